Context: an optimization exercise on an open-source flow, tuned for small area. The choices shown serve that exercise and are no tape-out recipe.
Where RTL was checked, it was by simulation tests only, not by an equivalence proof against the original.
Order is by start time. A run may have started before the one above it ended, and the first run may already hold edits.
Some runs may be left out. An edit can pass the tests and still lose a function that they never use.
No functional check of the RTL was part of run 9.
In runs 16 to 31 the design's own scripts or RTL, not TritonCTS, make the clock network.
No driver is modelled on the clock port, so clock power and skew are understated where the tree is cut down; a real chip needs a root buffer or a tree.

$ cat flow/constraint.sdc
create_clock -name core_clock -period 5.0 [get_ports {clk}]
set_input_delay 1.0000 -clock core_clock [delete_from_list [all_inputs] [get_ports {clk}]]
set_output_delay 1.0000 -clock core_clock [all_outputs]
set_load 0.01 [all_outputs]
$ cat flow/config.mk
export PLATFORM = sky130hd
export DESIGN_NAME = cpu16_backend
export DESIGN_NICKNAME = cpu16_backend
export VERILOG_FILES = /design/flow/design.v
export SDC_FILE = /design/flow/constraint.sdc
export NUM_CORES = 4
export LEC_CHECK = 0
export CAP_MARGIN = 20
export CORE_MARGIN = 2
export CORE_UTILIZATION = 40
export PLACE_DENSITY = 0.6
export SLEW_MARGIN = 20
$ cat flow/design.v
package cpu16_pkg;
    localparam int WORD_W    = 16;
    localparam int NUM_REGS  = 8;
    localparam int NUM_LANES = 2;
    localparam int MEM_WORDS = 256;
    localparam int LANE_W    = (NUM_LANES > 1) ? $clog2(NUM_LANES) : 1;
    localparam int REGVAL_W  = NUM_REGS * WORD_W;
    localparam int ISSUE_W   = 16 + 2 * WORD_W + 2;
    localparam int RESULT_W  = 16 + 2 + 2 * WORD_W;
    localparam int RETIRE_W  = 16 + 1 + WORD_W;
    typedef logic [WORD_W-1:0]   word_t;
    typedef logic [15:0]         instr_t;
    typedef logic [2:0]          reg_idx_t;
    typedef logic [7:0]          mem_addr_t;
    typedef logic [LANE_W-1:0]   lane_idx_t;
    typedef logic [REGVAL_W-1:0] regval_t;
    typedef enum logic [3:0] {
        OP_ADD = 4'h0,
        OP_SUB = 4'h1,
        OP_AND = 4'h2,
        OP_OR  = 4'h3,
        OP_XOR = 4'h4,
        OP_SHL = 4'h5,
        OP_LDI = 4'h6,
        OP_LD  = 4'h7,
        OP_NOP = 4'hf
    } opcode_t;
    typedef struct packed {
        instr_t instr;
        word_t  a;
        word_t  b;
        logic   iswb;
        logic   isld;
    } issue_t;
    typedef struct packed {
        instr_t instr;
        logic   iswb;
        logic   isld;
        word_t  aluresult;
        word_t  ldresult;
    } lane_result_t;
    typedef struct packed {
        instr_t instr;
        logic   written;
        word_t  result;
    } retire_t;
    typedef struct packed {
        logic     valid;
        reg_idx_t idx;
        word_t    value;
    } commit_t;
endpackage
`timescale 1ns/100ps
module cpu16_backend
(
    input  logic         clk,
    input  logic         reset,
    input  logic         in_valid,
    output logic         in_ready,
    input  logic [15:0]  in_instr,
    output logic         retire_valid,
    input  logic         retire_ready,
    output logic [32:0]  retire,
    output logic [127:0] regval
);
    logic [15:0] regs [0:7];
    logic [15:0] ins;      
    logic [15:0] acc;      
    logic [1:0]  ph;       
    logic [3:0]  cnt;      
    wire [3:0]  op  = ins[15:12];
    wire        nop = op[3];
    wire [2:0]  rd  = ins[10:8];
    wire [2:0]  sel = ph[1] ? ins[4:2] : ins[7:5];
    wire [15:0] rv  = regs[sel];
    wire        is_sub = (op[2:0] == 3'd1);
    wire        is_ld  = (op[2:0] == 3'd7);
    wire        is_shl = (op[2:0] == 3'd5);
    wire [15:0] opb    = is_ld ? {11'd0, ins[4:0]} : (is_sub ? ~rv : rv);
    wire [15:0] sum    = acc + opb + {15'd0, is_sub};
    wire [15:0] romv   = (sum[7:4] == 4'd0) ? {8'h10, sum[3:0], sum[3:0]} : 16'h0000;
    wire        shdone = (cnt == rv[3:0]);
    logic [15:0] nxt;
    always_comb begin
        case (op[2:0])
            3'd0, 3'd1: nxt = sum;
            3'd2:       nxt = acc & rv;
            3'd3:       nxt = acc | rv;
            3'd4:       nxt = acc ^ rv;
            3'd5:       nxt = shdone ? acc : {acc[14:0], 1'b0};
            default:    nxt = romv;
        endcase
    end
    assign in_ready = (ph == 2'd0) && !retire_valid;
    assign retire   = {ins, !nop, acc};
    always_ff @(posedge clk) begin
        if (reset) begin
            ph           <= 2'd0;
            retire_valid <= 1'b0;
        end else begin
            case (ph)
                2'd0: if (in_valid && in_ready) ph <= 2'd1;
                2'd1: ph <= (nop || op[2:0] == 3'd6) ? 2'd3 : 2'd2;
                2'd2: if (!is_shl || shdone) ph <= 2'd3;
                default: ph <= 2'd0;
            endcase
            if (ph == 2'd3)
                retire_valid <= 1'b1;
            else if (retire_ready)
                retire_valid <= 1'b0;
        end
    end
    always_ff @(posedge clk) begin
        if (in_valid && in_ready)
            ins <= in_instr;
    end
    always_ff @(posedge clk) begin
        if (ph == 2'd1) begin
            cnt <= 4'd0;
            if (nop)
                acc <= 16'h0000;
            else if (op[2:0] == 3'd6)
                acc <= {8'h00, ins[7:0]};
            else
                acc <= rv;
        end else if (ph == 2'd2) begin
            cnt <= cnt + 4'd1;
            acc <= nxt;
        end
    end
    always_ff @(posedge clk) begin
        for (int i = 0; i < 8; i++) begin
            if (reset)
                regs[i] <= 16'h0000;
            else if (ph == 2'd3 && !nop && rd == 3'(i))
                regs[i] <= acc;
        end
    end
    always_comb begin
        for (int i = 0; i < 8; i++)
            regval[i*16 +: 16] = regs[i];
    end
endmodule
$ cat flow/run.sh
#!/bin/bash
# synth_recipe.tcl (not shown) runs the flow's synth.tcl, then flattens the netlist and writes it again
# the make line also repeats each setting of config.mk as NAME=value (left out here)
make -C /OpenROAD-flow-scripts/flow DESIGN_CONFIG=/design/flow/config.mk WORK_HOME=/design/flow/orfs CLKGATE_MAP_FILE= SYNTH_SCRIPT=/design/flow/synth_recipe.tcl finish
==> results_dict.tcl, run 1 <==
set metrics [dict create \
    end_kind "flop" \
    post-synth-top-area-fraction_pct 28.1 \
    finish_stage_setup_viols 0 \
    worstPathArrival_ns 4.79 \
    synth_sequential_area_ratio_pct 38.1 \
    clock.fmax_mhz 218 \
    timing.setup.tns_ns 0 \
    worstSetupPathDepth 19 \
    grt.overflow.total 0 \
    max_slew_margin_pct 26.8 \
    avgSynthCellArea_um2 7.59 \
    number_of_enable_flip_flop_cells_after_synthesis 32 \
    worstMarginPinSlew_ns 1.10 \
    worstSkewPairLatency_ns 0.45 \
    timing_worst_setup_path_type "reg -> reg" \
    core_area_um2 23500 \
    synthesis.nets 1340 \
    initial_drc_count 822 \
    path_cells "and3_1, o32ai_1, o22ai_1, o32ai_4, inv_1, nand2_1, a21oi_1, a21oi_1, o21ai_0, fa_1, a21oi_1, o221ai_1, a21oi_2, o21ai_0, nor4_1, nor3_1, a21oi_1, mux2i_1, o21ai_0" \
    postPlaceCellArea_um2 11800 \
    routed-via-count 9755 \
    stdcell_area_um2 12400 \
    cap_violations 0 \
    routed_via_density 5.59 \
    synthFlopType "sky130_fd_sc_hd__dfxtp_1" \
    synthToLayoutAreaGrowth_pct 29.3 \
    h-tree-depth 4 \
    crit_end "acc[14]" \
    antenna_found_initial 0 \
    finalCriticalPeriod_ns 4.60 \
    pin_count 183 \
    unrepaired_setup_endpoints_after_global_routing "no" \
    dr.pass1.iters 5 \
    timing.critical_path.slowest_stage_cell "sky130_fd_sc_hd__edfxtp_1" \
    grt.total_usage_pct 27.3 \
    cp.required_ns 5.19 \
    clock-skew-final_ns 0.0186 \
    largest_net_degree_at_the_start_of_global_routing 103 \
    reg2regPathDepth 19 \
    drt-wirelength-per-cell_um 19.9 \
    setup.worst_path.start "ins[7]" \
    number_of_nets_in_the_layout 1487 \
    cts_root_buf "sky130_fd_sc_hd__clkbuf_16" \
    worst_r2r_startpoint "ins[7]" \
    synthesis.yosys.warnings 2 \
    clk_pin_slew_ns 0.08 \
    cts_tree "built" \
    synth-seq-cells 167 \
    std_cell_rows 56 \
    hold_class "reg -> reg" \
    first_global_vias 9304 \
    netlist.top_cell.by_area "sky130_fd_sc_hd__dfxtp_1" \
    drt_wl_total_um 34800 \
    grt_first_pass_wirelength_um 54300 \
    status "no timing/DRC/antenna violations" \
    r2r_setup_slk_ns 0.40 \
    syn-instance-count 1267 \
    initial_cell_density_of_the_core_pct 40.8 \
    post-dp-hpwl_um 25200 \
    synthArstFlopShare_pct 0 \
    cts_hold_repair.buffers 0 \
    final_min_period_over_clock_period_pct 91.9 \
    chipWidth_um 159 \
    cts.sinks 167 \
    reg2reg_to "acc[14]" \
    floorplan.die_area_um2 25300 \
    n_antenna_cell 0 \
    report.final.slew_viol_count 0 \
    mostFrequentLayoutCell "sky130_fd_sc_hd__nand2_1" \
    syn_area_um2 9620 \
    globalplace.congestion 0.966 \
    ant_nets 0 \
    route.detailed.drc 0 \
    synth.lib_cells_used.distinct 67 \
    layout_common_cells "sky130_fd_sc_hd__nand2_1, sky130_fd_sc_hd__a21oi_1, sky130_fd_sc_hd__clkdlybuf4s50_1" \
    startpoint_type "flop" \
    synth_area_leaders "sky130_fd_sc_hd__dfxtp_1, sky130_fd_sc_hd__nand2_1, sky130_fd_sc_hd__a21oi_1, sky130_fd_sc_hd__edfxtp_1, sky130_fd_sc_hd__ha_1" \
    fp.dieH_um 159 \
    clockBufferDepth 2 \
    buffers_added_on_ports 182 \
    critPathMostFrequentCell "sky130_fd_sc_hd__a21oi_1" \
    number_of_cells_traversed_by_the_worst_hold_path 2 \
    hold_violations 0 \
    cts_inserted_buffers 17 \
    proportion_of_layout_cells_with_a_drive_suffix_above_1_pct 7.15 \
    path_delay_family "compound AO/OA/AOI/OAI gates" \
    timing.critical_path.fanout_max 8 \
    critPathMaxStageDelay_ns 0.56 \
    cp.buffers_inverters 1 \
]
## cells by family (layout without fill, tap and decap cells)
family / count (synthesis) / in the layout / synth area share, %
flip-flops: 167 / 167 / 38.1
XOR/XNOR: 20 / 20 / 1.82
AO/OA/AOI/OAI: 327 / 327 / 20.2
multiplexers: 41 / 41 / 4.68
buffers and inverters: 145 / 305 / 6.00
adder cells (fa/ha/maj): 53 / 53 / 7.05
AND/OR/NAND/NOR: 514 / 514 / 22.2
## cell usage after synthesis, drive strengths merged, types with 3 or more instances
cell type  count
nor2b          9
o21ai         45
a31oi          5
a21oi        193
mux2           3
a221oi         7
nor4           4
nand2        346
o22ai         23
nor2          75
xnor2         13
o211ai         4
inv           52
nand4          3
or2            3
xor2           7
or3            4
clkbuf        75
a221o          3
nor3b          4
a211o          3
nand2b         5
a211oi         3
dfxtp        135
o21a           3
nand3         36
a22oi          8
mux2i         36
o32ai          5
nor3          13
buf           18
and3           5
o221ai         9
edfxtp        32
ha            51
## layout make-up
type                       instances  area [um^2]
clock buffer                      18          439
timing repair buffer             221         2110
fill                            2294        11100
sequential                       167         3670
tap                              319          399
multi-input combinational        955         5450
clock inverter                    14          170
inverter                          52          195
## registers in the layout, summed over array words and instances (netlist names)
| signal | cells |
|---|---|
| cnt | 4 |
| retire_valid | 1 |
| ph | 2 |
| ins | 16 |
| acc | 16 |
| regs | 128 |
## per-layer routing
metal	share of wire, %	GRT usage [%]	up-vias
met4	2.5	8.76	0
met2	46	43.6	436
met3	7.6	5.63	66
met5	0	0	-
met1	43	36.9	4621
li1	-	-	4632
## worst reg2reg max path: stages (launching register included)
cell and delay [ns]:
sky130_fd_sc_hd__edfxtp_1 0.56, sky130_fd_sc_hd__and3_1 0.24, sky130_fd_sc_hd__o32ai_1 0.31, sky130_fd_sc_hd__o22ai_1 0.18
sky130_fd_sc_hd__o32ai_4 0.46, sky130_fd_sc_hd__inv_1 0.12, sky130_fd_sc_hd__nand2_1 0.08, sky130_fd_sc_hd__a21oi_1 0.06
sky130_fd_sc_hd__a21oi_1 0.13, sky130_fd_sc_hd__o21ai_0 0.17, sky130_fd_sc_hd__fa_1 0.45, sky130_fd_sc_hd__a21oi_1 0.22
sky130_fd_sc_hd__o221ai_1 0.22, sky130_fd_sc_hd__a21oi_2 0.20, sky130_fd_sc_hd__o21ai_0 0.13, sky130_fd_sc_hd__nor4_1 0.20
sky130_fd_sc_hd__nor3_1 0.13, sky130_fd_sc_hd__a21oi_1 0.20, sky130_fd_sc_hd__mux2i_1 0.19, sky130_fd_sc_hd__o21ai_0 0.09
## metrics by stage
stage | util, % | worst slack [ns] | hold slack, ns | instances
2_1_floorplan | - | 0.723 | 0.482 | 1267
3_5_place_dp | 50.1 | 0.256 | 0.473 | 1712
6_report | 52.8 | 0.403 | 0.484 | 1746
5_1_grt | 52.8 | 0.0538 | 0.501 | 1746
4_1_cts | 52.7 | 0.190 | 0.484 | 1744
3_3_place_gp | 50.1 | 0.320 | 0.462 | 1711
## worst min path at each step
stage	from	end	slack (ns)
final	regs[1][12]	regs[1][12]	0.48
after global routing	regs[3][10]	regs[3][10]	0.50
after CTS	regs[3][10]	regs[3][10]	0.48
after global placement	regs[2][1]	regs[2][1]	0.46
after floorplan	ph[0]	ph[0]	0.48
after detailed placement	regs[2][1]	regs[2][1]	0.47
## what timing repair did
item                                    in CTS  in global routing
endpoints found under the setup margin       0                  4
hold endpoints to repair                     0                  0
gates resized for setup                      0                  3
setup buffers                                0                  2
Power of run 1 is not shown: the default activity estimate is doubtful for this run.
==> inputs of run 2 (changes only) <==
--- a/flow/design.v
+++ b/flow/design.v
@@ -69,27 +69,68 @@
     logic [1:0]  ph;       
     logic [3:0]  cnt;      
-    wire [3:0]  op  = ins[15:12];
-    wire        nop = op[3];
-    wire [2:0]  rd  = ins[10:8];
-    wire [2:0]  sel = ph[1] ? ins[4:2] : ins[7:5];
-    wire [15:0] rv  = regs[sel];
+    logic        c;        
+    wire [3:0]  op     = ins[15:12];
+    wire        nop    = op[3];
+    wire [2:0]  rd     = ins[10:8];
     wire        is_sub = (op[2:0] == 3'd1);
+    wire        is_log = (op[2:1] == 2'd1) || (op[2:0] == 3'd4);
+    wire        is_shl = (op[2:0] == 3'd5);
+    wire        is_ldi = (op[2:0] == 3'd6);
     wire        is_ld  = (op[2:0] == 3'd7);
-    wire        is_shl = (op[2:0] == 3'd5);
-    wire [15:0] opb    = is_ld ? {11'd0, ins[4:0]} : (is_sub ? ~rv : rv);
-    wire [15:0] sum    = acc + opb + {15'd0, is_sub};
-    wire [15:0] romv   = (sum[7:4] == 4'd0) ? {8'h10, sum[3:0], sum[3:0]} : 16'h0000;
-    wire        shdone = (cnt == rv[3:0]);
-    logic [15:0] nxt;
+    wire [2:0]  sel  = (ph == 2'd1) ? ins[7:5] : ins[4:2];
+    wire [15:0] rv   = regs[sel];
+    wire        rbit = rv[cnt];
+    wire [3:0]  k    = rv[3:0];
+    wire        ibit = ins[cnt[2:0]];
+    wire        first = (cnt == 4'd0);
+    wire        last  = (cnt == 4'd15);
+    wire        kend  = (cnt == ~k);
+    wire        bop  = is_ld ? (ibit && cnt < 4'd5) : rbit;
+    wire        bx   = bop ^ is_sub;
+    wire        ci   = first ? ((ph == 2'd3) ? (acc[7:4] == 4'd0) : is_sub) : c;
+    wire        a0   = acc[0];
+    logic nb;      
+    logic cn;      
+    logic fin;     
     always_comb begin
-        case (op[2:0])
-            3'd0, 3'd1: nxt = sum;
-            3'd2:       nxt = acc & rv;
-            3'd3:       nxt = acc | rv;
-            3'd4:       nxt = acc ^ rv;
-            3'd5:       nxt = shdone ? acc : {acc[14:0], 1'b0};
-            default:    nxt = romv;
+        nb  = 1'b0;
+        cn  = ci;
+        fin = 1'b0;
+        case (ph)
+            2'd1: begin
+                if (nop)
+                    nb = 1'b0;
+                else if (is_ldi)
+                    nb = ibit && !cnt[3];
+                else
+                    nb = rbit;
+                fin = last && (nop || is_ldi);
+            end
+            2'd2: begin
+                if (is_shl) begin
+                    nb = a0 && !ci;
+                    cn = ci || kend;
+                end else if (is_log) begin
+                    nb = (op[2:0] == 3'd2) ? (a0 & bop) :
+                         (op[2:0] == 3'd3) ? (a0 | bop) : (a0 ^ bop);
+                end else begin
+                    nb = a0 ^ bx ^ ci;
+                    cn = (a0 & bx) | (a0 & ci) | (bx & ci);
+                end
+                fin = last && !is_shl && !is_ld;
+            end
+            default: begin
+                if (is_shl) begin
+                    nb  = a0;
+                    fin = kend;
+                end else begin
+                    nb  = ci && (cnt[3:2] == 2'd0 ? a0 :
+                                 cnt[3:2] == 2'd1 ? acc[12] : (cnt == 4'd12));
+                    fin = last;
+                end
+            end
         endcase
     end
+    wire [15:0] accn = {nb, acc[15:1]};
     assign in_ready = (ph == 2'd0) && !retire_valid;
     assign retire   = {ins, !nop, acc};
@@ -99,11 +140,13 @@
             retire_valid <= 1'b0;
         end else begin
-            case (ph)
-                2'd0: if (in_valid && in_ready) ph <= 2'd1;
-                2'd1: ph <= (nop || op[2:0] == 3'd6) ? 2'd3 : 2'd2;
-                2'd2: if (!is_shl || shdone) ph <= 2'd3;
-                default: ph <= 2'd0;
-            endcase
-            if (ph == 2'd3)
+            if (ph == 2'd0) begin
+                if (in_valid && in_ready)
+                    ph <= 2'd1;
+            end else if (fin) begin
+                ph <= 2'd0;
+            end else if (last) begin
+                ph <= ph + 2'd1;
+            end
+            if (ph != 2'd0 && fin)
                 retire_valid <= 1'b1;
             else if (retire_ready)
@@ -116,16 +159,11 @@
     end
     always_ff @(posedge clk) begin
-        if (ph == 2'd1) begin
+        if (ph == 2'd0)
             cnt <= 4'd0;
-            if (nop)
-                acc <= 16'h0000;
-            else if (op[2:0] == 3'd6)
-                acc <= {8'h00, ins[7:0]};
-            else
-                acc <= rv;
-        end else if (ph == 2'd2) begin
+        else
             cnt <= cnt + 4'd1;
-            acc <= nxt;
-        end
+        c <= cn;
+        if (ph != 2'd0)
+            acc <= accn;
     end
     always_ff @(posedge clk) begin
@@ -133,6 +171,6 @@
             if (reset)
                 regs[i] <= 16'h0000;
-            else if (ph == 2'd3 && !nop && rd == 3'(i))
-                regs[i] <= acc;
+            else if (ph != 2'd0 && fin && !nop && rd == 3'(i))
+                regs[i] <= accn;
         end
     end
==> run 2 against run 1 <==
Non-clock buffer count did not move. Critical endpoint is now regs[0][15]. Flip-flop and latch count is 1 higher. Count of clock-buffer cells in the layout is 1 lower. Critical path depth is 2 higher.
==> results_dict.tcl, run 2 <==
set metrics [dict create \
    chipWidth_um 147 \
    report.final.slew_viol_count 0 \
    cts_hold_repair.buffers 0 \
    largest_register_ffs 128 \
    layout_common_cells "sky130_fd_sc_hd__clkdlybuf4s50_1, sky130_fd_sc_hd__mux2i_1, sky130_fd_sc_hd__nor2_1" \
    synth.lib_cells_used.distinct 72 \
    clock-skew-final_ns 0.0104 \
    avgSynthCellArea_um2 9.60 \
    status "no timing/DRC/antenna violations" \
    grt.total_usage_pct 26.2 \
    cts.sinks 168 \
    startpoint_type "flop" \
    worst_r2r_startpoint "ph[1]" \
    number_of_cells_traversed_by_the_worst_hold_path 2 \
    reg2regPathDepth 21 \
    syn-instance-count 853 \
    globalplace.congestion 0.934 \
    cts_inserted_buffers 17 \
    antenna_found_initial 0 \
    timing_worst_setup_path_type "reg -> reg" \
    dr.pass1.iters 5 \
    unrepaired_setup_endpoints_after_global_routing "no" \
    drt-wirelength-per-cell_um 22.1 \
    timing.setup.tns_ns 0 \
    routed-via-count 7242 \
    largest_registers "regs (128), acc (16), ins (16)" \
    synth_area_leaders "sky130_fd_sc_hd__dfxtp_1, sky130_fd_sc_hd__mux2i_1, sky130_fd_sc_hd__edfxtp_1, sky130_fd_sc_hd__nor2_1, sky130_fd_sc_hd__nand2_1" \
    syn_area_um2 8190 \
    core_area_um2 20200 \
    r2r_setup_slk_ns 0.43 \
    synthesis.yosys.warnings 2 \
    hold_class "reg -> reg" \
    grt.overflow.total 0 \
    clk_pin_slew_ns 0.07 \
    post-dp-hpwl_um 20700 \
    cts_tree "built" \
    cts_root_buf "sky130_fd_sc_hd__clkbuf_16" \
    grt_first_pass_wirelength_um 43300 \
    yosys-top-cells-count "sky130_fd_sc_hd__mux2i_1, sky130_fd_sc_hd__nor2_1, sky130_fd_sc_hd__dfxtp_1" \
    post-synth-top-area-fraction_pct 33.2 \
    synthArstFlopShare_pct 0 \
    synth_sequential_area_ratio_pct 45.0 \
    synthesis.nets 883 \
    max_slew_margin_pct 44.1 \
    cp.required_ns 5.32 \
    synth-seq-cells 168 \
    routed_via_density 5.57 \
    ant_nets 0 \
    worstSkewPairLatency_ns 0.44 \
    proportion_of_layout_cells_with_a_drive_suffix_above_1_pct 9.90 \
    synthToLayoutAreaGrowth_pct 33.5 \
    initial_cell_density_of_the_core_pct 40.6 \
    clock.fmax_mhz 219 \
    netlist.top_cell.by_area "sky130_fd_sc_hd__dfxtp_1" \
    n_antenna_cell 0 \
    drt_wl_total_um 28700 \
    cap_violations 0 \
    first_global_vias 6966 \
    source_of_the_worst_hold_timing_path "regs[6][15]" \
    route.detailed.drc 0 \
    h-tree-depth 4 \
    finish_stage_setup_viols 0 \
    hold_violations 0 \
    post-synth-top-count-cell "sky130_fd_sc_hd__mux2i_1" \
    final_min_period_over_clock_period_pct 91.3 \
    largest_net_degree_at_the_start_of_global_routing 80 \
    fp.dieH_um 147 \
    finalCriticalPeriod_ns 4.57 \
    buffers_added_on_ports 182 \
    worstPathArrival_ns 4.88 \
    number_of_nets_in_the_layout 1047 \
    floorplan.die_area_um2 21600 \
    std_cell_rows 52 \
    mostFrequentLayoutCell "sky130_fd_sc_hd__clkdlybuf4s50_1" \
    reg2reg_to "regs[0][15]" \
    timing.critical_path.fanout_max 32 \
    largest-register "regs" \
    initial_drc_count 592 \
    timing.hold.worst_endpoint "regs[6][15]" \
    setup.worst_path.start "ph[1]" \
    pin_count 183 \
    end_kind "flop" \
    clockBufferDepth 2 \
    synthFlopType "sky130_fd_sc_hd__dfxtp_1" \
    worstMarginPinSlew_ns 0.838 \
    number_of_enable_flip_flop_cells_after_synthesis 32 \
]
-- run 2: changes by cell type after synthesis, sizes merged, moves of 14 or more --
cell    delta
ha        -42
mux2i    +104
o22ai     -18
clkbuf    -28
o21ai     -14
nor2      +63
inv       -36
nand2    -297
a21oi    -162
-- run 2: cell type report --
class | instances | area, um^2
Fill cell | 1880 | 9230
Clock inverter | 15 | 180
Timing Repair Buffer | 221 | 2150
Tap cell | 270 | 338
Inverter | 17 | 63.8
Sequential cell | 168 | 3680
Clock buffer | 17 | 425
Multi-Input combinational cell | 592 | 4100
-- run 2: logic make-up after synthesis --
| kind of cell | share of synthesized area, % |
|---|---|
| xor+xnor | 0.534 |
| compound gates | 11.9 |
| simple gates | 16.8 |
| fa+ha+maj | 1.62 |
| mux | 18.5 |
| flops | 45.0 |
| buf+inv | 5.67 |
-- run 2: per-stage QoR --
step	utilization, %	hold slack [ns]	instances	instance area, um^2	setup slack, ns
2_1_floorplan	-	0.485	853	8190	0.488
3_3_place_gp	51.1	0.489	1268	10300	0.217
3_5_place_dp	51.1	0.488	1268	10300	0.135
4_1_cts	54.2	0.498	1300	10900	0.116
5_1_grt	54.2	0.510	1300	10900	0.0361
6_report	54.2	0.495	1300	10900	0.434
-- run 2: worst max-delay path: stages, from the launching register on --
cell and delay, ns:
sky130_fd_sc_hd__dfxtp_1 0.35, sky130_fd_sc_hd__inv_1 0.13, sky130_fd_sc_hd__ha_4 0.26, sky130_fd_sc_hd__mux2i_4 0.32, sky130_fd_sc_hd__buf_12 0.25, sky130_fd_sc_hd__mux2_2 0.37, sky130_fd_sc_hd__a221oi_1 0.24, sky130_fd_sc_hd__a31oi_1 0.08
sky130_fd_sc_hd__o221ai_1 0.16, sky130_fd_sc_hd__a41o_1 0.20, sky130_fd_sc_hd__a31oi_1 0.11, sky130_fd_sc_hd__a31oi_1 0.19, sky130_fd_sc_hd__mux2i_1 0.11, sky130_fd_sc_hd__fa_1 0.46, sky130_fd_sc_hd__nor2b_1 0.15, sky130_fd_sc_hd__a311oi_1 0.26
sky130_fd_sc_hd__a21oi_1 0.06, sky130_fd_sc_hd__o21ai_0 0.17, sky130_fd_sc_hd__nand3_1 0.11, sky130_fd_sc_hd__o211ai_1 0.19, sky130_fd_sc_hd__buf_4 0.18, sky130_fd_sc_hd__o21ai_0 0.08
-- run 2: timing repair --
| action | 4_1_cts | 5_1_grt |
|---|---|---|
| setup endpoints to repair | 0 | 9 |
| resized for setup | 0 | 3 |
| setup buffers | 0 | 0 |
-- run 2: layer usage --
metal,track usage [%],share of wire [%],vias up
li1,-,-,3395
met1,36.5,46,3534
met2,41.9,47,282
met3,5.19,6.0,31
met4,6.35,1.6,0
met5,0,0,-
-- run 2: how the worst max path moves through the flow --
stage / end / depth (start not counted)
3_3_place_gp: regs[0][15] / 21
4_1_cts: regs[3][15] / 21
6_report: regs[0][15] / 21
2_1_floorplan: regs[1][15] / 21
3_5_place_dp: regs[3][15] / 21
5_1_grt: regs[7][15] / 21
Power of run 2 is not shown: the default activity estimate is doubtful for this run.
==> inputs of run 3 (changes only) <==
==> flow/flow/run.sh (new file) <==
#!/bin/bash
# Own layout flow: the standard ORFS flow (standard.sh) with these changes:
#  - synthesis runs flow/synth.tcl, which is synth_recipe.tcl with the final ABC
#    mapping done by the area-oriented script flow/area.abc (no delay target);
#    registers are untouched, so they match the standard synthesis;
#  - every port still gets its own buffer, but a buf_1 rather than the default cell;
#  - clock tree synthesis uses small clock buffers and no dummy loads.
# Each tool's output goes to ORFS's own logs under orfs/logs; make's to flow.log.
set -euo pipefail
W=$PWD
export AREA_ABC_SCRIPT=$W/flow/area.abc
export BUFFER_PORTS_ARGS="-buffer_cell sky130_fd_sc_hd__buf_1"
export CTS_ARGS="-sink_clustering_enable -repair_clock_nets -dont_use_dummy_load -buf_list {sky130_fd_sc_hd__clkbuf_4 sky130_fd_sc_hd__clkbuf_8}"
sed "s|SYNTH_SCRIPT=[^ ]*|SYNTH_SCRIPT=$W/flow/synth.tcl|" standard.sh > own_standard.sh
bash own_standard.sh finish > flow.log 2>&1
==> flow/flow/area.abc (new file) <==
strash
&get -n
&st
&dch -f
&nf -a -R 1000
&put
topo
==> flow/flow/synth.tcl (new file) <==
# The standard flow's synthesis script (synth_recipe.tcl) with one change: the final ABC
# mapping runs an area-oriented script, without a delay target.
proc synth {args} { yosys synth -nofsm -noshare {*}$args }
proc abc {args} {
  set i [lsearch -exact $args -script]
  if {$i >= 0} { set args [lreplace $args [expr {$i + 1}] [expr {$i + 1}] $::env(AREA_ABC_SCRIPT)] }
  set i [lsearch -exact $args -D]
  if {$i >= 0} { set args [lreplace $args $i [expr {$i + 1}]] }
  puts "area abc: $args"
  yosys abc {*}$args
}
source $::env(SCRIPTS_DIR)/synth.tcl
# left out here: clear keep_hierarchy, flatten, clean up, hide names made inside functions, write 1_2_yosys.v
==> flow/standard.sh (new file) <==
#!/bin/bash
# synth_recipe.tcl (not shown) runs the flow's synth.tcl, then flattens the netlist and writes it again
# the make line also repeats each setting of config.mk as NAME=value (left out here)
make -C /OpenROAD-flow-scripts/flow DESIGN_CONFIG=/design/flow/config.mk WORK_HOME=/design/flow/orfs CLKGATE_MAP_FILE= SYNTH_SCRIPT=/design/flow/synth_recipe.tcl "${@:-finish}"
removed: flow/run.sh
==> run 3 against run 2 <==
Synthesized cell count shrank 8.6%. Critical path type unchanged. First-iteration DRC count grew 28%. Count of clock-buffer cells in the layout is the same. Wire length shrank 16%. Still clean. Worst hold slack lost 0.025 ns. Flip-flop and latch count is the same. Clock skew grew 0.031 ns. Fmax shrank 3.6%. Area after synthesis shrank 16%. Via count shrank 4.3%. Design area shrank 23%.
==> results_dict.tcl, run 3 <==
set metrics [dict create \
    pin_count 183 \
    worstSkewPairLatency_ns 0.46 \
    cts_root_buf "sky130_fd_sc_hd__clkbuf_8" \
    cts.sinks 168 \
    synthArstFlopShare_pct 0 \
    routed_via_density 5.59 \
    core_area_um2 16600 \
    use_met2_pct 41.7 \
    drt_wl_total_um 24200 \
    largest_register_ffs 128 \
    multi_input_area_um2 3190 \
    proportion_of_layout_cells_with_a_drive_suffix_above_1_pct 8.04 \
    synth_sequential_area_ratio_pct 53.7 \
    yosys-top-cells-count "sky130_fd_sc_hd__nand2_1, sky130_fd_sc_hd__a21oi_1, sky130_fd_sc_hd__dfxtp_1" \
    hold_violations 0 \
    number_of_enable_flip_flop_cells_after_synthesis 32 \
    cap_violations 0 \
    cp.required_ns 5.37 \
    worstMarginPinSlew_ns 0.989 \
    drt-wirelength-per-cell_um 19.5 \
    globalplace.congestion 0.931 \
    max_slew_margin_pct 34.1 \
    timing.critical_path.slowest_stage_cell "sky130_fd_sc_hd__a222oi_1" \
    status "no timing/DRC/antenna violations" \
    synthFlopType "sky130_fd_sc_hd__dfxtp_1" \
    dr.pass1.iters 7 \
    finalCriticalPeriod_ns 4.74 \
    first_global_vias 6407 \
    synth_area_leaders "sky130_fd_sc_hd__dfxtp_1, sky130_fd_sc_hd__nand2_1, sky130_fd_sc_hd__edfxtp_1, sky130_fd_sc_hd__a21oi_1, sky130_fd_sc_hd__a22oi_1" \
    avgSynthCellArea_um2 8.79 \
    antenna_found_initial 0 \
    largest_net_degree_at_the_start_of_global_routing 83 \
    final_min_period_over_clock_period_pct 94.8 \
    clock.fmax_mhz 211 \
    timing.critical_path.fanout_max 16 \
    clockBufferDepth 2 \
    synthesis.yosys.warnings 2 \
    initial_drc_count 755 \
    report.final.slew_viol_count 0 \
    chipWidth_um 135 \
    cts_tree "built" \
    routed-via-count 6931 \
    clk_pin_slew_ns 0.07 \
    fp.dieH_um 135 \
    critPathMaxStageDelay_ns 0.54 \
    cts_inserted_buffers 17 \
    synthesis.nets 810 \
    n_antenna_cell 0 \
    layout_common_cells "sky130_fd_sc_hd__nand2_1, sky130_fd_sc_hd__buf_1, sky130_fd_sc_hd__a21oi_1" \
    syn_area_um2 6860 \
    synth.lib_cells_used.distinct 39 \
    h-tree-depth 4 \
    floorplan.die_area_um2 18200 \
    grt_use_met3_pct 6.72 \
    unrepaired_setup_endpoints_after_global_routing "no" \
    cts_hold_repair.buffers 0 \
    netlist.top_cell.by_area "sky130_fd_sc_hd__dfxtp_1" \
    post-synth-top-count-cell "sky130_fd_sc_hd__nand2_1" \
    path_delay_family "compound AO/OA/AOI/OAI gates" \
    fillCellCount 1631 \
    met1_usage_pct 35.1 \
    grt_most_used_layer "met2" \
    regArea_um2 3690 \
    grt.total_usage_pct 26.5 \
    post-synth-top-area-fraction_pct 39.7 \
    grt_first_pass_wirelength_um 36600 \
    cp.buffers_inverters 3 \
    end_kind "flop" \
    post-dp-hpwl_um 17100 \
    timing_worst_setup_path_type "reg -> reg" \
    hold_class "reg -> reg" \
    clock-skew-final_ns 0.0410 \
    critPathMostFrequentCell "sky130_fd_sc_hd__a21oi_1" \
    timing.setup.tns_ns 0 \
    buffers_added_on_ports 182 \
    route.detailed.drc 0 \
    synthToLayoutAreaGrowth_pct 23.4 \
    initial_cell_density_of_the_core_pct 41.2 \
    largest_registers "regs (128), acc (16), ins (16)" \
    mostFrequentLayoutCell "sky130_fd_sc_hd__nand2_1" \
    largest-register "regs" \
    syn-instance-count 780 \
    std_cell_rows 47 \
    synth-seq-cells 168 \
    startpoint_type "flop" \
    grt.overflow.total 0 \
    number_of_nets_in_the_layout 1052 \
    worstPathArrival_ns 5.11 \
    ant_nets 0 \
    finish_stage_setup_viols 0 \
    r2r_setup_slk_ns 0.26 \
]
run 3: cell types whose count changed after synthesis, sizes merged, moves of 16 or more:
cell | before | now
a21oi | 31 | 143
a222oi | 0 | 16
a22oi | 1 | 26
buf | 29 | 2
clkbuf | 47 | 0
inv | 16 | 0
mux2i | 140 | 3
nand2 | 49 | 268
nand3 | 37 | 20
nor2 | 138 | 24
run 3: repair_timing:
| action | CTS | global route |
|---|---|---|
| gates resized for setup | 0 | 21 |
| setup buffers | 0 | 2 |
| endpoints found under the setup margin | 0 | 103 |
run 3: cell type report:
cell class / count / share of cell area [%]
multi-input cells: 601 / 37.7
clock buffers: 17 / 2.77
inverters: 9 / 0.399
repair buffers: 225 / 12.3
flip-flops and latches: 168 / 43.6
well taps: 220 / 3.25
run 3: worst paths after layout:
kind	start	endpoint	depth (start not counted)
worst max-delay path	ph[1]	regs[3][15]	25
worst min register to register	regs[7][2]	regs[7][2]	2
worst max register to register	ph[1]	regs[3][15]	25
worst min-delay path	regs[7][2]	regs[7][2]	2
run 3: cell families (layout without fill, tap and decap cells):
kind of cell	after synthesis	count (layout)	share of synthesized area (%)
compound gates	223	223	19.2
xor+xnor	7	7	0.894
fa+ha+maj	10	10	1.93
buf+inv	11	251	0.712
flops	168	168	53.7
mux	12	12	2.74
simple gates	349	349	20.8
run 3: worst min-delay path: stages (launching register included):
cell,delay (ns)
sky130_fd_sc_hd__dfxtp_1,0.32
sky130_fd_sc_hd__nand2_1,0.06
sky130_fd_sc_hd__a21oi_1,0.05
run 3: metal layers:
| metal | routed length (um) | share of wire, % |
|---|---|---|
| met5 | 0 | 0 |
| met4 | 793 | 3.3 |
| met3 | 2190 | 9.0 |
| met2 | 11200 | 46 |
| met1 | 10000 | 41 |
run 3: stage by stage:
step                hold WS (ns)  utilization, %  cells  setup WS, ns  instance area [um^2]
finish                     0.470            50.8   1240         0.262                  8460
global route               0.501            50.8   1240       0.00524                  8460
CTS                        0.474            50.3   1237        0.0374                  8380
detailed placement         0.462            48.9   1220        0.0609                  8150
global placement           0.453            48.9   1220        0.0784                  8150
floorplan                  0.479               -    780        0.0911                  6860
Power of run 3 is not shown: the default activity estimate is doubtful for this run.
==> inputs of run 4 (changes only) <==
--- a/flow/flow/run.sh
+++ b/flow/flow/run.sh
@@ -11,5 +11,5 @@
 export AREA_ABC_SCRIPT=$W/flow/area.abc
 export BUFFER_PORTS_ARGS="-buffer_cell sky130_fd_sc_hd__buf_1"
-export CTS_ARGS="-sink_clustering_enable -repair_clock_nets -dont_use_dummy_load -buf_list {sky130_fd_sc_hd__clkbuf_4 sky130_fd_sc_hd__clkbuf_8}"
+export CTS_ARGS="-sink_clustering_enable -repair_clock_nets -dont_use_dummy_load -sink_clustering_size 40 -sink_clustering_max_diameter 120 -buf_list {sky130_fd_sc_hd__clkbuf_4 sky130_fd_sc_hd__clkbuf_8}"
 sed "s|SYNTH_SCRIPT=[^ ]*|SYNTH_SCRIPT=$W/flow/synth.tcl|" standard.sh > own_standard.sh
 bash own_standard.sh finish > flow.log 2>&1
--- a/flow/config.mk
+++ b/flow/config.mk
@@ -9,4 +9,5 @@
 export CORE_MARGIN = 2
 export CORE_UTILIZATION = 40
+export GPL_TIMING_DRIVEN = 0
 export PLACE_DENSITY = 0.6
 export SLEW_MARGIN = 20
==> run 4 against run 3 <==
First-iteration DRC count decreased by 24%. Sequential share of layout area decreased by 1.7 points. Register-to-register slack got worse by 0.20 ns. Worst hold slack improved by 0.0034 ns. Via count increased by 2.3%. Global-route usage increased by 0.43 points. Flip-flop and latch count unchanged. Fmax decreased by 4.1%. Final cell count increased by 0.48%. Critical path depth decreased by 1.
==> results_dict.tcl, run 4 <==
set metrics [dict create \
    std_cell_rows 47 \
    synthesis.yosys.warnings 2 \
    proportion_of_layout_cells_with_a_drive_suffix_above_1_pct 11.3 \
    initial_cell_density_of_the_core_pct 41.2 \
    timing.hold.worst_endpoint "regs[7][12]" \
    grt.overflow.total 0 \
    report.final.slew_viol_count 0 \
    reg2reg_to "regs[3][15]" \
    status "no timing/DRC/antenna violations" \
    grt.total_usage_pct 26.9 \
    regArea_um2 3690 \
    critPathMostFrequentCell "sky130_fd_sc_hd__a21oi_1" \
    cts_root_buf "sky130_fd_sc_hd__clkbuf_8" \
    routed-via-count 7087 \
    n_antenna_cell 0 \
    reg2regPathDepth 24 \
    worstPathArrival_ns 5.33 \
    grt_first_pass_wirelength_um 37300 \
    synthArstFlopShare_pct 0 \
    worstSkewPairLatency_ns 0.46 \
    final_min_period_over_clock_period_pct 98.8 \
    end_kind "flop" \
    synth.lib_cells_used.distinct 39 \
    post-dp-hpwl_um 16700 \
    number_of_enable_flip_flop_cells_after_synthesis 32 \
    fp.dieH_um 135 \
    startpoint_type "flop" \
    drt_wl_total_um 25200 \
    largest_net_degree_at_the_start_of_global_routing 36 \
    clk_pin_slew_ns 0.09 \
    buffers_added_on_ports 182 \
    synthToLayoutAreaGrowth_pct 28.6 \
    post-synth-top-area-fraction_pct 39.7 \
    worst_r2r_startpoint "ph[1]" \
    pin_count 183 \
    number_of_cells_traversed_by_the_worst_hold_path 2 \
    cts.sinks 168 \
    timing.critical_path.slowest_stage_cell "sky130_fd_sc_hd__a222oi_1" \
    critPathMaxStageDelay_ns 0.56 \
    cp.required_ns 5.40 \
    layout_common_cells "sky130_fd_sc_hd__nand2_1, sky130_fd_sc_hd__buf_1, sky130_fd_sc_hd__a21oi_1" \
    number_of_nets_in_the_layout 1058 \
    finalCriticalPeriod_ns 4.94 \
    netlist.top_cell.by_area "sky130_fd_sc_hd__dfxtp_1" \
    worstMarginPinSlew_ns 0.811 \
    unrepaired_setup_endpoints_after_global_routing "yes" \
    cts_hold_repair.buffers 0 \
    hold_violations 0 \
    largest-register "regs" \
    synth-seq-cells 168 \
    synthesis.nets 810 \
    dr.pass1.iters 5 \
    chipWidth_um 135 \
    largest_registers "regs (128), acc (16), ins (16)" \
    timing.critical_path.fanout_max 6 \
    r2r_setup_slk_ns 0.06 \
    core_area_um2 16600 \
    path_cells "inv_2, ha_4, mux2_4, nand2b_4, nor2_4, buf_4, a222oi_1, nand3_1, mux4_2, o22ai_1, a21oi_1, nor2_1, a21oi_2, a21oi_2, xor2_1, fa_1, o21ai_1, a21oi_1, o21ai_1, a32oi_2, buf_4, clkbuf_16, nand2_1, a21oi_1" \
    routed_via_density 5.69 \
    source_of_the_worst_hold_timing_path "regs[7][12]" \
    floorplan.die_area_um2 18200 \
    first_global_vias 6406 \
    clock-skew-final_ns 0.0335 \
    h-tree-depth 4 \
    avgSynthCellArea_um2 8.79 \
    synth_sequential_area_ratio_pct 53.7 \
    timing_worst_setup_path_type "reg -> reg" \
    yosys-top-cells-count "sky130_fd_sc_hd__nand2_1, sky130_fd_sc_hd__a21oi_1, sky130_fd_sc_hd__dfxtp_1" \
    path_delay_family "compound AO/OA/AOI/OAI gates" \
    synth_area_leaders "sky130_fd_sc_hd__dfxtp_1, sky130_fd_sc_hd__nand2_1, sky130_fd_sc_hd__edfxtp_1, sky130_fd_sc_hd__a21oi_1, sky130_fd_sc_hd__a22oi_1" \
    fillCellCount 1616 \
    clock.fmax_mhz 203 \
    synthFlopType "sky130_fd_sc_hd__dfxtp_1" \
    initial_drc_count 575 \
    drt-wirelength-per-cell_um 20.2 \
    cap_violations 0 \
    finish_stage_setup_viols 0 \
    ant_nets 0 \
    multi_input_area_um2 3400 \
    syn-instance-count 780 \
    cp.buffers_inverters 4 \
    max_slew_margin_pct 46.0 \
    cts_tree "built" \
    post-synth-top-count-cell "sky130_fd_sc_hd__nand2_1" \
    clockBufferDepth 2 \
    route.detailed.drc 0 \
    finalCoreUtilization_pct 53.0 \
    antenna_found_initial 0 \
    hold_class "reg -> reg" \
    syn_area_um2 6860 \
    mostFrequentLayoutCell "sky130_fd_sc_hd__nand2_1" \
    cts_inserted_buffers 17 \
    globalplace.congestion 0.864 \
    largest_register_ffs 128 \
]
==> run 4: per-layer routing <==
layer	up-vias	track usage (%)	wire [um]
met4	0	7.25	452
met5	-	0	0
met2	321	44.4	12400
li1	3290	-	-
met3	18	6.46	2200
met1	3458	35.5	10200
==> run 4: cell type report <==
type	count	share of cell area [%]
sequential	168	41.8
multi-input combinational	604	38.6
timing repair buffer	226	13.3
tap	220	3.12
clock buffer	17	2.65
inverter	9	0.383
buffer	2	0.170
==> run 4: how the worst max path moves through the flow <==
stage               cells past startpoint  startpoint          end
CTS                                    20       ph[1]  regs[6][15]
finish                                 24       ph[1]  regs[3][15]
global route                           24       ph[1]      acc[15]
floorplan                              21       ph[1]  regs[3][15]
detailed placement                     17       ph[0]  regs[3][15]
global placement                       18       ph[1]   regs[3][5]
==> run 4: metrics by stage <==
step	setup TNS [ns]	worst slack (ns)	std cells	hold WS (ns)	instance area, um^2
2_1_floorplan	0	0.0911	780	0.479	6860
3_3_place_gp	-182.79	-2.26	1182	0.454	7820
3_5_place_dp	-151.71	-1.61	1192	0.459	8020
4_1_cts	0	0.00432	1220	0.467	8500
5_1_grt	-0.245	-0.0752	1246	0.497	8820
6_report	0	0.0620	1246	0.473	8820
==> run 4: kinds of logic after synthesis <==
family          synth area share, %
compound gates                 19.2
xor+xnor                      0.894
fa+ha+maj                      1.93
buf+inv                       0.712
flops                          53.7
mux                            2.74
simple gates                   20.8
==> run 4: timing repair <==
action	4_1_cts	5_1_grt
resized for setup	37	28
setup buffers	9	23
pin swaps	11	17
gates cloned	2	3
endpoints found under the setup margin	131	129
==> run 4: tightest hold or removal path, cell delays in order (launching register included) <==
cell                      delay [ns]
sky130_fd_sc_hd__dfxtp_1        0.33
sky130_fd_sc_hd__nand2_1        0.06
sky130_fd_sc_hd__a21oi_1        0.05
Power of run 4 is not shown: the default activity estimate is doubtful for this run.
==> inputs of run 5 (changes only) <==
--- a/flow/design.v
+++ b/flow/design.v
@@ -64,5 +64,5 @@
     output logic [127:0] regval
 );
-    logic [15:0] regs [0:7];
+    logic [127:0] rf;      
     logic [15:0] ins;      
     logic [15:0] acc;      
@@ -79,5 +79,17 @@
     wire        is_ld  = (op[2:0] == 3'd7);
     wire [2:0]  sel  = (ph == 2'd1) ? ins[7:5] : ins[4:2];
-    wire [15:0] rv   = regs[sel];
+    logic [15:0] rv;
+    always_comb begin
+        case (sel)
+            3'd0: rv = rf[15:0];
+            3'd1: rv = rf[31:16];
+            3'd2: rv = rf[47:32];
+            3'd3: rv = rf[63:48];
+            3'd4: rv = rf[79:64];
+            3'd5: rv = rf[95:80];
+            3'd6: rv = rf[111:96];
+            default: rv = rf[127:112];
+        endcase
+    end
     wire        rbit = rv[cnt];
     wire [3:0]  k    = rv[3:0];
@@ -167,15 +179,12 @@
             acc <= accn;
     end
+    wire        wr = ph != 2'd0 && fin && !nop;
+    wire [15:0] wd = accn & {16{!reset}};
     always_ff @(posedge clk) begin
         for (int i = 0; i < 8; i++) begin
-            if (reset)
-                regs[i] <= 16'h0000;
-            else if (ph != 2'd0 && fin && !nop && rd == 3'(i))
-                regs[i] <= accn;
+            if (reset || (wr && rd == 3'(i)))
+                rf[i*16 +: 16] <= wd;
         end
     end
-    always_comb begin
-        for (int i = 0; i < 8; i++)
-            regval[i*16 +: 16] = regs[i];
-    end
+    assign regval = rf;
 endmodule
--- a/flow/flow/run.sh
+++ b/flow/flow/run.sh
@@ -11,5 +11,5 @@
 export AREA_ABC_SCRIPT=$W/flow/area.abc
 export BUFFER_PORTS_ARGS="-buffer_cell sky130_fd_sc_hd__buf_1"
-export CTS_ARGS="-sink_clustering_enable -repair_clock_nets -dont_use_dummy_load -sink_clustering_size 40 -sink_clustering_max_diameter 120 -buf_list {sky130_fd_sc_hd__clkbuf_4 sky130_fd_sc_hd__clkbuf_8}"
+export CTS_ARGS="-sink_clustering_enable -repair_clock_nets -dont_use_dummy_load -sink_clustering_size 40 -sink_clustering_max_diameter 120 -buf_list {sky130_fd_sc_hd__clkbuf_8}"
 sed "s|SYNTH_SCRIPT=[^ ]*|SYNTH_SCRIPT=$W/flow/synth.tcl|" standard.sh > own_standard.sh
 bash own_standard.sh finish > flow.log 2>&1
--- a/flow/config.mk
+++ b/flow/config.mk
@@ -9,5 +9,4 @@
 export CORE_MARGIN = 2
 export CORE_UTILIZATION = 40
-export GPL_TIMING_DRIVEN = 0
 export PLACE_DENSITY = 0.6
 export SLEW_MARGIN = 20
==> run 5 against run 4 <==
Via count decreased by 31%. Global-route usage decreased by 4.5 points. Fmax increased by 7.1%. Worst hold slack improved by 0.0043 ns. Final cell count decreased by 32%. First-iteration DRC count decreased by 3.0%.
==> results_dict.tcl, run 5 <==
set metrics [dict create \
    path_cells "inv_2, ha_4, mux2i_2, buf_4, nand2b_1, nor2_1, buf_6, buf_4, a222oi_1, nand4_1, o21ai_0, mux4_2, a22o_1, a21oi_2, a21oi_2, xor2_1, fa_1, o21ai_0, a21oi_1, nand2_1, a31oi_2, nor2b_4" \
    combinational_family_with_the_most_area_after_synthesis "compound AO/OA/AOI/OAI gates" \
    drt-wirelength-per-cell_um 23.2 \
    synthToLayoutAreaGrowth_pct 22.4 \
    unrepaired_setup_endpoints_after_global_routing "no" \
    number_of_enable_flip_flop_cells_after_synthesis 160 \
    floorplan.die_area_um2 17500 \
    synthesis.yosys.warnings 1 \
    initial_cell_density_of_the_core_pct 41.2 \
    synth-seq-cells 168 \
    antenna_found_initial 0 \
    std_cell_rows 46 \
    startpoint_type "flop" \
    grt.overflow.total 0 \
    syn-instance-count 403 \
    final_min_period_over_clock_period_pct 92.2 \
    synthFlopType "sky130_fd_sc_hd__edfxtp_1" \
    synth_simple_gate_area_share_pct 6.58 \
    avgSynthCellArea_um2 16.4 \
    cts_tree "built" \
    proportion_of_layout_cells_with_a_drive_suffix_above_1_pct 9.98 \
    route.detailed.drc 0 \
    buffers_added_on_ports 182 \
    pin_count 183 \
    cts_inserted_buffers 17 \
    post-dp-hpwl_um 13700 \
    timing.critical_path.slowest_stage_cell "sky130_fd_sc_hd__fa_1" \
    chipWidth_um 132 \
    layout_common_cells "sky130_fd_sc_hd__buf_1, sky130_fd_sc_hd__edfxtp_1, sky130_fd_sc_hd__buf_4" \
    largest_net_degree_at_the_start_of_global_routing 28 \
    clockBufferDepth 2 \
    worstMarginPinSlew_ns 0.706 \
    finish_stage_setup_viols 0 \
    clock.fmax_mhz 217 \
    hold_violations 0 \
    max_slew_margin_pct 52.5 \
    synth.lib_cells_used.distinct 35 \
    number_of_nets_in_the_layout 663 \
    adder_cell_share_of_the_synthesized_area_pct 2.01 \
    finalCriticalPeriod_ns 4.61 \
    grt_first_pass_wirelength_um 29200 \
    grt.total_usage_pct 22.4 \
    worstPathArrival_ns 4.87 \
    largest_register_ffs 128 \
    synth.mux.area_fraction_pct 2.30 \
    post-synth-top-area-fraction_pct 72.8 \
    post-synth-top-count-cell "sky130_fd_sc_hd__edfxtp_1" \
    critPathMaxStageDelay_ns 0.52 \
    clock-skew-final_ns 0.0376 \
    fillCellCount 1454 \
    timing.critical_path.fanout_max 11 \
    drt_wl_total_um 19700 \
    core_area_um2 16000 \
    dr.pass1.iters 6 \
    status "no timing/DRC/antenna violations" \
    synthesis.nets 433 \
    first_global_vias 4919 \
    routed-via-count 4860 \
    cp.required_ns 5.27 \
    post_synthesis_compound_gate_area_fraction_pct 11.8 \
    initial_drc_count 558 \
    ant_nets 0 \
    globalplace.congestion 0.897 \
    timing.setup.tns_ns 0 \
    synth_xor_xnor_area_share_pct 0.929 \
    cts_root_buf "sky130_fd_sc_hd__clkbuf_8" \
    worstSkewPairLatency_ns 0.46 \
    routed_via_density 5.74 \
    timing_worst_setup_path_type "reg -> reg" \
    fp.dieH_um 132 \
    report.final.slew_viol_count 0 \
    n_antenna_cell 0 \
    end_kind "flop" \
    hold_class "reg -> reg" \
    synth_sequential_area_ratio_pct 75.3 \
    h-tree-depth 4 \
    synth_area_leaders "sky130_fd_sc_hd__edfxtp_1, sky130_fd_sc_hd__a222oi_1, sky130_fd_sc_hd__dfxtp_1, sky130_fd_sc_hd__a22oi_1, sky130_fd_sc_hd__o21ai_0" \
    yosys-top-cells-count "sky130_fd_sc_hd__edfxtp_1, sky130_fd_sc_hd__o21ai_0, sky130_fd_sc_hd__a22oi_1, sky130_fd_sc_hd__nor2_1, sky130_fd_sc_hd__nor2b_1" \
    mostFrequentLayoutCell "sky130_fd_sc_hd__buf_1" \
    cap_violations 0 \
    cts_hold_repair.buffers 0 \
    cts.sinks 168 \
    netlist.top_cell.by_area "sky130_fd_sc_hd__edfxtp_1" \
    largest-register "rf" \
    clk_pin_slew_ns 0.10 \
    syn_area_um2 6600 \
    largest_registers "rf (128), acc (16), ins (16)" \
    synthArstFlopShare_pct 0 \
]
run 5: stage by stage:
step | hold slack [ns] | area, um^2 | std cells | setup WS [ns] | util (%)
after floorplan | 0.500 | 6600 | 403 | 0.0689 | -
after global placement | 0.458 | 7760 | 829 | 0.0866 | 48.5
after detailed placement | 0.469 | 7760 | 829 | -0.170 | 48.5
after CTS | 0.476 | 8010 | 846 | 0.0121 | 50.0
after global routing | 0.489 | 8070 | 847 | 0.0869 | 50.5
final | 0.478 | 8070 | 847 | 0.391 | 50.5
run 5: critical path: cells and delay by family, from the launching register on:
kind	cells	cell delay, ns
XOR/XNOR	1	0.19
multiplexers	2	0.76
buffers and inverters	4	0.61
AND/OR/NAND/NOR	5	0.68
flip-flops	1	0.34
AO/OA/AOI/OAI	8	1.14
adder cells (fa/ha/maj)	2	0.72
run 5: area by class of cell:
cell class              count  area (um^2)  area share [%]
flip-flops and latches    168         4960            61.5
repair buffers            213          927            11.5
well taps                 216          270            3.35
inverters                  16         60.1           0.744
multi-input cells         217         1620            20.0
clock buffers              17          234            2.90
run 5: cells by family after synthesis:
logic type / Yosys count
flip-flops: 168
XOR/XNOR: 7
multiplexers: 10
adder cells (fa/ha/maj): 10
buffers and inverters: 18
AO/OA/AOI/OAI: 105
AND/OR/NAND/NOR: 85
run 5: layer usage:
metal  track usage [%]  part of all wire, %  vias up
li1                  -                    -     2104
met1              29.6                   41     2443
met2              36.4                   50      282
met3              5.17                  7.2       31
met4              8.54                  1.9        0
met5                 0                    0        -
run 5: final timing paths:
path | end | startpoint | depth (start not counted) | slack (ns)
setup / recovery | rf[47] | ph[1] | 22 | 0.39
setup reg to reg | rf[47] | ph[1] | 22 | 0.39
hold / removal | acc[7] | acc[8] | 0 | 0.48
hold reg to reg | acc[7] | acc[8] | 0 | 0.48
run 5: what timing repair did:
action | in CTS | in global routing
pin swaps | 0 | 1
gates resized for setup | 3 | 13
cloned | 0 | 0
setup buffers | 0 | 1
endpoints found under the setup margin | 8 | 9
Power of run 5 is not shown: the default activity estimate is doubtful for this run.
==> inputs of run 6 (changes only) <==
--- a/flow/config.mk
+++ b/flow/config.mk
@@ -6,7 +6,7 @@
 export NUM_CORES = 4
 export LEC_CHECK = 0
-export CAP_MARGIN = 20
+export CAP_MARGIN = 0
 export CORE_MARGIN = 2
 export CORE_UTILIZATION = 40
 export PLACE_DENSITY = 0.6
-export SLEW_MARGIN = 20
+export SLEW_MARGIN = 0
==> run 6 against run 5 <==
Still clean on timing, DRC and antenna. Sequential share of layout area is the same. Wire length stayed put. Area after synthesis did not move. Critical path depth is the same. Utilization unchanged. Register-to-register slack is essentially flat. Clock skew stayed put. Largest cell class unchanged. Highest routed layer unchanged.
==> results_dict.tcl, run 6 <==
set metrics [dict create \
    synth_area_leaders "sky130_fd_sc_hd__edfxtp_1, sky130_fd_sc_hd__a222oi_1, sky130_fd_sc_hd__dfxtp_1, sky130_fd_sc_hd__a22oi_1, sky130_fd_sc_hd__o21ai_0" \
    multi_input_area_um2 1620 \
    grt_first_pass_wirelength_um 29200 \
    setup.worst_path.start "ph[1]" \
    layout_common_cells "sky130_fd_sc_hd__buf_1, sky130_fd_sc_hd__edfxtp_1, sky130_fd_sc_hd__buf_4" \
    timing_worst_setup_path_type "reg -> reg" \
    cts_inserted_buffers 17 \
    core_area_um2 16000 \
    synth_sequential_area_ratio_pct 75.3 \
    chipWidth_um 132 \
    drt-wirelength-per-cell_um 23.2 \
    finalCriticalPeriod_ns 4.61 \
    critPathMaxStageDelay_ns 0.52 \
    initial_cell_density_of_the_core_pct 41.2 \
    worstPathArrival_ns 4.87 \
    timing.critical_path.slowest_stage_cell "sky130_fd_sc_hd__fa_1" \
    number_of_nets_in_the_layout 663 \
    setup_slack_ns 0.391 \
    cp.buffers_inverters 4 \
    fp.dieH_um 132 \
    largest_register_ffs 128 \
    hold_class "reg -> reg" \
    antenna_found_initial 0 \
    hold_violations 0 \
    post-dp-hpwl_um 13700 \
    stdcell_area_um2 8070 \
    number_of_enable_flip_flop_cells_after_synthesis 160 \
    synthFlopType "sky130_fd_sc_hd__edfxtp_1" \
    synthesis.nets 433 \
    drt_wl_total_um 19700 \
    route.detailed.drc 0 \
    placement.setup.worst_slack_ns -0.170 \
    clock-skew-final_ns 0.0376 \
    cts_tree "built" \
    largest-register "rf" \
    routed_via_density 5.74 \
    worstSkewPairLatency_ns 0.46 \
    std_cell_rows 46 \
    finish_stage_setup_viols 0 \
    cap_violations 0 \
    max_slew_margin_pct 52.5 \
    largest_net_degree_at_the_start_of_global_routing 28 \
    worst_r2r_startpoint "ph[1]" \
    clk_pin_slew_ns 0.10 \
    cp.required_ns 5.27 \
    cts.sinks 168 \
    grt.total_usage_pct 22.4 \
    regArea_um2 4960 \
    initial_drc_count 558 \
    worstSetupPathDepth 22 \
    clockBufferDepth 2 \
    path_delay_family "compound AO/OA/AOI/OAI gates" \
    timing.critical_path.fanout_max 11 \
    yosys-top-cells-count "sky130_fd_sc_hd__edfxtp_1, sky130_fd_sc_hd__o21ai_0, sky130_fd_sc_hd__a22oi_1, sky130_fd_sc_hd__nor2_1, sky130_fd_sc_hd__nor2b_1" \
    mostFrequentLayoutCell "sky130_fd_sc_hd__buf_1" \
    post-synth-top-count-cell "sky130_fd_sc_hd__edfxtp_1" \
    proportion_of_layout_cells_with_a_drive_suffix_above_1_pct 9.98 \
    dr.pass1.iters 6 \
    syn-instance-count 403 \
    synth.lib_cells_used.distinct 35 \
    largest_registers "rf (128), acc (16), ins (16)" \
    globalplace.congestion 0.897 \
    unrepaired_setup_endpoints_after_global_routing "no" \
    pin_count 183 \
    synthArstFlopShare_pct 0 \
    h-tree-depth 4 \
    path_cells "inv_2, ha_4, mux2i_2, buf_4, nand2b_1, nor2_1, buf_6, buf_4, a222oi_1, nand4_1, o21ai_0, mux4_2, a22o_1, a21oi_2, a21oi_2, xor2_1, fa_1, o21ai_0, a21oi_1, nand2_1, a31oi_2, nor2b_4" \
    reg2regPathDepth 22 \
    clock.fmax_mhz 217 \
    end_kind "flop" \
    fillCellCount 1454 \
    first_global_vias 4919 \
    routed-via-count 4860 \
    floorplan.die_area_um2 17500 \
    ant_nets 0 \
    final_min_period_over_clock_period_pct 92.2 \
    synth-seq-cells 168 \
    syn_area_um2 6600 \
    synthToLayoutAreaGrowth_pct 22.4 \
    grt.overflow.total 0 \
    r2r_setup_slk_ns 0.39 \
    netlist.top_cell.by_area "sky130_fd_sc_hd__edfxtp_1" \
    status "no timing/DRC/antenna violations" \
    cts_root_buf "sky130_fd_sc_hd__clkbuf_8" \
    avgSynthCellArea_um2 16.4 \
    synthesis.yosys.warnings 1 \
    n_antenna_cell 0 \
    buffers_added_on_ports 182 \
    startpoint_type "flop" \
    post-synth-top-area-fraction_pct 72.8 \
    report.final.slew_viol_count 0 \
    postPlaceCellArea_um2 7760 \
    reg2reg_to "rf[47]" \
    crit_end "rf[47]" \
    worstMarginPinSlew_ns 0.706 \
]
==> run 6: cell counts after synthesis <==
Identical to the previous run, type by type.
==> run 6: worst min-delay path by stage <==
stage	endpoint	startpoint	slack [ns]	cells past startpoint
finish	acc[7]	acc[8]	0.48	0
global route	acc[7]	acc[8]	0.49	0
CTS	acc[7]	acc[8]	0.48	0
detailed placement	acc[9]	acc[10]	0.47	0
global placement	acc[2]	acc[3]	0.46	0
floorplan	retire_valid	retire_valid	0.50	2
==> run 6: through the flow <==
| stage | util (%) | TNS [ns] | hold slack (ns) | std cells |
|---|---|---|---|---|
| after floorplan | - | 0 | 0.500 | 403 |
| after CTS | 50.0 | 0 | 0.476 | 846 |
| after global routing | 50.5 | 0 | 0.489 | 847 |
| after global placement | 48.5 | 0 | 0.458 | 829 |
| after detailed placement | 48.5 | -1.36 | 0.469 | 829 |
| final | 50.5 | 0 | 0.478 | 847 |
==> run 6: kinds of logic (layout without fill, tap and decap cells) <==
kind of cell             after synthesis  in the layout  share of synthesized area, %
AND/OR/NAND/NOR                       85             85                          6.58
multiplexers                          10             10                          2.30
AO/OA/AOI/OAI                        105            105                          11.8
flip-flops                           168            168                          75.3
adder cells (fa/ha/maj)               10             10                          2.01
XOR/XNOR                               7              7                         0.929
buffers and inverters                 18            246                          1.14
==> run 6: area by class of cell <==
| class | count | share of cell area, % |
|---|---|---|
| clock buffers | 17 | 2.90 |
| inverters | 16 | 0.744 |
| multi-input cells | 217 | 20.0 |
| flip-flops and latches | 168 | 61.5 |
| well taps | 216 | 3.35 |
| repair buffers | 213 | 11.5 |
==> run 6: worst register-to-register path: stages (launching register included) <==
cell                       delay (ns)
sky130_fd_sc_hd__dfxtp_1         0.34
sky130_fd_sc_hd__inv_2           0.09
sky130_fd_sc_hd__ha_4            0.20
sky130_fd_sc_hd__mux2i_2         0.28
sky130_fd_sc_hd__buf_4           0.17
sky130_fd_sc_hd__nand2b_1        0.07
sky130_fd_sc_hd__nor2_1          0.18
sky130_fd_sc_hd__buf_6           0.20
sky130_fd_sc_hd__buf_4           0.15
sky130_fd_sc_hd__a222oi_1        0.09
sky130_fd_sc_hd__nand4_1         0.10
sky130_fd_sc_hd__o21ai_0         0.08
sky130_fd_sc_hd__mux4_2          0.49
sky130_fd_sc_hd__a22o_1          0.21
sky130_fd_sc_hd__a21oi_2         0.18
sky130_fd_sc_hd__a21oi_2         0.11
sky130_fd_sc_hd__xor2_1          0.19
sky130_fd_sc_hd__fa_1            0.52
sky130_fd_sc_hd__o21ai_0         0.09
sky130_fd_sc_hd__a21oi_1         0.16
sky130_fd_sc_hd__nand2_1         0.09
sky130_fd_sc_hd__a31oi_2         0.22
sky130_fd_sc_hd__nor2b_4         0.24
==> run 6: repair_timing <==
| item | in CTS | in global routing |
|---|---|---|
| endpoints found under the setup margin | 8 | 9 |
| gates resized for setup | 3 | 13 |
| setup buffers | 0 | 1 |
| pin swaps | 0 | 1 |
| endpoints found under the hold margin | 0 | 0 |
| hold buffers | 0 | 0 |
==> run 6: routing by layer <==
layer | track usage (%) | vias to the layer above | wire length [um]
li1 | - | 2104 | -
met1 | 29.6 | 2443 | 8100
met2 | 36.4 | 282 | 9810
met3 | 5.17 | 31 | 1420
met4 | 8.54 | 0 | 374
met5 | 0 | - | 0
Power of run 6 is not shown: the default activity estimate is doubtful for this run.
==> inputs of run 7 (changes only) <==
--- a/flow/config.mk
+++ b/flow/config.mk
@@ -9,4 +9,5 @@
 export CORE_MARGIN = 2
 export CORE_UTILIZATION = 40
+export GPL_TIMING_DRIVEN = 0
 export PLACE_DENSITY = 0.6
 export SLEW_MARGIN = 0
==> run 7 against run 6 <==
Global-route usage shrank 0.25 points. Area after synthesis is the same. Synthesized cell count is the same. Setup slack lost 0.16 ns. Sequential share of layout area shrank 1.2 points. Clock skew grew 0.0028 ns. Die area is the same. Count of clock-buffer cells in the layout is the same. First-iteration DRC count shrank 20%. Wire length shrank 0.62%. Final cell count shrank 0.12%.
==> results_dict.tcl, run 7 <==
set metrics [dict create \
    grt_first_pass_wirelength_um 28300 \
    largest_register_ffs 128 \
    finalCriticalPeriod_ns 4.77 \
    synth_simple_gate_area_share_pct 6.58 \
    core_area_um2 16000 \
    synthesis.nets 433 \
    ant_nets 0 \
    dr.pass1.iters 5 \
    cp.required_ns 5.25 \
    cts_inserted_buffers 17 \
    first_global_vias 4698 \
    synthToLayoutAreaGrowth_pct 24.8 \
    combinational_family_with_the_most_area_after_synthesis "compound AO/OA/AOI/OAI gates" \
    number_of_enable_flip_flop_cells_after_synthesis 160 \
    antenna_found_initial 0 \
    std_cell_rows 46 \
    yosys-top-cells-count "sky130_fd_sc_hd__edfxtp_1, sky130_fd_sc_hd__o21ai_0, sky130_fd_sc_hd__a22oi_1, sky130_fd_sc_hd__nor2_1, sky130_fd_sc_hd__nor2b_1" \
    clk_pin_slew_ns 0.07 \
    cap_violations 0 \
    h-tree-depth 4 \
    setup_slack_ns 0.233 \
    post-synth-top-area-fraction_pct 72.8 \
    synth_sequential_area_ratio_pct 75.3 \
    hold_class "reg -> reg" \
    final_min_period_over_clock_period_pct 95.3 \
    n_antenna_cell 0 \
    largest_registers "rf (128), acc (16), ins (16)" \
    clockBufferDepth 2 \
    syn_area_um2 6600 \
    max_slew_margin_pct 34.1 \
    worstSkewPairLatency_ns 0.46 \
    status "no timing/DRC/antenna violations" \
    largest-register "rf" \
    synth_xor_xnor_area_share_pct 0.929 \
    number_of_nets_in_the_layout 662 \
    drt-wirelength-per-cell_um 23.1 \
    chipWidth_um 132 \
    route.detailed.drc 0 \
    floorplan.die_area_um2 17500 \
    grt.overflow.total 0 \
    fp.dieH_um 132 \
    globalplace.congestion 0.793 \
    cts_hold_repair.buffers 0 \
    netlist.top_cell.by_area "sky130_fd_sc_hd__edfxtp_1" \
    synth.mux.area_fraction_pct 2.30 \
    drt_wl_total_um 19600 \
    end_kind "flop" \
    synth-seq-cells 168 \
    grt.total_usage_pct 22.2 \
    layout_common_cells "sky130_fd_sc_hd__buf_1, sky130_fd_sc_hd__edfxtp_1, sky130_fd_sc_hd__o21ai_0" \
    largest_net_degree_at_the_start_of_global_routing 33 \
    initial_drc_count 449 \
    synthesis.yosys.warnings 1 \
    hold_slack_ns 0.479 \
    synth.lib_cells_used.distinct 35 \
    post_synthesis_compound_gate_area_fraction_pct 11.8 \
    startpoint_type "flop" \
    mostFrequentLayoutCell "sky130_fd_sc_hd__buf_1" \
    pin_count 183 \
    clock.fmax_mhz 210 \
    routed-via-count 4819 \
    hold_violations 0 \
    cts_tree "built" \
    clock-skew-final_ns 0.0404 \
    adder_cell_share_of_the_synthesized_area_pct 2.01 \
    syn-instance-count 403 \
    synthFlopType "sky130_fd_sc_hd__edfxtp_1" \
    cts_root_buf "sky130_fd_sc_hd__clkbuf_8" \
    report.final.slew_viol_count 0 \
    synthArstFlopShare_pct 0 \
    worstPathArrival_ns 5.02 \
    buffers_added_on_ports 182 \
    synth_area_leaders "sky130_fd_sc_hd__edfxtp_1, sky130_fd_sc_hd__a222oi_1, sky130_fd_sc_hd__dfxtp_1, sky130_fd_sc_hd__a22oi_1, sky130_fd_sc_hd__o21ai_0" \
    routed_via_density 5.70 \
    finish_stage_setup_viols 0 \
    post-synth-top-count-cell "sky130_fd_sc_hd__edfxtp_1" \
    worstMarginPinSlew_ns 0.988 \
    placement.setup.worst_slack_ns -1.10 \
    timing_worst_setup_path_type "reg -> reg" \
    post-dp-hpwl_um 13300 \
    avgSynthCellArea_um2 16.4 \
    cts.sinks 168 \
    initial_cell_density_of_the_core_pct 41.2 \
    timing.critical_path.fanout_max 10 \
    proportion_of_layout_cells_with_a_drive_suffix_above_1_pct 11.7 \
]
## run 7: area by class of cell
cell class	instances	area [um^2]
fillers	1412	7770
well taps	216	270
inverters	16	60.1
flip-flops and latches	168	4960
clock buffers	17	234
plain buffers	2	15.0
multi-input cells	217	1700
repair buffers	210	985
## run 7: what timing repair did
item | CTS | global route
setup buffers | 13 | 9
pin swaps | 4 | 5
gates cloned | 0 | 0
setup endpoints to repair | 138 | 137
gates resized for setup | 20 | 11
## run 7: final timing paths
kind	to	slack (ns)	cells past startpoint	from
setup / recovery	rf[79]	0.23	20	ph[0]
setup reg to reg	rf[79]	0.23	20	ph[0]
hold reg to reg	acc[14]	0.48	0	acc[15]
hold / removal	acc[14]	0.48	0	acc[15]
## run 7: cell families (layout without fill, tap and decap cells)
family | count (synthesis) | count (layout)
DFF | 168 | 168
muxes | 10 | 10
adders and majority gates | 10 | 10
AOI/OAI and AO/OA | 105 | 105
buffers and inverters | 18 | 245
xor gates and xnor gates | 7 | 7
and+or+nand+nor | 85 | 85
## run 7: routing by layer
layer | part of all wire (%) | wire length (um) | global-route usage, % | vias to the layer above
met5 | 0 | 0 | 0 | -
met4 | 1.6 | 316 | 7.89 | 0
met3 | 7.1 | 1400 | 5.17 | 25
met2 | 51 | 9880 | 37.5 | 224
met1 | 41 | 7970 | 28.0 | 2461
li1 | - | - | - | 2109
## run 7: critical path, stage by stage (launching register included)
cell and delay (ns):
sky130_fd_sc_hd__dfxtp_1 0.42, sky130_fd_sc_hd__ha_4 0.26, sky130_fd_sc_hd__mux2i_4 0.30, sky130_fd_sc_hd__nand2_1 0.17
sky130_fd_sc_hd__nor2_4 0.24, sky130_fd_sc_hd__buf_4 0.16, sky130_fd_sc_hd__buf_8 0.15, sky130_fd_sc_hd__a22oi_1 0.10
sky130_fd_sc_hd__nand4_1 0.09, sky130_fd_sc_hd__o21ai_0 0.11, sky130_fd_sc_hd__mux4_2 0.52, sky130_fd_sc_hd__a22o_1 0.21
sky130_fd_sc_hd__a21oi_2 0.17, sky130_fd_sc_hd__a21oi_2 0.11, sky130_fd_sc_hd__xor2_1 0.19, sky130_fd_sc_hd__fa_1 0.52
sky130_fd_sc_hd__o21ai_0 0.09, sky130_fd_sc_hd__a21oi_1 0.16, sky130_fd_sc_hd__nand2_1 0.08, sky130_fd_sc_hd__a31oi_2 0.26
sky130_fd_sc_hd__nor2b_4 0.28
## run 7: metrics by stage
stage,instance area [um^2],util (%),TNS [ns],cells
floorplan,6600,-,0,403
global placement,7550,47.2,-186.17,801
detailed placement,7670,47.9,-55.98,807
CTS,8130,50.8,0,837
global route,8230,51.4,-0.00966,846
finish,8230,51.4,0,846
Power of run 7 is not shown: the default activity estimate is doubtful for this run.
==> inputs of run 8 (changes only) <==
--- a/flow/flow/run.sh
+++ b/flow/flow/run.sh
@@ -11,4 +11,5 @@
 export AREA_ABC_SCRIPT=$W/flow/area.abc
 export BUFFER_PORTS_ARGS="-buffer_cell sky130_fd_sc_hd__buf_1"
+export GPL_KEEP_OVERFLOW=0
 export CTS_ARGS="-sink_clustering_enable -repair_clock_nets -dont_use_dummy_load -sink_clustering_size 40 -sink_clustering_max_diameter 120 -buf_list {sky130_fd_sc_hd__clkbuf_8}"
 sed "s|SYNTH_SCRIPT=[^ ]*|SYNTH_SCRIPT=$W/flow/synth.tcl|" standard.sh > own_standard.sh
--- a/flow/config.mk
+++ b/flow/config.mk
@@ -6,8 +6,7 @@
 export NUM_CORES = 4
 export LEC_CHECK = 0
-export CAP_MARGIN = 0
+export CAP_MARGIN = 20
 export CORE_MARGIN = 2
 export CORE_UTILIZATION = 40
-export GPL_TIMING_DRIVEN = 0
 export PLACE_DENSITY = 0.6
-export SLEW_MARGIN = 0
+export SLEW_MARGIN = 20
==> run 8 against run 7 <==
Still clean on timing, DRC and antenna. Design area is 1.8% lower. Sequential share of layout area rose by 1.1 points. Utilization decreased by 0.94 points. Wire length shrank 1.0%. Via count decreased by 2.1%. Critical path depth fell by 3. Fmax hardly changed. Clock skew down 0.011 ns. Flip-flop and latch count unchanged. Synthesized cell count unchanged. Die area unchanged. Count of clock-buffer cells in the layout is the same. Critical path type unchanged. Critical endpoint is now rf[31]. Largest cell class unchanged.
==> results_dict.tcl, run 8 <==
set metrics [dict create \
    largest_registers "rf (128), acc (16), ins (16)" \
    synth_sequential_area_ratio_pct 75.3 \
    syn_area_um2 6600 \
    synthFlopType "sky130_fd_sc_hd__edfxtp_1" \
    synthArstFlopShare_pct 0 \
    avgSynthCellArea_um2 16.4 \
    worstMarginPinSlew_ns 0.927 \
    synthToLayoutAreaGrowth_pct 22.5 \
    worstSetupPathDepth 17 \
    drt-wirelength-per-cell_um 23.3 \
    final_min_period_over_clock_period_pct 95.3 \
    synthesis.yosys.warnings 1 \
    finalCriticalPeriod_ns 4.76 \
    n_antenna_cell 0 \
    clk_pin_slew_ns 0.08 \
    route.detailed.drc 0 \
    grt.total_usage_pct 21.7 \
    worstPathArrival_ns 4.82 \
    largest-register "rf" \
    std_cell_rows 46 \
    max_slew_margin_pct 38.2 \
    critPathMaxStageDelay_ns 0.86 \
    clock.fmax_mhz 210 \
    pin_count 183 \
    layout_common_cells "sky130_fd_sc_hd__buf_1, sky130_fd_sc_hd__edfxtp_1, sky130_fd_sc_hd__o21ai_0" \
    hold_violations 0 \
    end_kind "flop" \
    post-synth-top-count-cell "sky130_fd_sc_hd__edfxtp_1" \
    path_cells "clkinv_1, ha_4, mux2i_4, nand2b_2, nor2_4, buf_4, buf_4, a222oi_1, nand4_1, o21ai_0, xnor2_1, nand4_1, nor2_1, o31ai_1, nand2b_1, nor2_1, a41o_1" \
    cts_inserted_buffers 17 \
    core_area_um2 16000 \
    mostFrequentLayoutCell "sky130_fd_sc_hd__buf_1" \
    buffers_added_on_ports 182 \
    cp.buffers_inverters 3 \
    cap_violations 0 \
    unrepaired_setup_endpoints_after_global_routing "yes" \
    yosys-top-cells-count "sky130_fd_sc_hd__edfxtp_1, sky130_fd_sc_hd__o21ai_0, sky130_fd_sc_hd__a22oi_1, sky130_fd_sc_hd__nor2_1, sky130_fd_sc_hd__nor2b_1" \
    startpoint_type "flop" \
    reg2regPathDepth 17 \
    status "no timing/DRC/antenna violations" \
    grt.overflow.total 0 \
    synth-seq-cells 168 \
    synthesis.nets 433 \
    cp.required_ns 5.06 \
    drt_wl_total_um 19400 \
    synth_area_leaders "sky130_fd_sc_hd__edfxtp_1, sky130_fd_sc_hd__a222oi_1, sky130_fd_sc_hd__dfxtp_1, sky130_fd_sc_hd__a22oi_1, sky130_fd_sc_hd__o21ai_0" \
    fp.dieH_um 132 \
    cts_tree "built" \
    clock-skew-final_ns 0.0289 \
    number_of_enable_flip_flop_cells_after_synthesis 160 \
    post-synth-top-area-fraction_pct 72.8 \
    cts_root_buf "sky130_fd_sc_hd__clkbuf_8" \
    initial_drc_count 599 \
    finish_stage_setup_viols 0 \
    ant_nets 0 \
    proportion_of_layout_cells_with_a_drive_suffix_above_1_pct 10.2 \
    timing.setup.tns_ns 0 \
    initial_cell_density_of_the_core_pct 41.2 \
    chipWidth_um 132 \
    post-dp-hpwl_um 13300 \
    synth.lib_cells_used.distinct 35 \
    timing.critical_path.fanout_max 16 \
    grt_first_pass_wirelength_um 27900 \
    largest_register_ffs 128 \
    floorplan.die_area_um2 17500 \
    number_of_cells_traversed_by_the_worst_hold_path 0 \
    largest_net_degree_at_the_start_of_global_routing 33 \
    timing.critical_path.slowest_stage_cell "sky130_fd_sc_hd__a41o_1" \
    h-tree-depth 4 \
    path_delay_family "compound AO/OA/AOI/OAI gates" \
    dr.pass1.iters 8 \
    syn-instance-count 403 \
    netlist.top_cell.by_area "sky130_fd_sc_hd__edfxtp_1" \
    antenna_found_initial 0 \
    clockBufferDepth 2 \
    timing_worst_setup_path_type "reg -> reg" \
    globalplace.congestion 0.818 \
    routed_via_density 5.67 \
    report.final.slew_viol_count 0 \
    cts.sinks 168 \
    worstSkewPairLatency_ns 0.45 \
    number_of_nets_in_the_layout 648 \
    first_global_vias 4589 \
    routed-via-count 4717 \
    hold_class "reg -> reg" \
]
run 8: metal layers:
layer	vias to the layer above	part of all wire (%)	global-route usage (%)
met1	2345	42	29.1
met5	-	0	0
met4	0	1.6	7.29
met3	25	6.9	3.83
li1	2081	-	-
met2	266	50	36.1
run 8: path summary, 6_finish.rpt:
path / from / endpoint / slack [ns]
max reg2reg: ph[1] / rf[31] / 0.24
max: ph[1] / rf[31] / 0.24
min reg2reg: acc[8] / acc[7] / 0.48
min: acc[8] / acc[7] / 0.48
run 8: cell families after synthesis:
logic type | synth area share [%]
buffers and inverters | 1.14
and+or+nand+nor | 6.58
DFF | 75.3
adders and majority gates | 2.01
xor gates and xnor gates | 0.929
muxes | 2.30
AOI/OAI and AO/OA | 11.8
run 8: metrics by stage:
| step | utilization, % | hold slack (ns) | instance area, um^2 | worst slack, ns | cells |
|---|---|---|---|---|---|
| after floorplan | - | 0.500 | 6600 | 0.0689 | 403 |
| after global placement | 47.1 | 0.460 | 7530 | -1.59 | 799 |
| after detailed placement | 47.5 | 0.464 | 7600 | -0.624 | 803 |
| after CTS | 50.1 | 0.485 | 8010 | 0.0255 | 830 |
| after global routing | 50.5 | 0.510 | 8080 | -0.0289 | 832 |
| final | 50.5 | 0.476 | 8080 | 0.236 | 832 |
run 8: layout make-up:
type                       count  area, um^2
sequential                   168        4970
timing repair buffer         198         861
inverter                      16        60.1
clock buffer                  17         234
fill                        1418        7920
multi-input combinational    217        1690
tap                          216         270
run 8: repair_timing:
item / 4_1_cts / 5_1_grt
setup buffers: 10 / 2
setup endpoints to repair: 137 / 137
pin swaps: 5 / 1
hold buffers: 0 / 0
resized for setup: 14 / 16
run 8: worst reg2reg max path: cells and delay by family, from the launching register on:
kind                       cells  cell delay (ns)
adders and majority gates      1             0.24
DFF                            1             0.36
and+or+nand+nor                7             1.38
muxes                          1             0.29
xor gates and xnor gates       1             0.17
buffers and inverters          3             0.48
AOI/OAI and AO/OA              4             1.48
Power of run 8 is not shown: the default activity estimate is doubtful for this run.
==> inputs of run 9 (changes only) <==
--- a/flow/design.v
+++ b/flow/design.v
@@ -95,11 +95,12 @@
     wire [3:0]  k    = rv[3:0];
     wire        ibit = ins[cnt[2:0]];
-    wire        first = (cnt == 4'd0);
     wire        last  = (cnt == 4'd15);
     wire        kend  = (cnt == ~k);
     wire        bop  = is_ld ? (ibit && cnt < 4'd5) : rbit;
     wire        bx   = bop ^ is_sub;
-    wire        ci   = first ? ((ph == 2'd3) ? (acc[7:4] == 4'd0) : is_sub) : c;
     wire        a0   = acc[0];
+    wire        sum  = a0 ^ bx ^ c;
+    wire        cry  = (a0 & bx) | (a0 & c) | (bx & c);
+    wire        is_ao = (op[2:1] == 2'd1);
     logic nb;      
     logic cn;      
@@ -107,5 +108,5 @@
     always_comb begin
         nb  = 1'b0;
-        cn  = ci;
+        cn  = c;
         fin = 1'b0;
         case (ph)
@@ -118,15 +119,14 @@
                     nb = rbit;
                 fin = last && (nop || is_ldi);
+                cn  = is_sub || (op[2:0] == 3'd3);
             end
             2'd2: begin
                 if (is_shl) begin
-                    nb = a0 && !ci;
-                    cn = ci || kend;
-                end else if (is_log) begin
-                    nb = (op[2:0] == 3'd2) ? (a0 & bop) :
-                         (op[2:0] == 3'd3) ? (a0 | bop) : (a0 ^ bop);
+                    nb = a0 && !c;
+                    cn = c || kend;
                 end else begin
-                    nb = a0 ^ bx ^ ci;
-                    cn = (a0 & bx) | (a0 & ci) | (bx & ci);
+                    nb = is_ao ? cry : sum;
+                    if (!is_log)
+                        cn = last ? (acc[8:5] == 4'd0) : cry;
                 end
                 fin = last && !is_shl && !is_ld;
@@ -137,6 +137,6 @@
                     fin = kend;
                 end else begin
-                    nb  = ci && (cnt[3:2] == 2'd0 ? a0 :
-                                 cnt[3:2] == 2'd1 ? acc[12] : (cnt == 4'd12));
+                    nb  = c && (cnt[3:2] == 2'd0 ? a0 :
+                                cnt[3:2] == 2'd1 ? acc[12] : (cnt == 4'd12));
                     fin = last;
                 end
--- a/flow/flow/run.sh
+++ b/flow/flow/run.sh
@@ -11,5 +11,4 @@
 export AREA_ABC_SCRIPT=$W/flow/area.abc
 export BUFFER_PORTS_ARGS="-buffer_cell sky130_fd_sc_hd__buf_1"
-export GPL_KEEP_OVERFLOW=0
 export CTS_ARGS="-sink_clustering_enable -repair_clock_nets -dont_use_dummy_load -sink_clustering_size 40 -sink_clustering_max_diameter 120 -buf_list {sky130_fd_sc_hd__clkbuf_8}"
 sed "s|SYNTH_SCRIPT=[^ ]*|SYNTH_SCRIPT=$W/flow/synth.tcl|" standard.sh > own_standard.sh
==> run 9 against run 8 <==
Still clean on timing, DRC and antenna. Fmax rose by 1.5%. Setup slack improved by 0.071 ns. Synthesized cell count fell by 3.0%. Clock skew rose by 0.010 ns. Count of clock-buffer cells in the layout did not move. Via count rose by 1.9%. Global-route usage rose by 1.2 points. Die area fell by 1.0%. Area after synthesis fell by 1.1%. Sequential share of layout area rose by 0.61 points. Design area fell by 0.79%. Worst hold slack improved by 0.0091 ns. Largest cell class unchanged.
==> results_dict.tcl, run 9 <==
set metrics [dict create \
    synthArstFlopShare_pct 0 \
    met3RoutedLength_um 2030 \
    proportion_of_layout_cells_with_a_drive_suffix_above_1_pct 10.7 \
    clockBufferDepth 2 \
    cts_hold_repair.buffers 0 \
    source_of_the_worst_hold_timing_path "acc[4]" \
    synth_sequential_area_ratio_pct 76.2 \
    post-synth-top-area-fraction_pct 74.1 \
    worstSkewPairLatency_ns 0.47 \
    largest-register "rf" \
    wl_met2_um 9680 \
    synthToLayoutAreaGrowth_pct 22.9 \
    hold_violations 0 \
    adder_cell_share_of_the_synthesized_area_pct 1.46 \
    largest_registers "rf (128), acc (16), ins (16)" \
    stdcell_area_um2 8020 \
    worstMarginPinSlew_ns 0.874 \
    status "no timing/DRC/antenna violations" \
    first_global_vias 4743 \
    post_synthesis_compound_gate_area_fraction_pct 11.0 \
    h-tree-depth 4 \
    setup_slack_ns 0.307 \
    clock-skew-final_ns 0.0393 \
    hold_class "reg -> reg" \
    ant_nets 0 \
    postPlaceCellArea_um2 7700 \
    placement.setup.worst_slack_ns -0.0698 \
    route.detailed.drc 0 \
    initial_drc_count 547 \
    floorplan.die_area_um2 17400 \
    post-synth-top-count-cell "sky130_fd_sc_hd__edfxtp_1" \
    synthFlopType "sky130_fd_sc_hd__edfxtp_1" \
    routed-via-count 4806 \
    cts_root_buf "sky130_fd_sc_hd__clkbuf_8" \
    yosys-top-cells-count "sky130_fd_sc_hd__edfxtp_1, sky130_fd_sc_hd__nor2_1, sky130_fd_sc_hd__a222oi_1, sky130_fd_sc_hd__nor2b_1" \
    top_layer "met4" \
    grt.overflow.total 0 \
    grt_first_pass_wirelength_um 29200 \
    clk_pin_slew_ns 0.10 \
    fillCellCount 1418 \
    number_of_nets_in_the_layout 645 \
    core_area_um2 15900 \
    synth_xor_xnor_area_share_pct 0.940 \
    worstPathArrival_ns 4.86 \
    timing_worst_setup_path_type "reg -> reg" \
    cts.sinks 168 \
    max_slew_margin_pct 41.4 \
    syn-instance-count 391 \
    post-dp-hpwl_um 13700 \
    cts_tree "built" \
    synth-seq-cells 168 \
    fp.dieH_um 132 \
    largest_net_degree_at_the_start_of_global_routing 28 \
    cts_inserted_buffers 17 \
    cp.required_ns 5.16 \
    routed_via_density 5.78 \
    post-cts-setup-buffer-count 0 \
    final_min_period_over_clock_period_pct 93.9 \
    drt_wl_total_um 19900 \
    buffers_added_on_ports 182 \
    report.final.slew_viol_count 0 \
    layout_common_cells "sky130_fd_sc_hd__buf_1, sky130_fd_sc_hd__edfxtp_1, sky130_fd_sc_hd__buf_4" \
    avgSynthCellArea_um2 16.7 \
    combinational_family_with_the_most_area_after_synthesis "compound AO/OA/AOI/OAI gates" \
    worst_r2r_startpoint "ph[1]" \
    n_antenna_cell 0 \
    grt.total_usage_pct 22.9 \
    synth_simple_gate_area_share_pct 7.15 \
    initial_cell_density_of_the_core_pct 40.9 \
    finalCriticalPeriod_ns 4.69 \
    finish_stage_setup_viols 0 \
    syn_area_um2 6530 \
    startpoint_type "flop" \
    dr.pass1.iters 8 \
    drt-wirelength-per-cell_um 23.9 \
    met1Wirelength_um 7840 \
    globalplace.congestion 0.876 \
    synthesis.yosys.warnings 1 \
    synthesis.nets 418 \
    pin_count 183 \
    antenna_found_initial 0 \
    chipWidth_um 132 \
    largest_register_ffs 128 \
    mostFrequentLayoutCell "sky130_fd_sc_hd__buf_1" \
    end_kind "flop" \
    synth_area_leaders "sky130_fd_sc_hd__edfxtp_1, sky130_fd_sc_hd__a222oi_1, sky130_fd_sc_hd__dfxtp_1, sky130_fd_sc_hd__a22oi_1, sky130_fd_sc_hd__nor2b_1" \
    cap_violations 0 \
    clock.fmax_mhz 213 \
    synth.lib_cells_used.distinct 37 \
    setup.worst_path.start "ph[1]" \
    std_cell_rows 46 \
    number_of_enable_flip_flop_cells_after_synthesis 161 \
    synth.mux.area_fraction_pct 2.01 \
    netlist.top_cell.by_area "sky130_fd_sc_hd__edfxtp_1" \
    timing.critical_path.fanout_max 8 \
]
-- run 9: cell types whose count changed after synthesis, sizes merged, moves of 3 or more --
cell,change
a22oi,-4
ha,-3
o21ai,-16
and3,+3
nand2,+3
a21oi,+5
a221oi,+4
nand4,+3
-- run 9: cell families (layout without fill, tap and decap cells) --
family	Yosys count	in the layout
flip-flops	168	168
AND/OR/NAND/NOR	90	90
adder cells (fa/ha/maj)	7	7
buffers and inverters	18	243
XOR/XNOR	7	7
AO/OA/AOI/OAI	92	92
multiplexers	9	9
-- run 9: final cells by class --
type	instances	area (um^2)	area share (%)
repair buffers	210	910	11.3
clock buffers	17	234	2.92
well taps	216	270	3.37
multi-input cells	205	1570	19.5
inverters	16	60.1	0.749
flip-flops and latches	168	4980	62.1
-- run 9: final timing paths --
path	end	slack (ns)	cells after the start
worst max-delay path	rf[31]	0.31	19
worst min-delay path	acc[3]	0.48	0
worst max register to register	rf[31]	0.31	19
worst min register to register	acc[3]	0.48	0
-- run 9: critical path, cell delays in order, from the launching register on --
cell and delay [ns]:
sky130_fd_sc_hd__dfxtp_1 0.32, sky130_fd_sc_hd__inv_2 0.09, sky130_fd_sc_hd__ha_4 0.23, sky130_fd_sc_hd__mux2i_4 0.37, sky130_fd_sc_hd__nand2_2 0.12, sky130_fd_sc_hd__nor2_1 0.14
sky130_fd_sc_hd__buf_4 0.20, sky130_fd_sc_hd__a22oi_1 0.10, sky130_fd_sc_hd__nand4_1 0.10, sky130_fd_sc_hd__o21ai_0 0.14, sky130_fd_sc_hd__mux4_2 0.47, sky130_fd_sc_hd__a222oi_1 0.36
sky130_fd_sc_hd__a22oi_1 0.17, sky130_fd_sc_hd__xor2_1 0.17, sky130_fd_sc_hd__fa_1 0.48, sky130_fd_sc_hd__nand3b_1 0.09, sky130_fd_sc_hd__o221ai_1 0.11, sky130_fd_sc_hd__a32o_1 0.23
sky130_fd_sc_hd__mux2_1 0.32, sky130_fd_sc_hd__nor2b_2 0.20
-- run 9: metrics by stage --
stage	setup TNS [ns]	instances	hold WS, ns	utilization (%)
floorplan	0	391	0.499	-
global placement	0	815	0.471	48.3
detailed placement	-0.558	815	0.466	48.3
CTS	0	832	0.492	49.8
global route	-0.0162	832	0.495	50.3
finish	0	832	0.485	50.3
-- run 9: timing repair --
| action | in CTS | in global routing |
|---|---|---|
| gates resized for setup | 3 | 21 |
| setup endpoints to repair | 8 | 9 |
| pin swaps | 0 | 2 |
-- run 9: layer usage --
layer,track usage (%),vias to the layer above
li1,-,2063
met1,29.5,2394
met2,37.4,319
met3,6.40,30
met4,8.21,0
met5,0,-
Power of run 9 is not shown: the default activity estimate is doubtful for this run.
==> inputs of run 10 (changes only) <==
--- a/flow/design.v
+++ b/flow/design.v
@@ -70,4 +70,5 @@
     logic [3:0]  cnt;      
     logic        c;        
+    logic        wb;       
     wire [3:0]  op     = ins[15:12];
     wire        nop    = op[3];
@@ -145,9 +146,10 @@
     end
     wire [15:0] accn = {nb, acc[15:1]};
-    assign in_ready = (ph == 2'd0) && !retire_valid;
+    assign in_ready = (ph == 2'd0) && !wb && !retire_valid;
     assign retire   = {ins, !nop, acc};
     always_ff @(posedge clk) begin
         if (reset) begin
             ph           <= 2'd0;
+            wb           <= 1'b0;
             retire_valid <= 1'b0;
         end else begin
@@ -160,5 +162,6 @@
                 ph <= ph + 2'd1;
             end
-            if (ph != 2'd0 && fin)
+            wb <= ph != 2'd0 && fin;
+            if (wb)
                 retire_valid <= 1'b1;
             else if (retire_ready)
@@ -179,6 +182,6 @@
             acc <= accn;
     end
-    wire        wr = ph != 2'd0 && fin && !nop;
-    wire [15:0] wd = accn & {16{!reset}};
+    wire        wr = wb && !nop;
+    wire [15:0] wd = acc & {16{!reset}};
     always_ff @(posedge clk) begin
         for (int i = 0; i < 8; i++) begin
==> run 10 against run 9 <==
Synthesized cell count is 1.5% higher. Sequential share of layout area is 1.5 points higher. Non-clock buffer count is 14 lower. Wire length is 0.28% lower. Critical path type unchanged. First-iteration DRC count is 19% lower. Critical path depth stayed put. Register-to-register slack better by 0.13 ns. Still clean on timing, DRC and antenna. Die area is 0.82% higher.
==> results_dict.tcl, run 10 <==
set metrics [dict create \
    synthFlopType "sky130_fd_sc_hd__edfxtp_1" \
    pin_count 183 \
    path_delay_family "multiplexers" \
    post_cts_resized 0 \
    cts_tree "built" \
    unrepaired_setup_endpoints_after_global_routing "no" \
    synthesis.nets 424 \
    ant_nets 0 \
    worstMarginPinSlew_ns 1.14 \
    post-synth-top-count-cell "sky130_fd_sc_hd__edfxtp_1" \
    synth_area_leaders "sky130_fd_sc_hd__edfxtp_1, sky130_fd_sc_hd__a222oi_1, sky130_fd_sc_hd__a22oi_1, sky130_fd_sc_hd__dfxtp_1, sky130_fd_sc_hd__nor2b_1" \
    cts_root_buf "sky130_fd_sc_hd__clkbuf_8" \
    mostFrequentLayoutCell "sky130_fd_sc_hd__buf_1" \
    largest-register "rf" \
    fp.dieH_um 132 \
    routed_via_density 5.72 \
    cp.required_ns 5.27 \
    post-synth-top-area-fraction_pct 73.5 \
    h-tree-depth 4 \
    finalCriticalPeriod_ns 4.56 \
    yosys-top-cells-count "sky130_fd_sc_hd__edfxtp_1, sky130_fd_sc_hd__a22oi_1, sky130_fd_sc_hd__nor2_1" \
    chipWidth_um 132 \
    proportion_of_layout_cells_with_a_drive_suffix_above_1_pct 6.09 \
    post-cts-setup-buffer-count 0 \
    timing.setup.tns_ns 0 \
    stdcell_area_um2 7860 \
    startpoint_type "flop" \
    postPlaceCellArea_um2 7630 \
    finalCoreUtilization_pct 49.1 \
    number_of_enable_flip_flop_cells_after_synthesis 161 \
    clk_pin_slew_ns 0.09 \
    globalplace.congestion 0.811 \
    fillCellCount 1436 \
    synthToLayoutAreaGrowth_pct 19.5 \
    end_kind "flop" \
    clock-skew-final_ns 0.0338 \
    met1Wirelength_um 8120 \
    grt_first_pass_wirelength_um 28800 \
    clock.fmax_mhz 219 \
    worstSkewPairLatency_ns 0.46 \
    largest_net_degree_at_the_start_of_global_routing 33 \
    routed-via-count 4717 \
    synthesis.yosys.warnings 1 \
    multi_input_area_um2 1530 \
    syn_area_um2 6580 \
    largest_register_ffs 128 \
    critPathMaxStageDelay_ns 0.52 \
    cap_violations 0 \
    floorplan.die_area_um2 17500 \
    n_antenna_cell 0 \
    cp.buffers_inverters 2 \
    drt-wirelength-per-cell_um 24.1 \
    cts_hold_repair.buffers 0 \
    met3RoutedLength_um 1550 \
    report.final.slew_viol_count 0 \
    finish_stage_setup_viols 0 \
    synth.lib_cells_used.distinct 40 \
    dr.pass1.iters 7 \
    grt.overflow.total 0 \
    netlist.top_cell.by_area "sky130_fd_sc_hd__edfxtp_1" \
    timing_worst_setup_path_type "reg -> reg" \
    avgSynthCellArea_um2 16.6 \
    hold_slack_ns 0.491 \
    clockBufferDepth 2 \
    top_layer "met4" \
    post-dp-hpwl_um 13300 \
    hold_violations 0 \
    buffers_added_on_ports 182 \
    number_of_nets_in_the_layout 637 \
    final_min_period_over_clock_period_pct 91.2 \
    wl_met2_um 9860 \
    largest_registers "rf (128), acc (16), ins (16)" \
    initial_cell_density_of_the_core_pct 41.1 \
    hold_class "reg -> reg" \
    cts.sinks 169 \
    drt_wl_total_um 19800 \
    max_slew_margin_pct 24.2 \
    synth_sequential_area_ratio_pct 75.9 \
    path_cells "clkinv_1, ha_1, mux2i_1, nand2_1, nor2_1, buf_4, a22o_1, a221oi_1, nand3_1, o21ai_0, mux4_2, a21oi_1, mux2i_1, a21oi_1, xnor2_1, fa_1, nor3b_1, o21ai_0, a31oi_1" \
    core_area_um2 16000 \
    std_cell_rows 46 \
    antenna_found_initial 0 \
    timing.critical_path.fanout_max 16 \
    first_global_vias 4690 \
    grt.total_usage_pct 22.4 \
    status "no timing/DRC/antenna violations" \
    timing.critical_path.slowest_stage_cell "sky130_fd_sc_hd__mux4_2" \
    syn-instance-count 397 \
    worstPathArrival_ns 4.83 \
    initial_drc_count 445 \
    layout_common_cells "sky130_fd_sc_hd__buf_1, sky130_fd_sc_hd__edfxtp_1, sky130_fd_sc_hd__a22oi_1" \
    regArea_um2 4990 \
    synth-seq-cells 169 \
    synthArstFlopShare_pct 0 \
    cts_inserted_buffers 17 \
    route.detailed.drc 0 \
]
run 10: cell types whose count changed after synthesis, sizes merged, moves of 6 or more:
cell and change:
a22oi +7, a22o -7, a21oi -8, a41o -7, a221oi -6, o21ai +12
run 10: path summary, 6_finish.rpt:
kind,endpoint,slack [ns],startpoint,cells past startpoint
worst min register to register,acc[3],0.49,acc[4],0
worst min-delay path,acc[3],0.49,acc[4],0
worst max-delay path,acc[15],0.44,ph[1],19
worst max register to register,acc[15],0.44,ph[1],19
run 10: layout make-up:
cell class	instances	area share, %
flip-flops and latches	169	63.5
multi-input cells	215	19.5
repair buffers	196	10.0
well taps	216	3.44
clock buffers	17	2.98
inverters	11	0.525
run 10: logic make-up (layout without fill, tap and decap cells):
kind of cell	count (synthesis)	after routing	synth area share (%)
simple gates	96	96	7.64
compound gates	93	93	10.4
fa+ha+maj	7	7	1.45
buf+inv	13	224	0.856
xor+xnor	7	7	0.932
mux	12	12	2.80
flops	169	169	75.9
run 10: per-layer routing:
layer	vias up	track usage, %
met2	255	37.4
met1	2394	30.0
met5	-	0
met4	0	7.47
met3	25	3.92
li1	2043	-
run 10: stage by stage:
step,setup WS [ns],instances
6_report,0.438,824
3_3_place_gp,0.744,807
5_1_grt,0.103,824
2_1_floorplan,0.520,397
4_1_cts,0.489,824
3_5_place_dp,0.530,807
run 10: worst register-to-register path: stages, from the launching register on:
cell                       delay, ns
sky130_fd_sc_hd__dfxtp_1        0.33
sky130_fd_sc_hd__clkinv_1       0.07
sky130_fd_sc_hd__ha_1           0.34
sky130_fd_sc_hd__mux2i_1        0.47
sky130_fd_sc_hd__nand2_1        0.14
sky130_fd_sc_hd__nor2_1         0.15
sky130_fd_sc_hd__buf_4          0.32
sky130_fd_sc_hd__a22o_1         0.19
sky130_fd_sc_hd__a221oi_1       0.06
sky130_fd_sc_hd__nand3_1        0.09
sky130_fd_sc_hd__o21ai_0        0.12
sky130_fd_sc_hd__mux4_2         0.52
sky130_fd_sc_hd__a21oi_1        0.23
sky130_fd_sc_hd__mux2i_1        0.13
sky130_fd_sc_hd__a21oi_1        0.17
sky130_fd_sc_hd__xnor2_1        0.16
sky130_fd_sc_hd__fa_1           0.43
sky130_fd_sc_hd__nor3b_1        0.19
sky130_fd_sc_hd__o21ai_0        0.12
sky130_fd_sc_hd__a31oi_1        0.18
Power of run 10 is not shown: the default activity estimate is doubtful for this run.
==> inputs of run 11 (changes only) <==
--- a/flow/config.mk
+++ b/flow/config.mk
@@ -9,4 +9,5 @@
 export CORE_MARGIN = 2
 export CORE_UTILIZATION = 40
+export GPL_TIMING_DRIVEN = 0
 export PLACE_DENSITY = 0.6
 export SLEW_MARGIN = 20
==> run 11 against run 10 <==
Worst hold slack worse by 0.012 ns. Sequential share of layout area is 1.0 points lower. Flip-flop and latch count is the same. Final cell count is 0.24% lower. Highest routed layer unchanged. Setup slack got worse by 0.14 ns.
==> results_dict.tcl, run 11 <==
set metrics [dict create \
    status "no timing/DRC/antenna violations" \
    post-synth-top-area-fraction_pct 73.5 \
    finalCriticalPeriod_ns 4.70 \
    drt-wirelength-per-cell_um 24.0 \
    cts_hold_repair.buffers 0 \
    cts_tree "built" \
    grt.overflow.total 0 \
    globalplace.congestion 0.831 \
    grt_first_pass_wirelength_um 28700 \
    n_antenna_cell 0 \
    cp.buffers_inverters 2 \
    drt_wl_total_um 19800 \
    clk_pin_slew_ns 0.07 \
    report.final.slew_viol_count 0 \
    clockBufferDepth 2 \
    r2r_setup_slk_ns 0.30 \
    combinational_family_with_the_most_area_after_synthesis "compound AO/OA/AOI/OAI gates" \
    synth.mux.area_fraction_pct 2.80 \
    adder_cell_share_of_the_synthesized_area_pct 1.45 \
    largest_net_degree_at_the_start_of_global_routing 33 \
    syn-instance-count 397 \
    h-tree-depth 4 \
    worstSkewPairLatency_ns 0.46 \
    core_area_um2 16000 \
    final_min_period_over_clock_period_pct 94.0 \
    layout_common_cells "sky130_fd_sc_hd__buf_1, sky130_fd_sc_hd__edfxtp_1, sky130_fd_sc_hd__a22oi_1" \
    synthesis.nets 424 \
    antenna_found_initial 0 \
    worstMarginPinSlew_ns 1.12 \
    unrepaired_setup_endpoints_after_global_routing "no" \
    pin_count 183 \
    ant_nets 0 \
    avgSynthCellArea_um2 16.6 \
    floorplan.die_area_um2 17500 \
    timing.critical_path.fanout_max 9 \
    path_cells "clkinv_1, ha_2, mux2i_4, nand2_1, nor2_4, buf_6, a222oi_1, nand4_1, o21ai_0, mux4_2, a21oi_1, mux2i_1, a21oi_1, xnor2_1, fa_1, nor3b_1, o21ai_0, a31oi_1" \
    startpoint_type "flop" \
    initial_drc_count 506 \
    synth_area_leaders "sky130_fd_sc_hd__edfxtp_1, sky130_fd_sc_hd__a222oi_1, sky130_fd_sc_hd__a22oi_1, sky130_fd_sc_hd__dfxtp_1, sky130_fd_sc_hd__nor2b_1" \
    post-dp-hpwl_um 13400 \
    synthFlopType "sky130_fd_sc_hd__edfxtp_1" \
    synth.lib_cells_used.distinct 40 \
    path_delay_family "compound AO/OA/AOI/OAI gates" \
    finalCoreUtilization_pct 49.9 \
    netlist.top_cell.by_area "sky130_fd_sc_hd__edfxtp_1" \
    end_kind "flop" \
    timing.setup.tns_ns 0 \
    first_global_vias 4637 \
    route.detailed.drc 0 \
    worstPathArrival_ns 4.96 \
    synth-seq-cells 169 \
    std_cell_rows 46 \
    fp.dieH_um 132 \
    cts_inserted_buffers 17 \
    grt.total_usage_pct 22.4 \
    routed_via_density 5.72 \
    clock.fmax_mhz 213 \
    finish_stage_setup_viols 0 \
    number_of_enable_flip_flop_cells_after_synthesis 161 \
    dr.pass1.iters 5 \
    synthToLayoutAreaGrowth_pct 21.4 \
    synth_simple_gate_area_share_pct 7.64 \
    synth_xor_xnor_area_share_pct 0.932 \
    max_slew_margin_pct 25.4 \
    synth_sequential_area_ratio_pct 75.9 \
    largest-register "rf" \
    chipWidth_um 132 \
    mostFrequentLayoutCell "sky130_fd_sc_hd__buf_1" \
    timing_worst_setup_path_type "reg -> reg" \
    yosys-top-cells-count "sky130_fd_sc_hd__edfxtp_1, sky130_fd_sc_hd__a22oi_1, sky130_fd_sc_hd__nor2_1" \
    post_synthesis_compound_gate_area_fraction_pct 10.4 \
    clock-skew-final_ns 0.0352 \
    initial_cell_density_of_the_core_pct 41.1 \
    largest_registers "rf (128), acc (16), ins (16)" \
    number_of_nets_in_the_layout 635 \
    cts.sinks 169 \
    hold_violations 0 \
    cts_root_buf "sky130_fd_sc_hd__clkbuf_8" \
    cp.required_ns 5.26 \
    critPathMaxStageDelay_ns 0.50 \
    timing.critical_path.slowest_stage_cell "sky130_fd_sc_hd__mux4_2" \
    synthesis.yosys.warnings 1 \
    routed-via-count 4698 \
    hold_class "reg -> reg" \
    post-synth-top-count-cell "sky130_fd_sc_hd__edfxtp_1" \
    synthArstFlopShare_pct 0 \
    cap_violations 0 \
    buffers_added_on_ports 182 \
    proportion_of_layout_cells_with_a_drive_suffix_above_1_pct 7.92 \
    largest_register_ffs 128 \
    syn_area_um2 6580 \
]
[run 11: logic make-up (layout without fill, tap and decap cells)]
kind of cell / after synthesis / after routing
XOR/XNOR: 7 / 7
AO/OA/AOI/OAI: 93 / 93
buffers and inverters: 13 / 222
multiplexers: 12 / 12
AND/OR/NAND/NOR: 96 / 96
adder cells (fa/ha/maj): 7 / 7
flip-flops: 169 / 169
[run 11: layout make-up]
cell class / instances / area, um^2
fillers: 1431 / 8010
flip-flops and latches: 169 / 4990
multi-input cells: 215 / 1620
repair buffers: 192 / 811
well taps: 216 / 270
clock buffers: 17 / 234
inverters: 11 / 41.3
plain buffers: 2 / 15.0
[run 11: worst paths after layout]
path	startpoint	end	cells past startpoint
min reg2reg	acc[15]	acc[14]	0
max reg2reg	ph[1]	acc[15]	18
max	ph[1]	acc[15]	18
min	acc[15]	acc[14]	0
[run 11: layer usage]
metal / up-vias / part of all wire [%] / GRT usage, %
li1: 2042 / - / -
met1: 2380 / 39 / 28.3
met2: 251 / 50 / 37.5
met3: 25 / 9.3 / 6.31
met4: 0 / 1.4 / 6.99
met5: - / 0 / 0
[run 11: through the flow]
step / worst slack (ns) / instances / instance area, um^2 / hold slack, ns
after floorplan: 0.520 / 397 / 6580 / 0.452
after global placement: -1.41 / 795 / 7530 / 0.462
after detailed placement: 0.148 / 803 / 7640 / 0.460
after CTS: 0.134 / 820 / 7880 / 0.480
after global routing: 0.000577 / 822 / 7990 / 0.498
final: 0.300 / 822 / 7990 / 0.480
[run 11: repair_timing]
action                                  4_1_cts  5_1_grt
resized for setup                             0       15
endpoints found under the setup margin        0        1
setup buffers                                 0        2
Power of run 11 is not shown: the default activity estimate is doubtful for this run.
==> inputs of run 12 (changes only) <==
--- a/flow/config.mk
+++ b/flow/config.mk
@@ -8,6 +8,5 @@
 export CAP_MARGIN = 20
 export CORE_MARGIN = 2
-export CORE_UTILIZATION = 40
-export GPL_TIMING_DRIVEN = 0
-export PLACE_DENSITY = 0.6
+export CORE_UTILIZATION = 60
+export PLACE_DENSITY = 0.75
 export SLEW_MARGIN = 20
==> run 12 against run 11 <==
Design area shrank 2.9%. Critical path depth grew 1. Wire length shrank 10%. Register-to-register slack gained 0.28 ns. Synthesized cell count is the same. Still clean on timing, DRC and antenna. Sequential share of layout area grew 1.9 points. Utilization grew 22 points. Highest routed layer unchanged. Critical endpoint unchanged. Setup slack gained 0.28 ns. Flip-flop and latch count is the same. Non-clock buffer count is the same. Clock skew shrank 0.0083 ns. Via count grew 1.3%.
==> results_dict.tcl, run 12 <==
set metrics [dict create \
    status "no timing/DRC/antenna violations" \
    cts.sinks 169 \
    synth.lib_cells_used.distinct 40 \
    reg2reg_to "acc[15]" \
    worst_r2r_startpoint "ph[1]" \
    largest-register "rf" \
    synth_area_leaders "sky130_fd_sc_hd__edfxtp_1, sky130_fd_sc_hd__a222oi_1, sky130_fd_sc_hd__a22oi_1, sky130_fd_sc_hd__dfxtp_1, sky130_fd_sc_hd__nor2b_1" \
    fillCellCount 749 \
    n_antenna_cell 0 \
    cap_violations 0 \
    pin_count 183 \
    floorplan.die_area_um2 11800 \
    hold_class "reg -> reg" \
    placement.setup.worst_slack_ns 0.631 \
    route.detailed.drc 0 \
    use_met2_pct 47.1 \
    drt_wl_total_um 17800 \
    timing_worst_setup_path_type "reg -> reg" \
    grt.total_usage_pct 30.6 \
    post-synth-top-area-fraction_pct 73.5 \
    routed_via_density 6.38 \
    finalCriticalPeriod_ns 4.42 \
    core_area_um2 10800 \
    r2r_setup_slk_ns 0.58 \
    unrepaired_setup_endpoints_after_global_routing "no" \
    ant_nets 0 \
    clock.fmax_mhz 226 \
    grt_first_pass_wirelength_um 25200 \
    post-synth-top-count-cell "sky130_fd_sc_hd__edfxtp_1" \
    source_of_the_worst_hold_timing_path "acc[9]" \
    synth_sequential_area_ratio_pct 75.9 \
    clock-skew-final_ns 0.0269 \
    initial_drc_count 601 \
    routed-via-count 4761 \
    cts_root_buf "sky130_fd_sc_hd__clkbuf_8" \
    std_cell_rows 38 \
    grt_use_met3_pct 6.75 \
    met1_usage_pct 42.5 \
    syn_area_um2 6580 \
    chipWidth_um 109 \
    initial_cell_density_of_the_core_pct 61.0 \
    synth-seq-cells 169 \
    post-cts-setup-buffer-count 0 \
    synthesis.nets 424 \
    synthArstFlopShare_pct 0 \
    post_cts_resized 0 \
    first_global_vias 4512 \
    synthToLayoutAreaGrowth_pct 17.8 \
    end_kind "flop" \
    mostFrequentLayoutCell "sky130_fd_sc_hd__buf_1" \
    max_slew_margin_pct 27.7 \
    reg2regPathDepth 19 \
    timing.hold.worst_endpoint "acc[8]" \
    timing.critical_path.fanout_max 10 \
    timing.setup.tns_ns 0 \
    worstMarginPinSlew_ns 1.08 \
    avgSynthCellArea_um2 16.6 \
    h-tree-depth 4 \
    yosys-top-cells-count "sky130_fd_sc_hd__edfxtp_1, sky130_fd_sc_hd__a22oi_1, sky130_fd_sc_hd__nor2_1" \
    syn-instance-count 397 \
    clockBufferDepth 2 \
    drt-wirelength-per-cell_um 23.8 \
    netlist.top_cell.by_area "sky130_fd_sc_hd__edfxtp_1" \
    synthFlopType "sky130_fd_sc_hd__edfxtp_1" \
    report.final.slew_viol_count 0 \
    cts_tree "built" \
    clk_pin_slew_ns 0.07 \
    buffers_added_on_ports 182 \
    largest_register_ffs 128 \
    worstSkewPairLatency_ns 0.45 \
    finish_stage_setup_viols 0 \
    largest_registers "rf (128), acc (16), ins (16)" \
    setup_slack_ns 0.578 \
    synthesis.yosys.warnings 1 \
    fp.dieH_um 109 \
    layout_common_cells "sky130_fd_sc_hd__buf_1, sky130_fd_sc_hd__edfxtp_1, sky130_fd_sc_hd__a22oi_1" \
    number_of_cells_traversed_by_the_worst_hold_path 0 \
    startpoint_type "flop" \
    grt.overflow.total 0 \
    worstPathArrival_ns 4.70 \
    dr.pass1.iters 6 \
    proportion_of_layout_cells_with_a_drive_suffix_above_1_pct 5.78 \
    hold_violations 0 \
    cp.required_ns 5.28 \
    grt_most_used_layer "met2" \
    final_min_period_over_clock_period_pct 88.4 \
    post-dp-hpwl_um 11900 \
    largest_net_degree_at_the_start_of_global_routing 33 \
    globalplace.congestion 0.904 \
    antenna_found_initial 0 \
    cts_inserted_buffers 17 \
    number_of_nets_in_the_layout 635 \
    cts_hold_repair.buffers 0 \
    number_of_enable_flip_flop_cells_after_synthesis 161 \
]
==> run 12: changes by cell type in the layout (fill, tap and decap cells not counted), moves of 2 or more <==
cell / before / now
sky130_fd_sc_hd__mux2i_1: 3 / 6
sky130_fd_sc_hd__nor2_4: 6 / 0
sky130_fd_sc_hd__buf_6: 5 / 0
sky130_fd_sc_hd__mux2i_4: 2 / 0
sky130_fd_sc_hd__buf_12: 2 / 0
sky130_fd_sc_hd__buf_4: 4 / 12
sky130_fd_sc_hd__nor2_1: 17 / 23
==> run 12: worst max-delay path by stage <==
stage / start / endpoint / slack (ns)
after floorplan: ph[1] / acc[15] / 0.52
after global placement: ph[1] / acc[15] / 0.95
after detailed placement: ph[1] / acc[15] / 0.63
after CTS: ph[1] / acc[15] / 0.59
after global routing: ph[1] / acc[15] / 0.26
final: ph[1] / acc[15] / 0.58
==> run 12: per-stage QoR <==
step | area (um^2) | util [%] | std cells | hold slack [ns]
6_report | 7750 | 71.8 | 746 | 0.490
5_1_grt | 7750 | 71.8 | 746 | 0.505
4_1_cts | 7750 | 71.8 | 746 | 0.484
3_5_place_dp | 7520 | 69.7 | 729 | 0.458
3_3_place_gp | 7520 | 69.7 | 729 | 0.460
2_1_floorplan | 6580 | - | 397 | 0.452
==> run 12: worst max-delay path, stage by stage (launching register included) <==
cell and delay [ns]:
sky130_fd_sc_hd__dfxtp_1 0.33, sky130_fd_sc_hd__clkinv_1 0.07, sky130_fd_sc_hd__ha_1 0.35, sky130_fd_sc_hd__mux2i_1 0.47
sky130_fd_sc_hd__clkinv_1 0.13, sky130_fd_sc_hd__nand2_1 0.11, sky130_fd_sc_hd__nor2_1 0.06, sky130_fd_sc_hd__buf_4 0.20
sky130_fd_sc_hd__a222oi_1 0.34, sky130_fd_sc_hd__nand4_1 0.16, sky130_fd_sc_hd__o21ai_0 0.21, sky130_fd_sc_hd__mux4_2 0.32
sky130_fd_sc_hd__mux2i_1 0.07, sky130_fd_sc_hd__mux2i_1 0.20, sky130_fd_sc_hd__a21oi_1 0.11, sky130_fd_sc_hd__xnor2_1 0.20
sky130_fd_sc_hd__fa_1 0.45, sky130_fd_sc_hd__nor3b_1 0.21, sky130_fd_sc_hd__o21ai_0 0.12, sky130_fd_sc_hd__a31oi_1 0.17
==> run 12: per-layer routing <==
| layer | vias to the layer above | share of wire (%) | routed length (um) |
|---|---|---|---|
| met3 | 34 | 11 | 1900 |
| met4 | 0 | 1.8 | 325 |
| met2 | 377 | 49 | 8630 |
| met1 | 2309 | 39 | 6910 |
| met5 | - | 0 | 0 |
| li1 | 2041 | - | - |
==> run 12: layout make-up <==
class,count,area [um^2],area share (%)
flip-flops and latches,169,4990,64.4
inverters,11,41.3,0.533
well taps,140,175,2.26
multi-input cells,215,1530,19.8
clock buffers,17,234,3.02
repair buffers,194,773,9.97
==> run 12: kinds of logic (layout without fill, tap and decap cells) <==
kind of cell / Yosys count / in the layout / synth area share [%]
xor+xnor: 7 / 7 / 0.932
fa+ha+maj: 7 / 7 / 1.45
flops: 169 / 169 / 75.9
mux: 12 / 12 / 2.80
compound gates: 93 / 93 / 10.4
simple gates: 96 / 96 / 7.64
buf+inv: 13 / 222 / 0.856
Power of run 12 is not shown: the default activity estimate is doubtful for this run.
==> inputs of run 13 (changes only) <==
--- a/flow/flow/run.sh
+++ b/flow/flow/run.sh
@@ -11,4 +11,5 @@
 export AREA_ABC_SCRIPT=$W/flow/area.abc
 export BUFFER_PORTS_ARGS="-buffer_cell sky130_fd_sc_hd__buf_1"
+export GPL_KEEP_OVERFLOW=0
 export CTS_ARGS="-sink_clustering_enable -repair_clock_nets -dont_use_dummy_load -sink_clustering_size 40 -sink_clustering_max_diameter 120 -buf_list {sky130_fd_sc_hd__clkbuf_8}"
 sed "s|SYNTH_SCRIPT=[^ ]*|SYNTH_SCRIPT=$W/flow/synth.tcl|" standard.sh > own_standard.sh
--- a/flow/config.mk
+++ b/flow/config.mk
@@ -8,5 +8,5 @@
 export CAP_MARGIN = 20
 export CORE_MARGIN = 2
-export CORE_UTILIZATION = 60
-export PLACE_DENSITY = 0.75
+export CORE_UTILIZATION = 40
+export PLACE_DENSITY = 0.6
 export SLEW_MARGIN = 20
==> run 13 against run 12 <==
Largest cell class unchanged. Critical path depth decreased by 1. Wire length increased by 9.4%. Utilization decreased by 23 points. Still clean. Global-route usage decreased by 8.5 points. Count of clock-buffer cells in the layout unchanged. Critical path type unchanged. Sequential share of layout area decreased by 1.1 points.
==> results_dict.tcl, run 13 <==
set metrics [dict create \
    drt-wirelength-per-cell_um 23.8 \
    clk_pin_slew_ns 0.09 \
    finish_stage_setup_viols 0 \
    worstMarginPinSlew_ns 1.05 \
    layout_common_cells "sky130_fd_sc_hd__buf_1, sky130_fd_sc_hd__edfxtp_1, sky130_fd_sc_hd__a22oi_1" \
    cts.sinks 169 \
    layout.cells.non_filler 817 \
    first_global_vias 4610 \
    post-synth-top-area-fraction_pct 73.5 \
    synthArstFlopShare_pct 0 \
    grt.total_usage_pct 22.1 \
    synthToLayoutAreaGrowth_pct 19.8 \
    path_delay_family "multiplexers" \
    number_of_cells_traversed_by_the_worst_hold_path 0 \
    post-cts-setup-buffer-count 0 \
    routed-via-count 4649 \
    h-tree-depth 4 \
    reg2reg_to "acc[15]" \
    floorplan.die_area_um2 17500 \
    routed_via_density 5.69 \
    largest-register "rf" \
    status "no timing/DRC/antenna violations" \
    timing_worst_setup_path_type "reg -> reg" \
    r2r_setup_slk_ns 0.28 \
    combinational_family_with_the_most_area_after_synthesis "compound AO/OA/AOI/OAI gates" \
    synth_xor_xnor_area_share_pct 0.932 \
    globalplace.congestion 0.857 \
    post-synth-top-count-cell "sky130_fd_sc_hd__edfxtp_1" \
    end_kind "flop" \
    stdcell_area_um2 7880 \
    clock.fmax_mhz 212 \
    netlist.top_cell.by_area "sky130_fd_sc_hd__edfxtp_1" \
    synth_sequential_area_ratio_pct 75.9 \
    drt_wl_total_um 19400 \
    worstPathArrival_ns 5.02 \
    synth_area_leaders "sky130_fd_sc_hd__edfxtp_1, sky130_fd_sc_hd__a222oi_1, sky130_fd_sc_hd__a22oi_1, sky130_fd_sc_hd__dfxtp_1, sky130_fd_sc_hd__nor2b_1" \
    startpoint_type "flop" \
    number_of_enable_flip_flop_cells_after_synthesis 161 \
    n_antenna_cell 0 \
    unrepaired_setup_endpoints_after_global_routing "no" \
    cap_violations 0 \
    grt_use_met3_pct 5.00 \
    adder_cell_share_of_the_synthesized_area_pct 1.45 \
    chipWidth_um 132 \
    grt.overflow.total 0 \
    source_of_the_worst_hold_timing_path "acc[4]" \
    post-place-cells 800 \
    finalCriticalPeriod_ns 4.72 \
    std_cell_rows 46 \
    synth.mux.area_fraction_pct 2.80 \
    post_synthesis_compound_gate_area_fraction_pct 10.4 \
    postPlaceCellArea_um2 7630 \
    synthesis.nets 424 \
    post-dp-hpwl_um 13700 \
    final_min_period_over_clock_period_pct 94.5 \
    ant_nets 0 \
    max_slew_margin_pct 30.3 \
    met1_usage_pct 29.0 \
    initial_drc_count 470 \
    largest_register_ffs 128 \
    core_area_um2 16000 \
    cts_root_buf "sky130_fd_sc_hd__clkbuf_8" \
    synthFlopType "sky130_fd_sc_hd__edfxtp_1" \
    buffers_added_on_ports 182 \
    hold_slack_ns 0.491 \
    mostFrequentLayoutCell "sky130_fd_sc_hd__buf_1" \
    pin_count 183 \
    synth-seq-cells 169 \
    critPathMaxStageDelay_ns 0.52 \
    setup.worst_path.start "ph[1]" \
    yosys-top-cells-count "sky130_fd_sc_hd__edfxtp_1, sky130_fd_sc_hd__a22oi_1, sky130_fd_sc_hd__nor2_1" \
    worst_r2r_startpoint "ph[1]" \
    timing.critical_path.fanout_max 9 \
    synth.lib_cells_used.distinct 40 \
    worstSkewPairLatency_ns 0.46 \
    use_met2_pct 36.3 \
    largest_net_degree_at_the_start_of_global_routing 33 \
    initial_cell_density_of_the_core_pct 41.1 \
    avgSynthCellArea_um2 16.6 \
    clockBufferDepth 2 \
    timing.hold.worst_endpoint "acc[3]" \
    timing.critical_path.slowest_stage_cell "sky130_fd_sc_hd__mux2i_1" \
    fp.dieH_um 132 \
    grt_most_used_layer "met2" \
    hold_violations 0 \
    route.detailed.drc 0 \
    number_of_nets_in_the_layout 630 \
    syn-instance-count 397 \
    cts_inserted_buffers 17 \
    cp.buffers_inverters 2 \
    timing.setup.tns_ns 0 \
    synthesis.yosys.warnings 1 \
    path_cells "clkinv_1, ha_1, mux2i_1, nand2b_1, nor2_2, buf_8, a222oi_1, nand4_1, o21ai_0, mux4_2, a21oi_1, mux2i_1, a21oi_1, xnor2_1, fa_1, nor3b_1, o21ai_0, a31oi_1" \
    cts_tree "built" \
    reg2regPathDepth 18 \
    clock-skew-final_ns 0.0302 \
    synth_simple_gate_area_share_pct 7.64 \
    report.final.slew_viol_count 0 \
    proportion_of_layout_cells_with_a_drive_suffix_above_1_pct 6.32 \
    grt_first_pass_wirelength_um 28200 \
    hold_class "reg -> reg" \
    largest_registers "rf (128), acc (16), ins (16)" \
    cp.required_ns 5.29 \
    dr.pass1.iters 7 \
    antenna_found_initial 0 \
    syn_area_um2 6580 \
]
==> run 13: worst max-delay path by stage <==
| stage | to | slack, ns | cells past startpoint |
|---|---|---|---|
| detailed placement | acc[15] | 0.16 | 17 |
| global placement | acc[15] | -0.79 | 17 |
| CTS | acc[15] | 0.15 | 17 |
| floorplan | acc[15] | 0.52 | 17 |
| finish | acc[15] | 0.28 | 18 |
| global route | acc[15] | 0.002 | 18 |
==> run 13: cell type report <==
cell class	instances	area (um^2)
tap	216	270
clock buffer	17	234
fill	1477	8120
sequential	169	4990
timing repair buffer	189	774
inverter	11	41.3
multi-input combinational	215	1570
==> run 13: per-stage QoR <==
step / setup slack [ns] / util [%]
final: 0.275 / 49.3
after global routing: 0.00171 / 49.3
after CTS: 0.152 / 49.1
after detailed placement: 0.162 / 47.7
after global placement: -0.789 / 47.0
after floorplan: 0.520 / -
==> run 13: kinds of logic after synthesis <==
logic type                 Yosys count
buffers and inverters               13
DFF                                169
xor gates and xnor gates             7
and+or+nand+nor                     96
adders and majority gates            7
muxes                               12
AOI/OAI and AO/OA                   93
==> run 13: metal layers <==
layer	share of wire (%)	routed length [um]	up-vias
met1	41	7990	2342
li1	-	-	2036
met2	49	9570	245
met3	7.9	1530	26
met4	1.7	337	0
met5	0	0	-
==> run 13: repair_timing <==
action                     4_1_cts  5_1_grt
resized for setup                0        4
hold buffers                     0        0
setup endpoints to repair        0        2
Power of run 13 is not shown: the default activity estimate is doubtful for this run.
==> inputs of run 14 (changes only) <==
--- a/flow/flow/run.sh
+++ b/flow/flow/run.sh
@@ -11,5 +11,4 @@
 export AREA_ABC_SCRIPT=$W/flow/area.abc
 export BUFFER_PORTS_ARGS="-buffer_cell sky130_fd_sc_hd__buf_1"
-export GPL_KEEP_OVERFLOW=0
 export CTS_ARGS="-sink_clustering_enable -repair_clock_nets -dont_use_dummy_load -sink_clustering_size 40 -sink_clustering_max_diameter 120 -buf_list {sky130_fd_sc_hd__clkbuf_8}"
 sed "s|SYNTH_SCRIPT=[^ ]*|SYNTH_SCRIPT=$W/flow/synth.tcl|" standard.sh > own_standard.sh
--- a/flow/config.mk
+++ b/flow/config.mk
@@ -8,5 +8,6 @@
 export CAP_MARGIN = 20
 export CORE_MARGIN = 2
-export CORE_UTILIZATION = 40
-export PLACE_DENSITY = 0.6
+export CORE_UTILIZATION = 60
+export GPL_TIMING_DRIVEN = 0
+export PLACE_DENSITY = 0.75
 export SLEW_MARGIN = 20
==> run 14 against run 13 <==
Still clean. Flip-flop and latch count is the same. Setup slack better by 0.015 ns. Worst hold slack got worse by 0.0060 ns. Wire length down 7.3%. Utilization grew 23 points. Critical path type unchanged.
==> results_dict.tcl, run 14 <==
set metrics [dict create \
    cp.required_ns 5.22 \
    max_slew_margin_pct 31.5 \
    mostFrequentLayoutCell "sky130_fd_sc_hd__buf_1" \
    hold_class "reg -> reg" \
    first_global_vias 4356 \
    timing.hold.worst_endpoint "acc[10]" \
    globalplace.congestion 0.864 \
    reg2regPathDepth 17 \
    report.final.slew_viol_count 0 \
    grt_first_pass_wirelength_um 25200 \
    syn_area_um2 6580 \
    synth_area_leaders "sky130_fd_sc_hd__edfxtp_1, sky130_fd_sc_hd__a222oi_1, sky130_fd_sc_hd__a22oi_1, sky130_fd_sc_hd__dfxtp_1, sky130_fd_sc_hd__nor2b_1" \
    h-tree-depth 4 \
    grt.total_usage_pct 30.8 \
    status "no timing/DRC/antenna violations" \
    clock-skew-final_ns 0.0279 \
    post-dp-hpwl_um 11900 \
    synth.lib_cells_used.distinct 40 \
    synthFlopType "sky130_fd_sc_hd__edfxtp_1" \
    antenna_found_initial 0 \
    finalCriticalPeriod_ns 4.71 \
    largest_net_degree_at_the_start_of_global_routing 33 \
    initial_cell_density_of_the_core_pct 61.0 \
    synthToLayoutAreaGrowth_pct 19.1 \
    yosys-top-cells-count "sky130_fd_sc_hd__edfxtp_1, sky130_fd_sc_hd__a22oi_1, sky130_fd_sc_hd__nor2_1" \
    cap_violations 0 \
    timing_worst_setup_path_type "reg -> reg" \
    timing.critical_path.fanout_max 12 \
    synthesis.yosys.warnings 1 \
    cts_root_buf "sky130_fd_sc_hd__clkbuf_8" \
    grt.overflow.total 0 \
    buffers_added_on_ports 182 \
    placement.setup.worst_slack_ns -0.000842 \
    worstSkewPairLatency_ns 0.44 \
    cts.sinks 169 \
    post-synth-top-count-cell "sky130_fd_sc_hd__edfxtp_1" \
    cts_tree "built" \
    end_kind "flop" \
    largest_register_ffs 128 \
    dr.pass1.iters 5 \
    netlist.top_cell.by_area "sky130_fd_sc_hd__edfxtp_1" \
    setup_slack_ns 0.290 \
    largest_registers "rf (128), acc (16), ins (16)" \
    syn-instance-count 397 \
    proportion_of_layout_cells_with_a_drive_suffix_above_1_pct 7.28 \
    finish_stage_setup_viols 0 \
    initial_drc_count 530 \
    clk_pin_slew_ns 0.09 \
    drt-wirelength-per-cell_um 24.2 \
    routed_via_density 6.27 \
    cts_inserted_buffers 17 \
    final_min_period_over_clock_period_pct 94.2 \
    synthesis.nets 424 \
    synth-seq-cells 169 \
    worstPathArrival_ns 4.93 \
    cts_hold_repair.buffers 0 \
    clock.fmax_mhz 212 \
    worstMarginPinSlew_ns 1.03 \
    routed-via-count 4667 \
    number_of_enable_flip_flop_cells_after_synthesis 161 \
    drt_wl_total_um 18000 \
    n_antenna_cell 0 \
    synth_sequential_area_ratio_pct 75.9 \
    floorplan.die_area_um2 11800 \
    reg2reg_to "acc[15]" \
    std_cell_rows 38 \
    post-synth-top-area-fraction_pct 73.5 \
    fillCellCount 728 \
    post-cts-setup-buffer-count 0 \
    worst_r2r_startpoint "ph[0]" \
    route.detailed.drc 0 \
    ant_nets 0 \
    layout_common_cells "sky130_fd_sc_hd__buf_1, sky130_fd_sc_hd__edfxtp_1, sky130_fd_sc_hd__a22oi_1" \
    core_area_um2 10800 \
    fp.dieH_um 109 \
    r2r_setup_slk_ns 0.29 \
    largest-register "rf" \
    synthArstFlopShare_pct 0 \
    pin_count 183 \
    number_of_cells_traversed_by_the_worst_hold_path 0 \
    source_of_the_worst_hold_timing_path "acc[11]" \
    number_of_nets_in_the_layout 633 \
    startpoint_type "flop" \
    clockBufferDepth 2 \
    avgSynthCellArea_um2 16.6 \
    chipWidth_um 109 \
    hold_violations 0 \
]
==> run 14: worst max path at each step <==
stage           from  endpoint  slack [ns]  cells past startpoint
6_report       ph[0]   acc[15]        0.29                     17
5_1_grt        ph[1]   acc[15]      -0.004                     18
4_1_cts        ph[1]   acc[15]        0.14                     18
3_5_place_dp   ph[1]   acc[15]     -0.0008                     14
3_3_place_gp   ph[1]   acc[15]       -1.14                     17
2_1_floorplan  ph[1]   acc[15]        0.52                     17
==> run 14: cells by family (layout without fill, tap and decap cells) <==
logic type | count (synthesis) | after routing | share of synthesized area [%]
AOI/OAI and AO/OA | 93 | 93 | 10.4
xor gates and xnor gates | 7 | 7 | 0.932
adders and majority gates | 7 | 7 | 1.45
buffers and inverters | 13 | 220 | 0.856
DFF | 169 | 169 | 75.9
muxes | 12 | 12 | 2.80
and+or+nand+nor | 96 | 96 | 7.64
==> run 14: cell type report <==
class	count	area, um^2	area share, %
sequential	169	4990	63.7
multi-input combinational	215	1590	20.3
buffer	2	15.0	0.192
timing repair buffer	190	790	10.1
inverter	11	41.3	0.527
clock buffer	17	234	2.98
tap	140	175	2.23
==> run 14: what timing repair did <==
| action | CTS | global route |
|---|---|---|
| pin swaps | 0 | 1 |
| cloned | 0 | 0 |
| resized for setup | 1 | 9 |
| endpoints found under the setup margin | 1 | 1 |
==> run 14: stage by stage <==
| step | hold slack, ns | TNS [ns] | util (%) | instance area, um^2 | std cells |
|---|---|---|---|---|---|
| floorplan | 0.452 | 0 | - | 6580 | 397 |
| global placement | 0.451 | -3.05 | 68.9 | 7440 | 719 |
| detailed placement | 0.466 | -0.000842 | 70.1 | 7560 | 727 |
| CTS | 0.487 | 0 | 72.3 | 7800 | 744 |
| global route | 0.502 | -0.00383 | 72.6 | 7840 | 744 |
| finish | 0.485 | 0 | 72.6 | 7840 | 744 |
==> run 14: per-layer routing <==
metal	wire (um)	global-route usage, %	vias to the layer above
li1	-	-	2035
met1	6730	40.8	2254
met2	8860	49.9	345
met3	2020	7.41	33
met4	411	12.1	0
met5	0	0	-
==> run 14: worst max-delay path: stages, from the launching register on <==
cell                       delay (ns)
sky130_fd_sc_hd__dfxtp_1         0.38
sky130_fd_sc_hd__ha_2            0.34
sky130_fd_sc_hd__mux2i_2         0.43
sky130_fd_sc_hd__nand2_1         0.25
sky130_fd_sc_hd__nor2_4          0.26
sky130_fd_sc_hd__buf_8           0.22
sky130_fd_sc_hd__a222oi_1        0.13
sky130_fd_sc_hd__nand4_1         0.13
sky130_fd_sc_hd__o21ai_0         0.14
sky130_fd_sc_hd__mux4_2          0.48
sky130_fd_sc_hd__mux2i_1         0.17
sky130_fd_sc_hd__mux2i_1         0.16
sky130_fd_sc_hd__a21oi_1         0.21
sky130_fd_sc_hd__xnor2_1         0.16
sky130_fd_sc_hd__fa_1            0.45
sky130_fd_sc_hd__nor3b_1         0.21
sky130_fd_sc_hd__o21ai_0         0.11
sky130_fd_sc_hd__a31oi_1         0.27
Power of run 14 is not shown: the default activity estimate is doubtful for this run.
==> inputs of run 15 (changes only) <==
--- a/flow/config.mk
+++ b/flow/config.mk
@@ -8,6 +8,5 @@
 export CAP_MARGIN = 20
 export CORE_MARGIN = 2
-export CORE_UTILIZATION = 60
-export GPL_TIMING_DRIVEN = 0
-export PLACE_DENSITY = 0.75
+export CORE_UTILIZATION = 75
+export PLACE_DENSITY = 0.85
 export SLEW_MARGIN = 20
==> run 15 against run 14 <==
Synthesized cell count did not move. Critical endpoint unchanged. Wire length rose by 9.4%. Still clean. Via count rose by 12%. Worst hold slack got worse by 0.0086 ns. Design area fell by 1.7%.
==> results_dict.tcl, run 15 <==
set metrics [dict create \
    finalCriticalPeriod_ns 4.81 \
    placement.setup.worst_slack_ns 0.287 \
    status "no timing/DRC/antenna violations" \
    post-synth-top-area-fraction_pct 73.5 \
    n_antenna_cell 0 \
    post-cts-setup-buffer-count 0 \
    timing.critical_path.fanout_max 12 \
    floorplan.die_area_um2 9540 \
    synthesis.yosys.warnings 1 \
    std_cell_rows 34 \
    synthToLayoutAreaGrowth_pct 17.2 \
    routed-via-count 5234 \
    largest-register "rf" \
    reg2regPathDepth 18 \
    cts.sinks 169 \
    startpoint_type "flop" \
    antenna_found_initial 0 \
    timing.setup.tns_ns 0 \
    hold_class "reg -> reg" \
    post-synth-top-count-cell "sky130_fd_sc_hd__edfxtp_1" \
    worst_r2r_startpoint "ph[1]" \
    grt.overflow.total 0 \
    drt_wl_total_um 19700 \
    unrepaired_setup_endpoints_after_global_routing "no" \
    timing.critical_path.slowest_stage_cell "sky130_fd_sc_hd__mux4_2" \
    ant_nets 0 \
    number_of_cells_traversed_by_the_worst_hold_path 0 \
    routed_via_density 7.34 \
    hold_violations 0 \
    reg2reg_to "acc[15]" \
    r2r_setup_slk_ns 0.19 \
    route.detailed.drc 0 \
    setup.worst_path.start "ph[1]" \
    synthesis.nets 424 \
    postPlaceCellArea_um2 7470 \
    proportion_of_layout_cells_with_a_drive_suffix_above_1_pct 5.95 \
    cp.required_ns 5.26 \
    worstMarginPinSlew_ns 1.11 \
    layout_common_cells "sky130_fd_sc_hd__buf_1, sky130_fd_sc_hd__edfxtp_1, sky130_fd_sc_hd__a22oi_1" \
    worstPathArrival_ns 5.07 \
    hold_slack_ns 0.477 \
    chipWidth_um 97.7 \
    worstSkewPairLatency_ns 0.44 \
    cts_tree "built" \
    end_kind "flop" \
    crit_end "acc[15]" \
    number_of_enable_flip_flop_cells_after_synthesis 161 \
    number_of_nets_in_the_layout 634 \
    core_area_um2 8590 \
    fillCellCount 334 \
    grt.total_usage_pct 40.7 \
    clockBufferDepth 2 \
    timing_worst_setup_path_type "reg -> reg" \
    cap_violations 0 \
    critPathMostFrequentCell "sky130_fd_sc_hd__mux2i_1" \
    initial_drc_count 914 \
    syn-instance-count 397 \
    mostFrequentLayoutCell "sky130_fd_sc_hd__buf_1" \
    netlist.top_cell.by_area "sky130_fd_sc_hd__edfxtp_1" \
    clk_pin_slew_ns 0.09 \
    globalplace.congestion 0.955 \
    buffers_added_on_ports 182 \
    finish_stage_setup_viols 0 \
    synth_area_leaders "sky130_fd_sc_hd__edfxtp_1, sky130_fd_sc_hd__a222oi_1, sky130_fd_sc_hd__a22oi_1, sky130_fd_sc_hd__dfxtp_1, sky130_fd_sc_hd__nor2b_1" \
    path_cells "clkinv_1, ha_1, mux2i_1, nand2_1, nor2_2, buf_4, a22oi_1, nand4_1, o21ai_0, mux4_2, mux2i_1, mux2i_1, a21oi_1, xnor2_1, fa_1, nor3b_1, o21ai_0, a31oi_1" \
    avgSynthCellArea_um2 16.6 \
    synth-seq-cells 169 \
    synth.lib_cells_used.distinct 40 \
    syn_area_um2 6580 \
    max_slew_margin_pct 26.1 \
    fp.dieH_um 97.7 \
    largest_register_ffs 128 \
    clock-skew-final_ns 0.0327 \
    stdcell_area_um2 7710 \
    final_min_period_over_clock_period_pct 96.3 \
    initial_cell_density_of_the_core_pct 76.6 \
    synthArstFlopShare_pct 0 \
    drt-wirelength-per-cell_um 27.6 \
    setup_slack_ns 0.187 \
    cts_root_buf "sky130_fd_sc_hd__clkbuf_8" \
    largest_net_degree_at_the_start_of_global_routing 33 \
    synthFlopType "sky130_fd_sc_hd__edfxtp_1" \
    synth_sequential_area_ratio_pct 75.9 \
    report.final.slew_viol_count 0 \
    dr.pass1.iters 9 \
    cts_inserted_buffers 17 \
    clock.fmax_mhz 208 \
    pin_count 183 \
    yosys-top-cells-count "sky130_fd_sc_hd__edfxtp_1, sky130_fd_sc_hd__a22oi_1, sky130_fd_sc_hd__nor2_1" \
    post-dp-hpwl_um 13100 \
    critPathMaxStageDelay_ns 0.52 \
    largest_registers "rf (128), acc (16), ins (16)" \
    grt_first_pass_wirelength_um 28400 \
    first_global_vias 4977 \
    h-tree-depth 4 \
]
run 15: cell counts after synthesis:
Identical to the previous run, type by type.
run 15: kinds of logic after synthesis:
| logic type | after synthesis | synth area share [%] |
|---|---|---|
| xor+xnor | 7 | 0.932 |
| fa+ha+maj | 7 | 1.45 |
| simple gates | 96 | 7.64 |
| mux | 12 | 2.80 |
| flops | 169 | 75.9 |
| buf+inv | 13 | 0.856 |
| compound gates | 93 | 10.4 |
run 15: worst min path at each step:
stage                     slack, ns           end     from
after floorplan                0.45  retire_valid       wb
after global placement         0.46        acc[3]   acc[4]
after detailed placement       0.47        acc[3]   acc[4]
after CTS                      0.48        acc[3]   acc[4]
after global routing           0.51        acc[9]  acc[10]
final                          0.48        acc[3]   acc[4]
run 15: metal layers:
| layer | global-route usage, % | wire, um | vias up |
|---|---|---|---|
| met1 | 53.8 | 6100 | 2425 |
| li1 | - | - | 2039 |
| met5 | 0 | 0 | - |
| met4 | 18.1 | 880 | 0 |
| met3 | 9.14 | 3160 | 109 |
| met2 | 66.3 | 9570 | 661 |
run 15: area by class of cell:
class	instances	area (um^2)	share of cell area (%)
flip-flops and latches	169	4990	64.8
multi-input cells	215	1540	20.0
repair buffers	193	766	9.93
clock buffers	17	234	3.03
well taps	108	135	1.75
inverters	11	41.3	0.536
run 15: stage by stage:
stage | utilization (%) | std cells
6_report | 89.7 | 713
5_1_grt | 89.7 | 713
4_1_cts | 89.7 | 713
3_5_place_dp | 86.9 | 696
3_3_place_gp | 86.9 | 696
2_1_floorplan | - | 397
run 15: repair_timing:
| action | 4_1_cts | 5_1_grt |
|---|---|---|
| endpoints found under the hold margin | 0 | 0 |
| gates resized for setup | 0 | 2 |
| endpoints found under the setup margin | 0 | 1 |
| hold buffers | 0 | 0 |
run 15: worst max-delay path: cells and delay by family (launching register included):
family	cells	cell delay [ns]
compound gates	5	0.84
xor+xnor	1	0.16
fa+ha+maj	2	0.81
buf+inv	2	0.37
flops	1	0.34
mux	4	1.30
simple gates	4	0.82
Power of run 15 is not shown: the default activity estimate is doubtful for this run.
==> inputs of run 16 (changes only) <==
==> flow/flow/run.sh (replaced) <==
#!/bin/bash
# Own layout flow: the standard ORFS flow (standard.sh) with these changes:
#  - synthesis runs flow/synth.tcl, which is synth_recipe.tcl with the final ABC
#    mapping done by the area-oriented script flow/area.abc (no delay target);
#    registers are untouched, so they match the standard synthesis;
#  - every port still gets its own buffer, but a buf_1 rather than the default cell;
#  - the clock tree is built by flow/manual_cts.tcl (run as ORFS's PRE_CTS_TCL
#    hook): one root clock buffer driving leaf clock buffers, each driving a
#    compact cluster of at most about 17 flip-flops; ORFS's own
#    clock_tree_synthesis is skipped, the rest of its CTS step runs as usual.
# Each tool's output goes to ORFS's own logs under orfs/logs; make's to flow.log.
set -euo pipefail
W=$PWD
export AREA_ABC_SCRIPT=$W/flow/area.abc
export BUFFER_PORTS_ARGS="-buffer_cell sky130_fd_sc_hd__buf_1"
export PRE_CTS_TCL=$W/flow/manual_cts.tcl
export MCTS_SINKS=17
export MCTS_LEAF_CELL=sky130_fd_sc_hd__clkbuf_8
export MCTS_ROOT_CELL=sky130_fd_sc_hd__clkbuf_8
sed "s|SYNTH_SCRIPT=[^ ]*|SYNTH_SCRIPT=$W/flow/synth.tcl|" standard.sh > own_standard.sh
bash own_standard.sh finish > flow.log 2>&1
==> flow/flow/manual_cts.tcl (new file) <==
# Manual clock tree, run before ORFS's CTS step (PRE_CTS_TCL): the clock port
# drives one root clock buffer, which drives leaf clock buffers; each leaf
# drives a cluster of at most about MCTS_SINKS flip-flops, clustered by
# position (k-means with balanced cluster sizes).
# ORFS's clock_tree_synthesis is then skipped; the rest of its CTS step
# (legalisation, timing repair) runs as usual.
proc mcts_build {} {
  set block [ord::get_db_block]
  set db [ord::get_db]
  set leafm [$db findMaster $::env(MCTS_LEAF_CELL)]
  set rootm [$db findMaster $::env(MCTS_ROOT_CELL)]
  set clk [[$block findBTerm clk] getNet]
  $clk setSigType CLOCK
  set sinks {}
  set xs {}
  set ys {}
  foreach it [$clk getITerms] {
    set inst [$it getInst]
    set box [$inst getBBox]
    lappend sinks $it
    lappend xs [expr {([$box xMin] + [$box xMax]) / 2.0}]
    lappend ys [expr {([$box yMin] + [$box yMax]) / 2.0}]
  }
  set n [llength $sinks]
  set nleaf [expr {($n + $::env(MCTS_SINKS) - 1) / $::env(MCTS_SINKS)}]
  set cap [expr {($n + $nleaf - 1) / $nleaf}]
  # k-means, seeded with points spread along the sorted x order
  set order [lsort -real -indices $xs]
  set cx {}
  set cy {}
  for {set k 0} {$k < $nleaf} {incr k} {
    set i [lindex $order [expr {int(($k + 0.5) * $n / $nleaf)}]]
    lappend cx [lindex $xs $i]
    lappend cy [lindex $ys $i]
  }
  set asg [lrepeat $n 0]
  for {set iter 0} {$iter < 30} {incr iter} {
    # assign each sink to the nearest leaf that still has room, taking the
    # sink-leaf pairs from the closest one up
    set pairs {}
    for {set i 0} {$i < $n} {incr i} {
      for {set k 0} {$k < $nleaf} {incr k} {
        set dx [expr {[lindex $xs $i] - [lindex $cx $k]}]
        set dy [expr {[lindex $ys $i] - [lindex $cy $k]}]
        lappend pairs [list [expr {$dx * $dx + $dy * $dy}] $i $k]
      }
    }
    set room [lrepeat $nleaf $cap]
    set done [lrepeat $n 0]
    foreach p [lsort -real -index 0 $pairs] {
      lassign $p d i k
      if {[lindex $done $i] || [lindex $room $k] == 0} { continue }
      lset asg $i $k
      lset done $i 1
      lset room $k [expr {[lindex $room $k] - 1}]
    }
    set sx [lrepeat $nleaf 0.0]
    set sy [lrepeat $nleaf 0.0]
    set sc [lrepeat $nleaf 0]
    for {set i 0} {$i < $n} {incr i} {
      set k [lindex $asg $i]
      lset sx $k [expr {[lindex $sx $k] + [lindex $xs $i]}]
      lset sy $k [expr {[lindex $sy $k] + [lindex $ys $i]}]
      lset sc $k [expr {[lindex $sc $k] + 1}]
    }
    for {set k 0} {$k < $nleaf} {incr k} {
      if {[lindex $sc $k] > 0} {
        lset cx $k [expr {[lindex $sx $k] / [lindex $sc $k]}]
        lset cy $k [expr {[lindex $sy $k] / [lindex $sc $k]}]
      }
    }
  }
  # root buffer at the centre of the leaves
  set rx 0.0
  set ry 0.0
  for {set k 0} {$k < $nleaf} {incr k} {
    set rx [expr {$rx + [lindex $cx $k] / $nleaf}]
    set ry [expr {$ry + [lindex $cy $k] / $nleaf}]
  }
  set root [odb::dbInst_create $block $rootm clkbuf_mcts_root]
  $root setLocation [expr {int($rx)}] [expr {int($ry)}]
  $root setPlacementStatus PLACED
  set rootnet [odb::dbNet_create $block clknet_mcts_root]
  $rootnet setSigType CLOCK
  [$root findITerm A] connect $clk
  [$root findITerm X] connect $rootnet
  for {set k 0} {$k < $nleaf} {incr k} {
    set leaf [odb::dbInst_create $block $leafm clkbuf_mcts_leaf_$k]
    $leaf setLocation [expr {int([lindex $cx $k])}] [expr {int([lindex $cy $k])}]
    $leaf setPlacementStatus PLACED
    set net [odb::dbNet_create $block clknet_mcts_leaf_$k]
    $net setSigType CLOCK
    [$leaf findITerm A] connect $rootnet
    [$leaf findITerm X] connect $net
    set cnt 0
    for {set i 0} {$i < $n} {incr i} {
      if {[lindex $asg $i] == $k} {
        set it [lindex $sinks $i]
        $it disconnect
        $it connect $net
        incr cnt
      }
    }
    puts "mcts: leaf $k drives $cnt sinks"
  }
  puts "mcts: $n sinks, $nleaf leaves"
}
mcts_build
# the tree is built: skip ORFS's own clock tree synthesis
rename clock_tree_synthesis orfs_clock_tree_synthesis
proc clock_tree_synthesis {args} {
  puts "clock_tree_synthesis skipped: manual clock tree"
  set_propagated_clock [all_clocks]
}
--- a/flow/config.mk
+++ b/flow/config.mk
@@ -8,5 +8,5 @@
 export CAP_MARGIN = 20
 export CORE_MARGIN = 2
-export CORE_UTILIZATION = 75
-export PLACE_DENSITY = 0.85
+export CORE_UTILIZATION = 60
+export PLACE_DENSITY = 0.75
 export SLEW_MARGIN = 20
==> run 16 against run 15 <==
Utilization down 19 points. Design area decreased by 0.52%. Flip-flop and latch count did not move. Wire length decreased by 9.9%. Still clean. Final cell count is 3.8% higher. Area after synthesis did not move. Die area is 24% higher. Register-to-register slack better by 0.34 ns.
==> results_dict.tcl, run 16 <==
set metrics [dict create \
    synthToLayoutAreaGrowth_pct 16.6 \
    timing.setup.tns_ns 0 \
    synth_area_leaders "sky130_fd_sc_hd__edfxtp_1, sky130_fd_sc_hd__a222oi_1, sky130_fd_sc_hd__a22oi_1, sky130_fd_sc_hd__dfxtp_1, sky130_fd_sc_hd__nor2b_1" \
    number_of_enable_flip_flop_cells_after_synthesis 161 \
    setup.worst_path.start "ph[0]" \
    grt_first_pass_wirelength_um 25300 \
    hold_slack_ns 0.479 \
    cp.buffers_inverters 2 \
    worstMarginPinSlew_ns 1.09 \
    timing.critical_path.fanout_max 10 \
    proportion_of_layout_cells_with_a_drive_suffix_above_1_pct 4.83 \
    finalCriticalPeriod_ns 4.47 \
    cp.required_ns 5.28 \
    hold_class "reg -> reg" \
    source_of_the_worst_hold_timing_path "acc[10]" \
    routed-via-count 4727 \
    cap_violations 0 \
    post_cts_resized 0 \
    synth-seq-cells 169 \
    ant_nets 0 \
    grt.overflow.total 0 \
    drt_wl_total_um 17800 \
    timing_worst_setup_path_type "reg -> reg" \
    largest-register "rf" \
    yosys-top-cells-count "sky130_fd_sc_hd__edfxtp_1, sky130_fd_sc_hd__a22oi_1, sky130_fd_sc_hd__nor2_1" \
    cts_hold_repair.buffers 0 \
    grt.total_usage_pct 29.4 \
    largest_register_ffs 128 \
    syn-instance-count 397 \
    critPathMaxStageDelay_ns 0.47 \
    route.detailed.drc 0 \
    unrepaired_setup_endpoints_after_global_routing "no" \
    post-synth-top-count-cell "sky130_fd_sc_hd__edfxtp_1" \
    synthFlopType "sky130_fd_sc_hd__edfxtp_1" \
    finalCoreUtilization_pct 71.1 \
    syn_area_um2 6580 \
    globalplace.congestion 0.904 \
    routed_via_density 6.39 \
    number_of_nets_in_the_layout 629 \
    critPathMostFrequentCell "sky130_fd_sc_hd__mux2i_1" \
    timing.critical_path.slowest_stage_cell "sky130_fd_sc_hd__mux2i_1" \
    worstSkewPairLatency_ns 0.42 \
    synthArstFlopShare_pct 0 \
    clock-skew-final_ns 0.00951 \
    first_global_vias 4511 \
    floorplan.die_area_um2 11800 \
    largest_registers "rf (128), acc (16), ins (16)" \
    largest_net_degree_at_the_start_of_global_routing 33 \
    std_cell_rows 38 \
    synth.lib_cells_used.distinct 40 \
    layout.cells.non_filler 740 \
    report.final.slew_viol_count 0 \
    mostFrequentLayoutCell "sky130_fd_sc_hd__buf_1" \
    antenna_found_initial 0 \
    finish_stage_setup_viols 0 \
    clock.fmax_mhz 224 \
    final_min_period_over_clock_period_pct 89.4 \
    post-cts-setup-buffer-count 0 \
    worst_r2r_startpoint "ph[0]" \
    status "no timing/DRC/antenna violations" \
    worstPathArrival_ns 4.75 \
    clk_pin_slew_ns 0.10 \
    path_cells "ha_1, mux2i_1, clkinv_1, nand2_1, nor2_1, buf_4, a222oi_1, nand4_1, o21ai_0, mux4_2, mux2i_1, mux2i_1, a21oi_1, xnor2_1, fa_1, nor3b_1, o21ai_0, a31oi_1" \
    n_antenna_cell 0 \
    max_slew_margin_pct 27.2 \
    startpoint_type "flop" \
    post-dp-hpwl_um 11900 \
    path_delay_family "multiplexers" \
    pin_count 183 \
    dr.pass1.iters 7 \
    synth_sequential_area_ratio_pct 75.9 \
    post-place-cells 729 \
    buffers_added_on_ports 182 \
    hold_violations 0 \
    core_area_um2 10800 \
    synthesis.nets 424 \
    end_kind "flop" \
    post-synth-top-area-fraction_pct 73.5 \
    avgSynthCellArea_um2 16.6 \
    layout_common_cells "sky130_fd_sc_hd__buf_1, sky130_fd_sc_hd__edfxtp_1, sky130_fd_sc_hd__a22oi_1" \
    synthesis.yosys.warnings 1 \
    chipWidth_um 109 \
    initial_drc_count 516 \
    initial_cell_density_of_the_core_pct 61.0 \
    fp.dieH_um 109 \
    netlist.top_cell.by_area "sky130_fd_sc_hd__edfxtp_1" \
    drt-wirelength-per-cell_um 24.0 \
]
[run 16: cell counts after synthesis]
Identical to the previous run, type by type.
[run 16: worst reg2reg max path, delay by kind of cell (launching register included)]
family / cells / cell delay [ns]
AO/OA/AOI/OAI: 5 / 0.97
XOR/XNOR: 1 / 0.20
adder cells (fa/ha/maj): 2 / 0.83
buffers and inverters: 2 / 0.32
flip-flops: 1 / 0.39
multiplexers: 4 / 1.07
AND/OR/NAND/NOR: 4 / 0.54
[run 16: cells by family after synthesis]
logic type      Yosys count  share of synthesized area (%)
compound gates           93                           10.4
xor+xnor                  7                          0.932
fa+ha+maj                 7                           1.45
buf+inv                  13                          0.856
flops                   169                           75.9
mux                      12                           2.80
simple gates             96                           7.64
[run 16: worst paths after layout]
path | to | slack, ns | cells past startpoint
hold / removal | acc[9] | 0.48 | 0
setup / recovery | acc[15] | 0.53 | 18
setup reg to reg | acc[15] | 0.53 | 18
hold reg to reg | acc[9] | 0.48 | 0
[run 16: area by class of cell]
cell class	count	area, um^2
well taps	140	175
repair buffers	194	773
fillers	761	3120
plain buffers	11	151
multi-input cells	215	1530
flip-flops and latches	169	4990
inverters	11	41.3
[run 16: layer usage]
metal | part of all wire (%) | GRT usage (%) | vias to the layer above | wire length (um)
li1 | - | - | 2037 | -
met1 | 39 | 42.2 | 2292 | 6920
met2 | 48 | 47.5 | 350 | 8450
met3 | 11 | 4.12 | 48 | 1920
met4 | 2.6 | 8.88 | 0 | 461
met5 | 0 | 0 | - | 0
[run 16: through the flow]
step,area [um^2],worst slack (ns)
after CTS,7670,0.581
after detailed placement,7520,0.631
final,7670,0.531
after global placement,7520,0.947
after floorplan,6580,0.520
after global routing,7670,0.231
Power of run 16 is not shown: the default activity estimate is doubtful for this run.
==> inputs of run 17 (changes only) <==
--- a/flow/flow/run.sh
+++ b/flow/flow/run.sh
@@ -14,4 +14,5 @@
 export AREA_ABC_SCRIPT=$W/flow/area.abc
 export BUFFER_PORTS_ARGS="-buffer_cell sky130_fd_sc_hd__buf_1"
+export GPL_KEEP_OVERFLOW=0
 export PRE_CTS_TCL=$W/flow/manual_cts.tcl
 export MCTS_SINKS=17
==> run 17 against run 16 <==
Sequential share of layout area fell by 1.6 points. Worst hold slack got worse by 0.0098 ns. Still clean. Design area rose by 2.4%.
==> results_dict.tcl, run 17 <==
set metrics [dict create \
    worstMarginPinSlew_ns 1.11 \
    synth_area_leaders "sky130_fd_sc_hd__edfxtp_1, sky130_fd_sc_hd__a222oi_1, sky130_fd_sc_hd__a22oi_1, sky130_fd_sc_hd__dfxtp_1, sky130_fd_sc_hd__nor2b_1" \
    floorplan.die_area_um2 11800 \
    netlist.top_cell.by_area "sky130_fd_sc_hd__edfxtp_1" \
    mostFrequentLayoutCell "sky130_fd_sc_hd__buf_1" \
    pin_count 183 \
    chipWidth_um 109 \
    largest_net_degree_at_the_start_of_global_routing 33 \
    clk_pin_slew_ns 0.12 \
    synth_sequential_area_ratio_pct 75.9 \
    largest_register_ffs 128 \
    drt-wirelength-per-cell_um 24.6 \
    buffers_added_on_ports 182 \
    post-synth-top-count-cell "sky130_fd_sc_hd__edfxtp_1" \
    finalCriticalPeriod_ns 4.74 \
    report.final.slew_viol_count 0 \
    largest_registers "rf (128), acc (16), ins (16)" \
    source_of_the_worst_hold_timing_path "acc[10]" \
    max_slew_margin_pct 25.8 \
    grt_first_pass_wirelength_um 25700 \
    routed-via-count 4791 \
    avgSynthCellArea_um2 16.6 \
    reg2regPathDepth 14 \
    std_cell_rows 38 \
    grt.total_usage_pct 29.9 \
    number_of_enable_flip_flop_cells_after_synthesis 161 \
    drt_wl_total_um 18300 \
    reg2reg_to "acc[15]" \
    proportion_of_layout_cells_with_a_drive_suffix_above_1_pct 7.43 \
    largest-register "rf" \
    unrepaired_setup_endpoints_after_global_routing "no" \
    number_of_nets_in_the_layout 635 \
    initial_drc_count 651 \
    n_antenna_cell 0 \
    clock.fmax_mhz 211 \
    post-dp-hpwl_um 11900 \
    yosys-top-cells-count "sky130_fd_sc_hd__edfxtp_1, sky130_fd_sc_hd__a22oi_1, sky130_fd_sc_hd__nor2_1" \
    synth.lib_cells_used.distinct 40 \
    final_min_period_over_clock_period_pct 94.9 \
    clock-skew-final_ns 0.0260 \
    dr.pass1.iters 5 \
    r2r_setup_slk_ns 0.26 \
    routed_via_density 6.42 \
    finish_stage_setup_viols 0 \
    postPlaceCellArea_um2 7480 \
    setup.worst_path.start "ph[1]" \
    startpoint_type "flop" \
    end_kind "flop" \
    cap_violations 0 \
    post-place-cells 720 \
    synthesis.nets 424 \
    synthToLayoutAreaGrowth_pct 19.4 \
    hold_class "reg -> reg" \
    cp.required_ns 5.29 \
    status "no timing/DRC/antenna violations" \
    synthesis.yosys.warnings 1 \
    stdcell_area_um2 7860 \
    timing.critical_path.fanout_max 32 \
    synthArstFlopShare_pct 0 \
    crit_end "acc[15]" \
    first_global_vias 4347 \
    initial_cell_density_of_the_core_pct 61.0 \
    grt.overflow.total 0 \
    layout_common_cells "sky130_fd_sc_hd__buf_1, sky130_fd_sc_hd__edfxtp_1, sky130_fd_sc_hd__a22oi_1" \
    synth-seq-cells 169 \
    worst_r2r_startpoint "ph[1]" \
    syn-instance-count 397 \
    route.detailed.drc 0 \
    syn_area_um2 6580 \
    worstPathArrival_ns 5.03 \
    hold_slack_ns 0.469 \
    fillCellCount 689 \
    hold_violations 0 \
    fp.dieH_um 109 \
    finalCoreUtilization_pct 72.8 \
    synthFlopType "sky130_fd_sc_hd__edfxtp_1" \
    core_area_um2 10800 \
    timing_worst_setup_path_type "reg -> reg" \
    layout.cells.non_filler 746 \
    antenna_found_initial 0 \
    cts_hold_repair.buffers 0 \
    ant_nets 0 \
    worstSkewPairLatency_ns 0.45 \
    post-synth-top-area-fraction_pct 73.5 \
    globalplace.congestion 0.987 \
]
==> run 17: changes by cell type in the layout (fill, tap and decap cells not counted), sizes merged <==
| cell | delta |
|---|---|
| buf | +6 |
==> run 17: stage by stage <==
stage	worst slack, ns	TNS (ns)
2_1_floorplan	0.520	0
3_3_place_gp	-0.925	-2.53
3_5_place_dp	0.0369	0
4_1_cts	0.0256	0
5_1_grt	0.0296	0
6_report	0.257	0
==> run 17: final cells by class <==
| type | instances | area (um^2) | share of cell area (%) |
|---|---|---|---|
| buffer | 11 | 151 | 1.93 |
| inverter | 11 | 41.3 | 0.525 |
| multi-input combinational | 215 | 1590 | 20.2 |
| sequential | 169 | 4990 | 63.6 |
| tap | 140 | 175 | 2.23 |
| timing repair buffer | 200 | 906 | 11.5 |
==> run 17: cell families (layout without fill, tap and decap cells) <==
group                    Yosys count  in the layout  share of synthesized area, %
AO/OA/AOI/OAI                     93             93                          10.4
XOR/XNOR                           7              7                         0.932
AND/OR/NAND/NOR                   96             96                          7.64
adder cells (fa/ha/maj)            7              7                          1.45
buffers and inverters             13            222                         0.856
flip-flops                       169            169                          75.9
multiplexers                      12             12                          2.80
==> run 17: worst min-delay path by stage <==
stage / end / slack (ns) / depth (start not counted)
global placement: acc[9] / 0.46 / 0
detailed placement: acc[9] / 0.46 / 0
floorplan: retire_valid / 0.45 / 2
finish: acc[9] / 0.47 / 0
CTS: acc[9] / 0.46 / 0
global route: acc[9] / 0.49 / 0
==> run 17: repair_timing <==
item / CTS / global route
gates resized for setup: 1 / 7
setup endpoints to repair: 1 / 2
setup buffers: 0 / 15
pin swaps: 0 / 5
==> run 17: worst max-delay path: stages (launching register included) <==
cell and delay, ns:
sky130_fd_sc_hd__dfxtp_1 0.34, sky130_fd_sc_hd__clkinv_1 0.06, sky130_fd_sc_hd__ha_1 0.35, sky130_fd_sc_hd__mux2i_1 0.66, sky130_fd_sc_hd__or3_2 0.65, sky130_fd_sc_hd__o21ai_0 0.38, sky130_fd_sc_hd__mux4_2 0.53, sky130_fd_sc_hd__mux2i_1 0.18
sky130_fd_sc_hd__mux2i_1 0.12, sky130_fd_sc_hd__a21oi_1 0.18, sky130_fd_sc_hd__xnor2_1 0.18, sky130_fd_sc_hd__fa_1 0.46, sky130_fd_sc_hd__nor3b_1 0.21, sky130_fd_sc_hd__o21ai_0 0.11, sky130_fd_sc_hd__a31oi_1 0.17
==> run 17: metal layers <==
metal	wire length (um)	GRT usage (%)
met2	8820	47.5
met4	420	8.70
met1	6970	43.5
met3	2110	4.66
met5	0	0
Power of run 17 is not shown: the default activity estimate is doubtful for this run.
==> inputs of run 18 (changes only) <==
--- a/flow/flow/run.sh
+++ b/flow/flow/run.sh
@@ -14,5 +14,4 @@
 export AREA_ABC_SCRIPT=$W/flow/area.abc
 export BUFFER_PORTS_ARGS="-buffer_cell sky130_fd_sc_hd__buf_1"
-export GPL_KEEP_OVERFLOW=0
 export PRE_CTS_TCL=$W/flow/manual_cts.tcl
 export MCTS_SINKS=17
--- a/flow/config.mk
+++ b/flow/config.mk
@@ -8,5 +8,5 @@
 export CAP_MARGIN = 20
 export CORE_MARGIN = 2
-export CORE_UTILIZATION = 60
-export PLACE_DENSITY = 0.75
+export CORE_UTILIZATION = 50
+export PLACE_DENSITY = 0.7
 export SLEW_MARGIN = 20
==> run 18 against run 17 <==
Still clean. Design area shrank 1.9%. Via count shrank 2.6%. Area after synthesis is the same. Fmax increased by 3.0%. Global-route usage down 5.1 points. First-iteration DRC count fell by 15%. Largest cell class unchanged.
==> results_dict.tcl, run 18 <==
set metrics [dict create \
    status "no timing/DRC/antenna violations" \
    clock-skew-final_ns 0.0115 \
    proportion_of_layout_cells_with_a_drive_suffix_above_1_pct 4.83 \
    synth.lib_cells_used.distinct 40 \
    cp.required_ns 5.28 \
    largest_register_ffs 128 \
    post-synth-top-count-cell "sky130_fd_sc_hd__edfxtp_1" \
    largest_registers "rf (128), acc (16), ins (16)" \
    unrepaired_setup_endpoints_after_global_routing "no" \
    post-synth-top-area-fraction_pct 73.5 \
    end_kind "flop" \
    worstSkewPairLatency_ns 0.43 \
    number_of_enable_flip_flop_cells_after_synthesis 161 \
    multi_input_area_um2 1530 \
    fillCellCount 1055 \
    pin_count 183 \
    floorplan.die_area_um2 14100 \
    yosys-top-cells-count "sky130_fd_sc_hd__edfxtp_1, sky130_fd_sc_hd__a22oi_1, sky130_fd_sc_hd__nor2_1" \
    fp.dieH_um 119 \
    timing.critical_path.fanout_max 7 \
    timing.setup.tns_ns 0 \
    dr.pass1.iters 7 \
    cts_hold_repair.buffers 0 \
    timing_worst_setup_path_type "reg -> reg" \
    largest_net_degree_at_the_start_of_global_routing 22 \
    syn_area_um2 6580 \
    grt.total_usage_pct 24.8 \
    post-cts-setup-buffer-count 0 \
    initial_drc_count 552 \
    chipWidth_um 119 \
    post-dp-hpwl_um 12300 \
    regArea_um2 4990 \
    clk_pin_slew_ns 0.11 \
    antenna_found_initial 0 \
    ant_nets 0 \
    report.final.slew_viol_count 0 \
    routed_via_density 6.05 \
    grt_first_pass_wirelength_um 26400 \
    worstMarginPinSlew_ns 1.10 \
    synthArstFlopShare_pct 0 \
    syn-instance-count 397 \
    final_min_period_over_clock_period_pct 92.1 \
    worstPathArrival_ns 4.88 \
    std_cell_rows 41 \
    grt.overflow.total 0 \
    buffers_added_on_ports 182 \
    n_antenna_cell 0 \
    post_cts_resized 0 \
    finalCriticalPeriod_ns 4.60 \
    startpoint_type "flop" \
    drt-wirelength-per-cell_um 23.7 \
    hold_violations 0 \
    synth_area_leaders "sky130_fd_sc_hd__edfxtp_1, sky130_fd_sc_hd__a222oi_1, sky130_fd_sc_hd__a22oi_1, sky130_fd_sc_hd__dfxtp_1, sky130_fd_sc_hd__nor2b_1" \
    first_global_vias 4476 \
    synth_sequential_area_ratio_pct 75.9 \
    largest-register "rf" \
    core_area_um2 12700 \
    hold_class "reg -> reg" \
    synthFlopType "sky130_fd_sc_hd__edfxtp_1" \
    layout_common_cells "sky130_fd_sc_hd__buf_1, sky130_fd_sc_hd__edfxtp_1, sky130_fd_sc_hd__a22oi_1" \
    routed-via-count 4668 \
    synthToLayoutAreaGrowth_pct 17.2 \
    cap_violations 0 \
    synthesis.nets 424 \
    finish_stage_setup_viols 0 \
    synthesis.yosys.warnings 1 \
    drt_wl_total_um 18300 \
    route.detailed.drc 0 \
    clock.fmax_mhz 217 \
    synth-seq-cells 169 \
    mostFrequentLayoutCell "sky130_fd_sc_hd__buf_1" \
    number_of_nets_in_the_layout 629 \
    avgSynthCellArea_um2 16.6 \
    netlist.top_cell.by_area "sky130_fd_sc_hd__edfxtp_1" \
    initial_cell_density_of_the_core_pct 51.7 \
    globalplace.congestion 0.912 \
    max_slew_margin_pct 26.6 \
]
[run 18: routing by layer]
layer  up-vias  part of all wire [%]  track usage (%)
li1       2027                     -                -
met1      2301                    39             35.3
met2       312                    49             41.5
met3        28                   9.9             2.90
met4         0                   2.0             5.21
met5         -                     0                0
[run 18: critical path: stages, from the launching register on]
cell                       delay (ns)
sky130_fd_sc_hd__dfxtp_1         0.34
sky130_fd_sc_hd__clkinv_1        0.07
sky130_fd_sc_hd__ha_1            0.36
sky130_fd_sc_hd__mux2i_1         0.44
sky130_fd_sc_hd__nand2b_1        0.13
sky130_fd_sc_hd__nor2_1          0.46
sky130_fd_sc_hd__buf_4           0.25
sky130_fd_sc_hd__a22oi_1         0.07
sky130_fd_sc_hd__nand4_1         0.10
sky130_fd_sc_hd__o21ai_0         0.19
sky130_fd_sc_hd__mux4_2          0.51
sky130_fd_sc_hd__mux2i_1         0.14
sky130_fd_sc_hd__mux2i_1         0.12
sky130_fd_sc_hd__a21oi_1         0.19
sky130_fd_sc_hd__xnor2_1         0.16
sky130_fd_sc_hd__fa_1            0.44
sky130_fd_sc_hd__nor3b_1         0.22
sky130_fd_sc_hd__o21ai_0         0.12
sky130_fd_sc_hd__a31oi_1         0.16
[run 18: worst paths after layout]
path                            cells past startpoint  slack (ns)  startpoint       to
worst max-delay path                               18        0.40       ph[1]  acc[15]
worst min-delay path                                0        0.50      acc[4]   acc[3]
worst max register to register                     18        0.40       ph[1]  acc[15]
worst min register to register                      0        0.50      acc[4]   acc[3]
[run 18: layout make-up]
| class | instances | area share, % |
|---|---|---|
| Multi-Input combinational cell | 215 | 19.9 |
| Timing Repair Buffer | 194 | 10.0 |
| Inverter | 11 | 0.536 |
| Tap cell | 172 | 2.79 |
| Sequential cell | 169 | 64.8 |
| Buffer | 11 | 1.96 |
[run 18: kinds of logic (layout without fill, tap and decap cells)]
| kind of cell | count (synthesis) | count (layout) | share of synthesized area [%] |
|---|---|---|---|
| DFF | 169 | 169 | 75.9 |
| and+or+nand+nor | 96 | 96 | 7.64 |
| AOI/OAI and AO/OA | 93 | 93 | 10.4 |
| buffers and inverters | 13 | 216 | 0.856 |
| muxes | 12 | 12 | 2.80 |
| adders and majority gates | 7 | 7 | 1.45 |
| xor gates and xnor gates | 7 | 7 | 0.932 |
[run 18: stage by stage]
step	setup WS (ns)	area, um^2	utilization (%)	hold WS [ns]	instances
after global placement	0.660	7560	59.4	0.463	761
after floorplan	0.520	6580	-	0.452	397
after detailed placement	0.476	7560	59.4	0.471	761
after CTS	0.443	7710	60.6	0.498	772
after global routing	0.126	7710	60.6	0.513	772
final	0.396	7710	60.6	0.496	772
Power of run 18 is not shown: the default activity estimate is doubtful for this run.
==> inputs of run 19 (changes only) <==
--- a/flow/flow/run.sh
+++ b/flow/flow/run.sh
@@ -7,5 +7,6 @@
 #  - the clock tree is built by flow/manual_cts.tcl (run as ORFS's PRE_CTS_TCL
 #    hook): one root clock buffer driving leaf clock buffers, each driving a
-#    compact cluster of at most about 17 flip-flops; ORFS's own
+#    compact cluster of at most about 17 flip-flops (more leaves if the
+#    estimated clock-pin slew exceeds 110 ps); ORFS's own
 #    clock_tree_synthesis is skipped, the rest of its CTS step runs as usual.
 # Each tool's output goes to ORFS's own logs under orfs/logs; make's to flow.log.
@@ -16,4 +17,5 @@
 export PRE_CTS_TCL=$W/flow/manual_cts.tcl
 export MCTS_SINKS=17
+export MCTS_MAX_SLEW=0.110
 export MCTS_LEAF_CELL=sky130_fd_sc_hd__clkbuf_8
 export MCTS_ROOT_CELL=sky130_fd_sc_hd__clkbuf_8
--- a/flow/flow/manual_cts.tcl
+++ b/flow/flow/manual_cts.tcl
@@ -5,5 +5,5 @@
 # ORFS's clock_tree_synthesis is then skipped; the rest of its CTS step
 # (legalisation, timing repair) runs as usual.
-proc mcts_build {} {
+proc mcts_build {want} {
   set block [ord::get_db_block]
   set db [ord::get_db]
@@ -23,5 +23,5 @@
   }
   set n [llength $sinks]
-  set nleaf [expr {($n + $::env(MCTS_SINKS) - 1) / $::env(MCTS_SINKS)}]
+  set nleaf $want
   set cap [expr {($n + $nleaf - 1) / $nleaf}]
   # k-means, seeded with points spread along the sorted x order
@@ -106,5 +106,48 @@
   puts "mcts: $n sinks, $nleaf leaves"
 }
-mcts_build
+# worst slew at a flip-flop clock pin, from placement parasitics
+proc mcts_worst_slew {} {
+  set_propagated_clock [all_clocks]
+  estimate_parasitics -placement
+  set worst 0
+  foreach pin [get_pins -hierarchical */CLK] {
+    set s [get_property $pin slew_max]
+    if {$s > $worst} { set worst $s }
+  }
+  return $worst
+}
+# take the tree apart again: sinks back on the clock net, buffers removed
+proc mcts_undo {} {
+  set block [ord::get_db_block]
+  set clk [[$block findBTerm clk] getNet]
+  foreach inst [$block getInsts] {
+    if {![string match clkbuf_mcts_* [$inst getName]]} { continue }
+    set out [[$inst findITerm X] getNet]
+    if {[string match clkbuf_mcts_leaf_* [$inst getName]]} {
+      foreach it [$out getITerms] {
+        if {[$it getInst] ne $inst} { $it disconnect; $it connect $clk }
+      }
+    }
+  }
+  foreach inst [$block getInsts] {
+    if {[string match clkbuf_mcts_* [$inst getName]]} {
+      set out [[$inst findITerm X] getNet]
+      odb::dbInst_destroy $inst
+      odb::dbNet_destroy $out
+    }
+  }
+}
+# start from the leaf count that keeps clusters within MCTS_SINKS sinks and
+# add leaves while the estimated clock-pin slew exceeds MCTS_MAX_SLEW (ns)
+set mcts_n [llength [[[[ord::get_db_block] findBTerm clk] getNet] getITerms]]
+set mcts_k [expr {($mcts_n + $::env(MCTS_SINKS) - 1) / $::env(MCTS_SINKS)}]
+while {1} {
+  mcts_build $mcts_k
+  set mcts_s [mcts_worst_slew]
+  puts "mcts: $mcts_k leaves, worst clock-pin slew estimate $mcts_s"
+  if {$mcts_s <= $::env(MCTS_MAX_SLEW) || $mcts_k >= 40} { break }
+  mcts_undo
+  incr mcts_k
+}
 # the tree is built: skip ORFS's own clock tree synthesis
 rename clock_tree_synthesis orfs_clock_tree_synthesis
--- a/flow/config.mk
+++ b/flow/config.mk
@@ -8,5 +8,5 @@
 export CAP_MARGIN = 20
 export CORE_MARGIN = 2
-export CORE_UTILIZATION = 50
-export PLACE_DENSITY = 0.7
+export CORE_UTILIZATION = 60
+export PLACE_DENSITY = 0.75
 export SLEW_MARGIN = 20
==> run 19 against run 18 <==
Setup slack improved by 0.14 ns. Wire length decreased by 2.8%. Fmax increased by 3.0%. Clock skew decreased by 0.0020 ns. Design area decreased by 0.52%. Area after synthesis unchanged. Critical path type unchanged. Largest cell class unchanged.
==> results_dict.tcl, run 19 <==
set metrics [dict create \
    fp.dieH_um 109 \
    core_area_um2 10800 \
    timing_worst_setup_path_type "reg -> reg" \
    pin_count 183 \
    hold_class "reg -> reg" \
    r2r_setup_slk_ns 0.53 \
    clock.fmax_mhz 224 \
    route.detailed.drc 0 \
    routed_via_density 6.39 \
    synthFlopType "sky130_fd_sc_hd__edfxtp_1" \
    clock-skew-final_ns 0.00951 \
    netlist.top_cell.by_area "sky130_fd_sc_hd__edfxtp_1" \
    synthToLayoutAreaGrowth_pct 16.6 \
    yosys-top-cells-count "sky130_fd_sc_hd__edfxtp_1, sky130_fd_sc_hd__a22oi_1, sky130_fd_sc_hd__nor2_1" \
    mostFrequentLayoutCell "sky130_fd_sc_hd__buf_1" \
    largest-register "rf" \
    syn-instance-count 397 \
    antenna_found_initial 0 \
    clk_pin_slew_ns 0.10 \
    synthArstFlopShare_pct 0 \
    drt_wl_total_um 17800 \
    cap_violations 0 \
    synth_area_leaders "sky130_fd_sc_hd__edfxtp_1, sky130_fd_sc_hd__a222oi_1, sky130_fd_sc_hd__a22oi_1, sky130_fd_sc_hd__dfxtp_1, sky130_fd_sc_hd__nor2b_1" \
    finalCriticalPeriod_ns 4.47 \
    startpoint_type "flop" \
    timing.critical_path.fanout_max 10 \
    worstPathArrival_ns 4.75 \
    syn_area_um2 6580 \
    ant_nets 0 \
    final_min_period_over_clock_period_pct 89.4 \
    timing.critical_path.slowest_stage_cell "sky130_fd_sc_hd__mux2i_1" \
    path_cells "ha_1, mux2i_1, clkinv_1, nand2_1, nor2_1, buf_4, a222oi_1, nand4_1, o21ai_0, mux4_2, mux2i_1, mux2i_1, a21oi_1, xnor2_1, fa_1, nor3b_1, o21ai_0, a31oi_1" \
    layout_common_cells "sky130_fd_sc_hd__buf_1, sky130_fd_sc_hd__edfxtp_1, sky130_fd_sc_hd__a22oi_1" \
    drt-wirelength-per-cell_um 24.0 \
    largest_register_ffs 128 \
    cts_hold_repair.buffers 0 \
    hold_violations 0 \
    critPathMostFrequentCell "sky130_fd_sc_hd__mux2i_1" \
    grt_first_pass_wirelength_um 25300 \
    globalplace.congestion 0.904 \
    post-synth-top-count-cell "sky130_fd_sc_hd__edfxtp_1" \
    number_of_nets_in_the_layout 629 \
    initial_drc_count 516 \
    finish_stage_setup_viols 0 \
    largest_net_degree_at_the_start_of_global_routing 33 \
    synth-seq-cells 169 \
    largest_registers "rf (128), acc (16), ins (16)" \
    number_of_enable_flip_flop_cells_after_synthesis 161 \
    status "no timing/DRC/antenna violations" \
    report.final.slew_viol_count 0 \
    end_kind "flop" \
    post-synth-top-area-fraction_pct 73.5 \
    first_global_vias 4511 \
    initial_cell_density_of_the_core_pct 61.0 \
    synth.lib_cells_used.distinct 40 \
    post-cts-setup-buffer-count 0 \
    routed-via-count 4727 \
    worstSkewPairLatency_ns 0.42 \
    dr.pass1.iters 7 \
    critPathMaxStageDelay_ns 0.47 \
    buffers_added_on_ports 182 \
    chipWidth_um 109 \
    floorplan.die_area_um2 11800 \
    max_slew_margin_pct 27.2 \
    avgSynthCellArea_um2 16.6 \
    timing.setup.tns_ns 0 \
    cp.required_ns 5.28 \
    finalCoreUtilization_pct 71.1 \
    synth_sequential_area_ratio_pct 75.9 \
    n_antenna_cell 0 \
    unrepaired_setup_endpoints_after_global_routing "no" \
    grt.total_usage_pct 29.4 \
    proportion_of_layout_cells_with_a_drive_suffix_above_1_pct 4.83 \
    post-dp-hpwl_um 11900 \
    worstMarginPinSlew_ns 1.09 \
    synthesis.yosys.warnings 1 \
    grt.overflow.total 0 \
    post_cts_resized 0 \
    synthesis.nets 424 \
    std_cell_rows 38 \
]
run 19: changes by cell type in the layout (fill, tap and decap cells not counted):
cell,change
sky130_fd_sc_hd__and2_0,-1
sky130_fd_sc_hd__and2_1,+1
run 19: area by class of cell:
cell class,count,area [um^2]
Buffer,11,151
Fill cell,761,3120
Inverter,11,41.3
Multi-Input combinational cell,215,1530
Sequential cell,169,4990
Tap cell,140,175
Timing Repair Buffer,194,773
run 19: cell families (layout without fill, tap and decap cells):
logic type / count (synthesis) / in the layout / synth area share, %
XOR/XNOR: 7 / 7 / 0.932
flip-flops: 169 / 169 / 75.9
adder cells (fa/ha/maj): 7 / 7 / 1.45
multiplexers: 12 / 12 / 2.80
AND/OR/NAND/NOR: 96 / 96 / 7.64
buffers and inverters: 13 / 216 / 0.856
AO/OA/AOI/OAI: 93 / 93 / 10.4
run 19: routing by layer:
layer,vias to the layer above,part of all wire [%],global-route usage (%)
met5,-,0,0
met4,0,2.6,8.88
met3,48,11,4.12
met2,350,48,47.5
met1,2292,39,42.2
li1,2037,-,-
run 19: final timing paths:
check,from,end,depth (start not counted)
worst min register to register,acc[10],acc[9],0
worst min-delay path,acc[10],acc[9],0
worst max register to register,ph[0],acc[15],18
worst max-delay path,ph[0],acc[15],18
run 19: stage by stage:
| stage | cells | instance area, um^2 | hold WS (ns) | setup slack (ns) |
|---|---|---|---|---|
| 4_1_cts | 740 | 7670 | 0.480 | 0.581 |
| 5_1_grt | 740 | 7670 | 0.504 | 0.231 |
| 3_3_place_gp | 729 | 7520 | 0.460 | 0.947 |
| 6_report | 740 | 7670 | 0.479 | 0.531 |
| 3_5_place_dp | 729 | 7520 | 0.458 | 0.631 |
| 2_1_floorplan | 397 | 6580 | 0.452 | 0.520 |
run 19: worst max-delay path: cells and delay by family (launching register included):
kind / cells / cell delay, ns
buf+inv: 2 / 0.32
fa+ha+maj: 2 / 0.83
flops: 1 / 0.39
compound gates: 5 / 0.96
simple gates: 4 / 0.53
mux: 4 / 1.07
xor+xnor: 1 / 0.20
Power of run 19 is not shown: the default activity estimate is doubtful for this run.
==> inputs of run 20 (changes only) <==
--- a/flow/flow/run.sh
+++ b/flow/flow/run.sh
@@ -21,3 +21,3 @@
 export MCTS_ROOT_CELL=sky130_fd_sc_hd__clkbuf_8
 sed "s|SYNTH_SCRIPT=[^ ]*|SYNTH_SCRIPT=$W/flow/synth.tcl|" standard.sh > own_standard.sh
-bash own_standard.sh finish > flow.log 2>&1
+bash own_standard.sh MATCH_CELL_FOOTPRINT=0 finish > flow.log 2>&1
==> run 20 against run 19 <==
Still clean. Final cell count unchanged. Register-to-register slack about the same. Wire length unchanged. Design area unchanged. Global-route usage unchanged. Flip-flop and latch count unchanged. Worst hold slack unchanged. Clock skew unchanged. Area after synthesis unchanged. Fmax unchanged. Utilization unchanged. First-iteration DRC count unchanged. Critical endpoint unchanged.
==> results_dict.tcl, run 20 <==
set metrics [dict create \
    synthFlopType "sky130_fd_sc_hd__edfxtp_1" \
    avgSynthCellArea_um2 16.6 \
    drt-wirelength-per-cell_um 24.0 \
    number_of_enable_flip_flop_cells_after_synthesis 161 \
    worst_r2r_startpoint "ph[0]" \
    crit_end "acc[15]" \
    synth-seq-cells 169 \
    startpoint_type "flop" \
    pin_count 183 \
    first_global_vias 4511 \
    unrepaired_setup_endpoints_after_global_routing "no" \
    grt.total_usage_pct 29.4 \
    proportion_of_layout_cells_with_a_drive_suffix_above_1_pct 4.83 \
    post_synthesis_compound_gate_area_fraction_pct 10.4 \
    number_of_nets_in_the_layout 629 \
    max_slew_margin_pct 27.2 \
    syn-instance-count 397 \
    reg2regPathDepth 18 \
    mostFrequentLayoutCell "sky130_fd_sc_hd__buf_1" \
    synth_xor_xnor_area_share_pct 0.932 \
    routed_via_density 6.39 \
    n_antenna_cell 0 \
    largest_register_ffs 128 \
    timing_worst_setup_path_type "reg -> reg" \
    netlist.top_cell.by_area "sky130_fd_sc_hd__edfxtp_1" \
    route.detailed.drc 0 \
    hold_violations 0 \
    worstMarginPinSlew_ns 1.09 \
    worstPathArrival_ns 4.75 \
    chipWidth_um 109 \
    std_cell_rows 38 \
    combinational_family_with_the_most_area_after_synthesis "compound AO/OA/AOI/OAI gates" \
    globalplace.congestion 0.904 \
    core_area_um2 10800 \
    finalCriticalPeriod_ns 4.47 \
    clk_pin_slew_ns 0.10 \
    clock.fmax_mhz 224 \
    synth.lib_cells_used.distinct 40 \
    adder_cell_share_of_the_synthesized_area_pct 1.45 \
    buffers_added_on_ports 182 \
    setup.worst_path.start "ph[0]" \
    synth.mux.area_fraction_pct 2.80 \
    fillCellCount 761 \
    synth_sequential_area_ratio_pct 75.9 \
    hold_class "reg -> reg" \
    drt_wl_total_um 17800 \
    ant_nets 0 \
    synth_simple_gate_area_share_pct 7.64 \
    initial_drc_count 516 \
    r2r_setup_slk_ns 0.53 \
    yosys-top-cells-count "sky130_fd_sc_hd__edfxtp_1, sky130_fd_sc_hd__a22oi_1, sky130_fd_sc_hd__nor2_1" \
    timing.critical_path.fanout_max 10 \
    finish_stage_setup_viols 0 \
    initial_cell_density_of_the_core_pct 61.0 \
    floorplan.die_area_um2 11800 \
    post_cts_resized 0 \
    clock-skew-final_ns 0.00951 \
    synthArstFlopShare_pct 0 \
    synthesis.nets 424 \
    cap_violations 0 \
    synthesis.yosys.warnings 1 \
    grt.overflow.total 0 \
    fp.dieH_um 109 \
    largest-register "rf" \
    worstSkewPairLatency_ns 0.42 \
    timing.setup.tns_ns 0 \
    cp.required_ns 5.28 \
    grt_first_pass_wirelength_um 25300 \
    synthToLayoutAreaGrowth_pct 16.6 \
    cts_hold_repair.buffers 0 \
    largest_net_degree_at_the_start_of_global_routing 33 \
    reg2reg_to "acc[15]" \
    final_min_period_over_clock_period_pct 89.4 \
    status "no timing/DRC/antenna violations" \
    post-synth-top-count-cell "sky130_fd_sc_hd__edfxtp_1" \
    end_kind "flop" \
    largest_registers "rf (128), acc (16), ins (16)" \
    antenna_found_initial 0 \
    routed-via-count 4727 \
    dr.pass1.iters 7 \
    report.final.slew_viol_count 0 \
    post-dp-hpwl_um 11900 \
    post-cts-setup-buffer-count 0 \
    syn_area_um2 6580 \
    synth_area_leaders "sky130_fd_sc_hd__edfxtp_1, sky130_fd_sc_hd__a222oi_1, sky130_fd_sc_hd__a22oi_1, sky130_fd_sc_hd__dfxtp_1, sky130_fd_sc_hd__nor2b_1" \
    layout_common_cells "sky130_fd_sc_hd__buf_1, sky130_fd_sc_hd__edfxtp_1, sky130_fd_sc_hd__a22oi_1" \
    post-synth-top-area-fraction_pct 73.5 \
]
run 20: cell counts after synthesis:
Identical to the previous run, type by type.
run 20: routing by layer:
metal | GRT usage (%) | vias up | wire length (um)
met1 | 42.2 | 2292 | 6920
met5 | 0 | - | 0
met3 | 4.12 | 48 | 1920
met2 | 47.5 | 350 | 8450
li1 | - | 2037 | -
met4 | 8.88 | 0 | 461
run 20: layout make-up:
cell class              count  area, um^2  share of cell area (%)
plain buffers              11         151                    1.97
inverters                  11        41.3                   0.538
multi-input cells         215        1530                    20.0
flip-flops and latches    169        4990                    65.1
well taps                 140         175                    2.28
repair buffers            194         773                    10.1
run 20: kinds of logic after synthesis:
group	after synthesis
AO/OA/AOI/OAI	93
XOR/XNOR	7
adder cells (fa/ha/maj)	7
buffers and inverters	13
flip-flops	169
multiplexers	12
AND/OR/NAND/NOR	96
run 20: critical path, stage by stage (launching register included):
cell and delay, ns:
sky130_fd_sc_hd__dfxtp_1 0.39, sky130_fd_sc_hd__ha_1 0.38, sky130_fd_sc_hd__mux2i_1 0.47, sky130_fd_sc_hd__clkinv_1 0.13
sky130_fd_sc_hd__nand2_1 0.10, sky130_fd_sc_hd__nor2_1 0.06, sky130_fd_sc_hd__buf_4 0.19, sky130_fd_sc_hd__a222oi_1 0.34
sky130_fd_sc_hd__nand4_1 0.16, sky130_fd_sc_hd__o21ai_0 0.22, sky130_fd_sc_hd__mux4_2 0.33, sky130_fd_sc_hd__mux2i_1 0.07
sky130_fd_sc_hd__mux2i_1 0.20, sky130_fd_sc_hd__a21oi_1 0.11, sky130_fd_sc_hd__xnor2_1 0.20, sky130_fd_sc_hd__fa_1 0.45
sky130_fd_sc_hd__nor3b_1 0.21, sky130_fd_sc_hd__o21ai_0 0.12, sky130_fd_sc_hd__a31oi_1 0.17
run 20: worst min path at each step:
stage,startpoint,endpoint,slack (ns),cells past startpoint
3_5_place_dp,acc[10],acc[9],0.46,0
6_report,acc[10],acc[9],0.48,0
5_1_grt,acc[1],acc[0],0.50,0
4_1_cts,acc[10],acc[9],0.48,0
2_1_floorplan,wb,retire_valid,0.45,2
3_3_place_gp,acc[9],acc[8],0.46,0
run 20: through the flow:
| step | cell area, um^2 | utilization, % | hold slack [ns] | setup slack, ns | std cells |
|---|---|---|---|---|---|
| 3_3_place_gp | 7520 | 69.7 | 0.460 | 0.947 | 729 |
| 2_1_floorplan | 6580 | - | 0.452 | 0.520 | 397 |
| 3_5_place_dp | 7520 | 69.7 | 0.458 | 0.631 | 729 |
| 4_1_cts | 7670 | 71.1 | 0.480 | 0.581 | 740 |
| 5_1_grt | 7670 | 71.1 | 0.504 | 0.231 | 740 |
| 6_report | 7670 | 71.1 | 0.479 | 0.531 | 740 |
Power of run 20 is not shown: the default activity estimate is doubtful for this run.
==> inputs of run 21 (changes only) <==
--- a/flow/flow/run.sh
+++ b/flow/flow/run.sh
@@ -21,3 +21,3 @@
 export MCTS_ROOT_CELL=sky130_fd_sc_hd__clkbuf_8
 sed "s|SYNTH_SCRIPT=[^ ]*|SYNTH_SCRIPT=$W/flow/synth.tcl|" standard.sh > own_standard.sh
-bash own_standard.sh MATCH_CELL_FOOTPRINT=0 finish > flow.log 2>&1
+bash own_standard.sh finish > flow.log 2>&1
==> flow/flow/area.abc (replaced) <==
strash
&get -n
&st
&dch -f
&nf -a -R 1000
&put
strash
&get -n
&st
&dch -f
&nf -a -R 1000
&put
topo
==> run 21 against run 20 <==
Design area increased by 0.77%. Global-route usage decreased by 0.097 points. First-iteration DRC count shrank 12%. Synthesized cell count did not move. Sequential share of layout area shrank 0.50 points. Fmax is 0.59% higher. Utilization grew 0.86 points. Worst hold slack better by 0.016 ns. Highest routed layer unchanged.
==> results_dict.tcl, run 21 <==
set metrics [dict create \
    clk_pin_slew_ns 0.09 \
    critPathMostFrequentCell "sky130_fd_sc_hd__o21ai_0" \
    largest_registers "rf (128), acc (16), ins (16)" \
    grt.overflow.total 0 \
    buffers_added_on_ports 182 \
    post-dp-hpwl_um 12500 \
    post-synth-top-count-cell "sky130_fd_sc_hd__edfxtp_1" \
    cp.buffers_inverters 2 \
    clock.fmax_mhz 225 \
    std_cell_rows 38 \
    finish_stage_setup_viols 0 \
    routed-via-count 4818 \
    chipWidth_um 109 \
    worstSetupPathDepth 21 \
    timing_worst_setup_path_type "reg -> reg" \
    ant_nets 0 \
    synthFlopType "sky130_fd_sc_hd__edfxtp_1" \
    synthArstFlopShare_pct 0 \
    syn_area_um2 6560 \
    floorplan.die_area_um2 11800 \
    synth_sequential_area_ratio_pct 76.1 \
    cap_violations 0 \
    largest_register_ffs 128 \
    largest-register "rf" \
    initial_drc_count 454 \
    placement.setup.worst_slack_ns 0.521 \
    antenna_found_initial 0 \
    yosys-top-cells-count "sky130_fd_sc_hd__edfxtp_1, sky130_fd_sc_hd__a22oi_1, sky130_fd_sc_hd__nor2b_1, sky130_fd_sc_hd__o21ai_0" \
    synthesis.nets 424 \
    globalplace.congestion 0.949 \
    proportion_of_layout_cells_with_a_drive_suffix_above_1_pct 6.25 \
    syn-instance-count 397 \
    worstSkewPairLatency_ns 0.43 \
    max_slew_margin_pct 23.3 \
    r2r_setup_slk_ns 0.56 \
    synth_area_leaders "sky130_fd_sc_hd__edfxtp_1, sky130_fd_sc_hd__a222oi_1, sky130_fd_sc_hd__a22oi_1, sky130_fd_sc_hd__dfxtp_1, sky130_fd_sc_hd__nor2b_1" \
    grt.total_usage_pct 29.3 \
    timing.critical_path.fanout_max 7 \
    fillCellCount 758 \
    final_min_period_over_clock_period_pct 88.9 \
    mostFrequentLayoutCell "sky130_fd_sc_hd__buf_1" \
    avgSynthCellArea_um2 16.5 \
    unrepaired_setup_endpoints_after_global_routing "no" \
    routed_via_density 6.44 \
    timing.critical_path.slowest_stage_cell "sky130_fd_sc_hd__fa_1" \
    path_cells "clkinv_1, ha_2, mux2i_2, nand2b_1, nor2_1, buf_4, a22o_1, a221oi_1, nand3_1, o21ai_0, o21ai_0, o22ai_1, o21ai_0, a31oi_1, a211oi_1, a21oi_1, xor2_1, fa_1, nor3_1, o31ai_1, a31oi_1" \
    cp.required_ns 5.27 \
    layout_common_cells "sky130_fd_sc_hd__buf_1, sky130_fd_sc_hd__edfxtp_1, sky130_fd_sc_hd__a22oi_1" \
    crit_end "acc[15]" \
    finalCriticalPeriod_ns 4.44 \
    pin_count 183 \
    path_delay_family "compound AO/OA/AOI/OAI gates" \
    worst_r2r_startpoint "ph[1]" \
    post-cts-setup-buffer-count 0 \
    drt_wl_total_um 17800 \
    dr.pass1.iters 8 \
    synth.lib_cells_used.distinct 39 \
    number_of_nets_in_the_layout 637 \
    end_kind "flop" \
    regArea_um2 4990 \
    initial_cell_density_of_the_core_pct 61.1 \
    setup_slack_ns 0.557 \
    synth-seq-cells 169 \
    synthesis.yosys.warnings 1 \
    reg2regPathDepth 21 \
    core_area_um2 10700 \
    netlist.top_cell.by_area "sky130_fd_sc_hd__edfxtp_1" \
    report.final.slew_viol_count 0 \
    setup.worst_path.start "ph[1]" \
    critPathMaxStageDelay_ns 0.44 \
    clock-skew-final_ns 0.0135 \
    fp.dieH_um 109 \
    largest_net_degree_at_the_start_of_global_routing 29 \
    drt-wirelength-per-cell_um 23.8 \
    first_global_vias 4461 \
    hold_class "reg -> reg" \
    synthToLayoutAreaGrowth_pct 17.8 \
    timing.setup.tns_ns 0 \
    n_antenna_cell 0 \
    worstMarginPinSlew_ns 1.15 \
    grt_first_pass_wirelength_um 25300 \
    startpoint_type "flop" \
    multi_input_area_um2 1520 \
    worstPathArrival_ns 4.71 \
    status "no timing/DRC/antenna violations" \
    post-synth-top-area-fraction_pct 73.7 \
    hold_violations 0 \
    reg2reg_to "acc[15]" \
    route.detailed.drc 0 \
    number_of_enable_flip_flop_cells_after_synthesis 161 \
]
## run 21: cell types whose count changed in the layout (fill, tap and decap cells not counted), moves of 3 or more
| cell | previous run | this run |
|---|---|---|
| sky130_fd_sc_hd__nand4_1 | 16 | 13 |
| sky130_fd_sc_hd__nor2_1 | 23 | 19 |
| sky130_fd_sc_hd__a31oi_1 | 1 | 4 |
| sky130_fd_sc_hd__a211oi_1 | 0 | 4 |
| sky130_fd_sc_hd__a21oi_1 | 7 | 10 |
| sky130_fd_sc_hd__nand2_1 | 12 | 7 |
| sky130_fd_sc_hd__mux2i_1 | 6 | 1 |
| sky130_fd_sc_hd__buf_4 | 12 | 19 |
## run 21: kinds of logic after synthesis
family | after synthesis | share of synthesized area, %
flip-flops | 169 | 76.1
AND/OR/NAND/NOR | 86 | 6.98
adder cells (fa/ha/maj) | 7 | 1.45
multiplexers | 7 | 1.66
XOR/XNOR | 7 | 0.934
buffers and inverters | 15 | 0.972
AO/OA/AOI/OAI | 106 | 11.9
## run 21: per-layer routing
| metal | track usage, % | up-vias | share of wire [%] |
|---|---|---|---|
| li1 | - | 2063 | - |
| met1 | 38.5 | 2348 | 36 |
| met2 | 52.0 | 378 | 52 |
| met3 | 4.10 | 29 | 10 |
| met4 | 6.78 | 0 | 1.8 |
| met5 | 0 | - | 0 |
## run 21: per-stage QoR
stage,util [%],hold WS [ns],cells,instance area [um^2]
final,71.9,0.495,748,7730
after global routing,71.9,0.511,748,7730
after CTS,71.8,0.494,748,7720
after detailed placement,70.3,0.459,736,7550
after global placement,70.3,0.459,736,7550
after floorplan,-,0.452,397,6560
## run 21: layout make-up
| type | count | area share (%) |
|---|---|---|
| repair buffers | 201 | 10.7 |
| multi-input cells | 213 | 19.7 |
| well taps | 140 | 2.27 |
| flip-flops and latches | 169 | 64.6 |
| inverters | 13 | 0.631 |
| plain buffers | 12 | 2.14 |
## run 21: how the worst min path moves through the flow
stage,slack (ns),start,cells after the start,end
after global routing,0.51,acc[14],0,acc[13]
after CTS,0.49,acc[14],0,acc[13]
final,0.49,acc[14],0,acc[13]
after global placement,0.46,acc[4],0,acc[3]
after detailed placement,0.46,acc[14],0,acc[13]
after floorplan,0.45,wb,2,retire_valid
## run 21: what timing repair did
action,CTS,global route
hold buffers,0,0
resized for setup,0,3
setup endpoints to repair,0,1
Power of run 21 is not shown: the default activity estimate is doubtful for this run.
==> inputs of run 22 (changes only) <==
==> flow/flow/area.abc (replaced) <==
strash
&get -n
&st
&dch -f
&nf -a -R 1000 -C 32
&put
topo
==> run 22 against run 21 <==
Still clean. Via count fell by 2.3%. Clock skew shrank 0.0010 ns. Synthesized cell count is the same. Area after synthesis about the same. Setup slack worse by 0.16 ns. Global-route usage down 0.55 points. Worst hold slack improved by 0.015 ns. Final cell count shrank 0.94%. Die area hardly changed. Design area is 0.86% lower. Sequential share of layout area up 0.56 points. Critical path depth shrank 5. Largest cell class unchanged.
==> results_dict.tcl, run 22 <==
set metrics [dict create \
    globalplace.congestion 0.969 \
    n_antenna_cell 0 \
    synthArstFlopShare_pct 0 \
    initial_cell_density_of_the_core_pct 61.0 \
    number_of_enable_flip_flop_cells_after_synthesis 161 \
    hold_class "reg -> reg" \
    routed-via-count 4706 \
    post-synth-top-count-cell "sky130_fd_sc_hd__edfxtp_1" \
    path_delay_family "compound AO/OA/AOI/OAI gates" \
    post-cts-setup-buffer-count 0 \
    timing.critical_path.fanout_max 11 \
    finish_stage_setup_viols 0 \
    report.final.slew_viol_count 0 \
    worstPathArrival_ns 4.89 \
    clk_pin_slew_ns 0.09 \
    drt_wl_total_um 17500 \
    buffers_added_on_ports 182 \
    std_cell_rows 38 \
    syn_area_um2 6560 \
    multi_input_area_um2 1510 \
    avgSynthCellArea_um2 16.5 \
    timing.critical_path.slowest_stage_cell "sky130_fd_sc_hd__mux4_2" \
    final_min_period_over_clock_period_pct 92.1 \
    synthesis.nets 424 \
    initial_drc_count 554 \
    worstSkewPairLatency_ns 0.42 \
    hold_violations 0 \
    cts_hold_repair.buffers 0 \
    end_kind "flop" \
    post_cts_resized 0 \
    yosys-top-cells-count "sky130_fd_sc_hd__edfxtp_1, sky130_fd_sc_hd__nor2_1, sky130_fd_sc_hd__o21ai_0" \
    ant_nets 0 \
    post-synth-top-area-fraction_pct 73.7 \
    netlist.top_cell.by_area "sky130_fd_sc_hd__edfxtp_1" \
    largest-register "rf" \
    synth_area_leaders "sky130_fd_sc_hd__edfxtp_1, sky130_fd_sc_hd__a222oi_1, sky130_fd_sc_hd__dfxtp_1, sky130_fd_sc_hd__a22oi_1, sky130_fd_sc_hd__nor2b_1" \
    fp.dieH_um 109 \
    post-dp-hpwl_um 12200 \
    max_slew_margin_pct 31.9 \
    grt.total_usage_pct 28.7 \
    status "no timing/DRC/antenna violations" \
    number_of_nets_in_the_layout 630 \
    chipWidth_um 109 \
    clock-skew-final_ns 0.0125 \
    antenna_found_initial 0 \
    grt_first_pass_wirelength_um 25100 \
    drt-wirelength-per-cell_um 23.5 \
    syn-instance-count 397 \
    largest_registers "rf (128), acc (16), ins (16)" \
    cap_violations 0 \
    largest_net_degree_at_the_start_of_global_routing 23 \
    synth_sequential_area_ratio_pct 76.2 \
    core_area_um2 10700 \
    worstMarginPinSlew_ns 1.02 \
    layout_common_cells "sky130_fd_sc_hd__buf_1, sky130_fd_sc_hd__edfxtp_1, sky130_fd_sc_hd__nor2_1" \
    proportion_of_layout_cells_with_a_drive_suffix_above_1_pct 4.83 \
    first_global_vias 4388 \
    path_cells "ha_1, mux2i_1, nand2_1, nor2_1, buf_4, a22oi_1, nand4_1, o21ai_0, mux4_2, a221o_1, a21oi_1, xnor2_1, fa_1, nor3b_1, o21ai_0, a31oi_1" \
    unrepaired_setup_endpoints_after_global_routing "no" \
    synthFlopType "sky130_fd_sc_hd__edfxtp_1" \
    synthToLayoutAreaGrowth_pct 16.8 \
    regArea_um2 4990 \
    routed_via_density 6.35 \
    timing.setup.tns_ns 0 \
    floorplan.die_area_um2 11800 \
    synth.lib_cells_used.distinct 42 \
    critPathMaxStageDelay_ns 0.48 \
    largest_register_ffs 128 \
    synthesis.yosys.warnings 1 \
    timing_worst_setup_path_type "reg -> reg" \
    critPathMostFrequentCell "sky130_fd_sc_hd__o21ai_0" \
    finalCriticalPeriod_ns 4.61 \
    grt.overflow.total 0 \
    dr.pass1.iters 8 \
    startpoint_type "flop" \
    cp.required_ns 5.28 \
    pin_count 183 \
    fillCellCount 738 \
    route.detailed.drc 0 \
    cp.buffers_inverters 1 \
    clock.fmax_mhz 217 \
    mostFrequentLayoutCell "sky130_fd_sc_hd__buf_1" \
    synth-seq-cells 169 \
]
[run 22: cell count changes after synthesis, moves of 3 or more]
cell | previous run | this run
sky130_fd_sc_hd__a211oi_1 | 4 | 1
sky130_fd_sc_hd__a22oi_1 | 23 | 20
sky130_fd_sc_hd__nand2_1 | 7 | 12
sky130_fd_sc_hd__nand3_1 | 7 | 4
sky130_fd_sc_hd__nor2_1 | 19 | 27
sky130_fd_sc_hd__o211ai_1 | 7 | 1
[run 22: path summary, 6_finish.rpt]
path                            slack [ns]  depth (start not counted)      end  startpoint
worst min register to register        0.51                          2    ph[1]       ph[1]
worst max-delay path                  0.39                         16  acc[15]       ph[0]
worst min-delay path                  0.51                          2    ph[1]       ph[1]
worst max register to register        0.39                         16  acc[15]       ph[0]
[run 22: metal layers]
metal	track usage [%]	up-vias	routed length, um
li1	-	2036	-
met1	40.9	2285	6690
met2	47.9	349	8510
met3	4.82	36	1940
met4	5.04	0	315
met5	0	-	0
[run 22: through the flow]
stage | cell area, um^2 | instances | worst slack, ns | utilization (%) | hold WS (ns)
after floorplan | 6560 | 397 | 0.415 | - | 0.452
final | 7660 | 741 | 0.393 | 71.3 | 0.510
after CTS | 7660 | 741 | 0.465 | 71.3 | 0.504
after global routing | 7660 | 741 | 0.0404 | 71.3 | 0.514
after detailed placement | 7500 | 729 | 0.494 | 69.8 | 0.474
after global placement | 7500 | 729 | 0.697 | 69.8 | 0.459
[run 22: cell families (layout without fill, tap and decap cells)]
| logic type | Yosys count | in the layout | synth area share, % |
|---|---|---|---|
| xor gates and xnor gates | 7 | 7 | 0.935 |
| adders and majority gates | 7 | 7 | 1.45 |
| buffers and inverters | 13 | 217 | 0.858 |
| AOI/OAI and AO/OA | 100 | 100 | 11.3 |
| muxes | 9 | 9 | 2.16 |
| and+or+nand+nor | 92 | 92 | 7.12 |
| DFF | 169 | 169 | 76.2 |
[run 22: worst reg2reg max path, cell delays in order (launching register included)]
cell,delay [ns]
sky130_fd_sc_hd__dfxtp_1,0.38
sky130_fd_sc_hd__ha_1,0.37
sky130_fd_sc_hd__mux2i_1,0.47
sky130_fd_sc_hd__nand2_1,0.15
sky130_fd_sc_hd__nor2_1,0.40
sky130_fd_sc_hd__buf_4,0.31
sky130_fd_sc_hd__a22oi_1,0.10
sky130_fd_sc_hd__nand4_1,0.10
sky130_fd_sc_hd__o21ai_0,0.13
sky130_fd_sc_hd__mux4_2,0.48
sky130_fd_sc_hd__a221o_1,0.37
sky130_fd_sc_hd__a21oi_1,0.17
sky130_fd_sc_hd__xnor2_1,0.15
sky130_fd_sc_hd__fa_1,0.43
sky130_fd_sc_hd__nor3b_1,0.19
sky130_fd_sc_hd__o21ai_0,0.11
sky130_fd_sc_hd__a31oi_1,0.17
[run 22: final cells by class]
cell class              count  area share [%]
repair buffers            194            10.1
well taps                 140            2.29
inverters                  11           0.539
plain buffers              12            2.16
flip-flops and latches    169            65.2
multi-input cells         215            19.7
Power of run 22 is not shown: the default activity estimate is doubtful for this run.
==> inputs of run 23 (changes only) <==
--- a/flow/design.v
+++ b/flow/design.v
@@ -79,8 +79,11 @@
     wire        is_ldi = (op[2:0] == 3'd6);
     wire        is_ld  = (op[2:0] == 3'd7);
-    wire [2:0]  sel  = (ph == 2'd1) ? ins[7:5] : ins[4:2];
+    wire [2:0]  sel   = (ph == 2'd0) ? ins[10:8] : (ph == 2'd1) ? ins[7:5] : ins[4:2];
+    wire        rzero = (ph == 2'd0) && nop;
     logic [15:0] rv;
     always_comb begin
-        case (sel)
+        if (rzero)
+            rv = 16'h0000;
+        else case (sel)
             3'd0: rv = rf[15:0];
             3'd1: rv = rf[31:16];
@@ -147,5 +150,5 @@
     wire [15:0] accn = {nb, acc[15:1]};
     assign in_ready = (ph == 2'd0) && !wb && !retire_valid;
-    assign retire   = {ins, !nop, acc};
+    assign retire   = {ins, !nop, rv};
     always_ff @(posedge clk) begin
         if (reset) begin
@@ -179,6 +182,5 @@
             cnt <= cnt + 4'd1;
         c <= cn;
-        if (ph != 2'd0)
-            acc <= accn;
+        acc <= accn;
     end
     wire        wr = wb && !nop;
==> flow/flow/area.abc (replaced) <==
strash
&get -n
&st
&dch -f
&nf -a -R 1000
&put
topo
==> run 23 against run 22 <==
Setup slack got worse by 0.097 ns. Still clean. Register-to-register slack lost 0.097 ns. Wire length up 1.3%. Largest cell class unchanged. Highest routed layer unchanged. Final cell count rose by 3.4%. Utilization is 0.47 points higher. First-iteration DRC count increased by 11%. Fmax shrank 2.1%. Sequential share of layout area down 2.2 points. Design area rose by 0.21%. Clock skew down 0.00050 ns. Critical path depth increased by 7. Global-route usage rose by 0.42 points.
==> results_dict.tcl, run 23 <==
set metrics [dict create \
    critPathMostFrequentCell "sky130_fd_sc_hd__nor2_1" \
    largest-register "rf" \
    synth_area_leaders "sky130_fd_sc_hd__edfxtp_1, sky130_fd_sc_hd__dfxtp_1, sky130_fd_sc_hd__a22oi_1, sky130_fd_sc_hd__a222oi_1, sky130_fd_sc_hd__mux4_2" \
    initial_cell_density_of_the_core_pct 60.9 \
    worstMarginPinSlew_ns 1.04 \
    fillCellCount 783 \
    globalplace.congestion 0.930 \
    worstSkewPairLatency_ns 0.43 \
    synthArstFlopShare_pct 0 \
    finalCriticalPeriod_ns 4.70 \
    number_of_nets_in_the_layout 655 \
    chipWidth_um 108 \
    ant_nets 0 \
    synth-seq-cells 169 \
    syn-instance-count 419 \
    syn_area_um2 6520 \
    synth_sequential_area_ratio_pct 74.2 \
    first_global_vias 4325 \
    largest_net_degree_at_the_start_of_global_routing 22 \
    cap_violations 0 \
    floorplan.die_area_um2 11700 \
    max_slew_margin_pct 30.7 \
    mostFrequentLayoutCell "sky130_fd_sc_hd__buf_1" \
    placement.setup.worst_slack_ns 0.143 \
    cp.required_ns 5.36 \
    largest_register_ffs 128 \
    startpoint_type "flop" \
    timing_worst_setup_path_type "reg -> reg" \
    status "no timing/DRC/antenna violations" \
    finish_stage_setup_viols 0 \
    path_cells "clkinv_1, ha_4, mux2i_1, nor2_1, a21oi_2, clkinv_1, nand2_1, nor2_1, buf_4, a222oi_1, nand4_1, o21ai_0, nor2_1, mux4_2, mux2_1, nor2_1, a21oi_1, a21oi_1, xor2_1, fa_1, nor3b_1, o21ai_0, a31oi_1" \
    clk_pin_slew_ns 0.10 \
    report.final.slew_viol_count 0 \
    number_of_enable_flip_flop_cells_after_synthesis 145 \
    timing.critical_path.slowest_stage_cell "sky130_fd_sc_hd__mux4_2" \
    routed_via_density 6.26 \
    antenna_found_initial 0 \
    netlist.top_cell.by_area "sky130_fd_sc_hd__edfxtp_1" \
    clock.fmax_mhz 213 \
    post-synth-top-area-fraction_pct 66.8 \
    synth.lib_cells_used.distinct 42 \
    dr.pass1.iters 7 \
    synthesis.nets 446 \
    synthesis.yosys.warnings 1 \
    core_area_um2 10700 \
    setup_slack_ns 0.296 \
    drt_wl_total_um 17700 \
    post-dp-hpwl_um 12400 \
    grt_first_pass_wirelength_um 25300 \
    synthToLayoutAreaGrowth_pct 17.8 \
    largest_registers "rf (128), acc (16), ins (16)" \
    hold_slack_ns 0.350 \
    pin_count 183 \
    initial_drc_count 614 \
    buffers_added_on_ports 182 \
    post-cts-setup-buffer-count 0 \
    hold_class "reg -> reg" \
    hold_violations 0 \
    n_antenna_cell 0 \
    proportion_of_layout_cells_with_a_drive_suffix_above_1_pct 6.87 \
    end_kind "flop" \
    std_cell_rows 38 \
    regArea_um2 4830 \
    unrepaired_setup_endpoints_after_global_routing "no" \
    post-synth-top-count-cell "sky130_fd_sc_hd__edfxtp_1" \
    grt.total_usage_pct 29.1 \
    timing.critical_path.fanout_max 10 \
    synthFlopType "sky130_fd_sc_hd__edfxtp_1" \
    multi_input_area_um2 1670 \
    postPlaceCellArea_um2 7470 \
    drt-wirelength-per-cell_um 23.1 \
    worstPathArrival_ns 5.06 \
    route.detailed.drc 0 \
    yosys-top-cells-count "sky130_fd_sc_hd__edfxtp_1, sky130_fd_sc_hd__nor2_1, sky130_fd_sc_hd__a22oi_1" \
    clock-skew-final_ns 0.0120 \
    avgSynthCellArea_um2 15.6 \
    final_min_period_over_clock_period_pct 94.1 \
    layout_common_cells "sky130_fd_sc_hd__buf_1, sky130_fd_sc_hd__edfxtp_1, sky130_fd_sc_hd__a22oi_1" \
    routed-via-count 4794 \
    stdcell_area_um2 7680 \
    grt.overflow.total 0 \
    cts_hold_repair.buffers 0 \
    critPathMaxStageDelay_ns 0.48 \
    fp.dieH_um 108 \
    timing.setup.tns_ns 0 \
]
-- run 23: cell types whose count changed in the layout (fill, tap and decap cells not counted), moves of 9 or more --
cell	before	now
sky130_fd_sc_hd__and3_1	1	14
sky130_fd_sc_hd__a21oi_1	8	17
sky130_fd_sc_hd__edfxtp_1	161	145
sky130_fd_sc_hd__o21ai_0	22	6
sky130_fd_sc_hd__nand4_1	12	2
sky130_fd_sc_hd__dfxtp_1	8	24
sky130_fd_sc_hd__a22oi_1	20	32
-- run 23: final cells by class --
class / count / area share [%]
Buffer: 12 / 2.15
Inverter: 13 / 0.635
Multi-Input combinational cell: 236 / 21.7
Sequential cell: 169 / 63.0
Tap cell: 140 / 2.28
Timing Repair Buffer: 196 / 10.3
-- run 23: logic make-up (layout without fill, tap and decap cells) --
| logic type | Yosys count | after routing | synth area share [%] |
|---|---|---|---|
| flip-flops | 169 | 169 | 74.2 |
| AND/OR/NAND/NOR | 115 | 115 | 8.87 |
| AO/OA/AOI/OAI | 95 | 95 | 10.7 |
| buffers and inverters | 14 | 221 | 0.864 |
| multiplexers | 12 | 12 | 3.01 |
| adder cells (fa/ha/maj) | 7 | 7 | 1.46 |
| XOR/XNOR | 7 | 7 | 0.941 |
-- run 23: what timing repair did --
action	in CTS	in global routing
hold endpoints to repair	0	0
setup endpoints to repair	0	4
gates resized for setup	0	14
-- run 23: final timing paths --
kind,startpoint,to,slack [ns],cells past startpoint
max,ph[1],acc[15],0.30,23
min,acc[3],acc[2],0.35,0
max reg2reg,ph[1],acc[15],0.30,23
min reg2reg,acc[3],acc[2],0.35,0
-- run 23: through the flow --
step                      utilization [%]  cells
after floorplan                         -    419
after global placement               69.9    754
after detailed placement             69.9    754
after CTS                            71.4    766
after global routing                 71.8    766
final                                71.8    766
-- run 23: routing by layer --
metal | part of all wire, % | up-vias | GRT usage, %
met5 | 0 | - | 0
met2 | 48 | 332 | 46.8
met4 | 2.5 | 0 | 6.96
li1 | - | 2077 | -
met1 | 38 | 2350 | 43.9
met3 | 12 | 35 | 2.77
-- run 23: worst max-delay path: cells and delay by family (launching register included) --
kind / cells / cell delay (ns)
AND/OR/NAND/NOR: 7 / 0.87
adder cells (fa/ha/maj): 2 / 0.65
buffers and inverters: 3 / 0.46
XOR/XNOR: 1 / 0.21
AO/OA/AOI/OAI: 7 / 1.16
flip-flops: 1 / 0.38
multiplexers: 3 / 0.91
Power of run 23 is not shown: the default activity estimate is doubtful for this run.
==> inputs of run 24 (changes only) <==
==> flow/flow/area.abc (replaced) <==
strash
&get -n
&st
&dch -f
&nf -a -R 1000 -C 32
&put
topo
==> run 24 against run 23 <==
Worst hold slack worse by 0.0013 ns. Fmax fell by 2.1%. Global-route usage decreased by 0.093 points. Via count is 1.2% lower. Critical path depth shrank 4. Register-to-register slack worse by 0.10 ns. Utilization increased by 1.1 points. Design area decreased by 1.1%. Synthesized cell count fell by 4.1%. First-iteration DRC count increased by 7.2%. Area after synthesis fell by 0.71%.
==> results_dict.tcl, run 24 <==
set metrics [dict create \
    synthesis.nets 429 \
    worstPathArrival_ns 5.16 \
    combinational_family_with_the_most_area_after_synthesis "compound AO/OA/AOI/OAI gates" \
    synth_xor_xnor_area_share_pct 0.947 \
    grt.overflow.total 0 \
    worstSkewPairLatency_ns 0.42 \
    synthFlopType "sky130_fd_sc_hd__edfxtp_1" \
    largest_registers "rf (128), acc (16), ins (16)" \
    grt_first_pass_wirelength_um 24900 \
    post-dp-hpwl_um 12000 \
    worstMarginPinSlew_ns 1.10 \
    placement.setup.worst_slack_ns 0.186 \
    route.detailed.drc 0 \
    ant_nets 0 \
    mostFrequentLayoutCell "sky130_fd_sc_hd__buf_1" \
    clock-skew-final_ns 0.00860 \
    buffers_added_on_ports 182 \
    timing_worst_setup_path_type "reg -> reg" \
    synth_simple_gate_area_share_pct 6.92 \
    n_antenna_cell 0 \
    synth.mux.area_fraction_pct 3.19 \
    avgSynthCellArea_um2 16.1 \
    synthesis.yosys.warnings 1 \
    post-synth-top-count-cell "sky130_fd_sc_hd__edfxtp_1" \
    netlist.top_cell.by_area "sky130_fd_sc_hd__edfxtp_1" \
    cp.required_ns 5.36 \
    routed-via-count 4737 \
    clk_pin_slew_ns 0.09 \
    yosys-top-cells-count "sky130_fd_sc_hd__edfxtp_1, sky130_fd_sc_hd__a22oi_1, sky130_fd_sc_hd__nor2_1" \
    postPlaceCellArea_um2 7410 \
    hold_violations 0 \
    layout_common_cells "sky130_fd_sc_hd__buf_1, sky130_fd_sc_hd__edfxtp_1, sky130_fd_sc_hd__a22oi_1" \
    globalplace.congestion 0.942 \
    synth_area_leaders "sky130_fd_sc_hd__edfxtp_1, sky130_fd_sc_hd__dfxtp_1, sky130_fd_sc_hd__a22oi_1, sky130_fd_sc_hd__a222oi_1, sky130_fd_sc_hd__mux4_2" \
    post-synth-top-area-fraction_pct 67.3 \
    proportion_of_layout_cells_with_a_drive_suffix_above_1_pct 6.43 \
    synthArstFlopShare_pct 0 \
    adder_cell_share_of_the_synthesized_area_pct 1.47 \
    final_min_period_over_clock_period_pct 96.1 \
    clock.fmax_mhz 208 \
    end_kind "flop" \
    std_cell_rows 37 \
    synth_sequential_area_ratio_pct 74.7 \
    largest-register "rf" \
    drt_wl_total_um 17400 \
    finalCriticalPeriod_ns 4.81 \
    number_of_enable_flip_flop_cells_after_synthesis 145 \
    initial_drc_count 658 \
    synth-seq-cells 169 \
    syn-instance-count 402 \
    initial_cell_density_of_the_core_pct 62.1 \
    post-place-cells 731 \
    first_global_vias 4353 \
    number_of_nets_in_the_layout 636 \
    syn_area_um2 6470 \
    stdcell_area_um2 7600 \
    finalCoreUtilization_pct 72.9 \
    largest_net_degree_at_the_start_of_global_routing 29 \
    post_synthesis_compound_gate_area_fraction_pct 11.9 \
    floorplan.die_area_um2 11600 \
    grt.total_usage_pct 29.0 \
    cap_violations 0 \
    fp.dieH_um 108 \
    synth.lib_cells_used.distinct 41 \
    report.final.slew_viol_count 0 \
    core_area_um2 10400 \
    timing.critical_path.fanout_max 10 \
    synthToLayoutAreaGrowth_pct 17.4 \
    max_slew_margin_pct 26.5 \
    pin_count 183 \
    routed_via_density 6.38 \
    hold_class "reg -> reg" \
    chipWidth_um 108 \
    drt-wirelength-per-cell_um 23.4 \
    layout.cells.non_filler 743 \
    largest_register_ffs 128 \
    finish_stage_setup_viols 0 \
    status "no timing/DRC/antenna violations" \
    startpoint_type "flop" \
    antenna_found_initial 0 \
    setup_slack_ns 0.195 \
    dr.pass1.iters 9 \
]
run 24: cells by family (layout without fill, tap and decap cells):
| kind of cell | after synthesis | after routing |
|---|---|---|
| buf+inv | 14 | 219 |
| fa+ha+maj | 7 | 7 |
| mux | 13 | 13 |
| simple gates | 93 | 93 |
| compound gates | 99 | 99 |
| flops | 169 | 169 |
| xor+xnor | 7 | 7 |
run 24: final timing paths:
| check | depth (start not counted) | end | startpoint | slack, ns |
|---|---|---|---|---|
| setup reg to reg | 19 | acc[15] | ph[0] | 0.19 |
| setup / recovery | 19 | acc[15] | ph[0] | 0.19 |
| hold / removal | 0 | acc[10] | acc[11] | 0.35 |
| hold reg to reg | 0 | acc[10] | acc[11] | 0.35 |
run 24: final cells by class:
cell class                      instances  area (um^2)
Buffer                                 12          165
Fill cell                             712         2820
Inverter                               13         48.8
Multi-Input combinational cell        219         1600
Sequential cell                       169         4830
Tap cell                              136          170
Timing Repair Buffer                  194          773
run 24: worst max-delay path, stage by stage, from the launching register on:
cell and delay [ns]:
sky130_fd_sc_hd__dfxtp_1 0.37, sky130_fd_sc_hd__clkinv_1 0.15, sky130_fd_sc_hd__ha_1 0.35, sky130_fd_sc_hd__nor2_1 0.24, sky130_fd_sc_hd__a21oi_2 0.08, sky130_fd_sc_hd__nand2b_1 0.19
sky130_fd_sc_hd__nor2_1 0.73, sky130_fd_sc_hd__buf_4 0.31, sky130_fd_sc_hd__a222oi_1 0.09, sky130_fd_sc_hd__a41oi_1 0.34, sky130_fd_sc_hd__mux4_2 0.32, sky130_fd_sc_hd__mux2i_1 0.13
sky130_fd_sc_hd__nand2_1 0.11, sky130_fd_sc_hd__o21ai_1 0.08, sky130_fd_sc_hd__mux2i_1 0.20, sky130_fd_sc_hd__xnor2_1 0.16, sky130_fd_sc_hd__fa_1 0.44, sky130_fd_sc_hd__nor3b_1 0.19
sky130_fd_sc_hd__o21ai_0 0.11, sky130_fd_sc_hd__a31oi_1 0.16
run 24: layer usage:
layer | wire (um) | share of wire [%] | global-route usage (%)
met5 | 0 | 0 | 0
met4 | 403 | 2.3 | 7.60
met3 | 2000 | 12 | 4.42
met2 | 8350 | 48 | 46.7
met1 | 6610 | 38 | 42.2
run 24: stage by stage:
step / hold WS, ns / setup TNS [ns]
4_1_cts: 0.350 / 0
6_report: 0.349 / 0
3_5_place_dp: 0.328 / 0
3_3_place_gp: 0.330 / 0
5_1_grt: 0.362 / -0.0434
2_1_floorplan: 0.324 / 0
run 24: timing repair:
action / in CTS / in global routing
hold buffers: 0 / 0
setup buffers: 0 / 0
resized for setup: 0 / 9
setup endpoints to repair: 0 / 2
Power of run 24 is not shown: the default activity estimate is doubtful for this run.
==> inputs of run 25 (changes only) <==
==> flow/flow/area.abc (replaced) <==
strash
&get -n
&st
&dch -f
&nf -a -R 1000
&put
strash
&get -n
&st
&dch -f
&nf -a -R 1000
&put
strash
&get -n
&st
&dch -f
&nf -a -R 1000
&put
topo
==> run 25 against run 24 <==
Die area shrank 0.57%. Global-route usage grew 1.1 points. Setup slack gained 0.12 ns.
==> results_dict.tcl, run 25 <==
set metrics [dict create \
    status "no timing/DRC/antenna violations" \
    unrepaired_setup_endpoints_after_global_routing "no" \
    grt.total_usage_pct 30.2 \
    max_slew_margin_pct 23.5 \
    top_layer "met4" \
    mostFrequentLayoutCell "sky130_fd_sc_hd__buf_1" \
    critPathMaxStageDelay_ns 0.48 \
    dr.pass1.iters 6 \
    report.final.slew_viol_count 0 \
    reg2regPathDepth 21 \
    synth.lib_cells_used.distinct 39 \
    startpoint_type "flop" \
    cp.required_ns 5.34 \
    grt_first_pass_wirelength_um 25800 \
    end_kind "flop" \
    globalplace.congestion 0.861 \
    ant_nets 0 \
    antenna_found_initial 0 \
    largest-register "rf" \
    number_of_enable_flip_flop_cells_after_synthesis 145 \
    core_area_um2 10400 \
    number_of_cells_traversed_by_the_worst_hold_path 0 \
    layout_common_cells "sky130_fd_sc_hd__buf_1, sky130_fd_sc_hd__edfxtp_1, sky130_fd_sc_hd__nor2_1, sky130_fd_sc_hd__a222oi_1, sky130_fd_sc_hd__dfxtp_1" \
    source_of_the_worst_hold_timing_path "acc[2]" \
    largest_registers "rf (128), acc (16), ins (16)" \
    grt.overflow.total 0 \
    first_global_vias 4512 \
    worstMarginPinSlew_ns 1.15 \
    worstSkewPairLatency_ns 0.42 \
    post-cts-setup-buffer-count 0 \
    timing.critical_path.fanout_max 8 \
    hold_violations 0 \
    chipWidth_um 108 \
    timing_worst_setup_path_type "reg -> reg" \
    worstSetupPathDepth 21 \
    yosys-top-cells-count "sky130_fd_sc_hd__edfxtp_1, sky130_fd_sc_hd__nor2_1, sky130_fd_sc_hd__a222oi_1" \
    regArea_um2 4830 \
    buffers_added_on_ports 182 \
    routed_via_density 6.46 \
    cp.buffers_inverters 2 \
    postPlaceCellArea_um2 7380 \
    pin_count 183 \
    largest_register_ffs 128 \
    path_cells "clkinv_1, ha_2, mux2i_1, nor2_1, a21oi_2, or2_1, nor2_2, buf_4, a222oi_1, and3_1, a21oi_1, mux4_2, mux2i_1, nand2_1, o21ai_1, mux2i_1, xnor2_1, fa_1, o32ai_1, o21ai_0, a31oi_1" \
    synth-seq-cells 169 \
    finalCriticalPeriod_ns 4.69 \
    synth_sequential_area_ratio_pct 75.2 \
    path_delay_family "compound AO/OA/AOI/OAI gates" \
    synthArstFlopShare_pct 0 \
    synthesis.yosys.warnings 1 \
    avgSynthCellArea_um2 16.0 \
    post-synth-top-count-cell "sky130_fd_sc_hd__edfxtp_1" \
    synthFlopType "sky130_fd_sc_hd__edfxtp_1" \
    wl_met2_um 8850 \
    initial_cell_density_of_the_core_pct 62.0 \
    cap_violations 0 \
    std_cell_rows 37 \
    r2r_setup_slk_ns 0.31 \
    cts_hold_repair.buffers 0 \
    route.detailed.drc 0 \
    stdcell_area_um2 7570 \
    initial_drc_count 620 \
    largest_net_degree_at_the_start_of_global_routing 29 \
    clock-skew-final_ns 0.0166 \
    syn_area_um2 6430 \
    timing.hold.worst_endpoint "acc[1]" \
    worstPathArrival_ns 5.03 \
    n_antenna_cell 0 \
    drt-wirelength-per-cell_um 24.2 \
    netlist.top_cell.by_area "sky130_fd_sc_hd__edfxtp_1" \
    syn-instance-count 401 \
    met1Wirelength_um 6940 \
    floorplan.die_area_um2 11600 \
    critPathMostFrequentCell "sky130_fd_sc_hd__mux2i_1" \
    fp.dieH_um 108 \
    proportion_of_layout_cells_with_a_drive_suffix_above_1_pct 6.27 \
    clk_pin_slew_ns 0.10 \
    drt_wl_total_um 17900 \
    post-dp-hpwl_um 12100 \
    number_of_nets_in_the_layout 635 \
    post-synth-top-area-fraction_pct 67.7 \
    synthesis.nets 428 \
    routed-via-count 4793 \
    synthToLayoutAreaGrowth_pct 17.8 \
    worst_r2r_startpoint "ph[1]" \
    synth_area_leaders "sky130_fd_sc_hd__edfxtp_1, sky130_fd_sc_hd__dfxtp_1, sky130_fd_sc_hd__a222oi_1, sky130_fd_sc_hd__nor2b_1, sky130_fd_sc_hd__a22oi_1" \
    reg2reg_to "acc[15]" \
    met3RoutedLength_um 1710 \
    finish_stage_setup_viols 0 \
    timing.critical_path.slowest_stage_cell "sky130_fd_sc_hd__mux4_2" \
    timing.setup.tns_ns 0 \
    multi_input_area_um2 1580 \
    fillCellCount 734 \
    hold_class "reg -> reg" \
    final_min_period_over_clock_period_pct 93.7 \
    clock.fmax_mhz 213 \
]
[run 25: changes by cell type after synthesis, moves of 3 or more]
cell	previous run	this run
sky130_fd_sc_hd__o21bai_1	0	3
sky130_fd_sc_hd__a22oi_1	28	15
sky130_fd_sc_hd__a41oi_1	12	0
sky130_fd_sc_hd__o21ai_0	9	12
sky130_fd_sc_hd__a222oi_1	16	26
sky130_fd_sc_hd__a221oi_1	2	6
sky130_fd_sc_hd__a21oi_1	7	12
sky130_fd_sc_hd__a31oi_1	4	16
sky130_fd_sc_hd__nor3_1	2	5
sky130_fd_sc_hd__nand2_1	24	11
[run 25: cell families (layout without fill, tap and decap cells)]
| logic type | after synthesis | count (layout) | synth area share [%] |
|---|---|---|---|
| compound gates | 109 | 109 | 12.8 |
| xor+xnor | 6 | 6 | 0.817 |
| fa+ha+maj | 7 | 7 | 1.48 |
| buf+inv | 15 | 220 | 0.934 |
| flops | 169 | 169 | 75.2 |
| mux | 10 | 10 | 2.33 |
| simple gates | 85 | 85 | 6.52 |
[run 25: what timing repair did]
action / CTS / global route
hold endpoints to repair: 0 / 0
resized for setup: 0 / 11
endpoints found under the setup margin: 0 / 2
[run 25: layout make-up]
cell class | instances | share of cell area [%]
Buffer | 12 | 2.18
Multi-Input combinational cell | 217 | 20.8
Tap cell | 136 | 2.25
Inverter | 14 | 0.694
Timing Repair Buffer | 194 | 10.2
Sequential cell | 169 | 63.8
[run 25: metrics by stage]
| stage | hold WS (ns) | instances | setup WS, ns | utilization (%) |
|---|---|---|---|---|
| after global placement | 0.331 | 730 | 0.330 | 71.1 |
| final | 0.350 | 742 | 0.313 | 73.0 |
| after floorplan | 0.324 | 401 | 0.771 | - |
| after CTS | 0.350 | 742 | 0.00431 | 72.7 |
| after global routing | 0.357 | 742 | 0.0200 | 73.0 |
| after detailed placement | 0.329 | 730 | 0.0511 | 71.1 |
[run 25: routing by layer]
layer,vias up,global-route usage (%)
met5,-,0
met4,0,7.23
met3,39,4.48
met2,351,50.7
met1,2349,42.2
li1,2054,-
[run 25: worst max-delay path by stage]
stage / startpoint / to / slack, ns
2_1_floorplan: ph[1] / acc[15] / 0.77
3_3_place_gp: ph[1] / acc[15] / 0.33
3_5_place_dp: ph[1] / acc[15] / 0.05
4_1_cts: ph[1] / acc[15] / 0.004
5_1_grt: ph[1] / acc[15] / 0.02
6_report: ph[1] / acc[15] / 0.31
Power of run 25 is not shown: the default activity estimate is doubtful for this run.
==> inputs of run 26 (changes only) <==
--- a/flow/design.v
+++ b/flow/design.v
@@ -66,5 +66,6 @@
     logic [127:0] rf;      
     logic [15:0] ins;      
-    logic [15:0] acc;      
+    logic [15:0] acc_n;    
+    wire  [15:0] acc = ~acc_n;
     logic [1:0]  ph;       
     logic [3:0]  cnt;      
@@ -182,5 +183,5 @@
             cnt <= cnt + 4'd1;
         c <= cn;
-        acc <= accn;
+        acc_n <= ~accn;
     end
     wire        wr = wb && !nop;
@@ -188,5 +189,5 @@
     always_ff @(posedge clk) begin
         for (int i = 0; i < 8; i++) begin
-            if (reset || (wr && rd == 3'(i)))
+            if (reset || (wr && sel == 3'(i)))
                 rf[i*16 +: 16] <= wd;
         end
==> run 26 against run 25 <==
Flip-flop and latch count is the same. Clock skew shrank 0.0021 ns. Utilization grew 1.1 points. First-iteration DRC count grew 14%. Setup slack gained 0.071 ns. Still clean. Design area grew 1.6%. Die area shrank 0.11%. Fmax grew 1.5%. Synthesized cell count grew 2.2%. Register-to-register slack gained 0.07 ns. Wire length shrank 0.85%. Sequential share of layout area shrank 0.99 points.
==> results_dict.tcl, run 26 <==
set metrics [dict create \
    regArea_um2 4830 \
    first_global_vias 4504 \
    chipWidth_um 107 \
    postPlaceCellArea_um2 7490 \
    largest_register_ffs 128 \
    hold_class "reg -> reg" \
    proportion_of_layout_cells_with_a_drive_suffix_above_1_pct 8.29 \
    avgSynthCellArea_um2 15.7 \
    unrepaired_setup_endpoints_after_global_routing "no" \
    finish_stage_setup_viols 0 \
    timing.critical_path.fanout_max 17 \
    route.detailed.drc 0 \
    post-place-cells 749 \
    ant_nets 0 \
    grt.total_usage_pct 29.9 \
    globalplace.congestion 0.923 \
    core_area_um2 10400 \
    post-synth-top-area-fraction_pct 67.8 \
    largest-register "rf" \
    clock-skew-final_ns 0.0146 \
    startpoint_type "flop" \
    cap_violations 0 \
    report.final.slew_viol_count 0 \
    timing.critical_path.slowest_stage_cell "sky130_fd_sc_hd__mux4_2" \
    routed_via_density 6.31 \
    worstPathArrival_ns 4.98 \
    stdcell_area_um2 7690 \
    fillCellCount 699 \
    synth-seq-cells 169 \
    fp.dieH_um 107 \
    synth_sequential_area_ratio_pct 75.2 \
    synthesis.yosys.warnings 1 \
    worstSkewPairLatency_ns 0.43 \
    initial_cell_density_of_the_core_pct 62.0 \
    pin_count 183 \
    synthArstFlopShare_pct 0 \
    post-dp-hpwl_um 12300 \
    timing_worst_setup_path_type "reg -> reg" \
    end_kind "flop" \
    largest_registers "rf (128), acc_n (16), ins (16)" \
    syn_area_um2 6420 \
    floorplan.die_area_um2 11600 \
    status "no timing/DRC/antenna violations" \
    buffers_added_on_ports 182 \
    synthToLayoutAreaGrowth_pct 19.7 \
    std_cell_rows 37 \
    largest_net_degree_at_the_start_of_global_routing 29 \
    final_min_period_over_clock_period_pct 92.3 \
    netlist.top_cell.by_area "sky130_fd_sc_hd__edfxtp_1" \
    clk_pin_slew_ns 0.10 \
    layout_common_cells "sky130_fd_sc_hd__buf_1, sky130_fd_sc_hd__edfxtp_1, sky130_fd_sc_hd__nor2_1" \
    initial_drc_count 705 \
    cts_hold_repair.buffers 0 \
    post-synth-top-count-cell "sky130_fd_sc_hd__edfxtp_1" \
    number_of_enable_flip_flop_cells_after_synthesis 145 \
    cp.required_ns 5.36 \
    synth_area_leaders "sky130_fd_sc_hd__edfxtp_1, sky130_fd_sc_hd__dfxtp_1, sky130_fd_sc_hd__a222oi_1, sky130_fd_sc_hd__nor2_1, sky130_fd_sc_hd__mux4_2" \
    finalCriticalPeriod_ns 4.62 \
    multi_input_area_um2 1570 \
    path_cells "inv_2, ha_2, buf_4, mux2i_1, nor2_1, a21oi_2, nor2_1, buf_12, a221o_1, a221oi_1, a21oi_1, mux4_2, mux2_1, o21ai_2, mux2i_1, xnor2_1, fa_1, mux2i_1, nand2_1, nand3_1, o311ai_0, o21ai_1" \
    antenna_found_initial 0 \
    synthFlopType "sky130_fd_sc_hd__edfxtp_1" \
    timing.setup.tns_ns 0 \
    clock.fmax_mhz 217 \
    dr.pass1.iters 6 \
    grt.overflow.total 0 \
    synth.lib_cells_used.distinct 38 \
    hold_violations 0 \
    n_antenna_cell 0 \
    routed-via-count 4817 \
    critPathMostFrequentCell "sky130_fd_sc_hd__mux2i_1" \
    grt_first_pass_wirelength_um 25800 \
    layout.cells.non_filler 763 \
    max_slew_margin_pct 38.7 \
    yosys-top-cells-count "sky130_fd_sc_hd__edfxtp_1, sky130_fd_sc_hd__nor2_1, sky130_fd_sc_hd__a222oi_1" \
    drt-wirelength-per-cell_um 23.3 \
    drt_wl_total_um 17800 \
    synthesis.nets 437 \
    worstMarginPinSlew_ns 0.919 \
    syn-instance-count 410 \
    number_of_nets_in_the_layout 656 \
    critPathMaxStageDelay_ns 0.49 \
    mostFrequentLayoutCell "sky130_fd_sc_hd__buf_1" \
]
run 26: cell count changes in the layout (fill, tap and decap cells not counted), sizes merged, moves of 4 or more:
cell and change:
a21o +7, a21oi +11, a22oi -11, a31oi -12, buf +12, clkinv -4, nand3 +7, nor2 +22
nor2b -18, o21ai +9
run 26: cells by family (layout without fill, tap and decap cells):
logic type,count (synthesis),after routing,synth area share [%]
AOI/OAI and AO/OA,106,106,11.9
DFF,169,169,75.2
xor gates and xnor gates,7,7,0.954
buffers and inverters,13,230,0.818
and+or+nand+nor,96,96,6.52
adders and majority gates,7,7,1.48
muxes,12,12,3.06
run 26: area by class of cell:
class,instances,share of cell area [%]
well taps,136,2.21
multi-input cells,228,20.3
plain buffers,12,2.15
flip-flops and latches,169,62.8
inverters,12,0.585
repair buffers,206,11.9
run 26: stage by stage:
stage,setup slack [ns],hold WS (ns),util (%)
2_1_floorplan,0.573,0.332,-
3_3_place_gp,0.375,0.341,72.2
6_report,0.384,0.357,74.2
4_1_cts,0.0758,0.358,73.8
5_1_grt,0.0186,0.363,74.2
3_5_place_dp,0.0726,0.341,72.2
run 26: final timing paths:
check / start / endpoint / slack (ns) / cells past startpoint
setup / recovery: ph[1] / acc_n[15] / 0.38 / 22
hold / removal: acc_n[9] / acc_n[8] / 0.36 / 0
setup reg to reg: ph[1] / acc_n[15] / 0.38 / 22
hold reg to reg: acc_n[9] / acc_n[8] / 0.36 / 0
run 26: timing repair:
action,in CTS,in global routing
setup endpoints to repair,0,2
gates resized for setup,0,12
setup buffers,0,2
run 26: worst max-delay path: cells and delay by family (launching register included):
family                   cells  cell delay, ns
AO/OA/AOI/OAI                7            1.39
XOR/XNOR                     1            0.20
adder cells (fa/ha/maj)      2            0.68
buffers and inverters        3            0.39
flip-flops                   1            0.33
multiplexers                 5            1.19
AND/OR/NAND/NOR              4            0.36
run 26: metal layers:
metal	part of all wire [%]	track usage, %
met2	48	47.4
met3	12	4.72
met1	39	44.3
met4	2.2	6.78
met5	0	0
Power of run 26 is not shown: the default activity estimate is doubtful for this run.
==> inputs of run 27 (changes only) <==
==> flow/flow/area.abc (replaced) <==
strash
&get -n
&st
&dch -f
&nf -a -R 1000 -C 32
&put
topo
==> run 27 against run 26 <==
Still clean on timing, DRC and antenna. Global-route usage grew 0.23 points. Critical path depth shrank 2. Final cell count decreased by 3.0%. Synthesized cell count is 2.9% lower. Worst hold slack improved by 0.0051 ns. Design area down 2.1%. Flip-flop and latch count did not move. Die area down 0.19%. Clock skew increased by 0.012 ns. Register-to-register slack lost 0.08 ns. Via count shrank 1.5%. Largest cell class unchanged.
==> results_dict.tcl, run 27 <==
set metrics [dict create \
    synth_area_leaders "sky130_fd_sc_hd__edfxtp_1, sky130_fd_sc_hd__dfxtp_1, sky130_fd_sc_hd__a222oi_1, sky130_fd_sc_hd__nor2_1, sky130_fd_sc_hd__mux4_2" \
    critPathMaxStageDelay_ns 0.49 \
    avgSynthCellArea_um2 16.1 \
    proportion_of_layout_cells_with_a_drive_suffix_above_1_pct 5.46 \
    critPathMostFrequentCell "sky130_fd_sc_hd__clkinv_1" \
    largest_net_degree_at_the_start_of_global_routing 29 \
    hold_violations 0 \
    grt.overflow.total 0 \
    synthFlopType "sky130_fd_sc_hd__edfxtp_1" \
    cts_hold_repair.buffers 0 \
    synthArstFlopShare_pct 0 \
    met1_usage_pct 41.8 \
    chipWidth_um 107 \
    largest_register_ffs 128 \
    cp.required_ns 5.19 \
    end_kind "flop" \
    startpoint_type "flop" \
    post-synth-top-count-cell "sky130_fd_sc_hd__edfxtp_1" \
    worstSkewPairLatency_ns 0.45 \
    drt_wl_total_um 17900 \
    cap_violations 0 \
    std_cell_rows 37 \
    initial_drc_count 744 \
    hold_class "reg -> reg" \
    clk_pin_slew_ns 0.10 \
    worstMarginPinSlew_ns 0.983 \
    ant_nets 0 \
    timing.critical_path.fanout_max 17 \
    grt_most_used_layer "met2" \
    synthToLayoutAreaGrowth_pct 17.5 \
    layout_common_cells "sky130_fd_sc_hd__buf_1, sky130_fd_sc_hd__edfxtp_1, sky130_fd_sc_hd__nor2_1" \
    dr.pass1.iters 6 \
    grt.total_usage_pct 30.1 \
    timing.setup.tns_ns 0 \
    routed-via-count 4745 \
    worstPathArrival_ns 4.89 \
    timing.critical_path.slowest_stage_cell "sky130_fd_sc_hd__mux4_2" \
    post-cts-setup-buffer-count 0 \
    core_area_um2 10400 \
    mostFrequentLayoutCell "sky130_fd_sc_hd__buf_1" \
    grt_first_pass_wirelength_um 25900 \
    largest_registers "rf (128), acc_n (16), ins (16)" \
    number_of_enable_flip_flop_cells_after_synthesis 145 \
    worst_r2r_startpoint "ph[0]" \
    syn_area_um2 6410 \
    report.final.slew_viol_count 0 \
    r2r_setup_slk_ns 0.31 \
    buffers_added_on_ports 182 \
    finish_stage_setup_viols 0 \
    antenna_found_initial 0 \
    globalplace.congestion 0.888 \
    initial_cell_density_of_the_core_pct 61.8 \
    fp.dieH_um 107 \
    synthesis.yosys.warnings 1 \
    clock-skew-final_ns 0.0269 \
    post-dp-hpwl_um 12200 \
    number_of_cells_traversed_by_the_worst_hold_path 0 \
    synthesis.nets 425 \
    reg2regPathDepth 20 \
    max_slew_margin_pct 34.5 \
    reg2reg_to "c" \
    path_cells "clkinv_1, ha_1, clkinv_1, o21ai_2, nand2b_1, nor2_1, buf_4, a222oi_1, nand3_1, o211ai_1, clkinv_1, mux4_2, o221ai_1, mux2i_1, xor2_1, fa_1, nand2_1, o211ai_1, o311ai_0, o21ai_0" \
    clock.fmax_mhz 213 \
    n_antenna_cell 0 \
    timing.hold.worst_endpoint "acc_n[8]" \
    use_met2_pct 49.7 \
    final_min_period_over_clock_period_pct 93.9 \
    pin_count 183 \
    timing_worst_setup_path_type "reg -> reg" \
    post-synth-top-area-fraction_pct 67.9 \
    synth-seq-cells 169 \
    route.detailed.drc 0 \
    source_of_the_worst_hold_timing_path "acc_n[9]" \
    largest-register "rf" \
    yosys-top-cells-count "sky130_fd_sc_hd__edfxtp_1, sky130_fd_sc_hd__nor2_1, sky130_fd_sc_hd__a222oi_1" \
    status "no timing/DRC/antenna violations" \
    synth_sequential_area_ratio_pct 75.4 \
    first_global_vias 4600 \
    unrepaired_setup_endpoints_after_global_routing "no" \
    grt_use_met3_pct 4.84 \
    floorplan.die_area_um2 11500 \
    routed_via_density 6.41 \
    number_of_nets_in_the_layout 633 \
    syn-instance-count 398 \
    synth.lib_cells_used.distinct 39 \
    setup.worst_path.start "ph[0]" \
    post_cts_resized 0 \
    netlist.top_cell.by_area "sky130_fd_sc_hd__edfxtp_1" \
    drt-wirelength-per-cell_um 24.2 \
    finalCriticalPeriod_ns 4.69 \
]
[run 27: per-stage QoR]
step	cells	util [%]	setup slack [ns]	hold slack, ns	area, um^2
after detailed placement	727	70.9	0.210	0.342	7350
after global placement	727	70.9	0.532	0.335	7350
after CTS	740	72.6	0.201	0.360	7530
final	740	72.7	0.307	0.362	7530
after global routing	740	72.7	0.0492	0.364	7530
after floorplan	398	-	0.592	0.332	6410
[run 27: kinds of logic (layout without fill, tap and decap cells)]
group	count (synthesis)	in the layout	share of synthesized area (%)
adder cells (fa/ha/maj)	7	7	1.48
AO/OA/AOI/OAI	100	100	12.0
AND/OR/NAND/NOR	90	90	6.28
XOR/XNOR	7	7	0.956
flip-flops	169	169	75.4
multiplexers	12	12	3.04
buffers and inverters	13	219	0.820
[run 27: worst max path at each step]
stage,end,slack [ns],cells after the start
after floorplan,c,0.59,19
after global placement,c,0.53,20
after detailed placement,c,0.21,20
after CTS,c,0.20,20
after global routing,c,0.05,20
final,c,0.31,20
[run 27: cell type report]
class / count / area (um^2)
Buffer: 13 / 179
Fill cell: 709 / 2840
Inverter: 12 / 45.0
Multi-Input combinational cell: 216 / 1530
Sequential cell: 169 / 4830
Tap cell: 136 / 170
Timing Repair Buffer: 194 / 773
[run 27: per-layer routing]
layer  part of all wire [%]  routed length, um  vias to the layer above
met1                     37               6560                     2306
li1                       -                  -                     2035
met2                     49               8820                      361
met4                    2.9                528                        0
met3                     11               2010                       43
met5                      0                  0                        -
[run 27: critical path: cells and delay by family (launching register included)]
family | cells | cell delay (ns)
compound gates | 7 | 1.36
xor+xnor | 1 | 0.17
fa+ha+maj | 2 | 0.75
buf+inv | 4 | 0.74
flops | 1 | 0.35
mux | 2 | 0.62
simple gates | 4 | 0.44
Power of run 27 is not shown: the default activity estimate is doubtful for this run.
==> inputs of run 28 (changes only) <==
--- a/flow/flow/run.sh
+++ b/flow/flow/run.sh
@@ -10,4 +10,6 @@
 #    estimated clock-pin slew exceeds 110 ps); ORFS's own
 #    clock_tree_synthesis is skipped, the rest of its CTS step runs as usual.
+#  - before global placement, flow/upsize.tcl gives each drive-1 gate that
+#    feeds 12 or more pins drive 2 (placement would otherwise buffer the net).
 # Each tool's output goes to ORFS's own logs under orfs/logs; make's to flow.log.
 set -euo pipefail
@@ -15,4 +17,6 @@
 export AREA_ABC_SCRIPT=$W/flow/area.abc
 export BUFFER_PORTS_ARGS="-buffer_cell sky130_fd_sc_hd__buf_1"
+export PRE_GLOBAL_PLACE_TCL=$W/flow/upsize.tcl
+export UPSIZE_FANOUT=12
 export PRE_CTS_TCL=$W/flow/manual_cts.tcl
 export MCTS_SINKS=17
==> flow/flow/upsize.tcl (new file) <==
# Run before global placement (PRE_GLOBAL_PLACE_TCL): a drive-1 gate that
# feeds UPSIZE_FANOUT or more pins gets the same gate at drive 2, so that
# placement's repair does not have to buffer the net.
proc upsize_high_fanout {} {
  set db [ord::get_db]
  set n 0
  foreach net [[ord::get_db_block] getNets] {
    if {[$net getSigType] ne "SIGNAL"} { continue }
    set drv ""
    set sinks 0
    foreach it [$net getITerms] {
      if {[$it isOutputSignal]} { set drv $it } else { incr sinks }
    }
    if {$drv eq "" || $sinks < $::env(UPSIZE_FANOUT)} { continue }
    set inst [$drv getInst]
    set master [[$inst getMaster] getName]
    if {[string match "*df*" $master]} { continue }
    if {![regexp {^(sky130_fd_sc_hd__[a-z0-9]+)_[01]$} $master -> base]} { continue }
    set bigger "${base}_2"
    if {[$db findMaster $bigger] eq "NULL"} { continue }
    replace_cell [$inst getName] $bigger
    incr n
  }
  puts "upsize: $n drivers of nets with $::env(UPSIZE_FANOUT) or more pins"
}
upsize_high_fanout
==> run 28 against run 27 <==
Critical path type unchanged. Clock skew down 0.014 ns. Worst hold slack worse by 0.0050 ns. Global-route usage up 0.64 points. Fmax down 2.9%. Setup slack worse by 0.14 ns. Wire length up 0.82%. Die area unchanged. Utilization up 0.27 points. Register-to-register slack worse by 0.14 ns. Design area up 0.37%. Area after synthesis unchanged. First-iteration DRC count down 8.9%.
==> results_dict.tcl, run 28 <==
set metrics [dict create \
    syn-instance-count 398 \
    buffers_added_on_ports 182 \
    chipWidth_um 107 \
    hold_violations 0 \
    core_area_um2 10400 \
    synth_sequential_area_ratio_pct 75.4 \
    status "no timing/DRC/antenna violations" \
    setup.worst_path.start "ph[1]" \
    finalCriticalPeriod_ns 4.83 \
    post-dp-hpwl_um 12100 \
    grt.overflow.total 0 \
    grt_first_pass_wirelength_um 26500 \
    timing.critical_path.slowest_stage_cell "sky130_fd_sc_hd__or3_2" \
    clock-skew-final_ns 0.0128 \
    pin_count 183 \
    yosys-top-cells-count "sky130_fd_sc_hd__edfxtp_1, sky130_fd_sc_hd__nor2_1, sky130_fd_sc_hd__a222oi_1" \
    max_slew_margin_pct 51.9 \
    largest_net_degree_at_the_start_of_global_routing 29 \
    drt_wl_total_um 18100 \
    path_delay_family "compound AO/OA/AOI/OAI gates" \
    synthToLayoutAreaGrowth_pct 17.9 \
    routed-via-count 4796 \
    globalplace.congestion 0.818 \
    critPathMaxStageDelay_ns 0.78 \
    worstSkewPairLatency_ns 0.43 \
    worstPathArrival_ns 4.99 \
    synth.lib_cells_used.distinct 39 \
    routed_via_density 6.51 \
    layout.cells.non_filler 737 \
    hold_class "reg -> reg" \
    synthesis.nets 425 \
    number_of_nets_in_the_layout 630 \
    ant_nets 0 \
    clock.fmax_mhz 207 \
    floorplan.die_area_um2 11500 \
    path_cells "clkinv_1, ha_1, mux2i_1, nor2_1, a21oi_2, or3_2, o211ai_1, clkinv_1, mux4_2, o221ai_1, mux2i_1, xor2_1, fa_1, nand2_1, o211ai_1, o311ai_0, o21ai_0" \
    layout_common_cells "sky130_fd_sc_hd__buf_1, sky130_fd_sc_hd__edfxtp_1, sky130_fd_sc_hd__nor2_1" \
    cp.required_ns 5.15 \
    mostFrequentLayoutCell "sky130_fd_sc_hd__buf_1" \
    number_of_enable_flip_flop_cells_after_synthesis 145 \
    worstMarginPinSlew_ns 0.720 \
    largest_register_ffs 128 \
    startpoint_type "flop" \
    cp.buffers_inverters 2 \
    clk_pin_slew_ns 0.11 \
    worst_r2r_startpoint "ph[1]" \
    synthArstFlopShare_pct 0 \
    cap_violations 0 \
    first_global_vias 4503 \
    grt.total_usage_pct 30.7 \
    largest-register "rf" \
    dr.pass1.iters 6 \
    finish_stage_setup_viols 0 \
    regArea_um2 4830 \
    avgSynthCellArea_um2 16.1 \
    source_of_the_worst_hold_timing_path "acc_n[15]" \
    synthesis.yosys.warnings 1 \
    std_cell_rows 37 \
    fp.dieH_um 107 \
    synthFlopType "sky130_fd_sc_hd__edfxtp_1" \
    n_antenna_cell 0 \
    synth_area_leaders "sky130_fd_sc_hd__edfxtp_1, sky130_fd_sc_hd__dfxtp_1, sky130_fd_sc_hd__a222oi_1, sky130_fd_sc_hd__nor2_1, sky130_fd_sc_hd__mux4_2" \
    final_min_period_over_clock_period_pct 96.7 \
    initial_cell_density_of_the_core_pct 61.8 \
    timing.critical_path.fanout_max 16 \
    fillCellCount 720 \
    timing_worst_setup_path_type "reg -> reg" \
    netlist.top_cell.by_area "sky130_fd_sc_hd__edfxtp_1" \
    initial_drc_count 678 \
    drt-wirelength-per-cell_um 24.5 \
    synth-seq-cells 169 \
    route.detailed.drc 0 \
    antenna_found_initial 0 \
    post-place-cells 725 \
    largest_registers "rf (128), acc_n (16), ins (16)" \
    proportion_of_layout_cells_with_a_drive_suffix_above_1_pct 8.32 \
    post-synth-top-area-fraction_pct 67.9 \
    end_kind "flop" \
    multi_input_area_um2 1600 \
    cts_hold_repair.buffers 0 \
    syn_area_um2 6410 \
    post-synth-top-count-cell "sky130_fd_sc_hd__edfxtp_1" \
    report.final.slew_viol_count 0 \
]
## run 28: metrics by stage
| step | TNS, ns | setup slack (ns) | instance area (um^2) | hold slack [ns] | util, % |
|---|---|---|---|---|---|
| 2_1_floorplan | 0 | 0.592 | 6410 | 0.332 | - |
| 3_3_place_gp | 0 | 0.395 | 7370 | 0.338 | 71.1 |
| 3_5_place_dp | 0 | 0.0726 | 7370 | 0.338 | 71.1 |
| 4_1_cts | 0 | 0.0229 | 7520 | 0.357 | 72.5 |
| 5_1_grt | -0.00782 | -0.00782 | 7560 | 0.367 | 72.9 |
| 6_report | 0 | 0.166 | 7560 | 0.357 | 72.9 |
## run 28: cell type report
cell class              count  share of cell area [%]
repair buffers            193                    10.1
plain buffers              11                    2.00
well taps                 136                    2.25
flip-flops and latches    169                    63.9
inverters                  12                   0.596
multi-input cells         216                    21.1
## run 28: per-layer routing
| metal | vias up | share of wire, % | track usage, % |
|---|---|---|---|
| met5 | - | 0 | 0 |
| li1 | 2034 | - | - |
| met2 | 381 | 49 | 50.9 |
| met1 | 2336 | 38 | 43.9 |
| met4 | 0 | 2.8 | 7.78 |
| met3 | 45 | 10 | 4.36 |
## run 28: path summary, 6_finish.rpt
check                           slack, ns  cells past startpoint         to
worst min register to register       0.36                      0  acc_n[14]
worst max-delay path                 0.17                     17          c
worst min-delay path                 0.36                      0  acc_n[14]
worst max register to register       0.17                     17          c
## run 28: cells by family (layout without fill, tap and decap cells)
kind of cell	count (synthesis)	in the layout	share of synthesized area, %
muxes	12	12	3.04
and+or+nand+nor	90	90	6.28
AOI/OAI and AO/OA	100	100	12.0
buffers and inverters	13	216	0.820
DFF	169	169	75.4
xor gates and xnor gates	7	7	0.956
adders and majority gates	7	7	1.48
## run 28: what timing repair did
action / CTS / global route
setup endpoints to repair: 0 / 3
gates resized for setup: 0 / 8
setup buffers: 0 / 1
Power of run 28 is not shown: the default activity estimate is doubtful for this run.
==> inputs of run 29 (changes only) <==
--- a/flow/flow/run.sh
+++ b/flow/flow/run.sh
@@ -10,6 +10,4 @@
 #    estimated clock-pin slew exceeds 110 ps); ORFS's own
 #    clock_tree_synthesis is skipped, the rest of its CTS step runs as usual.
-#  - before global placement, flow/upsize.tcl gives each drive-1 gate that
-#    feeds 12 or more pins drive 2 (placement would otherwise buffer the net).
 # Each tool's output goes to ORFS's own logs under orfs/logs; make's to flow.log.
 set -euo pipefail
@@ -17,6 +15,4 @@
 export AREA_ABC_SCRIPT=$W/flow/area.abc
 export BUFFER_PORTS_ARGS="-buffer_cell sky130_fd_sc_hd__buf_1"
-export PRE_GLOBAL_PLACE_TCL=$W/flow/upsize.tcl
-export UPSIZE_FANOUT=12
 export PRE_CTS_TCL=$W/flow/manual_cts.tcl
 export MCTS_SINKS=17
--- a/flow/flow/manual_cts.tcl
+++ b/flow/flow/manual_cts.tcl
@@ -2,8 +2,9 @@
 # drives one root clock buffer, which drives leaf clock buffers; each leaf
 # drives a cluster of at most about MCTS_SINKS flip-flops, clustered by
-# position (k-means with balanced cluster sizes).
+# position (k-means with balanced cluster sizes, four seedings, keeping the
+# one with the lowest estimated clock-pin slew).
 # ORFS's clock_tree_synthesis is then skipped; the rest of its CTS step
 # (legalisation, timing repair) runs as usual.
-proc mcts_build {want} {
+proc mcts_build {want init} {
   set block [ord::get_db_block]
   set db [ord::get_db]
@@ -25,6 +26,12 @@
   set nleaf $want
   set cap [expr {($n + $nleaf - 1) / $nleaf}]
-  # k-means, seeded with points spread along the sorted x order
-  set order [lsort -real -indices $xs]
+  # k-means, seeded with points spread along one direction: x, y, x+y or x-y
+  set keys {}
+  for {set i 0} {$i < $n} {incr i} {
+    set x [lindex $xs $i]
+    set y [lindex $ys $i]
+    lappend keys [lindex [list $x $y [expr {$x + $y}] [expr {$x - $y}]] $init]
+  }
+  set order [lsort -real -indices $keys]
   set cx {}
   set cy {}
@@ -142,10 +149,20 @@
 set mcts_n [llength [[[[ord::get_db_block] findBTerm clk] getNet] getITerms]]
 set mcts_k [expr {($mcts_n + $::env(MCTS_SINKS) - 1) / $::env(MCTS_SINKS)}]
+# for each leaf count, try the four seedings and keep the best
 while {1} {
-  mcts_build $mcts_k
-  set mcts_s [mcts_worst_slew]
-  puts "mcts: $mcts_k leaves, worst clock-pin slew estimate $mcts_s"
-  if {$mcts_s <= $::env(MCTS_MAX_SLEW) || $mcts_k >= 40} { break }
-  mcts_undo
+  set best_s 1e9
+  set best_i 0
+  for {set init 0} {$init < 4} {incr init} {
+    mcts_build $mcts_k $init
+    set mcts_s [mcts_worst_slew]
+    puts "mcts: $mcts_k leaves, seeding $init, worst clock-pin slew estimate $mcts_s"
+    mcts_undo
+    if {$mcts_s < $best_s} { set best_s $mcts_s; set best_i $init }
+  }
+  if {$best_s <= $::env(MCTS_MAX_SLEW) || $mcts_k >= 40} {
+    mcts_build $mcts_k $best_i
+    puts "mcts: chose $mcts_k leaves, seeding $best_i, estimate [mcts_worst_slew]"
+    break
+  }
   incr mcts_k
 }
removed: flow/flow/upsize.tcl
==> run 29 against run 28 <==
Still clean on timing, DRC and antenna. Die area did not move. First-iteration DRC count grew 23%. Wire length decreased by 1.1%. Clock skew rose by 0.0019 ns. Final cell count grew 0.14%. Global-route usage down 0.80 points. Largest cell class unchanged.
==> results_dict.tcl, run 29 <==
set metrics [dict create \
    largest-register "rf" \
    largest_register_ffs 128 \
    final_min_period_over_clock_period_pct 92.8 \
    largest_net_degree_at_the_start_of_global_routing 29 \
    timing.setup.tns_ns 0 \
    clock-skew-final_ns 0.0147 \
    synthesis.nets 425 \
    hold_violations 0 \
    synth-seq-cells 169 \
    fillCellCount 706 \
    timing.critical_path.fanout_max 17 \
    number_of_enable_flip_flop_cells_after_synthesis 145 \
    synth_area_leaders "sky130_fd_sc_hd__edfxtp_1, sky130_fd_sc_hd__dfxtp_1, sky130_fd_sc_hd__a222oi_1, sky130_fd_sc_hd__nor2_1, sky130_fd_sc_hd__mux4_2" \
    chipWidth_um 107 \
    fp.dieH_um 107 \
    synthArstFlopShare_pct 0 \
    cp.required_ns 5.17 \
    yosys-top-cells-count "sky130_fd_sc_hd__edfxtp_1, sky130_fd_sc_hd__nor2_1, sky130_fd_sc_hd__a222oi_1" \
    finish_stage_setup_viols 0 \
    post-dp-hpwl_um 12200 \
    avgSynthCellArea_um2 16.1 \
    report.final.slew_viol_count 0 \
    finalCriticalPeriod_ns 4.64 \
    worstPathArrival_ns 4.81 \
    proportion_of_layout_cells_with_a_drive_suffix_above_1_pct 5.32 \
    postPlaceCellArea_um2 7350 \
    n_antenna_cell 0 \
    synth_sequential_area_ratio_pct 75.4 \
    std_cell_rows 37 \
    drt-wirelength-per-cell_um 24.2 \
    antenna_found_initial 0 \
    status "no timing/DRC/antenna violations" \
    globalplace.congestion 0.888 \
    mostFrequentLayoutCell "sky130_fd_sc_hd__buf_1" \
    route.detailed.drc 0 \
    initial_cell_density_of_the_core_pct 61.8 \
    startpoint_type "flop" \
    syn_area_um2 6410 \
    post-synth-top-area-fraction_pct 67.9 \
    worstMarginPinSlew_ns 0.971 \
    syn-instance-count 398 \
    layout_common_cells "sky130_fd_sc_hd__buf_1, sky130_fd_sc_hd__edfxtp_1, sky130_fd_sc_hd__nor2_1" \
    grt.total_usage_pct 29.9 \
    pin_count 183 \
    worstSkewPairLatency_ns 0.42 \
    number_of_nets_in_the_layout 631 \
    initial_drc_count 832 \
    synthesis.yosys.warnings 1 \
    end_kind "flop" \
    grt_first_pass_wirelength_um 25800 \
    routed-via-count 4757 \
    stdcell_area_um2 7510 \
    drt_wl_total_um 17900 \
    buffers_added_on_ports 182 \
    synthFlopType "sky130_fd_sc_hd__edfxtp_1" \
    floorplan.die_area_um2 11500 \
    unrepaired_setup_endpoints_after_global_routing "no" \
    hold_class "reg -> reg" \
    ant_nets 0 \
    largest_registers "rf (128), acc_n (16), ins (16)" \
    post-synth-top-count-cell "sky130_fd_sc_hd__edfxtp_1" \
    clk_pin_slew_ns 0.11 \
    timing_worst_setup_path_type "reg -> reg" \
    first_global_vias 4577 \
    netlist.top_cell.by_area "sky130_fd_sc_hd__edfxtp_1" \
    post-cts-setup-buffer-count 0 \
    synthToLayoutAreaGrowth_pct 17.1 \
    hold_slack_ns 0.365 \
    routed_via_density 6.45 \
    max_slew_margin_pct 35.3 \
    core_area_um2 10400 \
    clock.fmax_mhz 215 \
    synth.lib_cells_used.distinct 39 \
    cap_violations 0 \
    dr.pass1.iters 6 \
    grt.overflow.total 0 \
]
run 29: cell count changes in the layout (fill, tap and decap cells not counted), sizes merged:
cell	previous run	this run
buf	193	194
run 29: metal layers:
| layer | share of wire (%) | wire (um) | track usage (%) | vias up |
|---|---|---|---|---|
| li1 | - | - | - | 2032 |
| met2 | 49 | 8740 | 49.5 | 341 |
| met5 | 0 | 0 | 0 | - |
| met1 | 38 | 6800 | 41.7 | 2335 |
| met4 | 3.3 | 593 | 9.71 | 0 |
| met3 | 9.8 | 1740 | 4.18 | 49 |
run 29: cell families (layout without fill, tap and decap cells):
| kind of cell | count (synthesis) | in the layout | synth area share [%] |
|---|---|---|---|
| AO/OA/AOI/OAI | 100 | 100 | 12.0 |
| flip-flops | 169 | 169 | 75.4 |
| adder cells (fa/ha/maj) | 7 | 7 | 1.48 |
| AND/OR/NAND/NOR | 90 | 90 | 6.28 |
| multiplexers | 12 | 12 | 3.04 |
| buffers and inverters | 13 | 217 | 0.820 |
| XOR/XNOR | 7 | 7 | 0.956 |
run 29: area by class of cell:
| type | instances | area [um^2] | share of cell area [%] |
|---|---|---|---|
| buffer | 11 | 151 | 2.02 |
| inverter | 12 | 45.0 | 0.600 |
| multi-input combinational | 216 | 1540 | 20.4 |
| sequential | 169 | 4830 | 64.4 |
| tap | 136 | 170 | 2.27 |
| timing repair buffer | 194 | 773 | 10.3 |
run 29: worst paths after layout:
| check | startpoint | end | slack (ns) | cells past startpoint |
|---|---|---|---|---|
| worst max register to register | ph[1] | c | 0.36 | 22 |
| worst min register to register | acc_n[4] | acc_n[3] | 0.36 | 0 |
| worst min-delay path | acc_n[4] | acc_n[3] | 0.36 | 0 |
| worst max-delay path | ph[1] | c | 0.36 | 22 |
run 29: per-stage QoR:
| stage | util, % | setup slack, ns | instances |
|---|---|---|---|
| floorplan | - | 0.592 | 398 |
| global placement | 70.9 | 0.532 | 727 |
| detailed placement | 70.9 | 0.210 | 727 |
| CTS | 72.3 | 0.148 | 738 |
| global route | 72.4 | 0.0720 | 738 |
| finish | 72.4 | 0.359 | 738 |
run 29: critical path: stages, from the launching register on:
cell and delay (ns):
sky130_fd_sc_hd__dfxtp_1 0.38, sky130_fd_sc_hd__clkinv_1 0.12, sky130_fd_sc_hd__ha_1 0.31, sky130_fd_sc_hd__mux2i_1 0.22
sky130_fd_sc_hd__nor2_1 0.08, sky130_fd_sc_hd__a21oi_2 0.20, sky130_fd_sc_hd__clkinv_1 0.09, sky130_fd_sc_hd__nand2_1 0.09
sky130_fd_sc_hd__nor2_1 0.04, sky130_fd_sc_hd__buf_4 0.21, sky130_fd_sc_hd__a222oi_1 0.30, sky130_fd_sc_hd__nand3_1 0.15
sky130_fd_sc_hd__o211ai_1 0.18, sky130_fd_sc_hd__clkinv_1 0.19, sky130_fd_sc_hd__mux4_2 0.49, sky130_fd_sc_hd__o221ai_1 0.22
sky130_fd_sc_hd__mux2i_1 0.12, sky130_fd_sc_hd__xor2_1 0.17, sky130_fd_sc_hd__fa_1 0.41, sky130_fd_sc_hd__nand2_1 0.08
sky130_fd_sc_hd__o211ai_1 0.09, sky130_fd_sc_hd__o311ai_0 0.11, sky130_fd_sc_hd__o21ai_0 0.14
run 29: repair_timing:
item                                    CTS  global route
resized for setup                         0             4
endpoints found under the setup margin    0             2
hold buffers                              0             0
Power of run 29 is not shown: the default activity estimate is doubtful for this run.
==> inputs of run 30 (changes only) <==
--- a/flow/flow/run.sh
+++ b/flow/flow/run.sh
@@ -19,5 +19,5 @@
 export MCTS_MAX_SLEW=0.110
 export MCTS_LEAF_CELL=sky130_fd_sc_hd__clkbuf_8
-export MCTS_ROOT_CELL=sky130_fd_sc_hd__clkbuf_8
+export MCTS_ROOT_CELL=sky130_fd_sc_hd__clkbuf_4
 sed "s|SYNTH_SCRIPT=[^ ]*|SYNTH_SCRIPT=$W/flow/synth.tcl|" standard.sh > own_standard.sh
 bash own_standard.sh finish > flow.log 2>&1
==> run 30 against run 29 <==
Fmax decreased by 1.1%. First-iteration DRC count fell by 13%. Area after synthesis unchanged. Wire length is 0.36% higher. Worst hold slack worse by 0.0011 ns. Design area down 0.12%. Utilization fell by 0.085 points. Setup slack worse by 0.050 ns. Final cell count unchanged. Global-route usage about the same. Flip-flop and latch count stayed put.
==> results_dict.tcl, run 30 <==
set metrics [dict create \
    status "no timing/DRC/antenna violations" \
    drt-wirelength-per-cell_um 24.3 \
    core_area_um2 10400 \
    floorplan.die_area_um2 11500 \
    post-dp-hpwl_um 12200 \
    grt.total_usage_pct 30.0 \
    syn_area_um2 6410 \
    routed-via-count 4753 \
    cap_violations 0 \
    clk_pin_slew_ns 0.11 \
    finalCriticalPeriod_ns 4.69 \
    hold_class "reg -> reg" \
    reg2regPathDepth 20 \
    buffers_added_on_ports 182 \
    synthArstFlopShare_pct 0 \
    globalplace.congestion 0.888 \
    synthToLayoutAreaGrowth_pct 17.0 \
    ant_nets 0 \
    crit_end "c" \
    reg2reg_to "c" \
    path_delay_family "compound AO/OA/AOI/OAI gates" \
    timing.critical_path.fanout_max 17 \
    syn-instance-count 398 \
    layout_common_cells "sky130_fd_sc_hd__buf_1, sky130_fd_sc_hd__edfxtp_1, sky130_fd_sc_hd__nor2_1" \
    worst_r2r_startpoint "ph[0]" \
    post-synth-top-count-cell "sky130_fd_sc_hd__edfxtp_1" \
    clock-skew-final_ns 0.0157 \
    yosys-top-cells-count "sky130_fd_sc_hd__edfxtp_1, sky130_fd_sc_hd__nor2_1, sky130_fd_sc_hd__a222oi_1" \
    chipWidth_um 107 \
    fp.dieH_um 107 \
    dr.pass1.iters 6 \
    largest-register "rf" \
    timing.setup.tns_ns 0 \
    cp.buffers_inverters 4 \
    route.detailed.drc 0 \
    clock.fmax_mhz 213 \
    finish_stage_setup_viols 0 \
    mostFrequentLayoutCell "sky130_fd_sc_hd__buf_1" \
    critPathMostFrequentCell "sky130_fd_sc_hd__clkinv_1" \
    startpoint_type "flop" \
    proportion_of_layout_cells_with_a_drive_suffix_above_1_pct 5.15 \
    end_kind "flop" \
    grt.overflow.total 0 \
    number_of_nets_in_the_layout 631 \
    r2r_setup_slk_ns 0.31 \
    routed_via_density 6.44 \
    drt_wl_total_um 17900 \
    critPathMaxStageDelay_ns 0.49 \
    antenna_found_initial 0 \
    worstPathArrival_ns 4.99 \
    synthesis.yosys.warnings 1 \
    number_of_enable_flip_flop_cells_after_synthesis 145 \
    report.final.slew_viol_count 0 \
    largest_register_ffs 128 \
    synth.lib_cells_used.distinct 39 \
    grt_first_pass_wirelength_um 25800 \
    post-synth-top-area-fraction_pct 67.9 \
    worstSkewPairLatency_ns 0.55 \
    worstMarginPinSlew_ns 1.00 \
    pin_count 183 \
    timing_worst_setup_path_type "reg -> reg" \
    synth-seq-cells 169 \
    worstSetupPathDepth 20 \
    setup.worst_path.start "ph[0]" \
    path_cells "clkinv_1, ha_1, clkinv_1, o21ai_2, nand2b_1, nor2_1, buf_4, a222oi_1, nand3_1, o211ai_1, clkinv_1, mux4_2, o221ai_1, mux2i_1, xor2_1, fa_1, nand2_1, o211ai_1, o311ai_0, o21ai_0" \
    std_cell_rows 37 \
    avgSynthCellArea_um2 16.1 \
    cts_hold_repair.buffers 0 \
    stdcell_area_um2 7500 \
    synthFlopType "sky130_fd_sc_hd__edfxtp_1" \
    largest_registers "rf (128), acc_n (16), ins (16)" \
    final_min_period_over_clock_period_pct 93.8 \
    synthesis.nets 425 \
    largest_net_degree_at_the_start_of_global_routing 29 \
    cp.required_ns 5.30 \
    synth_area_leaders "sky130_fd_sc_hd__edfxtp_1, sky130_fd_sc_hd__dfxtp_1, sky130_fd_sc_hd__a222oi_1, sky130_fd_sc_hd__nor2_1, sky130_fd_sc_hd__mux4_2" \
    initial_drc_count 721 \
    first_global_vias 4562 \
    initial_cell_density_of_the_core_pct 61.8 \
    max_slew_margin_pct 33.2 \
    post-cts-setup-buffer-count 0 \
    unrepaired_setup_endpoints_after_global_routing "no" \
    timing.critical_path.slowest_stage_cell "sky130_fd_sc_hd__mux4_2" \
    synth_sequential_area_ratio_pct 75.4 \
    n_antenna_cell 0 \
    hold_violations 0 \
    netlist.top_cell.by_area "sky130_fd_sc_hd__edfxtp_1" \
    postPlaceCellArea_um2 7350 \
]
[run 30: worst register-to-register path: stages (launching register included)]
cell and delay, ns:
sky130_fd_sc_hd__dfxtp_1 0.35, sky130_fd_sc_hd__clkinv_1 0.09, sky130_fd_sc_hd__ha_1 0.35, sky130_fd_sc_hd__clkinv_1 0.27
sky130_fd_sc_hd__o21ai_2 0.26, sky130_fd_sc_hd__nand2b_1 0.17, sky130_fd_sc_hd__nor2_1 0.05, sky130_fd_sc_hd__buf_4 0.21
sky130_fd_sc_hd__a222oi_1 0.39, sky130_fd_sc_hd__nand3_1 0.15, sky130_fd_sc_hd__o211ai_1 0.17, sky130_fd_sc_hd__clkinv_1 0.18
sky130_fd_sc_hd__mux4_2 0.49, sky130_fd_sc_hd__o221ai_1 0.22, sky130_fd_sc_hd__mux2i_1 0.12, sky130_fd_sc_hd__xor2_1 0.17
sky130_fd_sc_hd__fa_1 0.41, sky130_fd_sc_hd__nand2_1 0.08, sky130_fd_sc_hd__o211ai_1 0.09, sky130_fd_sc_hd__o311ai_0 0.11
sky130_fd_sc_hd__o21ai_0 0.13
[run 30: worst min path at each step]
| stage | start | to | slack, ns | cells past startpoint |
|---|---|---|---|---|
| floorplan | acc_n[1] | acc_n[0] | 0.33 | 0 |
| global placement | acc_n[15] | acc_n[14] | 0.34 | 0 |
| detailed placement | acc_n[4] | acc_n[3] | 0.34 | 0 |
| CTS | acc_n[4] | acc_n[3] | 0.37 | 0 |
| global route | acc_n[13] | acc_n[12] | 0.37 | 0 |
| finish | acc_n[15] | acc_n[14] | 0.36 | 0 |
[run 30: cell type report]
cell class / instances / area (um^2)
plain buffers: 11 / 145
fillers: 707 / 2870
inverters: 12 / 45.0
multi-input cells: 216 / 1530
flip-flops and latches: 169 / 4830
well taps: 136 / 170
repair buffers: 194 / 773
[run 30: kinds of logic after synthesis]
group,Yosys count,synth area share [%]
flops,169,75.4
fa+ha+maj,7,1.48
simple gates,90,6.28
compound gates,100,12.0
mux,12,3.04
buf+inv,13,0.820
xor+xnor,7,0.956
[run 30: stage by stage]
stage | setup slack [ns] | hold WS, ns | utilization [%] | instances
after detailed placement | 0.210 | 0.342 | 70.9 | 727
after global placement | 0.532 | 0.335 | 70.9 | 727
after global routing | 0.0505 | 0.370 | 72.3 | 738
after CTS | 0.209 | 0.365 | 72.3 | 738
after floorplan | 0.592 | 0.332 | - | 398
final | 0.309 | 0.364 | 72.3 | 738
[run 30: routing by layer]
| metal | vias to the layer above | track usage, % | wire length, um |
|---|---|---|---|
| met2 | 361 | 49.7 | 8750 |
| met5 | - | 0 | 0 |
| met1 | 2316 | 41.9 | 6820 |
| met4 | 0 | 9.62 | 531 |
| li1 | 2032 | - | - |
| met3 | 44 | 3.87 | 1850 |
[run 30: timing repair]
item	4_1_cts	5_1_grt
endpoints found under the setup margin	0	2
gates resized for setup	0	3
hold endpoints to repair	0	0
Power of run 30 is not shown: the default activity estimate is doubtful for this run.
==> inputs of run 31 (changes only) <==
--- a/flow/config.mk
+++ b/flow/config.mk
@@ -8,5 +8,5 @@
 export CAP_MARGIN = 20
 export CORE_MARGIN = 2
-export CORE_UTILIZATION = 60
-export PLACE_DENSITY = 0.75
+export CORE_UTILIZATION = 70
+export PLACE_DENSITY = 0.8
 export SLEW_MARGIN = 20
==> run 31 against run 30 <==
Via count grew 3.8%. Setup slack got worse by 0.096 ns. Utilization is 13 points higher. Design area decreased by 0.20%. Clock skew increased by 0.0014 ns. Global-route usage grew 6.0 points. Sequential share of layout area up 0.13 points. Final cell count decreased by 3.5%. Largest cell class unchanged. Highest routed layer unchanged.
==> results_dict.tcl, run 31 <==
set metrics [dict create \
    synthToLayoutAreaGrowth_pct 16.7 \
    first_global_vias 4747 \
    report.final.slew_viol_count 0 \
    globalplace.congestion 0.905 \
    startpoint_type "flop" \
    cts_hold_repair.buffers 0 \
    pin_count 183 \
    syn_area_um2 6410 \
    proportion_of_layout_cells_with_a_drive_suffix_above_1_pct 5.46 \
    r2r_setup_slk_ns 0.21 \
    number_of_enable_flip_flop_cells_after_synthesis 145 \
    route.detailed.drc 0 \
    n_antenna_cell 0 \
    cap_violations 0 \
    synthesis.yosys.warnings 1 \
    synth-seq-cells 169 \
    synth_sequential_area_ratio_pct 75.4 \
    largest_register_ffs 128 \
    routed-via-count 4934 \
    synthesis.nets 425 \
    hold_slack_ns 0.358 \
    worstPathArrival_ns 5.26 \
    layout_common_cells "sky130_fd_sc_hd__buf_1, sky130_fd_sc_hd__edfxtp_1, sky130_fd_sc_hd__nor2_1" \
    ant_nets 0 \
    unrepaired_setup_endpoints_after_global_routing "no" \
    drt_wl_total_um 18300 \
    grt_first_pass_wirelength_um 26900 \
    largest_net_degree_at_the_start_of_global_routing 29 \
    timing.setup.tns_ns 0 \
    number_of_nets_in_the_layout 633 \
    final_min_period_over_clock_period_pct 95.7 \
    largest-register "rf" \
    status "no timing/DRC/antenna violations" \
    finish_stage_setup_viols 0 \
    avgSynthCellArea_um2 16.1 \
    max_slew_margin_pct 31.5 \
    initial_cell_density_of_the_core_pct 72.8 \
    cp.required_ns 5.47 \
    number_of_cells_traversed_by_the_worst_hold_path 0 \
    core_area_um2 8810 \
    dr.pass1.iters 7 \
    clock-skew-final_ns 0.0171 \
    clk_pin_slew_ns 0.10 \
    end_kind "flop" \
    hold_class "reg -> reg" \
    setup_slack_ns 0.213 \
    reg2regPathDepth 21 \
    timing.hold.worst_endpoint "acc_n[1]" \
    chipWidth_um 99.7 \
    reg2reg_to "acc_n[15]" \
    fp.dieH_um 99.7 \
    syn-instance-count 398 \
    synthArstFlopShare_pct 0 \
    drt-wirelength-per-cell_um 25.7 \
    antenna_found_initial 0 \
    netlist.top_cell.by_area "sky130_fd_sc_hd__edfxtp_1" \
    floorplan.die_area_um2 9940 \
    largest_registers "rf (128), acc_n (16), ins (16)" \
    buffers_added_on_ports 182 \
    synth_area_leaders "sky130_fd_sc_hd__edfxtp_1, sky130_fd_sc_hd__dfxtp_1, sky130_fd_sc_hd__a222oi_1, sky130_fd_sc_hd__nor2_1, sky130_fd_sc_hd__mux4_2" \
    post-dp-hpwl_um 12200 \
    clock.fmax_mhz 209 \
    grt.overflow.total 0 \
    grt.total_usage_pct 36.0 \
    synth.lib_cells_used.distinct 39 \
    source_of_the_worst_hold_timing_path "acc_n[2]" \
    hold_violations 0 \
    mostFrequentLayoutCell "sky130_fd_sc_hd__buf_1" \
    placement.setup.worst_slack_ns 0.199 \
    initial_drc_count 751 \
    finalCriticalPeriod_ns 4.79 \
    timing.critical_path.fanout_max 14 \
    post-synth-top-area-fraction_pct 67.9 \
    routed_via_density 6.93 \
    worstSkewPairLatency_ns 0.55 \
    timing_worst_setup_path_type "reg -> reg" \
    yosys-top-cells-count "sky130_fd_sc_hd__edfxtp_1, sky130_fd_sc_hd__nor2_1, sky130_fd_sc_hd__a222oi_1" \
    fillCellCount 443 \
    synthFlopType "sky130_fd_sc_hd__edfxtp_1" \
    worst_r2r_startpoint "ph[1]" \
    worstMarginPinSlew_ns 1.03 \
    std_cell_rows 34 \
    post-synth-top-count-cell "sky130_fd_sc_hd__edfxtp_1" \
]
## run 31: cell counts after synthesis
No cell type changed its count.
## run 31: cell type report
class	instances	area (um^2)	share of cell area (%)
buffer	12	159	2.12
inverter	12	45.0	0.602
multi-input combinational	216	1530	20.5
sequential	169	4830	64.6
tap	108	135	1.81
timing repair buffer	195	781	10.4
## run 31: worst max-delay path by stage
| stage | start | to | cells after the start |
|---|---|---|---|
| floorplan | ph[0] | c | 19 |
| detailed placement | ph[0] | c | 19 |
| global route | ph[0] | acc_n[15] | 21 |
| global placement | ph[0] | c | 20 |
| finish | ph[1] | acc_n[15] | 21 |
| CTS | ph[0] | c | 20 |
## run 31: repair_timing
action,CTS,global route
resized for setup,0,3
setup buffers,0,0
setup endpoints to repair,0,4
## run 31: through the flow
step                area, um^2  util, %  instances
global route              7490     85.0        712
finish                    7490     85.0        712
detailed placement        7320     83.1        700
global placement          7320     83.1        700
floorplan                 6410        -        398
CTS                       7480     84.9        712
## run 31: per-layer routing
layer / GRT usage [%] / vias to the layer above / share of wire, %
met3: 5.62 / 72 / 13
met2: 59.8 / 495 / 49
met1: 49.9 / 2334 / 34
met5: 0 / - / 0
met4: 11.8 / 0 / 3.8
li1: - / 2033 / -
## run 31: critical path: stages (launching register included)
cell                       delay (ns)
sky130_fd_sc_hd__dfxtp_1         0.35
sky130_fd_sc_hd__clkinv_1        0.13
sky130_fd_sc_hd__ha_1            0.33
sky130_fd_sc_hd__mux2i_1         0.18
sky130_fd_sc_hd__nor2_1          0.17
sky130_fd_sc_hd__a21oi_2         0.09
sky130_fd_sc_hd__or2_0           0.24
sky130_fd_sc_hd__nor2_1          0.31
sky130_fd_sc_hd__buf_4           0.30
sky130_fd_sc_hd__a222oi_1        0.13
sky130_fd_sc_hd__a311oi_1        0.49
sky130_fd_sc_hd__mux4_2          0.34
sky130_fd_sc_hd__o22a_1          0.17
sky130_fd_sc_hd__o221ai_1        0.13
sky130_fd_sc_hd__mux2i_1         0.18
sky130_fd_sc_hd__xor2_1          0.19
sky130_fd_sc_hd__fa_1            0.44
sky130_fd_sc_hd__mux2i_1         0.16
sky130_fd_sc_hd__nand2_1         0.10
sky130_fd_sc_hd__nand3_1         0.10
sky130_fd_sc_hd__nand3_1         0.08
sky130_fd_sc_hd__o21ai_0         0.08
## run 31: cell families after synthesis
family / synth area share, %
DFF: 75.4
AOI/OAI and AO/OA: 12.0
and+or+nand+nor: 6.28
buffers and inverters: 0.820
muxes: 3.04
xor gates and xnor gates: 0.956
adders and majority gates: 1.48
Power of run 31 is not shown: the default activity estimate is doubtful for this run.

static timing again, ports no longer ideal:
In the flow no input, the clock included, has a driving cell. The finished layouts below were timed again as built, in two steps. Step 1 assumes that a clkbuf_16 drives the clock port and a buf_2 every other input. Step 2 adds t to the input delays and takes it off the output delays; t is the mean of the earliest and latest rising clock arrival at the registers after step 1. Input paths then give back, and output paths get back, about the clock's delay inside the block. Slacks: ideal / step 1 / step 2; pairs: ideal / step 1.
run | t (ns) | slack for setup (ns) | worst data-port slew with drivers (ns)
run 1 | 0.493 | 0.403 / 0.403 / 0.403 | 0.04
run 2 | 0.474 | 0.434 / 0.434 / 0.434 | 0.04
run 3 | 0.485 | 0.262 / 0.262 / 0.262 | 0.04
run 4 | 0.485 | 0.062 / 0.062 / 0.062 | 0.04
run 5 | 0.480 | 0.391 / 0.391 / 0.391 | 0.04
run 6 | 0.480 | 0.391 / 0.391 / 0.391 | 0.04
run 7 | 0.477 | 0.233 / 0.233 / 0.233 | 0.04
run 8 | 0.473 | 0.236 / 0.236 / 0.236 | 0.04
run 9 | 0.489 | 0.307 / 0.307 / 0.307 | 0.04
run 10 | 0.476 | 0.438 / 0.438 / 0.438 | 0.04
run 11 | 0.474 | 0.300 / 0.300 / 0.300 | 0.04
run 12 | 0.470 | 0.578 / 0.578 / 0.578 | 0.03
run 13 | 0.475 | 0.275 / 0.275 / 0.275 | 0.04
run 14 | 0.464 | 0.290 / 0.290 / 0.290 | 0.04
run 15 | 0.457 | 0.187 / 0.188 / 0.188 | 0.04
run 16 | 0.457 | 0.531 / 0.531 / 0.531 | 0.03
run 17 | 0.474 | 0.257 / 0.257 / 0.257 | 0.03
run 18 | 0.456 | 0.396 / 0.396 / 0.396 | 0.04
run 19 | 0.457 | 0.531 / 0.531 / 0.531 | 0.03
run 20 | 0.457 | 0.531 / 0.531 / 0.531 | 0.03
run 21 | 0.457 | 0.557 / 0.557 / 0.557 | 0.03
run 22 | 0.454 | 0.393 / 0.393 / 0.393 | 0.04
run 23 | 0.457 | 0.296 / 0.296 / 0.296 | 0.04
run 24 | 0.450 | 0.195 / 0.195 / 0.195 | 0.03
run 25 | 0.448 | 0.313 / 0.313 / 0.313 | 0.04
run 26 | 0.455 | 0.384 / 0.384 / 0.384 | 0.03
run 27 | 0.476 | 0.307 / 0.307 / 0.307 | 0.03
run 28 | 0.463 | 0.166 / 0.166 / 0.166 | 0.03
run 29 | 0.455 | 0.359 / 0.359 / 0.359 | 0.03
run 30 | 0.582 | 0.309 / 0.309 / 0.309 | 0.04
run 31 | 0.580 | 0.213 / 0.213 / 0.213 | 0.04
After both steps every run listed still meets setup and hold.
